Background: an optimization exercise with open tools, aiming at small area, a short achievable clock period and few clock cycles per item. Do not read the settings as production practice. The RTL was checked by simulation tests, not by an equivalence proof against the original design. The runs stand in the order in which they began. Some may have run side by side, so a run need not build on the results above it, and the first need not be the original design. Some runs may be left out. An edit can pass the tests and still lose a function that they never use. Power figures rest on the tool's default switching activity, not on a simulated workload.

===== design/flow/config.mk =====
export PLATFORM = sky130hd
export DESIGN_NAME = apu_cluster
export DESIGN_NICKNAME = apu_cluster
export VERILOG_FILES = /design/flow/design.v
export SDC_FILE = /design/flow/constraint.sdc
export NUM_CORES = 4
export LEC_CHECK = 0
export CAP_MARGIN = 20
export CORE_MARGIN = 2
export CORE_UTILIZATION = 40
export PLACE_DENSITY = 0.6
export SLEW_MARGIN = 20

===== design/flow/constraint.sdc =====
create_clock -name core_clock -period 9.0 [get_ports {clk_i}]
set_input_delay 1.8000 -clock core_clock [delete_from_list [all_inputs] [get_ports {clk_i}]]
set_output_delay 1.8000 -clock core_clock [all_outputs]
set_load 0.01 [all_outputs]

===== design/flow/design.v =====
`timescale 1ns/1ps
package apu_pkg;
   localparam int NB_CORES = 4;
   localparam int NB_TYPES = 2;
   localparam int TAG_W    = $clog2(NB_CORES);
   localparam int MULT_LATENCY = 3;
   localparam int DIV_LATENCY  = 34;
   typedef logic [31:0]         word_t;
   typedef logic [TAG_W-1:0]    core_tag_t;
   typedef logic [NB_CORES-1:0] core_mask_t;
   typedef logic [1:0] op_t;
   typedef enum logic [$clog2(NB_TYPES)-1:0] {
      APU_MULT,
      APU_DIV
   } apu_type_e;
   typedef enum logic [1:0] {
      MUL_LO,
      MUL_H,
      MUL_HSU,
      MUL_HU
   } mult_op_e;
   typedef enum logic [1:0] {
      DIV_S,
      DIV_U,
      REM_S,
      REM_U
   } div_op_e;
endpackage
`timescale 1ns/1ps
module int_mult_unit (
   input  logic                         clk_i,
   input  logic                         rst_i,
   input  logic                         en_i,
   input  logic [1:0]                   op_i,
   input  logic [31:0]                  operand_a_i,
   input  logic [31:0]                  operand_b_i,
   input  logic [apu_pkg::TAG_W-1:0]    tag_i,
   output logic                         ready_o,
   output logic                         res_valid_o,
   output logic [apu_pkg::TAG_W-1:0]    res_tag_o,
   output logic [31:0]                  result_o
);
   apu_pkg::mult_op_e           op_in;
   logic               sgn_a;
   logic               sgn_b;
   logic               valid_s1, valid_s2, valid_s3;
   apu_pkg::core_tag_t          tag_s1, tag_s2, tag_s3;
   logic               hi_s1, hi_s2;
   logic signed [32:0] a_s1, b_s1;
   logic [63:0]        prod_s2;
   apu_pkg::word_t              res_s3;
   assign op_in = apu_pkg::mult_op_e'(op_i);
   assign sgn_a = (op_in == apu_pkg::MUL_H) || (op_in == apu_pkg::MUL_HSU);
   assign sgn_b = (op_in == apu_pkg::MUL_H);
   assign ready_o = 1'b1;
   always_ff @(posedge clk_i) begin
      if (rst_i) begin
         valid_s1 <= 1'b0;
         valid_s2 <= 1'b0;
         valid_s3 <= 1'b0;
      end else begin
         valid_s1 <= en_i;
         valid_s2 <= valid_s1;
         valid_s3 <= valid_s2;
      end
   end
   always_ff @(posedge clk_i) begin
      a_s1   <= {sgn_a & operand_a_i[31], operand_a_i};
      b_s1   <= {sgn_b & operand_b_i[31], operand_b_i};
      hi_s1  <= (op_in != apu_pkg::MUL_LO);
      tag_s1 <= tag_i;
      prod_s2 <= 64'(a_s1) * 64'(b_s1);
      hi_s2   <= hi_s1;
      tag_s2  <= tag_s1;
      res_s3 <= hi_s2 ? prod_s2[63:32] : prod_s2[31:0];
      tag_s3 <= tag_s2;
   end
   assign res_valid_o = valid_s3;
   assign res_tag_o   = tag_s3;
   assign result_o    = res_s3;
endmodule
`timescale 1ns/1ps
module int_div_unit (
   input  logic                         clk_i,
   input  logic                         rst_i,
   input  logic                         en_i,
   input  logic [1:0]                   op_i,
   input  logic [31:0]                  operand_a_i,
   input  logic [31:0]                  operand_b_i,
   input  logic [apu_pkg::TAG_W-1:0]    tag_i,
   output logic                         ready_o,
   output logic                         res_valid_o,
   output logic [apu_pkg::TAG_W-1:0]    res_tag_o,
   output logic [31:0]                  result_o
);
   typedef enum logic [1:0] {
      IDLE,
      CALC,
      DONE
   } div_state_e;
   div_state_e  state_q;
   logic [4:0]  cnt_q;
   logic        res_valid_q;
   apu_pkg::word_t       quo_q;
   apu_pkg::word_t       rem_q;
   apu_pkg::word_t       dvs_q;
   logic        is_rem_q;
   logic        neg_q_q;
   logic        neg_r_q;
   apu_pkg::core_tag_t   tag_q;
   apu_pkg::word_t       result_q;
   apu_pkg::core_tag_t   res_tag_q;
   apu_pkg::div_op_e     op_in;
   logic        sgn_in;
   logic        sign_a;
   logic        sign_b;
   apu_pkg::word_t       mag_a;
   apu_pkg::word_t       mag_b;
   logic [32:0] rem_sh;
   logic [32:0] diff;
   apu_pkg::word_t       quo_fin;
   apu_pkg::word_t       rem_fin;
   assign op_in  = apu_pkg::div_op_e'(op_i);
   assign sgn_in = (op_in == apu_pkg::DIV_S) || (op_in == apu_pkg::REM_S);
   assign sign_a = sgn_in & operand_a_i[31];
   assign sign_b = sgn_in & operand_b_i[31];
   assign mag_a  = sign_a ? -operand_a_i : operand_a_i;
   assign mag_b  = sign_b ? -operand_b_i : operand_b_i;
   assign rem_sh = {rem_q, quo_q[31]};
   assign diff   = rem_sh - {1'b0, dvs_q};
   assign quo_fin = neg_q_q ? -quo_q : quo_q;
   assign rem_fin = neg_r_q ? -rem_q : rem_q;
   always_ff @(posedge clk_i) begin
      if (rst_i) begin
         state_q     <= IDLE;
         cnt_q       <= '0;
         res_valid_q <= 1'b0;
      end else begin
         res_valid_q <= 1'b0;
         case (state_q)
            IDLE: begin
               if (en_i) begin
                  state_q <= CALC;
                  cnt_q   <= '0;
               end
            end
            CALC: begin
               cnt_q <= cnt_q + 1'b1;
               if (cnt_q == 5'(apu_pkg::DIV_LATENCY - 3)) begin
                  state_q <= DONE;
               end
            end
            DONE: begin
               res_valid_q <= 1'b1;
               state_q     <= IDLE;
            end
            default: state_q <= IDLE;
         endcase
      end
   end
   always_ff @(posedge clk_i) begin
      case (state_q)
         IDLE: begin
            if (en_i) begin
               quo_q    <= mag_a;
               rem_q    <= '0;
               dvs_q    <= mag_b;
               is_rem_q <= (op_in == apu_pkg::REM_S) || (op_in == apu_pkg::REM_U);
               neg_q_q  <= (sign_a ^ sign_b) && (|operand_b_i);
               neg_r_q  <= sign_a;
               tag_q    <= tag_i;
            end
         end
         CALC: begin
            if (!diff[32]) begin
               rem_q <= diff[31:0];
               quo_q <= {quo_q[30:0], 1'b1};
            end else begin
               rem_q <= rem_sh[31:0];
               quo_q <= {quo_q[30:0], 1'b0};
            end
         end
         DONE: begin
            result_q  <= is_rem_q ? rem_fin : quo_fin;
            res_tag_q <= tag_q;
         end
         default: ;
      endcase
   end
   assign ready_o     = (state_q == IDLE);
   assign res_valid_o = res_valid_q;
   assign res_tag_o   = res_tag_q;
   assign result_o    = result_q;
endmodule
`timescale 1ns/1ps
module apu_arbiter (
   input  logic                                  clk_i,
   input  logic                                  rst_i,
   input  logic [apu_pkg::NB_CORES-1:0]          core_req_i,
   input  logic [apu_pkg::NB_CORES*2-1:0]        core_op_i,
   input  logic [apu_pkg::NB_CORES*32-1:0]       core_operand_a_i,
   input  logic [apu_pkg::NB_CORES*32-1:0]       core_operand_b_i,
   output logic [apu_pkg::NB_CORES-1:0]          core_ack_o,
   output logic [apu_pkg::NB_CORES-1:0]          core_valid_o,
   output logic [apu_pkg::NB_CORES*32-1:0]       core_result_o,
   output logic                                  unit_en_o,
   output logic [1:0]                            unit_op_o,
   output logic [31:0]                           unit_operand_a_o,
   output logic [31:0]                           unit_operand_b_o,
   output logic [apu_pkg::TAG_W-1:0]             unit_tag_o,
   input  logic                                  unit_ready_i,
   input  logic                                  unit_res_valid_i,
   input  logic [apu_pkg::TAG_W-1:0]             unit_res_tag_i,
   input  logic [31:0]                           unit_result_i
);
   apu_pkg::core_tag_t ptr_q;
   apu_pkg::core_tag_t gnt_idx;
   logic      found;
   always_comb begin
      apu_pkg::core_tag_t idx;
      found   = 1'b0;
      gnt_idx = ptr_q;
      for (int k = 0; k < apu_pkg::NB_CORES; k++) begin
         idx = apu_pkg::core_tag_t'(ptr_q + k);
         if (!found && core_req_i[idx]) begin
            found   = 1'b1;
            gnt_idx = idx;
         end
      end
   end
   always_ff @(posedge clk_i) begin
      if (rst_i) begin
         ptr_q <= '0;
      end else if (unit_en_o) begin
         ptr_q <= apu_pkg::core_tag_t'(gnt_idx + 1'b1);
      end
   end
   assign unit_en_o        = unit_ready_i & found;
   assign unit_tag_o       = gnt_idx;
   assign unit_op_o        = core_op_i[gnt_idx*2 +: 2];
   assign unit_operand_a_o = core_operand_a_i[gnt_idx*32 +: 32];
   assign unit_operand_b_o = core_operand_b_i[gnt_idx*32 +: 32];
   assign core_ack_o = unit_en_o ? (apu_pkg::core_mask_t'(1) << gnt_idx) : '0;
   assign core_valid_o = unit_res_valid_i ? (apu_pkg::core_mask_t'(1) << unit_res_tag_i) : '0;
   always_comb begin
      for (int i = 0; i < apu_pkg::NB_CORES; i++) begin
         if (core_valid_o[i]) begin
            core_result_o[i*32 +: 32] = unit_result_i;
         end else begin
            core_result_o[i*32 +: 32] = '0;
         end
      end
   end
endmodule
`timescale 1ns/1ps
module apu_splitter (
   input  logic [apu_pkg::NB_CORES-1:0]          req_i,
   input  logic [apu_pkg::NB_CORES-1:0]          type_i,
   output logic [apu_pkg::NB_CORES-1:0]          ack_o,
   output logic [apu_pkg::NB_CORES-1:0]          valid_o,
   output logic [apu_pkg::NB_CORES*32-1:0]       result_o,
   output logic [apu_pkg::NB_CORES-1:0]          mult_req_o,
   input  logic [apu_pkg::NB_CORES-1:0]          mult_ack_i,
   input  logic [apu_pkg::NB_CORES-1:0]          mult_valid_i,
   input  logic [apu_pkg::NB_CORES*32-1:0]       mult_result_i,
   output logic [apu_pkg::NB_CORES-1:0]          div_req_o,
   input  logic [apu_pkg::NB_CORES-1:0]          div_ack_i,
   input  logic [apu_pkg::NB_CORES-1:0]          div_valid_i,
   input  logic [apu_pkg::NB_CORES*32-1:0]       div_result_i
);
   always_comb begin
      for (int i = 0; i < apu_pkg::NB_CORES; i++) begin
         mult_req_o[i] = req_i[i] && (type_i[i] == apu_pkg::APU_MULT);
         div_req_o[i]  = req_i[i] && (type_i[i] == apu_pkg::APU_DIV);
      end
   end
   assign ack_o   = mult_ack_i | div_ack_i;
   assign valid_o = mult_valid_i | div_valid_i;
   always_comb begin
      for (int i = 0; i < apu_pkg::NB_CORES; i++) begin
         if (mult_valid_i[i]) begin
            result_o[i*32 +: 32] = mult_result_i[i*32 +: 32];
         end else begin
            result_o[i*32 +: 32] = div_result_i[i*32 +: 32];
         end
      end
   end
endmodule
`timescale 1ns/1ps
module apu_cluster (
   input  logic         clk_i,
   input  logic         rst_i,
   input  logic [3:0]   req_i,
   input  logic [3:0]   type_i,
   input  logic [7:0]   op_i,
   input  logic [127:0] operand_a_i,
   input  logic [127:0] operand_b_i,
   output logic [3:0]   ack_o,
   output logic [3:0]   valid_o,
   output logic [127:0] result_o
);
   logic [apu_pkg::NB_CORES-1:0]    mult_req, mult_ack, mult_valid;
   logic [apu_pkg::NB_CORES*32-1:0] mult_result;
   logic [apu_pkg::NB_CORES-1:0]    div_req, div_ack, div_valid;
   logic [apu_pkg::NB_CORES*32-1:0] div_result;
   logic                   mult_en, mult_ready, mult_res_valid;
   logic [1:0]             mult_op;
   apu_pkg::word_t                  mult_a, mult_b, mult_res;
   apu_pkg::core_tag_t              mult_tag, mult_res_tag;
   logic                   div_en, div_ready, div_res_valid;
   logic [1:0]             div_op;
   apu_pkg::word_t                  div_a, div_b, div_res;
   apu_pkg::core_tag_t              div_tag, div_res_tag;
   apu_splitter apu_splitter_i (
      .req_i         (req_i),
      .type_i        (type_i),
      .ack_o         (ack_o),
      .valid_o       (valid_o),
      .result_o      (result_o),
      .mult_req_o    (mult_req),
      .mult_ack_i    (mult_ack),
      .mult_valid_i  (mult_valid),
      .mult_result_i (mult_result),
      .div_req_o     (div_req),
      .div_ack_i     (div_ack),
      .div_valid_i   (div_valid),
      .div_result_i  (div_result)
   );
   apu_arbiter mult_arbiter_i (
      .clk_i            (clk_i),
      .rst_i            (rst_i),
      .core_req_i       (mult_req),
      .core_op_i        (op_i),
      .core_operand_a_i (operand_a_i),
      .core_operand_b_i (operand_b_i),
      .core_ack_o       (mult_ack),
      .core_valid_o     (mult_valid),
      .core_result_o    (mult_result),
      .unit_en_o        (mult_en),
      .unit_op_o        (mult_op),
      .unit_operand_a_o (mult_a),
      .unit_operand_b_o (mult_b),
      .unit_tag_o       (mult_tag),
      .unit_ready_i     (mult_ready),
      .unit_res_valid_i (mult_res_valid),
      .unit_res_tag_i   (mult_res_tag),
      .unit_result_i    (mult_res)
   );
   int_mult_unit int_mult_unit_i (
      .clk_i       (clk_i),
      .rst_i       (rst_i),
      .en_i        (mult_en),
      .op_i        (mult_op),
      .operand_a_i (mult_a),
      .operand_b_i (mult_b),
      .tag_i       (mult_tag),
      .ready_o     (mult_ready),
      .res_valid_o (mult_res_valid),
      .res_tag_o   (mult_res_tag),
      .result_o    (mult_res)
   );
   apu_arbiter div_arbiter_i (
      .clk_i            (clk_i),
      .rst_i            (rst_i),
      .core_req_i       (div_req),
      .core_op_i        (op_i),
      .core_operand_a_i (operand_a_i),
      .core_operand_b_i (operand_b_i),
      .core_ack_o       (div_ack),
      .core_valid_o     (div_valid),
      .core_result_o    (div_result),
      .unit_en_o        (div_en),
      .unit_op_o        (div_op),
      .unit_operand_a_o (div_a),
      .unit_operand_b_o (div_b),
      .unit_tag_o       (div_tag),
      .unit_ready_i     (div_ready),
      .unit_res_valid_i (div_res_valid),
      .unit_res_tag_i   (div_res_tag),
      .unit_result_i    (div_res)
   );
   int_div_unit int_div_unit_i (
      .clk_i       (clk_i),
      .rst_i       (rst_i),
      .en_i        (div_en),
      .op_i        (div_op),
      .operand_a_i (div_a),
      .operand_b_i (div_b),
      .tag_i       (div_tag),
      .ready_o     (div_ready),
      .res_valid_o (div_res_valid),
      .res_tag_o   (div_res_tag),
      .result_o    (div_res)
   );
endmodule

===== design/flow/run.sh =====
#!/bin/bash
# synth_recipe.tcl (not shown) runs the flow's synth.tcl, then flattens the netlist and writes it again
# the make line also repeats each setting of config.mk as NAME=value (left out here)
make -C /OpenROAD-flow-scripts/flow DESIGN_CONFIG=/design/flow/config.mk WORK_HOME=/design/flow/orfs CLKGATE_MAP_FILE= SYNTH_SCRIPT=/design/flow/synth_recipe.tcl finish

==> flow_summary.yaml, run 1 <==
setup_path:
  cp-start-kind: "flop"
  r2r-start: "int_mult_unit_i.b_s1[4]$_DFF_P_"
  slowest_delay_ps: 780
  end_kind: "flop"
  crit_path_top_delay_cell: "dfxtp_1"
  critPathRequiredTime_ps: 9460
  worst-path-buf-inv: 7
  crit_top_cell: "fa_1"
  crit_fanout: 19
  crit_start: "int_mult_unit_i.b_s1[4]$_DFF_P_"
  critPathArrivalTime_ps: 8870
  critPathKind: "reg -> reg"
  crit_family: "adder cells"
clock_tree:
  cts_hold_buffers: 0
  htree_levels: 2
  insertion_delay_ps: 590
  cts_buffers: 40
  cts_sinks: 320
  cts_setup_buffers: 0
  cts_buffer_depth: 3
  cts_tree: "done"
  clk_pin_slew_ps: 60
  post_cts_resize_count: 0
  root_buffer: "clkbuf_16"
cells_and_area:
  area_growth_pct: 13.4
  utilization_pct: 45.7
  fin_nets: 8198
  fill_cells: 14000
  drive_gt1_share_pct: 4.60
timing:
  worstMarginPinSlew_ps: 1110
  fmax_mhz: 119
  slew_viol_final: 0
  min_period_ps: 8410
  setup_viol: 0
  rsz0062_at_grt: "false"
  setup_tns_ps: 0
  clock_skew_ps: 27.7
  hold_viol: 0
  slew_headroom_pct: 23.7
  period_share_pct: 93.4
synth:
  yosysWarnings: 4
  synth_edf_count: 135
  syn_area_mm2: 0.0579
  async_reset_ff_share_pct: 0
  yosysUniqueCellTypes: 83
  synthTopCellsByArea: "fa_1 (39%), inv_1 (7.5%), edfxtp_1 (7.0%)"
  syn_area_per_cell_um2: 9.20
  ys_seq_area_share_pct: 13.4
  synth_top_area_share_pct: 38.9
  yosys.area.top_type: "fa_1"
  synth-main-ff-cell: "dfxtp_1"
  yosysMostFrequentCell: "inv_1"
  syn_inst: 6294
  ys_seq_elements: 320
  synth_common_cells: "inv_1 (1,158), fa_1 (1,126), nand2_1 (928)"
global_route:
  grt_max_degree: 116
  gr-usage-met2_pct: 45.0
  grt_use_total_pct: 27.1
  grt_pass1_wl_um: 300000
  use_met1_pct: 35.1
  met3_usage_pct: 4.49
  grt_overflow_total: 0
  antenna_found_initial: 23
  busiest_layer: "met2"
  grt_pass1_vias: 47800
routing:
  vias_per_cell: 5.31
  drt_iter0_drc: 3499
  route.detailed.drc: 0
  dr.pass1.iters: 6
  drt-total-wl_um: 197000
  detail-route-antenna-nets: 0
  vias: 45100
  wl_per_cell_um: 23.3
place:
  portBuffers: 409
  finalWeightedCongestion: 0.943
  dp_hpwl_um: 164000
min_path:
  hp-class: "reg -> reg"
  min_from: "int_mult_unit_i.tag_s2[0]$_DFF_P_"
flow_run:
  max-cap-violations: 0
die:
  coreArea_mm2: 0.144
  start_util_pct: 40.3
  pin_count: 410
  die_h_um: 385
  die_w_um: 385
  num_rows: 139
  die_area_mm2: 0.148
outcome:
  status: "timing/DRC/antenna clean"
[cells in the final DEF, fill, tap and decap left out, types with 31 or more instances in the layout]
cell type,netlist,routed
a21o_1,47,47
a21oi_1,132,132
a22o_1,133,133
a31oi_1,83,80
and2_1,556,556
and3_1,84,84
buf_4,4,133
clkbuf_16,0,44
clkdlybuf4s50_1,0,409
dfxtp_1,185,183
edfxtp_1,135,135
fa_1,1126,1126
ha_1,260,260
inv_1,1158,1156
mux2_2,33,33
mux2i_1,209,209
nand2_1,928,928
nand2b_1,33,33
nand3_1,31,31
nor2_1,136,132
nor2b_1,45,43
o21ai_0,122,122
o31ai_1,36,36
xnor2_1,117,116
xor2_1,99,99
[worst reg2reg max path: stages (launching register included)]
cell,delay [ps]
dfxtp_1,780
buf_4,380
nand2_1,120
fa_1,500
fa_1,490
inv_1,50
fa_1,470
inv_1,60
fa_1,490
fa_1,510
inv_1,50
fa_1,510
fa_1,500
inv_1,50
fa_1,530
inv_1,60
ha_1,320
a21o_1,180
a21oi_1,230
o211ai_1,140
a21o_1,210
or2_2,320
a211oi_1,260
buf_4,180
o21ai_0,180
a21o_1,270
a41oi_1,240
xnor2_1,220
[per-stage QoR]
step	hold WS [ps]	std cells	cell area (µm²)	worst slack [ps]
finish	326	8483	65700	590
global route	327	8474	65700	108
CTS	326	8471	65600	692
global placement	310	8398	64300	792
detailed placement	312	8399	64300	711
floorplan	310	6294	57900	1230
[metal layers]
metal	part of all wire, %	vias to the layer above	routed length (µm)
li1	-	20000	-
met1	41	23100	80300
met2	47	1626	93500
met3	7.0	323	13700
met4	4.9	12	9760
met5	0.040	-	78
[worst paths after layout]
| kind | endpoint | slack (ps) | depth (start not counted) |
|---|---|---|---|
| max reg2reg | int_mult_unit_i.prod_s2[62]$_DFF_P_ | 590 | 27 |
| min | int_mult_unit_i.tag_s3[0]$_DFF_P_ | 330 | 0 |
| max | int_mult_unit_i.prod_s2[62]$_DFF_P_ | 590 | 27 |
| min reg2reg | int_mult_unit_i.tag_s3[0]$_DFF_P_ | 330 | 0 |
[state kept, by name, indices dropped and copies added (netlist names), 5 cells and up]
signal and cells:
int_div_unit_i.cnt_q 5, int_div_unit_i.dvs_q 32, int_div_unit_i.quo_q 32, int_div_unit_i.rem_q 32, int_div_unit_i.result_q 32, int_mult_unit_i.a_s1 33, int_mult_unit_i.b_s1 33, int_mult_unit_i.prod_s2 64
int_mult_unit_i.res_s3 32
[area by class of cell]
type                    instances  area, µm²  area share (%)
repair buffers                553       5300            8.08
diodes                         12       30.0          0.0457
clock inverters                22        216           0.330
multi-input cells            4464      44500            67.7
flip-flops and latches        320       7760            11.8
clock buffers                  50       1140            1.74
well taps                    1903       2380            3.63
inverters                    1159       4350            6.63
[cell families after synthesis]
| family | Yosys count | share of synthesized area [%] |
|---|---|---|
| and+or+nand+nor | 1933 | 16.4 |
| DFF | 320 | 13.4 |
| AOI/OAI and AO/OA | 687 | 8.16 |
| xor gates and xnor gates | 216 | 3.27 |
| adders and majority gates | 1386 | 44.5 |
| buffers and inverters | 1510 | 9.96 |
| muxes | 242 | 4.25 |
Testbench counts, summed over its fixed seeds: cycles 53,383, jobs 3,072.
Power of run 1 is left out: the tool's default activity adds up to more than one toggle a clock period on the data nets, which glitch-free logic cannot reach.
==> inputs of run 2 (changes only) <==
==> design/flow/design.v (replaced) <==
`timescale 1ns/1ps
package apu_pkg;
   localparam int NB_CORES = 4;
   localparam int NB_TYPES = 2;
   localparam int TAG_W    = $clog2(NB_CORES);
   localparam int MULT_LATENCY = 3;
   localparam int DIV_LATENCY  = 34;
   typedef logic [31:0]         word_t;
   typedef logic [TAG_W-1:0]    core_tag_t;
   typedef logic [NB_CORES-1:0] core_mask_t;
   typedef logic [1:0] op_t;
   typedef enum logic [$clog2(NB_TYPES)-1:0] {
      APU_MULT,
      APU_DIV
   } apu_type_e;
   typedef enum logic [1:0] {
      MUL_LO,
      MUL_H,
      MUL_HSU,
      MUL_HU
   } mult_op_e;
   typedef enum logic [1:0] {
      DIV_S,
      DIV_U,
      REM_S,
      REM_U
   } div_op_e;
endpackage
`timescale 1ns/1ps
module apu_core_unit (
   input  logic        clk_i,
   input  logic        rst_i,
   input  logic        req_i,
   input  logic        type_i,
   input  logic [1:0]  op_i,
   input  logic [31:0] operand_a_i,
   input  logic [31:0] operand_b_i,
   output logic        ack_o,
   output logic        valid_o,
   output logic [31:0] result_o
);
   logic        ph_neg_q;    
   logic        ph_div_q;    
   logic        ph_mul_q;    
   logic        ph_fin_q;    
   logic        busy;
   logic [4:0]  cnt_q;
   logic        ack_q;
   logic        valid_q;
   logic        dneg_q;      
   logic        ext_q;       
   logic        rem_q;       
   logic        neg_q_q;     
   logic        neg_r_q;     
   logic        hi_q;        
   logic        uhi_q;       
   logic        xs_div_q;    
   logic        xs_mul_q;    
   logic        ys_d_q;      
   logic        ys_2d_q;     
   logic        ys_q_q;      
   logic        ys_r_q;      
   logic        inv_q;       
   logic        cin_q;       
   logic [32:0] r_q;
   logic [31:0] q_q;
   logic [31:0] d_q;
   assign busy = ph_neg_q | ph_div_q | ph_mul_q | ph_fin_q;
   logic [34:0] d_ext;
   logic [34:0] x_op;
   logic [34:0] y_op;
   logic [34:0] sum;
   logic [35:0] sum_c;
   assign d_ext = {{3{ext_q}}, d_q};
   assign x_op = ({35{xs_div_q}} & {2'b00, r_q[31:0], q_q[31]})
               | ({35{xs_mul_q}} & {{2{r_q[32]}}, r_q});
   assign y_op = ({35{ys_d_q}}  & d_ext)
               | ({35{ys_2d_q}} & {d_ext[33:0], 1'b0})
               | ({35{ys_q_q}}  & {3'b000, q_q})
               | ({35{ys_r_q}}  & {3'b000, r_q[31:0]});
   assign sum_c = {x_op, cin_q} + {y_op ^ {35{inv_q}}, cin_q};
   assign sum   = sum_c[35:1];
   logic        ok;          
   logic [31:0] d_suf;       
   logic [47:0] x16;         
   logic [35:0] x4;          
   logic        skip16;
   logic        skip4;
   assign ok = ~sum[34];
   always_comb begin
      d_suf = d_q;
      for (int s = 1; s < 32; s = s * 2) begin
         d_suf = d_suf | (d_suf >> s);
      end
   end
   assign x16 = {r_q[31:0], q_q[31:16]};
   assign x4  = {r_q[31:0], q_q[31:28]};
   always_comb begin
      skip16 = d_suf[0] & (cnt_q <= 5'd16) & ~|x16[47:31];
      skip4  = d_suf[0] & (cnt_q <= 5'd28) & ~|x4[35:31];
      for (int p = 0; p < 31; p++) begin
         skip16 = skip16 & (~x16[p] | d_suf[p+1]);
         skip4  = skip4  & (~x4[p]  | d_suf[p+1]);
      end
   end
   logic [32:0] r_nxt;
   always_comb begin
      if (ph_mul_q) begin
         r_nxt = sum[34:2];
      end else if (skip16) begin
         r_nxt = {1'b0, x16[31:0]};
      end else if (skip4) begin
         r_nxt = {1'b0, x4[31:0]};
      end else if (ok) begin
         r_nxt = {1'b0, sum[31:0]};
      end else begin
         r_nxt = {1'b0, r_q[30:0], q_q[31]};
      end
   end
   logic last_div;
   logic last_mul;
   assign last_div = skip16 ? (cnt_q == 5'd16) : skip4 ? (cnt_q == 5'd28) : (cnt_q == 5'd31);
   assign last_mul = (cnt_q == 5'd30);
   function automatic logic [2:0] booth(input logic b1, input logic b0, input logic bm1);
      booth[2] = b1;
      booth[1] = (b1 & ~b0 & ~bm1) | (~b1 & b0 & bm1);
      booth[0] = b0 ^ bm1;
   endfunction
   logic [2:0] bd_in;        
   logic [2:0] bd_nxt;       
   assign bd_in  = booth(operand_a_i[1], operand_a_i[0], 1'b0);
   assign bd_nxt = booth(q_q[3], q_q[2], q_q[1]);
   logic in_sdiv;
   assign in_sdiv = type_i & ~op_i[0];
   always_ff @(posedge clk_i) begin
      if (rst_i) begin
         ph_neg_q <= 1'b0;
         ph_div_q <= 1'b0;
         ph_mul_q <= 1'b0;
         ph_fin_q <= 1'b0;
         ack_q    <= 1'b0;
         valid_q  <= 1'b0;
      end else begin
         ack_q   <= 1'b0;
         valid_q <= 1'b0;
         if (!busy) begin
            if (req_i) begin
               ack_q    <= 1'b1;
               ph_neg_q <= in_sdiv & operand_a_i[31];
               ph_div_q <= type_i & ~(in_sdiv & operand_a_i[31]);
               ph_mul_q <= ~type_i;
            end
         end
         if (ph_neg_q) begin
            ph_neg_q <= 1'b0;
            ph_div_q <= 1'b1;
         end
         if (ph_div_q && last_div) begin
            ph_div_q <= 1'b0;
            ph_fin_q <= rem_q ? neg_r_q : neg_q_q;
            valid_q  <= rem_q ? ~neg_r_q : ~neg_q_q;
         end
         if (ph_mul_q && last_mul) begin
            ph_mul_q <= 1'b0;
            ph_fin_q <= uhi_q & q_q[1];
            valid_q  <= ~(uhi_q & q_q[1]);
         end
         if (ph_fin_q) begin
            ph_fin_q <= 1'b0;
            valid_q  <= 1'b1;
         end
      end
   end
   always_ff @(posedge clk_i) begin
      xs_div_q <= 1'b0;
      xs_mul_q <= 1'b0;
      ys_d_q   <= 1'b0;
      ys_2d_q  <= 1'b0;
      ys_q_q   <= 1'b0;
      ys_r_q   <= 1'b0;
      inv_q    <= 1'b0;
      cin_q    <= 1'b0;
      if (!busy) begin
         if (type_i) begin
            if (in_sdiv & operand_a_i[31]) begin
               ys_q_q <= 1'b1;
               inv_q  <= 1'b1;
               cin_q  <= 1'b1;
            end else begin
               xs_div_q <= 1'b1;
               ys_d_q   <= 1'b1;
               inv_q    <= 1'b1;
               cin_q    <= ~(in_sdiv & operand_b_i[31]);
            end
         end else begin
            xs_mul_q <= 1'b1;
            ys_d_q   <= bd_in[0];
            ys_2d_q  <= bd_in[1];
            inv_q    <= bd_in[2];
            cin_q    <= bd_in[2];
         end
      end
      if (ph_neg_q) begin
         xs_div_q <= 1'b1;
         ys_d_q   <= 1'b1;
         inv_q    <= 1'b1;
         cin_q    <= ~dneg_q;
      end
      if (ph_div_q) begin
         if (last_div) begin
            ys_r_q <= rem_q;
            ys_q_q <= ~rem_q;
            inv_q  <= 1'b1;
            cin_q  <= 1'b1;
         end else begin
            xs_div_q <= 1'b1;
            ys_d_q   <= 1'b1;
            inv_q    <= 1'b1;
            cin_q    <= ~dneg_q;
         end
      end
      if (ph_mul_q) begin
         if (last_mul) begin
            xs_mul_q <= 1'b1;
            ys_d_q   <= 1'b1;
         end else begin
            xs_mul_q <= 1'b1;
            ys_d_q   <= bd_nxt[0];
            ys_2d_q  <= bd_nxt[1];
            inv_q    <= bd_nxt[2];
            cin_q    <= bd_nxt[2];
         end
      end
   end
   always_ff @(posedge clk_i) begin
      if (!busy) begin
         cnt_q <= '0;
      end else if (ph_mul_q) begin
         cnt_q <= cnt_q + 5'd2;
      end else if (ph_div_q) begin
         cnt_q <= cnt_q + (skip16 ? 5'd16 : skip4 ? 5'd4 : 5'd1);
      end
   end
   always_ff @(posedge clk_i) begin
      if (!busy) begin
         r_q     <= '0;
         q_q     <= operand_a_i;
         d_q     <= (in_sdiv & operand_b_i[31]) ? ~operand_b_i : operand_b_i;
         dneg_q  <= in_sdiv & operand_b_i[31];
         ext_q   <= ~type_i & (op_i == apu_pkg::MUL_H) & operand_b_i[31];
         rem_q   <= op_i[1];
         hi_q    <= op_i != apu_pkg::MUL_LO;
         uhi_q   <= op_i == apu_pkg::MUL_HU;
         neg_r_q <= in_sdiv & operand_a_i[31];
         neg_q_q <= in_sdiv & (operand_a_i[31] ^ operand_b_i[31]) & (|operand_b_i);
      end else begin
         if (ph_div_q || ph_mul_q) begin
            r_q <= r_nxt;
         end
         if (ph_neg_q || ph_fin_q) begin
            q_q <= sum[31:0];
         end else if (ph_mul_q) begin
            q_q <= (last_mul && hi_q) ? r_nxt[31:0] : {sum[1:0], q_q[31:2]};
         end else if (ph_div_q) begin
            if (last_div && rem_q) begin
               q_q <= r_nxt[31:0];
            end else if (skip16) begin
               q_q <= {q_q[15:0], 16'h0000};
            end else if (skip4) begin
               q_q <= {q_q[27:0], 4'h0};
            end else begin
               q_q <= {q_q[30:0], ok};
            end
         end
      end
   end
   assign ack_o    = ack_q;
   assign valid_o  = valid_q;
   assign result_o = q_q;
endmodule
`timescale 1ns/1ps
module apu_cluster (
   input  logic         clk_i,
   input  logic         rst_i,
   input  logic [3:0]   req_i,
   input  logic [3:0]   type_i,
   input  logic [7:0]   op_i,
   input  logic [127:0] operand_a_i,
   input  logic [127:0] operand_b_i,
   output logic [3:0]   ack_o,
   output logic [3:0]   valid_o,
   output logic [127:0] result_o
);
   for (genvar c = 0; c < apu_pkg::NB_CORES; c++) begin : g_core
      apu_core_unit unit_i (
         .clk_i       (clk_i),
         .rst_i       (rst_i),
         .req_i       (req_i[c]),
         .type_i      (type_i[c]),
         .op_i        (op_i[2*c +: 2]),
         .operand_a_i (operand_a_i[32*c +: 32]),
         .operand_b_i (operand_b_i[32*c +: 32]),
         .ack_o       (ack_o[c]),
         .valid_o     (valid_o[c]),
         .result_o    (result_o[32*c +: 32])
      );
   end
endmodule
--- a/design/flow/config.mk
+++ b/design/flow/config.mk
@@ -9,4 +9,5 @@
 export CORE_MARGIN = 2
 export CORE_UTILIZATION = 40
 export PLACE_DENSITY = 0.6
+export SETUP_SLACK_MARGIN = 5
 export SLEW_MARGIN = 20
==> run 2 against run 1 <==
  * Worst hold slack better by 140 ps
  * Die area is 21% lower
  * Clock-buffer cell count is 35 higher
  * First-iteration DRC count grew to 2.7 times the previous value
  * Critical path type unchanged
==> flow_summary.yaml, run 2 <==
outcome:
  status: "timing/DRC/antenna clean"
routing:
  dr.pass1.iters: 12
  vias: 55700
  detail-route-antenna-nets: 0
  vias_per_cell: 7.01
  drt_iter0_drc: 9420
  drt-total-wl_um: 249000
  route.detailed.drc: 0
  wl_per_cell_um: 31.4
timing:
  slew_headroom_pct: 14.4
  setup_slack_ps: 4430
  setup_viol: 0
  setup_tns_ps: 0
  period_share_pct: 50.8
  fmax_mhz: 219
  rsz0062_at_grt: "true"
  worstMarginPinSlew_ps: 1280
  slew_viol_final: 0
  min_period_ps: 4570
  hold_viol: 0
  clock_skew_ps: 34.3
cells_and_area:
  utilization_pct: 56.1
  fin_nets: 6806
  top_register: "g_core.unit_i.r_q"
  fill_cells: 10300
  drive_gt1_share_pct: 24.4
  top_regs: "g_core.unit_i.r_q: 132 flops, g_core.unit_i.d_q: 128 flops, g_core.unit_i.q_q: 128 flops"
  mostFrequentLayoutCells: "nand2_1 (496), buf_4 (470), clkdlybuf4s50_1 (408), a21oi_1 (375)"
  largest_register_ffs: 132
  area_growth_pct: 39.0
  layout_commonest_cell: "nand2_1"
synth:
  yosysWarnings: 1
  syn_area_per_cell_um2: 8.03
  ys_seq_area_share_pct: 27.9
  synth_edf_count: 284
  ys_seq_elements: 492
  synth_common_cells: "nand2_1 (527), a21oi_1 (462), clkbuf_1 (412)"
  syn_area_mm2: 0.0455
  yosys.area.top_type: "edfxtp_1"
  syn_inst: 5661
  yosysMostFrequentCell: "nand2_1"
  yosysUniqueCellTypes: 97
  async_reset_ff_share_pct: 0
  synth-main-ff-cell: "edfxtp_1"
  synthTopCellsByArea: "edfxtp_1 (19%), dfxtp_1 (9.2%), xnor2_1 (6.6%)"
  synth_top_area_share_pct: 18.8
setup_path:
  reg2reg_depth: 19
  crit_family: "compound AO/OA/AOI/OAI gates"
  crit_fanout: 6
  r2r-start: "g_core[2].unit_i.ys_r_q$_SDFF_PN0_"
  cp_cell_sequence: "buf_12 > a222oi_1 > xnor2_1 > buf_4 > buf_6 > buf_6 > inv_2 > fa_2 > nor2b_4 > o31a_1 > o31a_1 > o311a_4 > o311ai_4 > o21ai_4 > a21oi_2 > xnor2_2 > nor3_2 > nor4_1 > o31a_1"
  critPathRequiredTime_ps: 9450
  slowest_delay_ps: 380
  cp-start-kind: "flop"
  crit_top_cell: "o31a_1"
  crit_path_top_delay_cell: "dfxtp_4"
  end_kind: "flop"
  critPathKind: "reg -> reg"
  path_depth: 19
  critPathArrivalTime_ps: 5020
  crit_start: "g_core[2].unit_i.ys_r_q$_SDFF_PN0_"
  worst-path-buf-inv: 5
global_route:
  grt_overflow_total: 0
  grt_max_degree: 70
  grt_pass1_wl_um: 349000
  antenna_found_initial: 14
  grt_pass1_vias: 50800
  grt_use_total_pct: 39.9
clock_tree:
  root_buffer: "clkbuf_16"
  cts_tree: "done"
  cts_buffers: 66
  htree_levels: 3
  clk_pin_slew_ps: 60
  cts_sinks: 492
  insertion_delay_ps: 700
  cts_buffer_depth: 3
min_path:
  hold_depth: 2
  hp-class: "reg -> reg"
  min_from: "g_core[0].unit_i.r_q[32]$_SDFFE_PP0P_"
place:
  portBuffers: 409
  dp_hpwl_um: 157000
  place_ws_ps: 3750
  finalWeightedCongestion: 1.01
power:
  power_density_mw_per_mm2: 389
  cellInternalPower_uw: 12100
  combPwrFrac_pct: 71.6
  ir_drop_mv: 0.236
  total_power_uw: 24600
  clock_power_share_pct: 11.5
  p_sw_uw: 12400
  power_leakage_uw: 0.0238
  p_seq_share_pct: 16.9
  switching_share_pct: 50.6
die:
  pin_count: 410
  coreArea_mm2: 0.113
  die_area_mm2: 0.116
  die_h_um: 341
  start_util_pct: 40.4
  num_rows: 123
  die_w_um: 341
flow_run:
  max-cap-violations: 0
==> run 2: cell count changes in the layout (fill, tap and decap cells not counted), sizes merged, moves of 149 or more <==
cell,before,now
a221oi,3,220
a22o,133,300
buf,144,602
a21oi,132,462
edfxtp,135,284
and2,556,42
nand2,929,527
fa,1126,4
inv,1164,159
o21ai,130,385
xnor2,117,341
nor2,136,347
==> run 2: repair_timing <==
action                                  CTS  global route
hold buffers                              0             0
gates cloned                             28            14
hold endpoints to repair                  0             0
pin swaps                               331           325
setup buffers                           368           100
resized for setup                       796           445
endpoints found under the setup margin  286           302
==> run 2: logic make-up (layout without fill, tap and decap cells) <==
| group | count (synthesis) | after routing | synth area share, % |
|---|---|---|---|
| mux | 111 | 111 | 2.54 |
| buf+inv | 676 | 1315 | 5.80 |
| compound gates | 2310 | 2310 | 35.8 |
| fa+ha+maj | 156 | 156 | 4.36 |
| other cells | 1 | 134 | 0.00825 |
| flops | 492 | 492 | 27.9 |
| simple gates | 1525 | 1528 | 16.1 |
| xor+xnor | 390 | 390 | 7.51 |
==> run 2: power groups by stage <==
stage          Combinational [µW]  Clock, µW  Sequential (µW)
2_1_floorplan                7810          0             3310
3_5_place_dp                10800          0             4180
3_3_place_gp                10900          0             4190
5_1_grt                     18100       2910             4110
4_1_cts                     14700       2820             3990
6_report                    17600       2830             4140
==> run 2: per-stage QoR <==
stage          area (µm²)  hold slack [ps]  instances
2_1_floorplan       46300              417       5788
3_3_place_gp        51100              442       7297
3_5_place_dp        51100              474       7297
4_1_cts             60000              466       7815
5_1_grt             63200              506       7930
6_report            63200              463       7936
==> run 2: tightest hold or removal path, delay by kind of cell (launching register included) <==
kind	cells	cell delay, ps
flops	1	310
simple gates	1	50
compound gates	1	50
==> run 2: metal layers <==
| metal | GRT usage (%) | routed length, µm | up-vias | share of wire [%] |
|---|---|---|---|---|
| met5 | 0.368 | 78 | - | 0.031 |
| met4 | 26.5 | 22700 | 12 | 9.1 |
| met3 | 13.5 | 36600 | 1478 | 15 |
| met2 | 58.4 | 101000 | 4940 | 41 |
| met1 | 49.4 | 88700 | 26100 | 36 |
| li1 | - | - | 23100 | - |
==> run 2: cell type report <==
type | count | area [µm²] | share of cell area (%)
multi-input cells | 4623 | 35300 | 55.8
flip-flops and latches | 492 | 12800 | 20.2
repair buffers | 1033 | 10400 | 16.4
well taps | 1500 | 1880 | 2.97
clock buffers | 85 | 1830 | 2.89
inverters | 159 | 637 | 1.01
clock inverters | 37 | 407 | 0.643
diodes | 6 | 15.0 | 0.0238
repair inverters | 1 | 8.76 | 0.0139
==> run 2: worst paths after layout <==
check | endpoint | slack (ps)
max | g_core[2].unit_i.q_q[27]$_DFFE_PP_ | 4430
min | g_core[0].unit_i.r_q[32]$_SDFFE_PP0P_ | 460
max reg2reg | g_core[2].unit_i.q_q[27]$_DFFE_PP_ | 4430
min reg2reg | g_core[0].unit_i.r_q[32]$_SDFFE_PP0P_ | 460
Testbench counts for the RTL of run 2, summed over its fixed seeds: cycles 12,043, jobs 3,072.
==> inputs of run 3 (changes only) <==
==> design/flow/design.v (replaced) <==
`timescale 1ns/1ps
package apu_pkg;
   localparam int NB_CORES = 4;
   localparam int NB_TYPES = 2;
   localparam int TAG_W    = $clog2(NB_CORES);
   localparam int MULT_LATENCY = 3;
   localparam int DIV_LATENCY  = 34;
   typedef logic [31:0]         word_t;
   typedef logic [TAG_W-1:0]    core_tag_t;
   typedef logic [NB_CORES-1:0] core_mask_t;
   typedef logic [1:0] op_t;
   typedef enum logic [$clog2(NB_TYPES)-1:0] {
      APU_MULT,
      APU_DIV
   } apu_type_e;
   typedef enum logic [1:0] {
      MUL_LO,
      MUL_H,
      MUL_HSU,
      MUL_HU
   } mult_op_e;
   typedef enum logic [1:0] {
      DIV_S,
      DIV_U,
      REM_S,
      REM_U
   } div_op_e;
endpackage
`timescale 1ns/1ps
module apu_core_unit #(
   parameter int ADD_ARCH = 0
) (
   input  logic        clk_i,
   input  logic        rst_i,
   input  logic        req_i,
   input  logic        type_i,
   input  logic [1:0]  op_i,
   input  logic [31:0] operand_a_i,
   input  logic [31:0] operand_b_i,
   output logic        ack_o,
   output logic        valid_o,
   output logic [31:0] result_o
);
   logic        ph_neg_q;    
   logic        ph_div_q;    
   logic        ph_mul_q;    
   logic        ph_fin_q;    
   logic        busy;
   logic [4:0]  cnt_q;
   logic        ack_q;
   logic        valid_q;
   logic        dneg_q;      
   logic        ext_q;       
   logic        rem_q;       
   logic        neg_q_q;     
   logic        neg_r_q;     
   logic        hi_q;        
   logic        uhi_q;       
   logic        xs_div_q;    
   logic        mx_r_q;      
   logic        mx_nq_q;     
   logic        mx_nr_q;     
   logic        p0_d_q;      
   logic        p0_2d_q;     
   logic        p0_neg_q;    
   logic        p1_d_q;      
   logic        p1_2d_q;     
   logic        p1_neg_q;    
   logic        cin_q;       
   logic        q_mhi_q;     
   logic [32:0] r_q;
   logic [31:0] q_q;
   logic [31:0] d_q;
   assign busy = ph_neg_q | ph_div_q | ph_mul_q | ph_fin_q;
   logic [36:0] d_ext;
   logic [36:0] pp0;
   logic [36:0] pp1;
   logic [36:0] m_x;
   logic [36:0] csa_s;
   logic [36:0] csa_c;
   logic [36:0] a_op;
   logic [36:0] b_op;
   logic [36:0] sum;
   logic [37:0] sum_c;
   assign d_ext = {{5{ext_q}}, d_q};
   assign pp0 = (({37{p0_d_q}} & d_ext) | ({37{p0_2d_q}} & {d_ext[35:0], 1'b0})) ^ {37{p0_neg_q}};
   assign pp1 = (({37{p1_d_q}} & {d_ext[34:0], 2'b00}) | ({37{p1_2d_q}} & {d_ext[33:0], 3'b000}))
              ^ {37{p1_neg_q}};
   assign m_x = ({37{mx_r_q}}  & {{4{r_q[32]}}, r_q})
              | ({37{mx_nq_q}} & ~{5'b00000, q_q})
              | ({37{mx_nr_q}} & ~{5'b00000, r_q[31:0]});
   assign csa_s = m_x ^ pp0 ^ pp1;
   assign csa_c = {(m_x[35:0] & pp0[35:0]) | (m_x[35:0] & pp1[35:0]) | (pp0[35:0] & pp1[35:0]),
                   p1_neg_q};
   assign a_op = xs_div_q ? {4'b0000, r_q[31:0], q_q[31]} : csa_s;
   assign b_op = xs_div_q ? ~{5'b00000, d_q}               : csa_c;
   apu_prefix_add #(.W(38), .ARCH(ADD_ARCH)) add_i (
      .a_i ({a_op, cin_q}),
      .b_i ({b_op, cin_q}),
      .s_o (sum_c)
   );
   assign sum = sum_c[37:1];
   logic        ok;          
   logic [31:0] d_suf;       
   logic [47:0] x16;         
   logic [35:0] x4;          
   logic        skip16;
   logic        skip4;
   assign ok = ~sum[36];
   always_comb begin
      d_suf = d_q;
      for (int s = 1; s < 32; s = s * 2) begin
         d_suf = d_suf | (d_suf >> s);
      end
   end
   assign x16 = {r_q[31:0], q_q[31:16]};
   assign x4  = {r_q[31:0], q_q[31:28]};
   always_comb begin
      skip16 = d_suf[0] & (cnt_q <= 5'd16) & ~|x16[47:31];
      skip4  = d_suf[0] & (cnt_q <= 5'd28) & ~|x4[35:31];
      for (int p = 0; p < 31; p++) begin
         skip16 = skip16 & (~x16[p] | d_suf[p+1]);
         skip4  = skip4  & (~x4[p]  | d_suf[p+1]);
      end
   end
   logic last_div;
   logic last_mul;
   assign last_div = skip16 ? (cnt_q == 5'd16) : skip4 ? (cnt_q == 5'd28) : (cnt_q == 5'd31);
   assign last_mul = (cnt_q == 5'd28);
   function automatic logic [2:0] booth(input logic b1, input logic b0, input logic bm1);
      booth[2] = b1;
      booth[1] = (b1 & ~b0 & ~bm1) | (~b1 & b0 & bm1);
      booth[0] = b0 ^ bm1;
   endfunction
   logic [2:0] bd0_in, bd1_in;     
   logic [2:0] bd0_nxt, bd1_nxt;   
   assign bd0_in  = booth(operand_a_i[1], operand_a_i[0], 1'b0);
   assign bd1_in  = booth(operand_a_i[3], operand_a_i[2], operand_a_i[1]);
   assign bd0_nxt = booth(q_q[5], q_q[4], q_q[3]);
   assign bd1_nxt = booth(q_q[7], q_q[6], q_q[5]);
   logic in_sdiv;
   assign in_sdiv = type_i & ~op_i[0];
   logic fin_div;
   logic fin_mul;
   assign fin_div = rem_q | neg_q_q;
   assign fin_mul = uhi_q & q_q[3];
   always_ff @(posedge clk_i) begin
      if (rst_i) begin
         ph_neg_q <= 1'b0;
         ph_div_q <= 1'b0;
         ph_mul_q <= 1'b0;
         ph_fin_q <= 1'b0;
         ack_q    <= 1'b0;
         valid_q  <= 1'b0;
      end else begin
         ack_q   <= 1'b0;
         valid_q <= 1'b0;
         if (!busy) begin
            if (req_i) begin
               ack_q    <= 1'b1;
               ph_neg_q <= in_sdiv & operand_a_i[31];
               ph_div_q <= type_i & ~(in_sdiv & operand_a_i[31]);
               ph_mul_q <= ~type_i;
            end
         end
         if (ph_neg_q) begin
            ph_neg_q <= 1'b0;
            ph_div_q <= 1'b1;
         end
         if (ph_div_q && last_div) begin
            ph_div_q <= 1'b0;
            ph_fin_q <= fin_div;
            valid_q  <= ~fin_div;
         end
         if (ph_mul_q && last_mul) begin
            ph_mul_q <= 1'b0;
            ph_fin_q <= fin_mul;
            valid_q  <= ~fin_mul;
         end
         if (ph_fin_q) begin
            ph_fin_q <= 1'b0;
            valid_q  <= 1'b1;
         end
      end
   end
   always_ff @(posedge clk_i) begin
      xs_div_q <= 1'b0;
      mx_r_q   <= 1'b0;
      mx_nq_q  <= 1'b0;
      mx_nr_q  <= 1'b0;
      p0_d_q   <= 1'b0;
      p0_2d_q  <= 1'b0;
      p0_neg_q <= 1'b0;
      p1_d_q   <= 1'b0;
      p1_2d_q  <= 1'b0;
      p1_neg_q <= 1'b0;
      cin_q    <= 1'b0;
      q_mhi_q  <= 1'b0;
      if (!busy) begin
         if (type_i) begin
            if (in_sdiv & operand_a_i[31]) begin
               mx_nq_q <= 1'b1;
               cin_q   <= 1'b1;
            end else begin
               xs_div_q <= 1'b1;
               cin_q    <= ~(in_sdiv & operand_b_i[31]);
            end
         end else begin
            mx_r_q   <= 1'b1;
            p0_d_q   <= bd0_in[0];
            p0_2d_q  <= bd0_in[1];
            p0_neg_q <= bd0_in[2];
            cin_q    <= bd0_in[2];
            p1_d_q   <= bd1_in[0];
            p1_2d_q  <= bd1_in[1];
            p1_neg_q <= bd1_in[2];
         end
      end
      if (ph_neg_q) begin
         xs_div_q <= 1'b1;
         cin_q    <= ~dneg_q;
      end
      if (ph_div_q) begin
         if (last_div) begin
            mx_r_q  <= rem_q & ~neg_r_q;
            mx_nr_q <= rem_q & neg_r_q;
            mx_nq_q <= ~rem_q;
            cin_q   <= ~rem_q | neg_r_q;
         end else begin
            xs_div_q <= 1'b1;
            cin_q    <= ~dneg_q;
         end
      end
      if (ph_mul_q) begin
         mx_r_q <= 1'b1;
         if (last_mul) begin
            p0_d_q <= 1'b1;
         end else begin
            p0_d_q   <= bd0_nxt[0];
            p0_2d_q  <= bd0_nxt[1];
            p0_neg_q <= bd0_nxt[2];
            cin_q    <= bd0_nxt[2];
            p1_d_q   <= bd1_nxt[0];
            p1_2d_q  <= bd1_nxt[1];
            p1_neg_q <= bd1_nxt[2];
            q_mhi_q  <= hi_q & (cnt_q == 5'd24);
         end
      end
   end
   always_ff @(posedge clk_i) begin
      if (!busy) begin
         cnt_q <= '0;
      end else if (ph_mul_q) begin
         cnt_q <= cnt_q + 5'd4;
      end else if (ph_div_q) begin
         cnt_q <= cnt_q + (skip16 ? 5'd16 : skip4 ? 5'd4 : 5'd1);
      end
   end
   logic [31:0] r_div_pre;
   logic [31:0] q_div_pre;
   logic        take;
   assign take = ok & ~skip16 & ~skip4;
   always_comb begin
      if (skip16) begin
         r_div_pre = x16[31:0];
         q_div_pre = {q_q[15:0], 16'h0000};
      end else if (skip4) begin
         r_div_pre = x4[31:0];
         q_div_pre = {q_q[27:0], 4'h0};
      end else begin
         r_div_pre = {r_q[30:0], q_q[31]};
         q_div_pre = {q_q[30:0], 1'b0};
      end
   end
   always_ff @(posedge clk_i) begin
      if (!busy) begin
         r_q     <= '0;
         q_q     <= operand_a_i;
         d_q     <= (in_sdiv & operand_b_i[31]) ? ~operand_b_i : operand_b_i;
         dneg_q  <= in_sdiv & operand_b_i[31];
         ext_q   <= ~type_i & (op_i == apu_pkg::MUL_H) & operand_b_i[31];
         rem_q   <= op_i[1];
         hi_q    <= op_i != apu_pkg::MUL_LO;
         uhi_q   <= op_i == apu_pkg::MUL_HU;
         neg_r_q <= in_sdiv & operand_a_i[31];
         neg_q_q <= in_sdiv & (operand_a_i[31] ^ operand_b_i[31]) & (|operand_b_i);
      end else begin
         if (ph_mul_q) begin
            r_q <= sum[36:4];
            q_q <= q_mhi_q ? sum[35:4] : {sum[3:0], q_q[31:4]};
         end
         if (ph_div_q) begin
            r_q <= {1'b0, take ? sum[31:0] : r_div_pre};
            q_q <= {q_div_pre[31:1], q_div_pre[0] | take};
         end
         if (ph_neg_q || ph_fin_q) begin
            q_q <= sum[31:0];
         end
      end
   end
   assign ack_o    = ack_q;
   assign valid_o  = valid_q;
   assign result_o = q_q;
endmodule
`timescale 1ns/1ps
module apu_prefix_add #(
   parameter int W    = 36,
   parameter int ARCH = 0
) (
   input  logic [W-1:0] a_i,
   input  logic [W-1:0] b_i,
   output logic [W-1:0] s_o
);
   localparam int L = $clog2(W);
   logic [W-1:0] g0, p0;
   logic [W-1:0] g [0:2*L];
   logic [W-1:0] p [0:2*L];
   assign g0 = a_i & b_i;
   assign p0 = a_i ^ b_i;
   always_comb begin
      for (int l = 0; l <= 2 * L; l++) begin
         g[l] = '0;
         p[l] = '0;
      end
      g[0] = g0;
      p[0] = p0;
      if (ARCH == 0) begin
         for (int l = 0; l < L; l++) begin
            g[l+1] = g[l];
            p[l+1] = p[l];
            for (int i = 0; i < W; i++) begin
               if (((i >> l) & 1) == 1) begin
                  g[l+1][i] = g[l][i] | (p[l][i] & g[l][((i >> l) << l) - 1]);
                  p[l+1][i] = p[l][i] & p[l][((i >> l) << l) - 1];
               end
            end
         end
         for (int l = L; l < 2 * L; l++) begin
            g[l+1] = g[l];
            p[l+1] = p[l];
         end
      end else if (ARCH == 1) begin
         for (int l = 0; l < L; l++) begin
            g[l+1] = g[l];
            p[l+1] = p[l];
            for (int i = (2 << l) - 1; i < W; i += (2 << l)) begin
               g[l+1][i] = g[l][i] | (p[l][i] & g[l][i - (1 << l)]);
               p[l+1][i] = p[l][i] & p[l][i - (1 << l)];
            end
         end
         for (int l = L - 2; l >= 0; l--) begin
            g[2*L-1-l] = g[2*L-2-l];
            p[2*L-1-l] = p[2*L-2-l];
            for (int i = 3 * (1 << l) - 1; i < W; i += (2 << l)) begin
               g[2*L-1-l][i] = g[2*L-2-l][i] | (p[2*L-2-l][i] & g[2*L-2-l][i - (1 << l)]);
               p[2*L-1-l][i] = p[2*L-2-l][i] & p[2*L-2-l][i - (1 << l)];
            end
         end
         g[2*L] = g[2*L-1];
         p[2*L] = p[2*L-1];
      end else begin
         for (int l = 0; l < L; l++) begin
            g[l+1] = g[l];
            p[l+1] = p[l];
            for (int i = (1 << l); i < W; i++) begin
               g[l+1][i] = g[l][i] | (p[l][i] & g[l][i - (1 << l)]);
               p[l+1][i] = p[l][i] & p[l][i - (1 << l)];
            end
         end
         for (int l = L; l < 2 * L; l++) begin
            g[l+1] = g[l];
            p[l+1] = p[l];
         end
      end
   end
   assign s_o = p0 ^ {g[2*L][W-2:0], 1'b0};
endmodule
`timescale 1ns/1ps
module apu_cluster (
   input  logic         clk_i,
   input  logic         rst_i,
   input  logic [3:0]   req_i,
   input  logic [3:0]   type_i,
   input  logic [7:0]   op_i,
   input  logic [127:0] operand_a_i,
   input  logic [127:0] operand_b_i,
   output logic [3:0]   ack_o,
   output logic [3:0]   valid_o,
   output logic [127:0] result_o
);
   for (genvar c = 0; c < apu_pkg::NB_CORES; c++) begin : g_core
      apu_core_unit unit_i (
         .clk_i       (clk_i),
         .rst_i       (rst_i),
         .req_i       (req_i[c]),
         .type_i      (type_i[c]),
         .op_i        (op_i[2*c +: 2]),
         .operand_a_i (operand_a_i[32*c +: 32]),
         .operand_b_i (operand_b_i[32*c +: 32]),
         .ack_o       (ack_o[c]),
         .valid_o     (valid_o[c]),
         .result_o    (result_o[32*c +: 32])
      );
   end
endmodule
==> run 3 against run 2 <==
  * Clock-buffer cell count is 15 higher
  * Flip-flop and latch count is 16 higher
  * Global-route usage down 2.3 points
  * Largest power group unchanged
  * Clock power up 7%
  * Critical path depth increased by 1
  * Register-to-register slack worse by 120 ps
  * Still clean
  * Maximum frequency decreased by 2.5%
  * Highest routed layer unchanged
  * Final area is 15% higher
  * Cell count rose by 14%
  * Total power rose by 6.7%
  * Synthesized area is 15% higher
==> flow_summary.yaml, run 3 <==
timing:
  worstMarginPinSlew_ps: 1120
  hold_viol: 0
  clock_skew_ps: 23.7
  setup_viol: 0
  slew_headroom_pct: 25.4
  fmax_mhz: 213
  rsz0062_at_grt: "true"
  slew_viol_final: 0
  min_period_ps: 4690
  period_share_pct: 52.1
  setup_tns_ps: 0
routing:
  drt_iter0_drc: 8383
  dr.pass1.iters: 7
  vias_per_cell: 6.51
  drt-total-wl_um: 268000
  vias: 58700
  route.detailed.drc: 0
  wl_per_cell_um: 29.7
  detail-route-antenna-nets: 0
die:
  num_rows: 132
  die_area_mm2: 0.134
  die_w_um: 366
  coreArea_mm2: 0.130
  pin_count: 410
  die_h_um: 366
  start_util_pct: 40.3
setup_path:
  crit_fanout: 5
  critPathArrivalTime_ps: 5220
  end_kind: "flop"
  cp-start-kind: "flop"
  cp_cell_sequence: "inv_1 > a22o_1 > a21oi_1 > fa_1 > mux2i_1 > ha_1 > and4_2 > nand2_1 > a211oi_2 > o211ai_1 > buf_4 > buf_6 > o211ai_1 > nor4b_4 > buf_4 > buf_6 > clkbuf_16 > buf_6 > mux2i_1 > a21oi_1"
  r2r_slack_ps: 4310
  crit_top_cell: "buf_6"
  reg2reg_depth: 20
  slowest_delay_ps: 500
  crit_path_top_delay_cell: "fa_1"
  reg2reg_to: "g_core[0].unit_i.r_q[18]$_SDFFE_PP0P_"
  r2r-start: "g_core[0].unit_i.q_q[21]$_DFFE_PP_"
  critPathRequiredTime_ps: 9530
  critPathKind: "reg -> reg"
global_route:
  use_met1_pct: 48.9
  grt_max_degree: 78
  grt_pass1_vias: 53600
  antenna_found_initial: 19
  met3_usage_pct: 11.9
  gr-usage-met2_pct: 54.6
  busiest_layer: "met2"
  grt_pass1_wl_um: 373000
  grt_overflow_total: 0
  grt_use_total_pct: 37.5
synth:
  syn_inst: 6343
  synth_edf_count: 284
  synth_top_area_share_pct: 16.3
  syn_area_mm2: 0.0523
  synth_common_cells: "a21oi_1 (633), mux2i_1 (448), nor2_1 (423)"
  ys_seq_area_share_pct: 24.9
  yosys.area.top_type: "edfxtp_1"
  ys_seq_elements: 508
  yosysUniqueCellTypes: 97
  synthTopCellsByArea: "edfxtp_1 (16%), dfxtp_1 (8.6%), mux2i_1 (8.6%)"
  yosysWarnings: 4
  yosysMostFrequentCell: "a21oi_1"
  synth-main-ff-cell: "edfxtp_1"
  syn_area_per_cell_um2: 8.25
  async_reset_ff_share_pct: 0
cells_and_area:
  instances_no_fill: 9030
  mostFrequentLayoutCells: "buf_4 (598), a21oi_1 (506), mux2i_1 (425), clkdlybuf4s50_1 (409), nor2_1 (393)"
  stdcell_area_mm2: 0.0724
  utilization_pct: 55.9
  fill_cells: 11800
  top_register: "g_core.unit_i.r_q"
  layout_commonest_cell: "buf_4"
  largest_register_ffs: 132
  top_regs: "g_core.unit_i.r_q: 132 flops, g_core.unit_i.d_q: 128 flops, g_core.unit_i.q_q: 128 flops"
  fin_nets: 7830
  area_growth_pct: 38.4
  drive_gt1_share_pct: 25.3
clock_tree:
  cts_sinks: 508
  cts_tree: "done"
  root_buffer: "clkbuf_16"
  insertion_delay_ps: 690
  htree_levels: 3
  clk_pin_slew_ps: 60
  cts_buffers: 72
  cts_buffer_depth: 3
  cts_hold_buffers: 0
place:
  place_inst: 8198
  postPlaceCellArea_mm2: 0.0584
  finalWeightedCongestion: 1.01
  dp_hpwl_um: 174000
  portBuffers: 409
outcome:
  status: "timing/DRC/antenna clean"
power:
  ir_drop_mv: 0.226
  power_density_mw_per_mm2: 362
  power_leakage_uw: 0.0279
min_path:
  hold_depth: 1
  min_to: "g_core[2].unit_i.ph_fin_q$_SDFF_PP0_"
  hp-class: "reg -> reg"
  min_from: "g_core[2].unit_i.ph_fin_q$_SDFF_PP0_"
flow_run:
  max-cap-violations: 0
[run 3: cell count changes after synthesis, moves of 47 or more]
cell      delta
a22oi_1    +144
xor2_1     +238
nor3b_1     -47
a211oi_1    +57
fa_1       +164
a21oi_1    +171
nor2_1      +76
nand2_1    -122
inv_1      +185
xnor2_1     -96
nor3_1      +78
a221oi_1   -175
a22o_1     -209
mux2i_1    +371
[run 3: how the worst max path moves through the flow]
stage	start	end	slack, ps	cells past startpoint
2_1_floorplan	g_core[0].unit_i.p0_d_q$_DFF_P_	g_core[0].unit_i.q_q[28]$_DFFE_PP_	4690	20
3_3_place_gp	g_core[0].unit_i.mx_nq_q$_DFF_P_	g_core[0].unit_i.r_q[30]$_SDFFE_PP0P_	2950	16
3_5_place_dp	g_core[2].unit_i.mx_nq_q$_DFF_P_	g_core[2].unit_i.r_q[29]$_SDFFE_PP0P_	3050	16
4_1_cts	g_core[1].unit_i.r_q[20]$_SDFFE_PP0P_	g_core[1].unit_i.q_q[28]$_DFFE_PP_	4360	20
5_1_grt	g_core[0].unit_i.d_q[5]$_DFFE_PP_	g_core[0].unit_i.r_q[18]$_SDFFE_PP0P_	4200	22
6_report	g_core[0].unit_i.q_q[21]$_DFFE_PP_	g_core[0].unit_i.r_q[18]$_SDFFE_PP0P_	4310	20
[run 3: metal layers]
metal  vias up  wire length [µm]
li1      25000                 -
met1     28200            102000
met2      4351            111000
met3      1190             34600
met4        28             20200
met5         -               186
[run 3: kinds of logic (layout without fill, tap and decap cells)]
family	after synthesis	count (layout)	share of synthesized area [%]
AO/OA/AOI/OAI	2202	2204	27.6
adder cells (fa/ha/maj)	332	332	10.4
AND/OR/NAND/NOR	1398	1407	12.5
multiplexers	476	481	9.18
flip-flops	508	508	24.9
XOR/XNOR	532	532	8.91
other	1	135	0.00717
buffers and inverters	894	1689	6.66
[run 3: layout make-up]
| type | count | area [µm²] | area share [%] |
|---|---|---|---|
| Multi-Input combinational cell | 5084 | 41500 | 57.3 |
| Sequential cell | 508 | 13200 | 18.3 |
| Timing Repair Buffer | 1217 | 11800 | 16.3 |
| Tap cell | 1742 | 2180 | 3.01 |
| Clock buffer | 100 | 2020 | 2.79 |
| Inverter | 341 | 1340 | 1.84 |
| Clock inverter | 31 | 348 | 0.480 |
| Antenna cell | 7 | 17.5 | 0.0242 |
[run 3: through the flow]
stage / total power (µW) / setup WS, ps / hold slack (ps)
after global routing: 26900 / 4200 / 516
after CTS: 22600 / 4360 / 492
final: 26200 / 4310 / 493
after floorplan: 11600 / 4690 / 436
after detailed placement: 16000 / 3050 / 481
after global placement: 16000 / 2950 / 483
[run 3: worst max-delay path, delay by kind of cell, from the launching register on]
family / cells / cell delay (ps)
simple gates: 3 / 760
buf+inv: 7 / 1220
flops: 1 / 470
fa+ha+maj: 2 / 910
compound gates: 6 / 850
mux: 2 / 300
[run 3: timing repair]
| item | 4_1_cts | 5_1_grt |
|---|---|---|
| endpoints found under the hold margin | 0 | 0 |
| setup buffers | 388 | 263 |
| endpoints found under the setup margin | 290 | 272 |
| cloned | 24 | 18 |
| resized for setup | 720 | 578 |
| pin swaps | 277 | 367 |
[run 3: report_power, final]
part,total (µW),internal [µW],leakage (µW),switching [µW]
registers,3950,2980,0.00474,964
clock network,3020,1750,0.00115,1280
logic,19200,8180,0.0220,11000
total,26200,12900,0.0279,13300
Testbench counts for the RTL of run 3, summed over its fixed seeds: cycles 9,279, jobs 3,072.
==> inputs of run 4 (changes only) <==
--- a/design/flow/design.v
+++ b/design/flow/design.v
@@ -44,6 +44,7 @@
    logic        ph_neg_q;    
    logic        ph_div_q;    
    logic        ph_mul_q;    
+   logic        ph_fa_q;     
    logic        ph_fin_q;    
    logic        busy;
    logic [4:0]  cnt_q;
@@ -56,57 +57,43 @@
    logic        neg_r_q;     
    logic        hi_q;        
    logic        uhi_q;       
-   logic        xs_div_q;    
-   logic        mx_r_q;      
-   logic        mx_nq_q;     
-   logic        mx_nr_q;     
-   logic        p0_d_q;      
-   logic        p0_2d_q;     
-   logic        p0_neg_q;    
-   logic        p1_d_q;      
-   logic        p1_2d_q;     
-   logic        p1_neg_q;    
+   logic        a_div_q;     
+   logic        a_r_q;       
+   logic        a_nr_q;      
+   logic        a_nq_q;      
    logic        cin_q;       
+   logic        mskip_q;     
+   logic        mlast_q;     
    logic        q_mhi_q;     
+   logic        rneg_q;      
    logic [32:0] r_q;
    logic [31:0] q_q;
+   logic        qm1_q;       
    logic [31:0] d_q;
-   assign busy = ph_neg_q | ph_div_q | ph_mul_q | ph_fin_q;
-   logic [36:0] d_ext;
-   logic [36:0] pp0;
-   logic [36:0] pp1;
-   logic [36:0] m_x;
-   logic [36:0] csa_s;
-   logic [36:0] csa_c;
-   logic [36:0] a_op;
-   logic [36:0] b_op;
-   logic [36:0] sum;
-   logic [37:0] sum_c;
-   assign d_ext = {{5{ext_q}}, d_q};
-   assign pp0 = (({37{p0_d_q}} & d_ext) | ({37{p0_2d_q}} & {d_ext[35:0], 1'b0})) ^ {37{p0_neg_q}};
-   assign pp1 = (({37{p1_d_q}} & {d_ext[34:0], 2'b00}) | ({37{p1_2d_q}} & {d_ext[33:0], 3'b000}))
-              ^ {37{p1_neg_q}};
-   assign m_x = ({37{mx_r_q}}  & {{4{r_q[32]}}, r_q})
-              | ({37{mx_nq_q}} & ~{5'b00000, q_q})
-              | ({37{mx_nr_q}} & ~{5'b00000, r_q[31:0]});
-   assign csa_s = m_x ^ pp0 ^ pp1;
-   assign csa_c = {(m_x[35:0] & pp0[35:0]) | (m_x[35:0] & pp1[35:0]) | (pp0[35:0] & pp1[35:0]),
-                   p1_neg_q};
-   assign a_op = xs_div_q ? {4'b0000, r_q[31:0], q_q[31]} : csa_s;
-   assign b_op = xs_div_q ? ~{5'b00000, d_q}               : csa_c;
-   apu_prefix_add #(.W(38), .ARCH(ADD_ARCH)) add_i (
+   logic [34:0] p_q;
+   assign busy = ph_neg_q | ph_div_q | ph_mul_q | ph_fa_q | ph_fin_q;
+   logic [34:0] r_ext;
+   logic [34:0] a_op;
+   logic [34:0] sum;
+   logic [35:0] sum_c;
+   assign r_ext = {{2{r_q[32]}}, r_q};
+   assign a_op  = ({35{a_div_q}} & {r_q[32], r_q, q_q[31]})
+                | ({35{a_r_q}}   & r_ext)
+                | ({35{a_nr_q}}  & ~r_ext)
+                | ({35{a_nq_q}}  & ~{3'b000, q_q});
+   apu_prefix_add #(.W(36), .ARCH(ADD_ARCH)) add_i (
       .a_i ({a_op, cin_q}),
-      .b_i ({b_op, cin_q}),
+      .b_i ({p_q, cin_q}),
       .s_o (sum_c)
    );
-   assign sum = sum_c[37:1];
-   logic        ok;          
+   assign sum = sum_c[35:1];
+   logic        sneg;        
    logic [31:0] d_suf;       
    logic [47:0] x16;         
    logic [35:0] x4;          
    logic        skip16;
    logic        skip4;
-   assign ok = ~sum[36];
+   assign sneg = sum[34];
    always_comb begin
       d_suf = d_q;
       for (int s = 1; s < 32; s = s * 2) begin
@@ -116,39 +103,74 @@
    assign x16 = {r_q[31:0], q_q[31:16]};
    assign x4  = {r_q[31:0], q_q[31:28]};
    always_comb begin
-      skip16 = d_suf[0] & (cnt_q <= 5'd16) & ~|x16[47:31];
-      skip4  = d_suf[0] & (cnt_q <= 5'd28) & ~|x4[35:31];
+      skip16 = ~rneg_q & d_suf[0] & (cnt_q <= 5'd16) & ~|x16[47:31];
+      skip4  = ~rneg_q & d_suf[0] & (cnt_q <= 5'd28) & ~|x4[35:31];
       for (int p = 0; p < 31; p++) begin
          skip16 = skip16 & (~x16[p] | d_suf[p+1]);
          skip4  = skip4  & (~x4[p]  | d_suf[p+1]);
       end
    end
-   logic last_div;
-   logic last_mul;
-   assign last_div = skip16 ? (cnt_q == 5'd16) : skip4 ? (cnt_q == 5'd28) : (cnt_q == 5'd31);
-   assign last_mul = (cnt_q == 5'd28);
+   logic skip;
+   logic rneg_nxt;           
+   assign skip     = skip16 | skip4;
+   assign rneg_nxt = ~skip & sneg;
    function automatic logic [2:0] booth(input logic b1, input logic b0, input logic bm1);
       booth[2] = b1;
       booth[1] = (b1 & ~b0 & ~bm1) | (~b1 & b0 & bm1);
       booth[0] = b0 ^ bm1;
    endfunction
-   logic [2:0] bd0_in, bd1_in;     
-   logic [2:0] bd0_nxt, bd1_nxt;   
-   assign bd0_in  = booth(operand_a_i[1], operand_a_i[0], 1'b0);
-   assign bd1_in  = booth(operand_a_i[3], operand_a_i[2], operand_a_i[1]);
-   assign bd0_nxt = booth(q_q[5], q_q[4], q_q[3]);
-   assign bd1_nxt = booth(q_q[7], q_q[6], q_q[5]);
-   logic in_sdiv;
+   function automatic logic [34:0] ppgen(input logic [2:0] bd, input logic [34:0] m);
+      ppgen = (({35{bd[0]}} & m) | ({35{bd[1]}} & {m[33:0], 1'b0})) ^ {35{bd[2]}};
+   endfunction
+   logic [9:0]  mq_nxt;      
+   logic        mqm1_nxt;
+   logic [4:0]  mcnt_nxt;    
+   always_comb begin
+      if (!busy) begin
+         mq_nxt   = operand_a_i[9:0];
+         mqm1_nxt = 1'b0;
+         mcnt_nxt = 5'd0;
+      end else if (mskip_q) begin
+         mq_nxt   = q_q[17:8];
+         mqm1_nxt = q_q[7];
+         mcnt_nxt = cnt_q + 5'd8;
+      end else begin
+         mq_nxt   = q_q[11:2];
+         mqm1_nxt = q_q[1];
+         mcnt_nxt = cnt_q + 5'd2;
+      end
+   end
+   logic mskip_nxt;
+   logic mlast_nxt;
+   assign mskip_nxt = (mcnt_nxt <= 5'd24) &
+                      ((~|mq_nxt[7:0] & ~mqm1_nxt) | (&mq_nxt[7:0] & mqm1_nxt));
+   assign mlast_nxt = mskip_nxt ? (mcnt_nxt == 5'd24) : (mcnt_nxt == 5'd30);
+   logic [2:0]  bd_nxt;
+   assign bd_nxt = booth(mq_nxt[1], mq_nxt[0], mqm1_nxt);
+   logic        in_sdiv;
+   logic        in_dneg;
+   logic [31:0] d_in;        
    assign in_sdiv = type_i & ~op_i[0];
-   logic fin_div;
-   logic fin_mul;
+   assign in_dneg = in_sdiv & operand_b_i[31];
+   assign d_in    = in_dneg ? ~operand_b_i : operand_b_i;
+   logic [34:0] m_sel;
+   logic [2:0]  p_bd;
+   assign m_sel = busy ? {{3{ext_q}}, d_q}
+                       : {{3{~type_i & (op_i == apu_pkg::MUL_H) & operand_b_i[31]}}, d_in};
+   logic last_div;
+   assign last_div = skip16 ? (cnt_q == 5'd16) : skip4 ? (cnt_q == 5'd28) : (cnt_q == 5'd31);
+   logic fin_div;            
+   logic fa_div;             
    assign fin_div = rem_q | neg_q_q;
-   assign fin_mul = uhi_q & q_q[3];
+   assign fa_div  = rem_q & neg_r_q & rneg_nxt & ~dneg_q;
+   logic fin_mul;
+   assign fin_mul = uhi_q;
    always_ff @(posedge clk_i) begin
       if (rst_i) begin
          ph_neg_q <= 1'b0;
          ph_div_q <= 1'b0;
          ph_mul_q <= 1'b0;
+         ph_fa_q  <= 1'b0;
          ph_fin_q <= 1'b0;
          ack_q    <= 1'b0;
          valid_q  <= 1'b0;
@@ -169,81 +191,119 @@
          end
          if (ph_div_q && last_div) begin
             ph_div_q <= 1'b0;
-            ph_fin_q <= fin_div;
+            ph_fa_q  <= fa_div;
+            ph_fin_q <= fin_div & ~fa_div;
             valid_q  <= ~fin_div;
          end
-         if (ph_mul_q && last_mul) begin
+         if (ph_mul_q && mlast_q) begin
             ph_mul_q <= 1'b0;
             ph_fin_q <= fin_mul;
             valid_q  <= ~fin_mul;
          end
+         if (ph_fa_q) begin
+            ph_fa_q  <= 1'b0;
+            ph_fin_q <= 1'b1;
+         end
          if (ph_fin_q) begin
             ph_fin_q <= 1'b0;
             valid_q  <= 1'b1;
          end
       end
    end
+   always_comb begin
+      p_bd = 3'b000;
+      if (!busy) begin
+         if (type_i) begin
+            if (!(in_sdiv & operand_a_i[31])) begin
+               p_bd = 3'b101;                    
+            end
+         end else begin
+            p_bd = bd_nxt;
+         end
+      end
+      if (ph_neg_q) begin
+         p_bd = 3'b101;                          
+      end
+      if (ph_div_q) begin
+         if (last_div) begin
+            if (rem_q && rneg_nxt) begin
+               p_bd = {neg_r_q & dneg_q, 2'b01};    
+            end
+         end else begin
+            p_bd = {~rneg_nxt, 2'b01};           
+         end
+      end
+      if (ph_mul_q) begin
+         if (mlast_q) begin
+            p_bd = 3'b001;                       
+         end else begin
+            p_bd = bd_nxt;
+         end
+      end
+   end
    always_ff @(posedge clk_i) begin
-      xs_div_q <= 1'b0;
-      mx_r_q   <= 1'b0;
-      mx_nq_q  <= 1'b0;
-      mx_nr_q  <= 1'b0;
-      p0_d_q   <= 1'b0;
-      p0_2d_q  <= 1'b0;
-      p0_neg_q <= 1'b0;
-      p1_d_q   <= 1'b0;
-      p1_2d_q  <= 1'b0;
-      p1_neg_q <= 1'b0;
-      cin_q    <= 1'b0;
-      q_mhi_q  <= 1'b0;
+      p_q <= ppgen(p_bd, m_sel);
+   end
+   always_ff @(posedge clk_i) begin
+      a_div_q <= 1'b0;
+      a_r_q   <= 1'b0;
+      a_nr_q  <= 1'b0;
+      a_nq_q  <= 1'b0;
+      cin_q   <= 1'b0;
+      mskip_q <= mskip_nxt;
+      mlast_q <= mlast_nxt;
+      q_mhi_q <= 1'b0;
       if (!busy) begin
+         rneg_q <= 1'b0;
          if (type_i) begin
             if (in_sdiv & operand_a_i[31]) begin
-               mx_nq_q <= 1'b1;
-               cin_q   <= 1'b1;
+               a_nq_q <= 1'b1;
+               cin_q  <= 1'b1;
             end else begin
-               xs_div_q <= 1'b1;
-               cin_q    <= ~(in_sdiv & operand_b_i[31]);
+               a_div_q <= 1'b1;
+               cin_q   <= ~in_dneg;
             end
          end else begin
-            mx_r_q   <= 1'b1;
-            p0_d_q   <= bd0_in[0];
-            p0_2d_q  <= bd0_in[1];
-            p0_neg_q <= bd0_in[2];
-            cin_q    <= bd0_in[2];
-            p1_d_q   <= bd1_in[0];
-            p1_2d_q  <= bd1_in[1];
-            p1_neg_q <= bd1_in[2];
+            a_r_q   <= 1'b1;
+            cin_q   <= bd_nxt[2];
+            q_mhi_q <= op_i != apu_pkg::MUL_LO && mlast_nxt;
          end
       end
       if (ph_neg_q) begin
-         xs_div_q <= 1'b1;
-         cin_q    <= ~dneg_q;
+         a_div_q <= 1'b1;
+         cin_q   <= ~dneg_q;
       end
       if (ph_div_q) begin
+         rneg_q <= rneg_nxt;
          if (last_div) begin
-            mx_r_q  <= rem_q & ~neg_r_q;
-            mx_nr_q <= rem_q & neg_r_q;
-            mx_nq_q <= ~rem_q;
-            cin_q   <= ~rem_q | neg_r_q;
+            if (!rem_q) begin
+               a_nq_q <= 1'b1;
+               cin_q  <= 1'b1;
+            end else if (!rneg_nxt) begin
+               a_r_q  <= ~neg_r_q;
+               a_nr_q <= neg_r_q;
+               cin_q  <= neg_r_q;
+            end else if (!neg_r_q || !dneg_q) begin
+               a_r_q <= 1'b1;
+               cin_q <= dneg_q;
+            end else begin
+               a_nr_q <= 1'b1;
+               cin_q  <= 1'b1;
+            end
          end else begin
-            xs_div_q <= 1'b1;
-            cin_q    <= ~dneg_q;
+            a_div_q <= 1'b1;
+            cin_q   <= ~rneg_nxt ^ dneg_q;
          end
       end
+      if (ph_fa_q) begin
+         a_nr_q <= 1'b1;
+         cin_q  <= 1'b1;
+      end
       if (ph_mul_q) begin
-         mx_r_q <= 1'b1;
-         if (last_mul) begin
-            p0_d_q <= 1'b1;
-         end else begin
-            p0_d_q   <= bd0_nxt[0];
-            p0_2d_q  <= bd0_nxt[1];
-            p0_neg_q <= bd0_nxt[2];
-            cin_q    <= bd0_nxt[2];
-            p1_d_q   <= bd1_nxt[0];
-            p1_2d_q  <= bd1_nxt[1];
-            p1_neg_q <= bd1_nxt[2];
-            q_mhi_q  <= hi_q & (cnt_q == 5'd24);
+         a_r_q <= 1'b1;
+         if (!mlast_q) begin
+            cin_q   <= bd_nxt[2];
+            q_mhi_q <= hi_q & mlast_nxt;
          end
       end
    end
@@ -251,47 +311,55 @@
       if (!busy) begin
          cnt_q <= '0;
       end else if (ph_mul_q) begin
-         cnt_q <= cnt_q + 5'd4;
+         cnt_q <= mcnt_nxt;
       end else if (ph_div_q) begin
          cnt_q <= cnt_q + (skip16 ? 5'd16 : skip4 ? 5'd4 : 5'd1);
       end
    end
-   logic [31:0] r_div_pre;
+   logic [32:0] r_div_pre;
    logic [31:0] q_div_pre;
-   logic        take;
-   assign take = ok & ~skip16 & ~skip4;
    always_comb begin
       if (skip16) begin
-         r_div_pre = x16[31:0];
+         r_div_pre = {1'b0, x16[31:0]};
          q_div_pre = {q_q[15:0], 16'h0000};
-      end else if (skip4) begin
-         r_div_pre = x4[31:0];
-         q_div_pre = {q_q[27:0], 4'h0};
       end else begin
-         r_div_pre = {r_q[30:0], q_q[31]};
-         q_div_pre = {q_q[30:0], 1'b0};
+         r_div_pre = {1'b0, x4[31:0]};
+         q_div_pre = {q_q[27:0], 4'h0};
       end
    end
+   logic [32:0] r_sh8;
+   assign r_sh8 = {{8{r_q[32]}}, r_q[32:8]};
    always_ff @(posedge clk_i) begin
       if (!busy) begin
          r_q     <= '0;
          q_q     <= operand_a_i;
-         d_q     <= (in_sdiv & operand_b_i[31]) ? ~operand_b_i : operand_b_i;
-         dneg_q  <= in_sdiv & operand_b_i[31];
+         qm1_q   <= 1'b0;
+         d_q     <= d_in;
+         dneg_q  <= in_dneg;
          ext_q   <= ~type_i & (op_i == apu_pkg::MUL_H) & operand_b_i[31];
          rem_q   <= op_i[1];
          hi_q    <= op_i != apu_pkg::MUL_LO;
-         uhi_q   <= op_i == apu_pkg::MUL_HU;
+         uhi_q   <= (op_i == apu_pkg::MUL_HU) & operand_a_i[31];
          neg_r_q <= in_sdiv & operand_a_i[31];
          neg_q_q <= in_sdiv & (operand_a_i[31] ^ operand_b_i[31]) & (|operand_b_i);
       end else begin
          if (ph_mul_q) begin
-            r_q <= sum[36:4];
-            q_q <= q_mhi_q ? sum[35:4] : {sum[3:0], q_q[31:4]};
+            if (mskip_q) begin
+               r_q   <= r_sh8;
+               q_q   <= q_mhi_q ? r_sh8[31:0] : {r_q[7:0], q_q[31:8]};
+               qm1_q <= q_q[7];
+            end else begin
+               r_q   <= sum[34:2];
+               q_q   <= q_mhi_q ? sum[33:2] : {sum[1:0], q_q[31:2]};
+               qm1_q <= q_q[1];
+            end
          end
          if (ph_div_q) begin
-            r_q <= {1'b0, take ? sum[31:0] : r_div_pre};
-            q_q <= {q_div_pre[31:1], q_div_pre[0] | take};
+            r_q <= skip ? r_div_pre : sum[32:0];
+            q_q <= skip ? q_div_pre : {q_q[30:0], ~sneg};
+         end
+         if (ph_fa_q) begin
+            r_q <= sum[32:0];
          end
          if (ph_neg_q || ph_fin_q) begin
             q_q <= sum[31:0];
--- a/design/flow/config.mk
+++ b/design/flow/config.mk
@@ -11,3 +11,4 @@
 export PLACE_DENSITY = 0.6
 export SETUP_SLACK_MARGIN = 5
 export SLEW_MARGIN = 20
+export TNS_END_PERCENT = 0
==> run 4 against run 3 <==
  * Critical path type unchanged
  * Clock-buffer cell count is 14 higher
  * Clock skew shrank 1.3 ps
  * Sequential share of layout area rose by 6.8 points
  * Largest power group unchanged
  * Register-to-register slack better by 190 ps
  * Setup slack gained 190 ps
  * Critical path depth shrank 3
  * Utilization down 7.3 points
  * Largest cell class unchanged
  * Routed wire length down 4.6%
==> flow_summary.yaml, run 4 <==
outcome:
  status: "timing/DRC/antenna clean"
synth:
  yosys.area.top_type: "edfxtp_1"
  yosys.area_share.adder_pct: 4.55
  syn_inst: 6470
  syn_area_per_cell_um2: 8.09
  async_reset_ff_share_pct: 0
  synth_simple_gate_area_share_pct: 15.1
  yosysWarnings: 4
  synth_common_cells: "a21oi_1 (638), nor2_1 (567), nand2_1 (511)"
  synth-main-ff-cell: "dfxtp_1"
  synth-xor-area-share_pct: 6.69
  synth_edf_count: 288
  synth_top_area_share_pct: 16.5
  ys_seq_elements: 636
  yosysMostFrequentCell: "a21oi_1"
  muxShareOfSynthArea_pct: 9.19
  ys_seq_area_share_pct: 29.8
  synth_compound_area_share_pct: 28.2
  synth_comb_area_leader: "compound AO/OA/AOI/OAI gates"
  yosysUniqueCellTypes: 101
  synthTopCellsByArea: "edfxtp_1 (17%), dfxtp_1 (13%), a21oi_1 (6.1%)"
  syn_area_mm2: 0.0524
die:
  coreArea_mm2: 0.130
  pin_count: 410
  die_area_mm2: 0.134
  num_rows: 132
  die_h_um: 366
  start_util_pct: 40.4
  die_w_um: 366
timing:
  rsz0062_at_grt: "true"
  slew_viol_final: 0
  setup_slack_ps: 4500
  fmax_mhz: 222
  min_period_ps: 4500
  slew_headroom_pct: 17.1
  worstMarginPinSlew_ps: 1230
  clock_skew_ps: 22.4
  setup_tns_ps: 0
  setup_viol: 0
  whs_ps: 498
  hold_viol: 0
  period_share_pct: 50.0
cells_and_area:
  stdcell_area_mm2: 0.0629
  top_regs: "g_core.unit_i.p_q: 136 flops, g_core.unit_i.r_q: 132 flops"
  multi_input_area_mm2: 0.0346
  mostFrequentLayoutCells: "a21oi_1 (629), nor2_1 (553), nand2_1 (503), o21ai_0 (446), clkdlybuf4s50_1 (408)"
  fin_nets: 7149
  area_growth_pct: 20.2
  fill_cells: 12700
  seqCellArea_mm2: 0.0158
  largest_register_ffs: 136
  top_register: "g_core.unit_i.p_q"
  layout_commonest_cell: "a21oi_1"
  drive_gt1_share_pct: 12.5
global_route:
  busiest_layer: "met2"
  met3_usage_pct: 10.5
  grt_pass1_vias: 53100
  grt_use_total_pct: 36.2
  antenna_found_initial: 10
  use_met1_pct: 47.4
  gr-usage-met2_pct: 52.9
  grt_max_degree: 86
  grt_overflow_total: 0
  grt_pass1_wl_um: 368000
clock_tree:
  cts_buffer_depth: 3
  insertion_delay_ps: 700
  cts_sinks: 636
  clk_pin_slew_ps: 50
  htree_levels: 3
  cts_buffers: 85
  root_buffer: "clkbuf_16"
  cts_tree: "done"
routing:
  dr.pass1.iters: 11
  detail-route-antenna-nets: 0
  vias_per_cell: 6.70
  route.detailed.drc: 0
  wl_per_cell_um: 30.1
  drt_iter0_drc: 8489
  drt-total-wl_um: 256000
  vias: 57000
place:
  dp_hpwl_um: 180000
  postPlaceCellArea_mm2: 0.0580
  place_ws_ps: 3410
  portBuffers: 409
  finalWeightedCongestion: 1.03
setup_path:
  crit_family: "compound AO/OA/AOI/OAI gates"
  crit_fanout: 6
  end_kind: "flop"
  crit_top_cell: "inv_2"
  crit_path_top_delay_cell: "fa_2"
  slowest_delay_ps: 570
  critPathKind: "reg -> reg"
  cp_cell_sequence: "inv_1 > a221o_1 > ha_4 > nand4_1 > or4_1 > o211ai_1 > buf_4 > buf_6 > o21ai_4 > inv_2 > a21oi_4 > fa_2 > inv_2 > mux4_2 > a21oi_2 > a211o_1 > o21ai_2"
  cp-start-kind: "flop"
  worst-path-buf-inv: 5
  critPathRequiredTime_ps: 9430
  critPathArrivalTime_ps: 4930
flow_run:
  max-cap-violations: 0
power:
  power_density_mw_per_mm2: 352
  ir_drop_mv: 0.166
  power_leakage_uw: 0.0239
min_path:
  hp-class: "reg -> reg"
-- run 4: worst paths after layout --
| kind | from | endpoint | slack, ps | cells after the start |
|---|---|---|---|---|
| setup / recovery | g_core[2].unit_i.q_q[18]$_DFFE_PP_ | g_core[2].unit_i.q_q[29]$_DFFE_PP_ | 4500 | 17 |
| hold / removal | g_core[0].unit_i.ph_fin_q$_SDFF_PP0_ | g_core[0].unit_i.ph_fin_q$_SDFF_PP0_ | 500 | 1 |
| setup reg to reg | g_core[2].unit_i.q_q[18]$_DFFE_PP_ | g_core[2].unit_i.q_q[29]$_DFFE_PP_ | 4500 | 17 |
| hold reg to reg | g_core[0].unit_i.ph_fin_q$_SDFF_PP0_ | g_core[0].unit_i.ph_fin_q$_SDFF_PP0_ | 500 | 1 |
-- run 4: per-stage QoR --
step	power [µW]	utilization (%)	std cells
finish	22200	48.5	8515
global route	22800	48.5	8510
CTS	21100	47.7	8445
detailed placement	17000	44.7	8245
global placement	17000	44.7	8245
floorplan	12100	-	6470
-- run 4: kinds of logic (layout without fill, tap and decap cells) --
group / count (synthesis) / after routing
AOI/OAI and AO/OA: 2263 / 2264
and+or+nand+nor: 1720 / 1720
buffers and inverters: 853 / 1150
DFF: 636 / 636
muxes: 422 / 422
xor gates and xnor gates: 400 / 400
adders and majority gates: 176 / 176
other: 0 / 5
-- run 4: metal layers --
metal,part of all wire (%),vias to the layer above
li1,-,24600
met1,39,27200
met4,7.1,14
met5,0.034,-
met3,13,1069
met2,41,4241
-- run 4: worst reg2reg max path, cell delays in order, from the launching register on --
cell and delay, ps:
edfxtp_1 550, inv_1 160, a221o_1 400, ha_4 300, nand4_1 140, or4_1 560, o211ai_1 200, buf_4 180
buf_6 140, o21ai_4 60, inv_2 70, a21oi_4 50, fa_2 570, inv_2 50, mux4_2 460, a21oi_2 150
a211o_1 140, o21ai_2 50
-- run 4: repair_timing --
action                                  4_1_cts  5_1_grt
gates cloned                                  1        1
endpoints found under the setup margin      425      385
pin swaps                                    24       30
hold buffers                                  0        0
resized for setup                           183      119
setup buffers                                43       63
-- run 4: where the power goes --
part / internal [µW] / switching, µW
sequential: 3940 / 1390
clock: 2100 / 1460
combinational: 4960 / 8310
total: 11000 / 11200
-- run 4: cell type report --
type	instances	share of cell area, %
Clock inverter	42	0.704
Sequential cell	636	25.0
Inverter	308	1.86
Clock buffer	114	3.77
Timing Repair Buffer	686	10.2
Tap cell	1742	3.46
Multi-Input combinational cell	4982	54.9
Antenna cell	5	0.0199
Testbench counts for the RTL of run 4, summed over its fixed seeds: cycles 10,836, jobs 3,072.
==> inputs of run 5 (changes only) <==
--- a/design/flow/design.v
+++ b/design/flow/design.v
@@ -65,6 +65,10 @@
    logic        mskip_q;     
    logic        mlast_q;     
    logic        q_mhi_q;     
+   logic        qs_mlo_q;    
+   logic        qs_mhi_q;    
+   logic        qs_msk_q;    
+   logic        qs_mskhi_q;  
    logic        rneg_q;      
    logic [32:0] r_q;
    logic [31:0] q_q;
@@ -147,6 +151,8 @@
    assign mlast_nxt = mskip_nxt ? (mcnt_nxt == 5'd24) : (mcnt_nxt == 5'd30);
    logic [2:0]  bd_nxt;
    assign bd_nxt = booth(mq_nxt[1], mq_nxt[0], mqm1_nxt);
+   logic        hi_nxt;      
+   assign hi_nxt = busy ? hi_q : (op_i != apu_pkg::MUL_LO);
    logic        in_sdiv;
    logic        in_dneg;
    logic [31:0] d_in;        
@@ -253,6 +259,16 @@
       mskip_q <= mskip_nxt;
       mlast_q <= mlast_nxt;
       q_mhi_q <= 1'b0;
+      qs_mlo_q   <= 1'b0;
+      qs_mhi_q   <= 1'b0;
+      qs_msk_q   <= 1'b0;
+      qs_mskhi_q <= 1'b0;
+      if (!rst_i && ((!busy && req_i && !type_i) || (ph_mul_q && !mlast_q))) begin
+         qs_mlo_q   <= ~mskip_nxt & ~(hi_nxt & mlast_nxt);
+         qs_mhi_q   <= ~mskip_nxt &  (hi_nxt & mlast_nxt);
+         qs_msk_q   <=  mskip_nxt & ~(hi_nxt & mlast_nxt);
+         qs_mskhi_q <=  mskip_nxt &  (hi_nxt & mlast_nxt);
+      end
       if (!busy) begin
          rneg_q <= 1'b0;
          if (type_i) begin
@@ -316,23 +332,36 @@
          cnt_q <= cnt_q + (skip16 ? 5'd16 : skip4 ? 5'd4 : 5'd1);
       end
    end
-   logic [32:0] r_div_pre;
-   logic [31:0] q_div_pre;
-   always_comb begin
-      if (skip16) begin
-         r_div_pre = {1'b0, x16[31:0]};
-         q_div_pre = {q_q[15:0], 16'h0000};
-      end else begin
-         r_div_pre = {1'b0, x4[31:0]};
-         q_div_pre = {q_q[27:0], 4'h0};
-      end
-   end
    logic [32:0] r_sh8;
    assign r_sh8 = {{8{r_q[32]}}, r_q[32:8]};
+   logic        dstep;       
+   logic        dsk16;       
+   logic        dsk4;        
+   assign dstep = ph_div_q & ~skip;
+   assign dsk16 = ph_div_q & skip16;
+   assign dsk4  = ph_div_q & ~skip16 & skip4;
+   logic [32:0] r_nxt;
+   logic [31:0] q_nxt;
+   assign r_nxt = ({33{qs_mlo_q | qs_mhi_q}}    & sum[34:2])
+                | ({33{dstep | ph_fa_q}}        & sum[32:0])
+                | ({33{qs_msk_q | qs_mskhi_q}}  & r_sh8)
+                | ({33{dsk16}}                  & {1'b0, x16[31:0]})
+                | ({33{dsk4}}                   & {1'b0, x4[31:0]})
+                | ({33{ph_neg_q | ph_fin_q}}    & r_q);
+   assign q_nxt = ({32{ph_neg_q | ph_fin_q}}    & sum[31:0])
+                | ({32{qs_mlo_q}}               & {sum[1:0], q_q[31:2]})
+                | ({32{qs_mhi_q}}               & sum[33:2])
+                | ({32{dstep}}                  & {q_q[30:0], ~sneg})
+                | ({32{~busy}}                  & operand_a_i)
+                | ({32{qs_msk_q}}               & {r_q[7:0], q_q[31:8]})
+                | ({32{qs_mskhi_q}}             & r_sh8[31:0])
+                | ({32{dsk16}}                  & {q_q[15:0], 16'h0000})
+                | ({32{dsk4}}                   & {q_q[27:0], 4'h0})
+                | ({32{ph_fa_q}}                & q_q);
    always_ff @(posedge clk_i) begin
+      r_q <= r_nxt;
+      q_q <= q_nxt;
       if (!busy) begin
-         r_q     <= '0;
-         q_q     <= operand_a_i;
          qm1_q   <= 1'b0;
          d_q     <= d_in;
          dneg_q  <= in_dneg;
@@ -342,28 +371,8 @@
          uhi_q   <= (op_i == apu_pkg::MUL_HU) & operand_a_i[31];
          neg_r_q <= in_sdiv & operand_a_i[31];
          neg_q_q <= in_sdiv & (operand_a_i[31] ^ operand_b_i[31]) & (|operand_b_i);
-      end else begin
-         if (ph_mul_q) begin
-            if (mskip_q) begin
-               r_q   <= r_sh8;
-               q_q   <= q_mhi_q ? r_sh8[31:0] : {r_q[7:0], q_q[31:8]};
-               qm1_q <= q_q[7];
-            end else begin
-               r_q   <= sum[34:2];
-               q_q   <= q_mhi_q ? sum[33:2] : {sum[1:0], q_q[31:2]};
-               qm1_q <= q_q[1];
-            end
-         end
-         if (ph_div_q) begin
-            r_q <= skip ? r_div_pre : sum[32:0];
-            q_q <= skip ? q_div_pre : {q_q[30:0], ~sneg};
-         end
-         if (ph_fa_q) begin
-            r_q <= sum[32:0];
-         end
-         if (ph_neg_q || ph_fin_q) begin
-            q_q <= sum[31:0];
-         end
+      end else if (ph_mul_q) begin
+         qm1_q <= mskip_q ? q_q[7] : q_q[1];
       end
    end
    assign ack_o    = ack_q;
==> run 5 against run 4 <==
  * First-iteration DRC count is 9.9% lower
  * Total power is 6.3% lower
  * Synthesized area is 9.3% lower
  * Clock-buffer cell count is 2 higher
  * Largest cell class unchanged
  * Largest power group unchanged
  * Highest routed layer unchanged
==> flow_summary.yaml, run 5 <==
outcome:
  status: "timing/DRC/antenna clean"
die:
  pin_count: 410
  num_rows: 126
  coreArea_mm2: 0.118
  die_h_um: 349
  start_util_pct: 40.3
  die_area_mm2: 0.122
  die_w_um: 349
clock_tree:
  cts_buffer_depth: 3
  root_buffer: "clkbuf_16"
  clk_pin_slew_ps: 60
  cts_buffers: 81
  cts_tree: "done"
  insertion_delay_ps: 660
  htree_levels: 3
  cts_sinks: 648
power:
  power_leakage_uw: 0.0216
  combPwrFrac_pct: 55.2
  power_density_mw_per_mm2: 371
  cellInternalPower_uw: 10300
  ir_drop_mv: 0.219
  p_seq_share_pct: 28.7
  p_sw_uw: 10500
  switching_share_pct: 50.3
  total_power_uw: 20800
  clock_power_share_pct: 16.1
timing:
  setup_viol: 0
  worstMarginPinSlew_ps: 1190
  period_share_pct: 50.1
  slew_headroom_pct: 20.3
  hold_viol: 0
  rsz0062_at_grt: "true"
  setup_tns_ps: 0
  clock_skew_ps: 35.0
  fmax_mhz: 222
  min_period_ps: 4500
  slew_viol_final: 0
synth:
  yosysUniqueCellTypes: 108
  yosysMostFrequentCell: "nand2_1"
  syn_inst: 5622
  synth_common_cells: "nand2_1 (539), dfxtp_1 (492), clkbuf_1 (431)"
  yosys.area.top_type: "dfxtp_1"
  synthTopCellsByArea: "dfxtp_1 (21%), edfxtp_1 (9.9%), xnor2_1 (5.8%)"
  syn_area_per_cell_um2: 8.45
  synth_top_area_share_pct: 20.7
  yosysWarnings: 4
  ys_seq_elements: 648
  synth_edf_count: 156
  ys_seq_area_share_pct: 30.6
  async_reset_ff_share_pct: 0
  syn_area_mm2: 0.0475
  synth-main-ff-cell: "dfxtp_1"
setup_path:
  critPathRequiredTime_ps: 9600
  crit_fanout: 4
  cp-start-kind: "flop"
  critPathKind: "reg -> reg"
  critPathArrivalTime_ps: 5100
  end_kind: "flop"
cells_and_area:
  fin_nets: 6167
  drive_gt1_share_pct: 9.22
  mostFrequentLayoutCells: "nand2_1 (532), dfxtp_1 (437), clkdlybuf4s50_1 (408), xnor2_1 (315), nor2_1 (277)"
  area_growth_pct: 17.8
  top_regs: "g_core.unit_i.p_q: 136 flops, g_core.unit_i.r_q: 132 flops"
  top_register: "g_core.unit_i.p_q"
  layout_commonest_cell: "nand2_1"
  largest_register_ffs: 136
routing:
  wl_per_cell_um: 29.1
  detail-route-antenna-nets: 0
  drt-total-wl_um: 213000
  route.detailed.drc: 0
  vias: 49600
  dr.pass1.iters: 12
  drt_iter0_drc: 7652
  vias_per_cell: 6.77
global_route:
  grt_overflow_total: 0
  grt_use_total_pct: 33.3
  grt_pass1_vias: 46100
  grt_pass1_wl_um: 310000
  grt_max_degree: 79
  antenna_found_initial: 11
place:
  dp_hpwl_um: 148000
  finalWeightedCongestion: 0.992
  portBuffers: 409
min_path:
  hp-class: "reg -> reg"
flow_run:
  max-cap-violations: 0
[run 5: kinds of logic after synthesis]
kind of cell | share of synthesized area (%)
flops | 30.6
simple gates | 16.2
compound gates | 27.9
fa+ha+maj | 5.06
xor+xnor | 7.13
mux | 6.50
buf+inv | 6.69
[run 5: repair_timing]
item,in CTS,in global routing
cloned,3,1
setup endpoints to repair,362,411
pin swaps,17,28
hold endpoints to repair,0,0
setup buffers,21,12
hold buffers,0,0
gates resized for setup,73,88
[run 5: final timing paths]
path / startpoint / to / slack, ps / cells past startpoint
min reg2reg: g_core[2].unit_i.hi_q$_DFF_P_ / g_core[2].unit_i.hi_q$_DFF_P_ / 460 / 2
min: g_core[2].unit_i.hi_q$_DFF_P_ / g_core[2].unit_i.hi_q$_DFF_P_ / 460 / 2
max: g_core[3].unit_i.a_r_q$_SDFF_PP1_ / g_core[3].unit_i.q_q[15]$_DFF_P_ / 4500 / 14
max reg2reg: g_core[3].unit_i.a_r_q$_SDFF_PP1_ / g_core[3].unit_i.q_q[15]$_DFF_P_ / 4500 / 14
[run 5: power by group through the flow]
stage               logic [µW]  clock network [µW]  registers, µW
finish                   11500                3340           5960
global route             12100                3480           5920
CTS                      10800                3370           5760
detailed placement       10600                   0           5800
global placement         10500                   0           5830
floorplan                 7490                   0           4570
[run 5: area by class of cell]
cell class / count / area [µm²]
antenna: 7 / 17.5
clock buffer: 116 / 2360
clock inverter: 34 / 294
fill: 11400 / 62000
inverter: 238 / 915
multi-input combinational: 4180 / 30300
sequential: 648 / 14600
tap: 1536 / 1920
timing repair buffer: 568 / 5470
[run 5: metrics by stage]
| stage | instances | hold WS [ps] | utilization (%) | cell area, µm² | worst slack [ps] |
|---|---|---|---|---|---|
| after global placement | 7132 | 451 | 44.3 | 52300 | 3630 |
| after floorplan | 5622 | 424 | - | 47600 | 4920 |
| final | 7327 | 462 | 47.4 | 55900 | 4500 |
| after CTS | 7306 | 466 | 47.1 | 55500 | 4490 |
| after detailed placement | 7132 | 450 | 44.3 | 52300 | 3490 |
| after global routing | 7321 | 513 | 47.4 | 55900 | 4410 |
[run 5: critical path: stages, from the launching register on]
cell and delay, ps:
dfxtp_4 350, buf_12 120, mux2_4 240, a221o_1 320, ha_1 310, nor2b_4 130, o31a_1 250, o41a_1 410
a41oi_2 250, buf_4 180, o21a_1 200, fa_1 540, o211ai_1 820, a221o_1 210, a221o_1 100
[run 5: metal layers]
layer | part of all wire (%) | track usage (%)
met3 | 12 | 8.31
met2 | 42 | 49.6
met5 | 0.024 | 0
met1 | 39 | 44.7
met4 | 5.7 | 16.6
Testbench counts for the RTL of run 5, summed over its fixed seeds: cycles 10,836, jobs 3,072.
==> inputs of run 6 (changes only) <==
--- a/design/flow/design.v
+++ b/design/flow/design.v
@@ -55,26 +55,22 @@
    logic        rem_q;       
    logic        neg_q_q;     
    logic        neg_r_q;     
-   logic        hi_q;        
    logic        uhi_q;       
+   logic        out_r_q;     
    logic        a_div_q;     
    logic        a_r_q;       
    logic        a_nr_q;      
-   logic        a_nq_q;      
    logic        cin_q;       
    logic        mskip_q;     
    logic        mlast_q;     
-   logic        q_mhi_q;     
-   logic        qs_mlo_q;    
-   logic        qs_mhi_q;    
-   logic        qs_msk_q;    
-   logic        qs_mskhi_q;  
    logic        rneg_q;      
    logic [32:0] r_q;
    logic [31:0] q_q;
    logic        qm1_q;       
    logic [31:0] d_q;
-   logic [34:0] p_q;
+   logic        b_one_q;     
+   logic        b_two_q;     
+   logic        b_neg_q;     
    assign busy = ph_neg_q | ph_div_q | ph_mul_q | ph_fa_q | ph_fin_q;
    logic [34:0] r_ext;
    logic [34:0] a_op;
@@ -83,11 +79,14 @@
    assign r_ext = {{2{r_q[32]}}, r_q};
    assign a_op  = ({35{a_div_q}} & {r_q[32], r_q, q_q[31]})
                 | ({35{a_r_q}}   & r_ext)
-                | ({35{a_nr_q}}  & ~r_ext)
-                | ({35{a_nq_q}}  & ~{3'b000, q_q});
+                | ({35{a_nr_q}}  & ~r_ext);
+   logic [34:0] d_ext;
+   logic [34:0] b_op;
+   assign d_ext = {{3{ext_q}}, d_q};
+   assign b_op  = (({35{b_one_q}} & d_ext) | ({35{b_two_q}} & {d_ext[33:0], 1'b0})) ^ {35{b_neg_q}};
    apu_prefix_add #(.W(36), .ARCH(ADD_ARCH)) add_i (
       .a_i ({a_op, cin_q}),
-      .b_i ({p_q, cin_q}),
+      .b_i ({b_op, cin_q}),
       .s_o (sum_c)
    );
    assign sum = sum_c[35:1];
@@ -118,15 +117,14 @@
    logic rneg_nxt;           
    assign skip     = skip16 | skip4;
    assign rneg_nxt = ~skip & sneg;
+   logic last_div;
+   assign last_div = skip16 ? (cnt_q == 5'd16) : skip4 ? (cnt_q == 5'd28) : (cnt_q == 5'd31);
    function automatic logic [2:0] booth(input logic b1, input logic b0, input logic bm1);
       booth[2] = b1;
       booth[1] = (b1 & ~b0 & ~bm1) | (~b1 & b0 & bm1);
       booth[0] = b0 ^ bm1;
    endfunction
-   function automatic logic [34:0] ppgen(input logic [2:0] bd, input logic [34:0] m);
-      ppgen = (({35{bd[0]}} & m) | ({35{bd[1]}} & {m[33:0], 1'b0})) ^ {35{bd[2]}};
-   endfunction
-   logic [9:0]  mq_nxt;      
+   logic [9:0]  mq_nxt;
    logic        mqm1_nxt;
    logic [4:0]  mcnt_nxt;    
    always_comb begin
@@ -151,26 +149,18 @@
    assign mlast_nxt = mskip_nxt ? (mcnt_nxt == 5'd24) : (mcnt_nxt == 5'd30);
    logic [2:0]  bd_nxt;
    assign bd_nxt = booth(mq_nxt[1], mq_nxt[0], mqm1_nxt);
-   logic        hi_nxt;      
-   assign hi_nxt = busy ? hi_q : (op_i != apu_pkg::MUL_LO);
    logic        in_sdiv;
    logic        in_dneg;
+   logic        in_aneg;     
    logic [31:0] d_in;        
    assign in_sdiv = type_i & ~op_i[0];
    assign in_dneg = in_sdiv & operand_b_i[31];
+   assign in_aneg = in_sdiv & operand_a_i[31];
    assign d_in    = in_dneg ? ~operand_b_i : operand_b_i;
-   logic [34:0] m_sel;
-   logic [2:0]  p_bd;
-   assign m_sel = busy ? {{3{ext_q}}, d_q}
-                       : {{3{~type_i & (op_i == apu_pkg::MUL_H) & operand_b_i[31]}}, d_in};
-   logic last_div;
-   assign last_div = skip16 ? (cnt_q == 5'd16) : skip4 ? (cnt_q == 5'd28) : (cnt_q == 5'd31);
    logic fin_div;            
    logic fa_div;             
-   assign fin_div = rem_q | neg_q_q;
-   assign fa_div  = rem_q & neg_r_q & rneg_nxt & ~dneg_q;
-   logic fin_mul;
-   assign fin_mul = uhi_q;
+   assign fin_div = rem_q ? (neg_r_q | rneg_nxt) : neg_q_q;
+   assign fa_div  = rem_q & neg_r_q & rneg_nxt;
    always_ff @(posedge clk_i) begin
       if (rst_i) begin
          ph_neg_q <= 1'b0;
@@ -186,8 +176,8 @@
          if (!busy) begin
             if (req_i) begin
                ack_q    <= 1'b1;
-               ph_neg_q <= in_sdiv & operand_a_i[31];
-               ph_div_q <= type_i & ~(in_sdiv & operand_a_i[31]);
+               ph_neg_q <= in_aneg;
+               ph_div_q <= type_i & ~in_aneg;
                ph_mul_q <= ~type_i;
             end
          end
@@ -203,8 +193,8 @@
          end
          if (ph_mul_q && mlast_q) begin
             ph_mul_q <= 1'b0;
-            ph_fin_q <= fin_mul;
-            valid_q  <= ~fin_mul;
+            ph_fin_q <= uhi_q;
+            valid_q  <= ~uhi_q;
          end
          if (ph_fa_q) begin
             ph_fa_q  <= 1'b0;
@@ -216,98 +206,70 @@
          end
       end
    end
-   always_comb begin
-      p_bd = 3'b000;
-      if (!busy) begin
-         if (type_i) begin
-            if (!(in_sdiv & operand_a_i[31])) begin
-               p_bd = 3'b101;                    
-            end
-         end else begin
-            p_bd = bd_nxt;
-         end
-      end
-      if (ph_neg_q) begin
-         p_bd = 3'b101;                          
-      end
-      if (ph_div_q) begin
-         if (last_div) begin
-            if (rem_q && rneg_nxt) begin
-               p_bd = {neg_r_q & dneg_q, 2'b01};    
-            end
-         end else begin
-            p_bd = {~rneg_nxt, 2'b01};           
-         end
-      end
-      if (ph_mul_q) begin
-         if (mlast_q) begin
-            p_bd = 3'b001;                       
-         end else begin
-            p_bd = bd_nxt;
-         end
-      end
-   end
-   always_ff @(posedge clk_i) begin
-      p_q <= ppgen(p_bd, m_sel);
-   end
+   logic dstep;              
+   logic dsk16;              
+   logic dsk4;               
+   assign dstep = ph_div_q & ~skip;
+   assign dsk16 = ph_div_q & skip16;
+   assign dsk4  = ph_div_q & ~skip16 & skip4;
+   logic [31:0] q_dnxt;
+   assign q_dnxt = ({32{dstep}} & {q_q[30:0], ~sneg})
+                 | ({32{dsk16}} & {q_q[15:0], 16'h0000})
+                 | ({32{dsk4}}  & {q_q[27:0], 4'h0});
    always_ff @(posedge clk_i) begin
       a_div_q <= 1'b0;
       a_r_q   <= 1'b0;
       a_nr_q  <= 1'b0;
-      a_nq_q  <= 1'b0;
+      b_one_q <= 1'b0;
+      b_two_q <= 1'b0;
+      b_neg_q <= 1'b0;
       cin_q   <= 1'b0;
       mskip_q <= mskip_nxt;
       mlast_q <= mlast_nxt;
-      q_mhi_q <= 1'b0;
-      qs_mlo_q   <= 1'b0;
-      qs_mhi_q   <= 1'b0;
-      qs_msk_q   <= 1'b0;
-      qs_mskhi_q <= 1'b0;
-      if (!rst_i && ((!busy && req_i && !type_i) || (ph_mul_q && !mlast_q))) begin
-         qs_mlo_q   <= ~mskip_nxt & ~(hi_nxt & mlast_nxt);
-         qs_mhi_q   <= ~mskip_nxt &  (hi_nxt & mlast_nxt);
-         qs_msk_q   <=  mskip_nxt & ~(hi_nxt & mlast_nxt);
-         qs_mskhi_q <=  mskip_nxt &  (hi_nxt & mlast_nxt);
-      end
       if (!busy) begin
          rneg_q <= 1'b0;
          if (type_i) begin
-            if (in_sdiv & operand_a_i[31]) begin
-               a_nq_q <= 1'b1;
+            if (in_aneg) begin
+               a_nr_q <= 1'b1;
                cin_q  <= 1'b1;
             end else begin
                a_div_q <= 1'b1;
+               b_one_q <= 1'b1;
+               b_neg_q <= 1'b1;
                cin_q   <= ~in_dneg;
             end
          end else begin
             a_r_q   <= 1'b1;
+            b_one_q <= bd_nxt[0];
+            b_two_q <= bd_nxt[1];
+            b_neg_q <= bd_nxt[2];
             cin_q   <= bd_nxt[2];
-            q_mhi_q <= op_i != apu_pkg::MUL_LO && mlast_nxt;
          end
       end
       if (ph_neg_q) begin
          a_div_q <= 1'b1;
+         b_one_q <= 1'b1;
+         b_neg_q <= 1'b1;
          cin_q   <= ~dneg_q;
       end
       if (ph_div_q) begin
          rneg_q <= rneg_nxt;
          if (last_div) begin
             if (!rem_q) begin
-               a_nq_q <= 1'b1;
+               a_nr_q <= 1'b1;
                cin_q  <= 1'b1;
             end else if (!rneg_nxt) begin
-               a_r_q  <= ~neg_r_q;
-               a_nr_q <= neg_r_q;
-               cin_q  <= neg_r_q;
-            end else if (!neg_r_q || !dneg_q) begin
-               a_r_q <= 1'b1;
-               cin_q <= dneg_q;
-            end else begin
                a_nr_q <= 1'b1;
                cin_q  <= 1'b1;
+            end else begin
+               a_r_q   <= 1'b1;
+               b_one_q <= 1'b1;
+               cin_q   <= dneg_q;
             end
          end else begin
             a_div_q <= 1'b1;
+            b_one_q <= 1'b1;
+            b_neg_q <= ~rneg_nxt;
             cin_q   <= ~rneg_nxt ^ dneg_q;
          end
       end
@@ -317,9 +279,13 @@
       end
       if (ph_mul_q) begin
          a_r_q <= 1'b1;
-         if (!mlast_q) begin
+         if (mlast_q) begin
+            b_one_q <= 1'b1;
+         end else begin
+            b_one_q <= bd_nxt[0];
+            b_two_q <= bd_nxt[1];
+            b_neg_q <= bd_nxt[2];
             cin_q   <= bd_nxt[2];
-            q_mhi_q <= hi_q & mlast_nxt;
          end
       end
    end
@@ -334,30 +300,30 @@
    end
    logic [32:0] r_sh8;
    assign r_sh8 = {{8{r_q[32]}}, r_q[32:8]};
-   logic        dstep;       
-   logic        dsk16;       
-   logic        dsk4;        
-   assign dstep = ph_div_q & ~skip;
-   assign dsk16 = ph_div_q & skip16;
-   assign dsk4  = ph_div_q & ~skip16 & skip4;
+   logic mstep;              
+   logic mskip;              
+   logic r_sum;              
+   logic q_sum;              
+   assign mstep = ph_mul_q & ~mskip_q;
+   assign mskip = ph_mul_q & mskip_q;
+   logic r_quo;              
+   assign r_quo = ph_div_q & last_div & ~rem_q & neg_q_q;
+   assign r_sum = (dstep & ~r_quo) | ph_fa_q | (ph_fin_q & out_r_q);
+   assign q_sum = ph_neg_q | (ph_fin_q & ~out_r_q);
    logic [32:0] r_nxt;
    logic [31:0] q_nxt;
-   assign r_nxt = ({33{qs_mlo_q | qs_mhi_q}}    & sum[34:2])
-                | ({33{dstep | ph_fa_q}}        & sum[32:0])
-                | ({33{qs_msk_q | qs_mskhi_q}}  & r_sh8)
-                | ({33{dsk16}}                  & {1'b0, x16[31:0]})
-                | ({33{dsk4}}                   & {1'b0, x4[31:0]})
-                | ({33{ph_neg_q | ph_fin_q}}    & r_q);
-   assign q_nxt = ({32{ph_neg_q | ph_fin_q}}    & sum[31:0])
-                | ({32{qs_mlo_q}}               & {sum[1:0], q_q[31:2]})
-                | ({32{qs_mhi_q}}               & sum[33:2])
-                | ({32{dstep}}                  & {q_q[30:0], ~sneg})
-                | ({32{~busy}}                  & operand_a_i)
-                | ({32{qs_msk_q}}               & {r_q[7:0], q_q[31:8]})
-                | ({32{qs_mskhi_q}}             & r_sh8[31:0])
-                | ({32{dsk16}}                  & {q_q[15:0], 16'h0000})
-                | ({32{dsk4}}                   & {q_q[27:0], 4'h0})
-                | ({32{ph_fa_q}}                & q_q);
+   assign r_nxt = ({33{mstep}}                & sum[34:2])
+                | ({33{r_sum}}                & sum[32:0])
+                | ({33{mskip}}                & r_sh8)
+                | ({33{dsk16 & ~r_quo}}       & {1'b0, x16[31:0]})
+                | ({33{dsk4 & ~r_quo}}        & {1'b0, x4[31:0]})
+                | ({33{~busy & in_aneg}}      & {1'b0, operand_a_i})
+                | ({33{r_quo}}                & {1'b0, q_dnxt});
+   assign q_nxt = ({32{q_sum}}                & sum[31:0])
+                | ({32{mstep}}                & {sum[1:0], q_q[31:2]})
+                | ({32{mskip}}                & {r_q[7:0], q_q[31:8]})
+                | q_dnxt
+                | ({32{~busy}}                & operand_a_i);
    always_ff @(posedge clk_i) begin
       r_q <= r_nxt;
       q_q <= q_nxt;
@@ -367,9 +333,9 @@
          dneg_q  <= in_dneg;
          ext_q   <= ~type_i & (op_i == apu_pkg::MUL_H) & operand_b_i[31];
          rem_q   <= op_i[1];
-         hi_q    <= op_i != apu_pkg::MUL_LO;
-         uhi_q   <= (op_i == apu_pkg::MUL_HU) & operand_a_i[31];
-         neg_r_q <= in_sdiv & operand_a_i[31];
+         uhi_q   <= ~type_i & (op_i == apu_pkg::MUL_HU) & operand_a_i[31];
+         out_r_q <= type_i ? op_i[1] : (op_i != apu_pkg::MUL_LO);
+         neg_r_q <= in_aneg;
          neg_q_q <= in_sdiv & (operand_a_i[31] ^ operand_b_i[31]) & (|operand_b_i);
       end else if (ph_mul_q) begin
          qm1_q <= mskip_q ? q_q[7] : q_q[1];
@@ -377,7 +343,7 @@
    end
    assign ack_o    = ack_q;
    assign valid_o  = valid_q;
-   assign result_o = q_q;
+   assign result_o = out_r_q ? r_q[31:0] : q_q;
 endmodule
 `timescale 1ns/1ps
 module apu_prefix_add #(
==> design/flow/flow/run.sh (new file) <==
#!/bin/bash
# Own flow: the standard layout (standard.sh, unchanged synthesis and
# steps), with the port buffers made from sky130_fd_sc_hd__buf_1 instead of
# the delay buffer buffer_ports picks by default. Every input and output
# port still gets its own buffer.
set -euo pipefail
export BUFFER_PORTS_ARGS="-buffer_cell sky130_fd_sc_hd__buf_1"
bash standard.sh > standard_flow.log 2>&1
==> design/flow/standard.sh (new file) <==
#!/bin/bash
# synth_recipe.tcl (not shown) runs the flow's synth.tcl, then flattens the netlist and writes it again
# the make line also repeats each setting of config.mk as NAME=value (left out here)
make -C /OpenROAD-flow-scripts/flow DESIGN_CONFIG=/design/flow/config.mk WORK_HOME=/design/flow/orfs CLKGATE_MAP_FILE= SYNTH_SCRIPT=/design/flow/synth_recipe.tcl "${@:-finish}"
removed: design/flow/run.sh
==> run 6 against run 5 <==
  * Critical path depth shrank 5
  * Routed wire length down 7.7%
  * Total power down 15%
  * Critical path type unchanged
  * First-iteration DRC count increased by 4.6%
  * Combinational power is about 10% lower
==> flow_summary.yaml, run 6 <==
synth:
  synth_common_cells: "nand2_1 (430), dfxtp_1 (344), xnor2_1 (344)"
  ys_seq_area_share_pct: 27.2
  yosysMostFrequentCell: "nand2_1"
  synth_edf_count: 160
  syn_inst: 5118
  synth-main-ff-cell: "dfxtp_1"
  yosysUniqueCellTypes: 108
  async_reset_ff_share_pct: 0
  yosysWarnings: 4
  syn_area_per_cell_um2: 8.39
  ys_seq_elements: 504
  syn_area_mm2: 0.0429
  synthTopCellsByArea: "dfxtp_1 (16%), edfxtp_1 (11%), xnor2_1 (7.0%)"
  yosys.area.top_type: "dfxtp_1"
  synth_top_area_share_pct: 16.0
setup_path:
  critPathArrivalTime_ps: 4900
  cp-start-kind: "flop"
  crit_fanout: 25
  reg2reg_depth: 9
  path_depth: 9
  slowest_delay_ps: 880
  crit_family: "simple AND/OR/NAND/NOR gates"
  critPathKind: "reg -> reg"
  cp_cell_sequence: "o41ai_4 > nand4_1 > or4b_1 > or4_1 > buf_4 > nor2_1 > o2111a_1 > a31oi_1 > o221ai_1"
  end_kind: "flop"
  worst-path-buf-inv: 1
  critPathRequiredTime_ps: 9560
  crit_path_top_delay_cell: "o2111a_1"
clock_tree:
  clk_pin_slew_ps: 60
  cts_buffer_depth: 3
  cts_buffers: 66
  root_buffer: "clkbuf_16"
  htree_levels: 3
  cts_sinks: 504
  cts_tree: "done"
  insertion_delay_ps: 650
die:
  pin_count: 410
  start_util_pct: 40.2
  num_rows: 120
  die_area_mm2: 0.110
  die_w_um: 332
  coreArea_mm2: 0.107
  die_h_um: 332
routing:
  vias: 45900
  detail-route-antenna-nets: 0
  vias_per_cell: 6.82
  route.detailed.drc: 0
  drt_iter0_drc: 8005
  wl_per_cell_um: 29.2
  dr.pass1.iters: 14
  drt-total-wl_um: 197000
cells_and_area:
  top_register: "g_core.unit_i.r_q"
  top_regs: "g_core.unit_i.r_q: 132 flops, g_core.unit_i.d_q: 128 flops, g_core.unit_i.q_q: 128 flops"
  layout_commonest_cell: "nand2_1"
  instances_no_fill: 6731
  stdcell_area_mm2: 0.0483
  largest_register_ffs: 132
  fin_nets: 5729
  area_growth_pct: 12.5
  utilization_pct: 45.2
  mostFrequentLayoutCells: "nand2_1 (427), buf_1 (408), xnor2_1 (343), nor2_1 (292), a21oi_1 (283)"
  drive_gt1_share_pct: 11.1
timing:
  period_share_pct: 48.2
  setup_viol: 0
  rsz0062_at_grt: "true"
  worstMarginPinSlew_ps: 1210
  setup_tns_ps: 0
  slew_viol_final: 0
  hold_viol: 0
  min_period_ps: 4340
  fmax_mhz: 230
  clock_skew_ps: 29.4
  slew_headroom_pct: 19.6
  whs_ps: 506
power:
  power_leakage_uw: 0.0180
  ir_drop_mv: 0.169
  power_density_mw_per_mm2: 367
flow_run:
  max-cap-violations: 0
global_route:
  grt_max_degree: 66
  grt_pass1_wl_um: 285000
  antenna_found_initial: 12
  grt_use_total_pct: 33.8
  grt_pass1_vias: 42700
  grt_overflow_total: 0
place:
  finalWeightedCongestion: 1.00
  postPlaceCellArea_mm2: 0.0453
  dp_hpwl_um: 135000
  portBuffers: 409
  place_inst: 6576
outcome:
  status: "timing/DRC/antenna clean"
min_path:
  hp-class: "reg -> reg"
  hold_depth: 1
-- run 6: cell count changes after synthesis, moves of 109 or more --
cell and delta:
mux2i_1 -154, dfxtp_1 -148, mux2_2 +129, clkbuf_1 -118
o22ai_1 -118, nand2_1 -109
-- run 6: through the flow --
stage	setup WS (ps)	total power, µW
after floorplan	4860	10600
after global placement	3690	14100
after detailed placement	3570	14100
after CTS	4740	17000
after global routing	4520	18500
final	4660	17700
-- run 6: logic make-up (layout without fill, tap and decap cells) --
logic type,count (synthesis),count (layout),synth area share [%]
buf+inv,607,811,5.61
mux,278,278,6.99
compound gates,1692,1693,29.5
flops,504,504,27.2
simple gates,1470,1472,17.1
fa+ha+maj,180,180,5.67
xor+xnor,387,387,7.89
other cells,0,3,0
-- run 6: area by class of cell --
type                    count  area, µm²
well taps                1403       1760
flip-flops and latches    504      11800
clock inverters            32        312
repair buffers            526       2590
inverters                 167        627
clock buffers              86       1830
diodes                      3       7.51
fillers                 10600      58500
multi-input cells        4010      29300
-- run 6: repair_timing --
item                       CTS  global route
setup endpoints to repair  236           199
cloned                       1             3
setup buffers               18            12
hold buffers                 0             0
pin swaps                   11            17
gates resized for setup    101            56
-- run 6: final timing paths --
path,from,to,slack [ps]
worst min register to register,g_core[3].unit_i.neg_r_q$_DFFE_PP_,g_core[3].unit_i.ph_fin_q$_SDFF_PP0_,510
worst min-delay path,g_core[3].unit_i.neg_r_q$_DFFE_PP_,g_core[3].unit_i.ph_fin_q$_SDFF_PP0_,510
worst max-delay path,g_core[2].unit_i.cnt_q[1]$_SDFFE_PP0P_,g_core[2].unit_i.r_q[27]$_DFF_P_,4660
worst max register to register,g_core[2].unit_i.cnt_q[1]$_SDFFE_PP0P_,g_core[2].unit_i.r_q[27]$_DFF_P_,4660
-- run 6: layer usage --
metal  GRT usage [%]  up-vias  wire [µm]
li1                -    19900          -
met1            44.4    21700      76000
met2            50.3     3502      83000
met3            9.69      829      25500
met4            17.3       18      11900
met5               0        -        121
-- run 6: report_power, final --
part	switching, µW	internal, µW	total (µW)
Clock	1140	1560	2690
Sequential	1770	2970	4740
Combinational	6300	4000	10300
Testbench counts for the RTL of run 6, summed over its fixed seeds: cycles 10,736, jobs 3,072.
==> inputs of run 7 (changes only) <==
--- a/design/flow/config.mk
+++ b/design/flow/config.mk
@@ -8,6 +8,8 @@
 export CAP_MARGIN = 20
 export CORE_MARGIN = 2
 export CORE_UTILIZATION = 40
+export CTS_CLUSTER_DIAMETER = 80
+export CTS_CLUSTER_SIZE = 20
 export PLACE_DENSITY = 0.6
 export SETUP_SLACK_MARGIN = 5
 export SLEW_MARGIN = 20
==> run 7 against run 6 <==
  * Still clean
  * Clock-buffer cell count fell by 36
  * Maximum frequency rose by 0.24%
  * Clock power fell by 21%
  * Setup slack improved by 11 ps
  * Die area did not move
  * Utilization fell by 0.64 points
  * Largest cell class unchanged
  * Flip-flop and latch count did not move
  * Sequential power barely moved
==> flow_summary.yaml, run 7 <==
outcome:
  status: "timing/DRC/antenna clean"
timing:
  fmax_mhz: 231
  rsz0062_at_grt: "true"
  slew_headroom_pct: 19.9
  setup_tns_ps: 0
  clock_skew_ps: 23.8
  slew_viol_final: 0
  min_period_ps: 4330
  setup_viol: 0
  worstMarginPinSlew_ps: 1200
  hold_viol: 0
  period_share_pct: 48.1
power:
  ir_drop_mv: 0.220
  total_power_uw: 17100
  power_density_mw_per_mm2: 360
  power_leakage_uw: 0.0177
cells_and_area:
  fin_nets: 5704
  mostFrequentLayoutCells: "nand2_1 (427), buf_1 (408), xnor2_1 (343), nor2_1 (293), a21oi_1 (283)"
  largest_register_ffs: 132
  top_register: "g_core.unit_i.r_q"
  utilization_pct: 44.6
  layout_commonest_cell: "nand2_1"
  drive_gt1_share_pct: 10.7
  instances_no_fill: 6688
  stdcell_area_mm2: 0.0476
  top_regs: "g_core.unit_i.r_q: 132 flops, g_core.unit_i.d_q: 128 flops, g_core.unit_i.q_q: 128 flops"
  area_growth_pct: 10.9
synth:
  yosysUniqueCellTypes: 108
  syn_inst: 5118
  synth_top_area_share_pct: 16.0
  ys_seq_elements: 504
  synth_edf_count: 160
  yosys.area.top_type: "dfxtp_1"
  synth-main-ff-cell: "dfxtp_1"
  synth_simple_gate_area_share_pct: 17.1
  syn_area_mm2: 0.0429
  yosys.area_share.adder_pct: 5.67
  synth_compound_area_share_pct: 29.5
  yosysWarnings: 4
  ys_seq_area_share_pct: 27.2
  synth_comb_area_leader: "compound AO/OA/AOI/OAI gates"
  yosysMostFrequentCell: "nand2_1"
  synth_common_cells: "nand2_1 (430), dfxtp_1 (344), xnor2_1 (344)"
  synth-xor-area-share_pct: 7.89
  synthTopCellsByArea: "dfxtp_1 (16%), edfxtp_1 (11%), xnor2_1 (7.0%)"
  syn_area_per_cell_um2: 8.39
  async_reset_ff_share_pct: 0
  muxShareOfSynthArea_pct: 6.99
clock_tree:
  cts_hold_buffers: 0
  root_buffer: "clkbuf_16"
  htree_levels: 2
  insertion_delay_ps: 640
  cts_buffers: 44
  cts_tree: "done"
  cts_buffer_depth: 3
  clk_pin_slew_ps: 90
  cts_sinks: 504
place:
  finalWeightedCongestion: 1.00
  postPlaceCellArea_mm2: 0.0453
  dp_hpwl_um: 135000
  place_inst: 6576
  portBuffers: 409
global_route:
  gr-usage-met2_pct: 50.0
  grt_overflow_total: 0
  grt_pass1_vias: 42400
  met3_usage_pct: 8.94
  use_met1_pct: 44.3
  grt_use_total_pct: 33.5
  grt_pass1_wl_um: 283000
  grt_max_degree: 66
  busiest_layer: "met2"
  antenna_found_initial: 10
setup_path:
  r2r_slack_ps: 4670
  slowest_delay_ps: 890
  reg2reg_to: "g_core[2].unit_i.r_q[27]$_DFF_P_"
  crit_start: "g_core[2].unit_i.cnt_q[1]$_SDFFE_PP0P_"
  critPathKind: "reg -> reg"
  critPathRequiredTime_ps: 9560
  cp-start-kind: "flop"
  end_kind: "flop"
  critPathArrivalTime_ps: 4890
  crit_path_top_delay_cell: "o2111a_1"
  r2r-start: "g_core[2].unit_i.cnt_q[1]$_SDFFE_PP0P_"
  crit_fanout: 25
  reg2reg_depth: 9
  cp_cell_sequence: "o41ai_4 > nand4_1 > or4b_1 > or4_1 > buf_4 > nor2_1 > o2111a_1 > a31oi_1 > o221ai_1"
min_path:
  hold_depth: 1
  hp-class: "reg -> reg"
  min_from: "g_core[3].unit_i.neg_r_q$_DFFE_PP_"
  min_to: "g_core[3].unit_i.ph_fin_q$_SDFF_PP0_"
die:
  die_w_um: 332
  start_util_pct: 40.2
  pin_count: 410
  num_rows: 120
  die_h_um: 332
  die_area_mm2: 0.110
  coreArea_mm2: 0.107
routing:
  drt_iter0_drc: 7773
  route.detailed.drc: 0
  vias: 45700
  wl_per_cell_um: 29.2
  drt-total-wl_um: 196000
  detail-route-antenna-nets: 0
  dr.pass1.iters: 14
  vias_per_cell: 6.83
flow_run:
  max-cap-violations: 0
-- run 7: cell type report --
| type | instances | area (µm²) |
|---|---|---|
| Clock inverter | 30 | 324 |
| Antenna cell | 1 | 2.50 |
| Sequential cell | 504 | 11800 |
| Tap cell | 1403 | 1760 |
| Inverter | 167 | 627 |
| Clock buffer | 50 | 1180 |
| Fill cell | 10600 | 59100 |
| Timing Repair Buffer | 524 | 2550 |
| Multi-Input combinational cell | 4009 | 29300 |
-- run 7: cell families after synthesis --
group / count (synthesis)
compound gates: 1692
xor+xnor: 387
fa+ha+maj: 180
buf+inv: 607
flops: 504
mux: 278
simple gates: 1470
-- run 7: critical path, delay by kind of cell, from the launching register on --
kind	cells	cell delay, ps
buf+inv	1	270
compound gates	4	1680
flops	1	460
simple gates	4	1810
-- run 7: power breakdown --
| group | total (µW) | switching, µW | leakage, µW | internal (µW) |
|---|---|---|---|---|
| clock network | 2120 | 1110 | 0.000736 | 1000 |
| logic | 10300 | 6270 | 0.0124 | 4010 |
| registers | 4740 | 1780 | 0.00453 | 2960 |
-- run 7: worst max path at each step --
stage | to | slack, ps | cells after the start
2_1_floorplan | g_core[2].unit_i.cin_q$_DFF_P_ | 4860 | 17
3_3_place_gp | g_core[2].unit_i.cin_q$_DFF_P_ | 3690 | 16
3_5_place_dp | g_core[2].unit_i.cin_q$_DFF_P_ | 3570 | 16
4_1_cts | g_core[2].unit_i.cin_q$_DFF_P_ | 4730 | 17
5_1_grt | g_core[2].unit_i.cin_q$_DFF_P_ | 4510 | 17
6_report | g_core[2].unit_i.r_q[27]$_DFF_P_ | 4670 | 9
-- run 7: through the flow --
| step | setup slack [ps] | hold WS (ps) |
|---|---|---|
| after floorplan | 4860 | 472 |
| after global placement | 3690 | 521 |
| after detailed placement | 3570 | 504 |
| after CTS | 4730 | 516 |
| after global routing | 4510 | 531 |
| final | 4670 | 509 |
-- run 7: per-layer routing --
metal	wire length, µm	part of all wire [%]
met1	75700	39
met2	82500	42
met3	25400	13
met4	11800	6.0
met5	149	0.076
-- run 7: what timing repair did --
action                     4_1_cts  5_1_grt
setup buffers                   17       11
resized for setup               99       51
setup endpoints to repair      238      199
pin swaps                       11       16
cloned                           1        2
==> inputs of run 8 (changes only) <==
--- a/design/flow/design.v
+++ b/design/flow/design.v
@@ -48,6 +48,11 @@
    logic        ph_fin_q;    
    logic        busy;
    logic [4:0]  cnt_q;
+   logic        le16_q;      
+   logic        le28_q;      
+   logic        eq16_q;      
+   logic        eq28_q;      
+   logic        eq31_q;      
    logic        ack_q;
    logic        valid_q;
    logic        dneg_q;      
@@ -106,8 +111,8 @@
    assign x16 = {r_q[31:0], q_q[31:16]};
    assign x4  = {r_q[31:0], q_q[31:28]};
    always_comb begin
-      skip16 = ~rneg_q & d_suf[0] & (cnt_q <= 5'd16) & ~|x16[47:31];
-      skip4  = ~rneg_q & d_suf[0] & (cnt_q <= 5'd28) & ~|x4[35:31];
+      skip16 = ~rneg_q & d_suf[0] & le16_q & ~|x16[47:31];
+      skip4  = ~rneg_q & d_suf[0] & le28_q & ~|x4[35:31];
       for (int p = 0; p < 31; p++) begin
          skip16 = skip16 & (~x16[p] | d_suf[p+1]);
          skip4  = skip4  & (~x4[p]  | d_suf[p+1]);
@@ -118,7 +123,7 @@
    assign skip     = skip16 | skip4;
    assign rneg_nxt = ~skip & sneg;
    logic last_div;
-   assign last_div = skip16 ? (cnt_q == 5'd16) : skip4 ? (cnt_q == 5'd28) : (cnt_q == 5'd31);
+   assign last_div = skip16 ? eq16_q : skip4 ? eq28_q : eq31_q;
    function automatic logic [2:0] booth(input logic b1, input logic b0, input logic bm1);
       booth[2] = b1;
       booth[1] = (b1 & ~b0 & ~bm1) | (~b1 & b0 & bm1);
@@ -298,6 +303,17 @@
          cnt_q <= cnt_q + (skip16 ? 5'd16 : skip4 ? 5'd4 : 5'd1);
       end
    end
+   logic [4:0] cmp_s1, cmp_s4, cmp_s16;
+   assign cmp_s1  = {cnt_q <= 5'd15, cnt_q <= 5'd27, cnt_q == 5'd15, cnt_q == 5'd27, cnt_q == 5'd30};
+   assign cmp_s4  = {cnt_q <= 5'd12, cnt_q <= 5'd24, cnt_q == 5'd12, cnt_q == 5'd24, cnt_q == 5'd27};
+   assign cmp_s16 = {cnt_q == 5'd0,  cnt_q <= 5'd12, cnt_q == 5'd0,  cnt_q == 5'd12, cnt_q == 5'd15};
+   always_ff @(posedge clk_i) begin
+      if (ph_div_q) begin
+         {le16_q, le28_q, eq16_q, eq28_q, eq31_q} <= skip16 ? cmp_s16 : skip4 ? cmp_s4 : cmp_s1;
+      end else begin
+         {le16_q, le28_q, eq16_q, eq28_q, eq31_q} <= 5'b11000;
+      end
+   end
    logic [32:0] r_sh8;
    assign r_sh8 = {{8{r_q[32]}}, r_q[32:8]};
    logic mstep;              
==> run 8 against run 7 <==
  * Clock-buffer cell count increased by 4
  * Non-clock buffer count increased by 22
  * Combinational power rose by 12%
  * Cell count grew 5.6%
  * Sequential share of layout area down 0.59 points
  * Synthesized area rose by 4.3%
  * Largest cell class unchanged
==> flow_summary.yaml, run 8 <==
global_route:
  grt_max_degree: 84
  grt_pass1_vias: 44600
  grt_use_total_pct: 33.6
  antenna_found_initial: 7
  grt_pass1_wl_um: 298000
  grt_overflow_total: 0
cells_and_area:
  largest_register_ffs: 132
  instances_no_fill: 7064
  utilization_pct: 45.3
  top_regs: "g_core.unit_i.r_q: 132 flops, g_core.unit_i.d_q: 128 flops, g_core.unit_i.q_q: 128 flops"
  drive_gt1_share_pct: 12.0
  mostFrequentLayoutCells: "nand2_1 (485), buf_1 (408), xnor2_1 (339), nor2_1 (310), dfxtp_1 (304)"
  area_growth_pct: 12.2
  stdcell_area_mm2: 0.0502
  top_register: "g_core.unit_i.r_q"
  fin_nets: 5994
  layout_commonest_cell: "nand2_1"
power:
  ir_drop_mv: 0.192
  power_density_mw_per_mm2: 370
  power_leakage_uw: 0.0183
timing:
  period_share_pct: 46.2
  clock_skew_ps: 29.3
  slew_headroom_pct: 19.8
  worstMarginPinSlew_ps: 1200
  hold_viol: 0
  setup_tns_ps: 0
  fmax_mhz: 241
  slew_viol_final: 0
  min_period_ps: 4160
  rsz0062_at_grt: "true"
  whs_ps: 532
  setup_viol: 0
synth:
  muxShareOfSynthArea_pct: 6.94
  syn_area_per_cell_um2: 8.29
  yosys.area.top_type: "dfxtp_1"
  synth_common_cells: "nand2_1 (492), clkbuf_1 (367), dfxtp_1 (364)"
  synth-main-ff-cell: "dfxtp_1"
  synth_top_area_share_pct: 16.3
  synth_compound_area_share_pct: 29.6
  yosys.area_share.adder_pct: 5.66
  syn_area_mm2: 0.0448
  synth_comb_area_leader: "compound AO/OA/AOI/OAI gates"
  yosysUniqueCellTypes: 101
  yosysMostFrequentCell: "nand2_1"
  syn_inst: 5403
  synthTopCellsByArea: "dfxtp_1 (16%), edfxtp_1 (11%), xnor2_1 (6.7%)"
  ys_seq_elements: 524
  synth_simple_gate_area_share_pct: 17.6
  synth_edf_count: 160
  synth-xor-area-share_pct: 7.63
  ys_seq_area_share_pct: 27.0
  yosysWarnings: 4
  async_reset_ff_share_pct: 0
clock_tree:
  cts_buffers: 49
  htree_levels: 2
  cts_sinks: 524
  cts_tree: "done"
  cts_hold_buffers: 0
  root_buffer: "clkbuf_16"
  insertion_delay_ps: 680
  clk_pin_slew_ps: 90
  cts_buffer_depth: 3
setup_path:
  cp_cell_sequence: "nor2b_1 > a221o_1 > ha_1 > a21o_1 > a21o_1 > a221o_1 > a21oi_4 > o21bai_1 > fa_1 > mux2_2 > a22o_1 > a221o_1 > a221o_1"
  reg2reg_to: "g_core[2].unit_i.r_q[13]$_DFF_P_"
  critPathRequiredTime_ps: 9580
  crit_top_cell: "a221o_1"
  cp-start-kind: "flop"
  r2r-start: "g_core[2].unit_i.r_q[7]$_DFF_P_"
  critPathArrivalTime_ps: 4740
  crit_family: "compound AO/OA/AOI/OAI gates"
  r2r_slack_ps: 4840
  crit_path_top_delay_cell: "dfxtp_1"
  end_kind: "flop"
  worst-path-buf-inv: 0
  critPathKind: "reg -> reg"
  slowest_delay_ps: 650
  reg2reg_depth: 13
  crit_start: "g_core[2].unit_i.r_q[7]$_DFF_P_"
  crit_fanout: 9
die:
  start_util_pct: 40.4
  pin_count: 410
  coreArea_mm2: 0.111
  die_area_mm2: 0.115
  die_h_um: 339
  die_w_um: 339
  num_rows: 122
routing:
  route.detailed.drc: 0
  drt_iter0_drc: 7598
  detail-route-antenna-nets: 0
  vias_per_cell: 6.79
  vias: 48000
  dr.pass1.iters: 14
  wl_per_cell_um: 28.9
  drt-total-wl_um: 204000
min_path:
  hold_depth: 1
  min_to: "g_core[3].unit_i.ph_fin_q$_SDFF_PP0_"
  hp-class: "reg -> reg"
  min_from: "g_core[3].unit_i.ph_fin_q$_SDFF_PP0_"
place:
  finalWeightedCongestion: 1.00
  place_inst: 6933
  dp_hpwl_um: 141000
  portBuffers: 409
  postPlaceCellArea_mm2: 0.0473
flow_run:
  max-cap-violations: 0
outcome:
  status: "timing/DRC/antenna clean"
## run 8: cell types whose count changed after synthesis, sizes merged, moves of 27 or more
cell and change:
a221oi +50, a222oi -58, a31oi +36, buf -27
clkbuf +56, mux2 +46, mux2i -44, nand2 +60
## run 8: worst register-to-register path: stages, from the launching register on
cell      delay (ps)
dfxtp_1          650
nor2b_1           90
a221o_1          310
ha_1             330
a21o_1           170
a21o_1           240
a221o_1          430
a21oi_4          190
o21bai_1         150
fa_1             500
mux2_2           290
a22o_1           200
a221o_1          270
a221o_1          250
## run 8: worst max path at each step
| stage | endpoint | cells past startpoint |
|---|---|---|
| floorplan | g_core[3].unit_i.r_q[29]$_DFF_P_ | 17 |
| global placement | g_core[0].unit_i.cin_q$_DFF_P_ | 15 |
| detailed placement | g_core[0].unit_i.cin_q$_DFF_P_ | 15 |
| CTS | g_core[2].unit_i.r_q[30]$_DFF_P_ | 15 |
| global route | g_core[1].unit_i.r_q[7]$_DFF_P_ | 11 |
| finish | g_core[2].unit_i.r_q[13]$_DFF_P_ | 13 |
## run 8: layout make-up
| class | count | area, µm² |
|---|---|---|
| clock inverter | 38 | 444 |
| inverter | 172 | 653 |
| sequential | 524 | 12200 |
| timing repair buffer | 546 | 2760 |
| multi-input combinational | 4239 | 31000 |
| antenna | 3 | 7.51 |
| fill | 11000 | 60600 |
| tap | 1488 | 1860 |
| clock buffer | 54 | 1300 |
## run 8: metrics by stage
step / setup WS (ps) / total power, µW
floorplan: 4980 / 11200
global route: 4740 / 19400
CTS: 4900 / 17900
global placement: 3940 / 15000
finish: 4840 / 18600
detailed placement: 3870 / 15100
## run 8: cells by family (layout without fill, tap and decap cells)
logic type / after synthesis / count (layout)
AO/OA/AOI/OAI: 1790 / 1790
XOR/XNOR: 390 / 390
adder cells (fa/ha/maj): 188 / 188
buffers and inverters: 641 / 810
flip-flops: 524 / 524
multiplexers: 281 / 281
other: 0 / 3
AND/OR/NAND/NOR: 1589 / 1590
## run 8: metal layers
| layer | vias to the layer above | track usage (%) | wire [µm] |
|---|---|---|---|
| met5 | - | 0 | 73 |
| met4 | 12 | 18.5 | 13700 |
| met3 | 885 | 10.1 | 27000 |
| met2 | 3659 | 49.0 | 84000 |
| met1 | 22600 | 44.2 | 79200 |
| li1 | 20800 | - | - |
## run 8: repair_timing
action                                  4_1_cts  5_1_grt
endpoints found under the setup margin      236      169
setup buffers                                28        6
cloned                                        1        1
resized for setup                           140       66
pin swaps                                    21       10
## run 8: where the power goes
part	switching (µW)	total (µW)	internal (µW)
clock	1240	2390	1150
sequential	1650	4720	3070
combinational	7050	11500	4450
total	9930	18600	8670
Testbench counts for the RTL of run 8, summed over its fixed seeds: cycles 10,736, jobs 3,072.
==> inputs of run 9 (changes only) <==
--- a/design/flow/config.mk
+++ b/design/flow/config.mk
@@ -7,10 +7,10 @@
 export LEC_CHECK = 0
 export CAP_MARGIN = 20
 export CORE_MARGIN = 2
-export CORE_UTILIZATION = 40
+export CORE_UTILIZATION = 55
 export CTS_CLUSTER_DIAMETER = 80
 export CTS_CLUSTER_SIZE = 20
-export PLACE_DENSITY = 0.6
+export PLACE_DENSITY = 0.7
 export SETUP_SLACK_MARGIN = 5
 export SLEW_MARGIN = 20
 export TNS_END_PERCENT = 0
==> run 9 against run 8 <==
  * Still clean
  * Combinational power is essentially flat
  * Maximum frequency grew 0.11%
  * First-iteration DRC count grew 4.3%
  * Clock-buffer cell count shrank 7
  * Global-route usage grew 11 points
  * Via count grew 0.88%
  * Largest power group unchanged
==> flow_summary.yaml, run 9 <==
routing:
  drt_iter0_drc: 7926
  vias: 48400
  detail-route-antenna-nets: 0
  drt-total-wl_um: 197000
  wl_per_cell_um: 29.6
  vias_per_cell: 7.29
  route.detailed.drc: 0
  dr.pass1.iters: 14
synth:
  yosysWarnings: 4
  ys_seq_elements: 524
  yosysUniqueCellTypes: 101
  muxShareOfSynthArea_pct: 6.94
  synth_comb_area_leader: "compound AO/OA/AOI/OAI gates"
  synth_simple_gate_area_share_pct: 17.6
  syn_area_mm2: 0.0448
  synth-main-ff-cell: "dfxtp_1"
  yosysMostFrequentCell: "nand2_1"
  syn_area_per_cell_um2: 8.29
  synth_common_cells: "nand2_1 (492), clkbuf_1 (367), dfxtp_1 (364)"
  yosys.area.top_type: "dfxtp_1"
  synth_compound_area_share_pct: 29.6
  synth-xor-area-share_pct: 7.63
  synth_top_area_share_pct: 16.3
  yosys.area_share.adder_pct: 5.66
  async_reset_ff_share_pct: 0
  syn_inst: 5403
  synthTopCellsByArea: "dfxtp_1 (16%), edfxtp_1 (11%), xnor2_1 (6.7%)"
  synth_edf_count: 160
  ys_seq_area_share_pct: 27.0
clock_tree:
  clk_pin_slew_ps: 90
  cts_hold_buffers: 0
  htree_levels: 2
  insertion_delay_ps: 630
  cts_tree: "done"
  root_buffer: "clkbuf_16"
  cts_buffer_depth: 3
  cts_buffers: 39
  cts_sinks: 524
power:
  p_seq_share_pct: 26.1
  clock_power_share_pct: 10.8
  power_density_mw_per_mm2: 369
  cellInternalPower_uw: 8610
  combPwrFrac_pct: 63.1
  p_sw_uw: 9750
  switching_share_pct: 53.1
  power_leakage_uw: 0.0183
  ir_drop_mv: 0.238
global_route:
  grt_pass1_wl_um: 283000
  grt_max_degree: 81
  grt_use_total_pct: 44.3
  grt_overflow_total: 0
  grt_pass1_vias: 44600
  antenna_found_initial: 6
setup_path:
  cp-start-kind: "flop"
  reg2reg_depth: 9
  r2r_slack_ps: 4850
  worst-path-buf-inv: 0
  r2r-start: "g_core[1].unit_i.r_q[17]$_DFF_P_"
  cp_cell_sequence: "or4_1 > nor4_1 > nand4_1 > nor4_1 > nand3_2 > nand3_1 > o21ai_4 > a221oi_1 > o311ai_0"
  critPathKind: "reg -> reg"
  crit_path_top_delay_cell: "nor4_1"
  crit_top_cell: "nor4_1"
  critPathArrivalTime_ps: 4620
  slowest_delay_ps: 840
  crit_fanout: 17
  crit_family: "simple AND/OR/NAND/NOR gates"
  reg2reg_to: "g_core[1].unit_i.r_q[0]$_DFF_P_"
  critPathRequiredTime_ps: 9470
  end_kind: "flop"
timing:
  setup_tns_ps: 0
  hold_viol: 0
  fmax_mhz: 241
  setup_viol: 0
  whs_ps: 556
  min_period_ps: 4150
  clock_skew_ps: 30.1
  rsz0062_at_grt: "true"
  worstMarginPinSlew_ps: 1170
  slew_viol_final: 0
  slew_headroom_pct: 21.9
  period_share_pct: 46.1
place:
  portBuffers: 409
  dp_hpwl_um: 134000
  place_inst: 6494
  finalWeightedCongestion: 1.04
die:
  die_w_um: 289
  num_rows: 104
  start_util_pct: 55.6
  die_h_um: 289
  coreArea_mm2: 0.0805
  die_area_mm2: 0.0837
  pin_count: 410
cells_and_area:
  area_growth_pct: 11.2
  instances_no_fill: 6636
  mostFrequentLayoutCells: "nand2_1 (488), buf_1 (408), xnor2_1 (335), nor2_1 (310), dfxtp_1 (284)"
  top_register: "g_core.unit_i.r_q"
  fin_nets: 6001
  drive_gt1_share_pct: 12.7
  layout_commonest_cell: "nand2_1"
  top_regs: "g_core.unit_i.r_q: 132 flops, g_core.unit_i.d_q: 128 flops, g_core.unit_i.q_q: 128 flops"
  fill_cells: 7287
  largest_register_ffs: 132
outcome:
  status: "timing/DRC/antenna clean"
min_path:
  hold_depth: 1
  min_to: "g_core[3].unit_i.ph_fin_q$_SDFF_PP0_"
  hp-class: "reg -> reg"
  min_from: "g_core[3].unit_i.ph_fin_q$_SDFF_PP0_"
flow_run:
  max-cap-violations: 0
[run 9: layer usage]
| metal | GRT usage, % | routed length (µm) | vias up |
|---|---|---|---|
| met5 | 0.0568 | 12 | - |
| met4 | 27.0 | 15300 | 2 |
| met3 | 16.2 | 29500 | 1058 |
| met2 | 63.5 | 80000 | 4010 |
| met1 | 56.4 | 71800 | 22500 |
| li1 | - | - | 20800 |
[run 9: repair_timing]
action | in CTS | in global routing
cloned | 1 | 2
setup buffers | 13 | 48
gates resized for setup | 103 | 174
setup endpoints to repair | 201 | 196
pin swaps | 11 | 41
[run 9: worst reg2reg max path: cells and delay by family (launching register included)]
| family | cells | cell delay [ps] |
|---|---|---|
| and+or+nand+nor | 6 | 2950 |
| AOI/OAI and AO/OA | 3 | 620 |
| DFF | 1 | 430 |
[run 9: per-stage QoR]
| step | setup WS, ps | power [µW] | instance area [µm²] | utilization, % |
|---|---|---|---|---|
| 2_1_floorplan | 4980 | 11200 | 44800 | - |
| 3_3_place_gp | 4220 | 14800 | 46700 | 57.9 |
| 3_5_place_dp | 4110 | 14900 | 46700 | 57.9 |
| 4_1_cts | 4790 | 17100 | 48500 | 60.2 |
| 5_1_grt | 4800 | 19000 | 49800 | 61.8 |
| 6_report | 4850 | 18400 | 49800 | 61.8 |
[run 9: how the worst max path moves through the flow]
stage / endpoint / startpoint / cells past startpoint
6_report: g_core[1].unit_i.r_q[0]$_DFF_P_ / g_core[1].unit_i.r_q[17]$_DFF_P_ / 9
5_1_grt: g_core[2].unit_i.r_q[13]$_DFF_P_ / g_core[2].unit_i.a_r_q$_SDFF_PP1_ / 14
4_1_cts: g_core[2].unit_i.r_q[30]$_DFF_P_ / g_core[2].unit_i.b_one_q$_DFF_P_ / 15
3_5_place_dp: g_core[3].unit_i.r_q[29]$_DFF_P_ / g_core[3].unit_i.b_one_q$_DFF_P_ / 15
3_3_place_gp: g_core[3].unit_i.r_q[29]$_DFF_P_ / g_core[3].unit_i.b_one_q$_DFF_P_ / 15
2_1_floorplan: g_core[3].unit_i.r_q[29]$_DFF_P_ / g_core[3].unit_i.b_neg_q$_DFF_P_ / 17
[run 9: cell families (layout without fill, tap and decap cells)]
family | after synthesis | count (layout)
muxes | 281 | 281
and+or+nand+nor | 1589 | 1590
DFF | 524 | 524
AOI/OAI and AO/OA | 1790 | 1790
other | 0 | 7
xor gates and xnor gates | 390 | 390
adders and majority gates | 188 | 188
buffers and inverters | 641 | 806
[run 9: power groups by stage]
stage               logic (µW)  registers [µW]  clock network [µW]
floorplan                 7670            3500                   0
CTS                      10500            4590                1980
global route             12300            4720                2060
global placement         10200            4650                   0
finish                   11600            4790                1980
detailed placement       10200            4650                   0
[run 9: layout make-up]
class	count	area, µm²	area share, %
Clock buffer	47	1070	2.15
Sequential cell	524	12200	24.6
Timing Repair Buffer	563	3040	6.10
Antenna cell	7	17.5	0.0352
Clock inverter	24	256	0.515
Tap cell	1060	1330	2.66
Multi-Input combinational cell	4239	31200	62.7
Inverter	172	649	1.30
==> inputs of run 10 (changes only) <==
--- a/design/flow/design.v
+++ b/design/flow/design.v
@@ -48,11 +48,6 @@
    logic        ph_fin_q;    
    logic        busy;
    logic [4:0]  cnt_q;
-   logic        le16_q;      
-   logic        le28_q;      
-   logic        eq16_q;      
-   logic        eq28_q;      
-   logic        eq31_q;      
    logic        ack_q;
    logic        valid_q;
    logic        dneg_q;      
@@ -111,8 +106,8 @@
    assign x16 = {r_q[31:0], q_q[31:16]};
    assign x4  = {r_q[31:0], q_q[31:28]};
    always_comb begin
-      skip16 = ~rneg_q & d_suf[0] & le16_q & ~|x16[47:31];
-      skip4  = ~rneg_q & d_suf[0] & le28_q & ~|x4[35:31];
+      skip16 = ~rneg_q & d_suf[0] & (cnt_q <= 5'd16) & ~|x16[47:31];
+      skip4  = ~rneg_q & d_suf[0] & (cnt_q <= 5'd28) & ~|x4[35:31];
       for (int p = 0; p < 31; p++) begin
          skip16 = skip16 & (~x16[p] | d_suf[p+1]);
          skip4  = skip4  & (~x4[p]  | d_suf[p+1]);
@@ -123,7 +118,7 @@
    assign skip     = skip16 | skip4;
    assign rneg_nxt = ~skip & sneg;
    logic last_div;
-   assign last_div = skip16 ? eq16_q : skip4 ? eq28_q : eq31_q;
+   assign last_div = skip16 ? (cnt_q == 5'd16) : skip4 ? (cnt_q == 5'd28) : (cnt_q == 5'd31);
    function automatic logic [2:0] booth(input logic b1, input logic b0, input logic bm1);
       booth[2] = b1;
       booth[1] = (b1 & ~b0 & ~bm1) | (~b1 & b0 & bm1);
@@ -303,17 +298,6 @@
          cnt_q <= cnt_q + (skip16 ? 5'd16 : skip4 ? 5'd4 : 5'd1);
       end
    end
-   logic [4:0] cmp_s1, cmp_s4, cmp_s16;
-   assign cmp_s1  = {cnt_q <= 5'd15, cnt_q <= 5'd27, cnt_q == 5'd15, cnt_q == 5'd27, cnt_q == 5'd30};
-   assign cmp_s4  = {cnt_q <= 5'd12, cnt_q <= 5'd24, cnt_q == 5'd12, cnt_q == 5'd24, cnt_q == 5'd27};
-   assign cmp_s16 = {cnt_q == 5'd0,  cnt_q <= 5'd12, cnt_q == 5'd0,  cnt_q == 5'd12, cnt_q == 5'd15};
-   always_ff @(posedge clk_i) begin
-      if (ph_div_q) begin
-         {le16_q, le28_q, eq16_q, eq28_q, eq31_q} <= skip16 ? cmp_s16 : skip4 ? cmp_s4 : cmp_s1;
-      end else begin
-         {le16_q, le28_q, eq16_q, eq28_q, eq31_q} <= 5'b11000;
-      end
-   end
    logic [32:0] r_sh8;
    assign r_sh8 = {{8{r_q[32]}}, r_q[32:8]};
    logic mstep;              
==> run 10 against run 9 <==
  * Flip-flop and latch count is 20 lower
  * Maximum frequency is 3.3% lower
  * Via count fell by 4.4%
  * Clock-buffer cell count increased by 1
  * Synthesized cell count decreased by 5.3%
  * Cell count shrank 4.8%
==> flow_summary.yaml, run 10 <==
timing:
  clock_skew_ps: 29.5
  hold_viol: 0
  fmax_mhz: 233
  setup_slack_ps: 4710
  setup_viol: 0
  slew_viol_final: 0
  period_share_pct: 47.7
  min_period_ps: 4290
  setup_tns_ps: 0
  slew_headroom_pct: 18.8
  rsz0062_at_grt: "true"
  worstMarginPinSlew_ps: 1220
cells_and_area:
  area_growth_pct: 9.65
  stdcell_area_mm2: 0.0471
  multi_input_area_mm2: 0.0294
  largest_register_ffs: 132
  mostFrequentLayoutCells: "nand2_1 (427), buf_1 (408), xnor2_1 (341), nor2_1 (293), a21oi_1 (282)"
  top_register: "g_core.unit_i.r_q"
  drive_gt1_share_pct: 10.6
  top_regs: "g_core.unit_i.r_q: 132 flops, g_core.unit_i.d_q: 128 flops, g_core.unit_i.q_q: 128 flops"
  fin_nets: 5702
  seqCellArea_mm2: 0.0118
  fill_cells: 7059
  layout_commonest_cell: "nand2_1"
die:
  pin_count: 410
  num_rows: 102
  die_w_um: 283
  coreArea_mm2: 0.0773
  die_area_mm2: 0.0803
  die_h_um: 283
  start_util_pct: 55.5
synth:
  ys_seq_elements: 504
  yosys.area_share.adder_pct: 5.67
  synth_comb_area_leader: "compound AO/OA/AOI/OAI gates"
  ys_seq_area_share_pct: 27.2
  yosysUniqueCellTypes: 108
  syn_area_mm2: 0.0429
  synth_common_cells: "nand2_1 (430), dfxtp_1 (344), xnor2_1 (344)"
  synth-main-ff-cell: "dfxtp_1"
  synthTopCellsByArea: "dfxtp_1 (16%), edfxtp_1 (11%), xnor2_1 (7.0%)"
  synth_compound_area_share_pct: 29.5
  synth-xor-area-share_pct: 7.89
  synth_top_area_share_pct: 16.0
  syn_inst: 5118
  yosysMostFrequentCell: "nand2_1"
  synth_edf_count: 160
  async_reset_ff_share_pct: 0
  yosys.area.top_type: "dfxtp_1"
  synth_simple_gate_area_share_pct: 17.1
  muxShareOfSynthArea_pct: 6.99
  syn_area_per_cell_um2: 8.39
  yosysWarnings: 4
setup_path:
  critPathRequiredTime_ps: 9500
  r2r-start: "g_core[2].unit_i.r_q[20]$_DFF_P_"
  reg2reg_depth: 9
  reg2reg_to: "g_core[2].unit_i.r_q[31]$_DFF_P_"
  critPathKind: "reg -> reg"
  r2r_slack_ps: 4710
  cp-start-kind: "flop"
  crit_fanout: 16
  end_kind: "flop"
  critPathArrivalTime_ps: 4790
min_path:
  hold_depth: 1
  min_from: "g_core[3].unit_i.neg_r_q$_DFFE_PP_"
  min_to: "g_core[3].unit_i.ph_fin_q$_SDFF_PP0_"
  hp-class: "reg -> reg"
power:
  power_density_mw_per_mm2: 362
  cellInternalPower_uw: 7970
  combPwrFrac_pct: 61.2
  total_power_uw: 17100
  switching_share_pct: 53.3
  p_seq_share_pct: 27.6
  ir_drop_mv: 0.305
  p_sw_uw: 9090
  clock_power_share_pct: 11.2
  power_leakage_uw: 0.0176
place:
  finalWeightedCongestion: 1.02
  dp_hpwl_um: 127000
  portBuffers: 409
  postPlaceCellArea_mm2: 0.0448
  place_ws_ps: 3640
routing:
  vias: 46300
  drt-total-wl_um: 185000
  dr.pass1.iters: 13
  detail-route-antenna-nets: 0
  wl_per_cell_um: 29.3
  vias_per_cell: 7.32
  drt_iter0_drc: 9067
  route.detailed.drc: 0
clock_tree:
  cts_buffers: 37
  cts_buffer_depth: 3
  insertion_delay_ps: 610
  root_buffer: "clkbuf_16"
  htree_levels: 2
  cts_tree: "done"
  clk_pin_slew_ps: 90
  cts_sinks: 504
global_route:
  grt_pass1_wl_um: 270000
  grt_overflow_total: 0
  antenna_found_initial: 6
  grt_max_degree: 83
  use_met1_pct: 56.9
  met3_usage_pct: 13.6
  gr-usage-met2_pct: 63.0
  grt_pass1_vias: 42400
  grt_use_total_pct: 43.3
  busiest_layer: "met2"
flow_run:
  max-cap-violations: 0
outcome:
  status: "timing/DRC/antenna clean"
==> run 10: cell count changes after synthesis, moves of 20 or more <==
cell / delta
a21o_1: -26
a221oi_1: -51
a222oi_1: +58
a31oi_1: -37
buf_2: +27
clkbuf_1: -54
dfxtp_1: -20
mux2_2: -45
mux2i_1: +44
nand2_1: -62
nor2b_1: -22
o211ai_1: -27
==> run 10: cell type report <==
type	instances	area share [%]
Antenna cell	5	0.0266
Clock buffer	48	2.24
Clock inverter	18	0.526
Inverter	167	1.33
Multi-Input combinational cell	4009	62.4
Sequential cell	504	25.1
Tap cell	1040	2.76
Timing Repair Buffer	529	5.59
==> run 10: how the worst max path moves through the flow <==
stage | start | endpoint
4_1_cts | g_core[3].unit_i.a_nr_q$_SDFF_PP1_ | g_core[3].unit_i.r_q[29]$_DFF_P_
3_3_place_gp | g_core[2].unit_i.b_one_q$_DFF_P_ | g_core[2].unit_i.cin_q$_DFF_P_
6_report | g_core[2].unit_i.r_q[20]$_DFF_P_ | g_core[2].unit_i.r_q[31]$_DFF_P_
3_5_place_dp | g_core[2].unit_i.b_one_q$_DFF_P_ | g_core[2].unit_i.cin_q$_DFF_P_
5_1_grt | g_core[3].unit_i.a_nr_q$_SDFF_PP1_ | g_core[3].unit_i.cin_q$_DFF_P_
2_1_floorplan | g_core[2].unit_i.a_r_q$_SDFF_PP1_ | g_core[2].unit_i.cin_q$_DFF_P_
==> run 10: stage by stage <==
stage | instances | hold WS (ps) | util, %
finish | 6320 | 535 | 60.9
global route | 6318 | 560 | 60.9
detailed placement | 6215 | 527 | 58.0
global placement | 6215 | 513 | 58.0
CTS | 6304 | 542 | 60.3
floorplan | 5118 | 472 | -
==> run 10: layer usage <==
| layer | share of wire [%] | up-vias |
|---|---|---|
| met4 | 7.3 | 6 |
| met3 | 15 | 998 |
| met5 | 0.043 | - |
| li1 | - | 19800 |
| met2 | 41 | 4015 |
| met1 | 37 | 21400 |
==> run 10: what timing repair did <==
item                       in CTS  in global routing
hold endpoints to repair        0                  0
cloned                          2                  1
setup buffers                  21                 10
setup endpoints to repair     221                171
resized for setup              99                 62
hold buffers                    0                  0
pin swaps                      11                 17
==> run 10: cells by family after synthesis <==
logic type	after synthesis
compound gates	1692
simple gates	1470
buf+inv	607
flops	504
xor+xnor	387
mux	278
fa+ha+maj	180
==> run 10: critical path, stage by stage (launching register included) <==
cell      delay, ps
dfxtp_1         510
nor2b_1         230
o21bai_1        120
a31oi_1         130
or4_1           640
or2_0           550
nor2_4          640
o31a_1          800
o221ai_1        250
a221o_1         300
==> run 10: power by group through the flow <==
stage,Combinational (µW),Sequential (µW),Clock (µW)
final,10400,4710,1920
after global routing,11000,4630,1990
after CTS,9770,4490,1910
after detailed placement,9510,4560,0
after global placement,9460,4570,0
after floorplan,7190,3410,0
Testbench counts for the RTL of run 10, summed over its fixed seeds: cycles 10,736, jobs 3,072.

[static timing again, ports no longer ideal]
No port has a modelled driver above. Below, the same layouts with a new extraction and two added sets of constraints.
Step 1 assumes that a clkbuf_16 drives the clock port and a buf_2 every other input.
Step 2, shift: input delay + t, output delay - t, t = (earliest + latest rising clock arrival at the registers) / 2. This alone moves slack from input paths to output paths.
Three values: ideal ports, drivers, drivers and shift; two values: the first two.
| run | t, ns | setup slack, ns | worst setup path after step 2 |
|---|---|---|---|
| run 1 | 0.629 | 0.590 / 0.590 / 0.590 | register to register |
| run 2 | 0.752 | 4.431 / 4.431 / 4.431 | register to register |
| run 3 | 0.752 | 4.312 / 4.312 / 4.312 | register to register |
| run 4 | 0.768 | 4.501 / 4.501 / 3.962 | input to register |
| run 5 | 0.710 | 4.495 / 4.495 / 3.980 | input to register |
| run 6 | 0.704 | 4.661 / 4.661 / 4.661 | register to register |
| run 7 | 0.704 | 4.671 / 4.671 / 4.671 | register to register |
| run 8 | 0.732 | 4.843 / 4.843 / 4.430 | input to register |
| run 9 | 0.686 | 4.847 / 4.847 / 4.483 | input to register |
| run 10 | 0.667 | 4.705 / 4.705 / 4.705 | register to register |
After both steps every run listed still meets setup and hold. The setup slack of run 4, which loses most, moves by 0.000 ns with the drivers and by -0.539 ns with both steps.
